From an optimization exercise on the open Yosys and OpenROAD flow, aimed at small area and a short achievable clock period; shortcuts taken in it are not production practice.
RTL that was checked went through simulation tests only; none was proved equivalent to the original.
Runs are listed by start time; runs that overlapped did not see each other's results, and the first one shown may already differ from the original design.
Some runs may be left out. An edit can pass the tests and still lose a function that they never use.
Function not checked in runs 1 to 5, 9 and 19: the RTL went through the layout flow alone.
Power is estimated from default activity; no workload was simulated.

**flow/run.sh**
```bash
#!/bin/bash
# synth_recipe.tcl (not shown) runs the flow's synth.tcl, then flattens the netlist and writes it again
# the make line also repeats each setting of config.mk as NAME=value (left out here)
make -C /OpenROAD-flow-scripts/flow DESIGN_CONFIG=/design/flow/config.mk WORK_HOME=/design/flow/orfs CLKGATE_MAP_FILE= SYNTH_SCRIPT=/design/flow/synth_recipe.tcl finish
```
**flow/config.mk**
```make
export PLATFORM = sky130hd
export DESIGN_NAME = trace_capture_buf
export DESIGN_NICKNAME = trace_capture_buf
export VERILOG_FILES = /design/flow/design.v
export SDC_FILE = /design/flow/constraint.sdc
export NUM_CORES = 4
export LEC_CHECK = 0
export CAP_MARGIN = 20
export CORE_MARGIN = 2
export CORE_UTILIZATION = 40
export SLEW_MARGIN = 20
```
**flow/constraint.sdc**
```tcl
create_clock -name core_clock -period 4.5 [get_ports {clk}]
set_input_delay 0.9000 -clock core_clock [delete_from_list [all_inputs] [get_ports {clk}]]
set_output_delay 0.9000 -clock core_clock [all_outputs]
set_load 0.01 [all_outputs]
```
**flow/design.v**
```verilog
module trace_capture_buf #(
  parameter  int DATA_W = 32,
  parameter  int DEPTH  = 64,
  localparam int ADDR_W = $clog2(DEPTH)
) (
  input  logic              clk,
  input  logic              rst,
  input  logic              arm,
  input  logic [ADDR_W:0]   post_cnt,
  input  logic              sample_en,
  input  logic [DATA_W-1:0] sample_data,
  input  logic              trig,
  output logic [1:0]        state,
  output logic [ADDR_W:0]   count,
  output logic              wrapped,
  output logic              rd_valid,
  output logic [DATA_W-1:0] rd_data,
  output logic              rd_last,
  input  logic              rd_ready
);
  localparam logic [1:0] S_IDLE = 2'd0;
  localparam logic [1:0] S_PRE  = 2'd1;
  localparam logic [1:0] S_POST = 2'd2;
  localparam logic [1:0] S_DUMP = 2'd3;
  localparam logic [ADDR_W:0] DEPTH_C = (ADDR_W+1)'(DEPTH);
  localparam logic [ADDR_W:0] ONE_C   = (ADDR_W+1)'(1);
  logic [1:0]          state_q;
  logic [ADDR_W-1:0]   wr_ptr_q;    
  logic [ADDR_W:0]     count_q;
  logic                wrapped_q;
  logic [ADDR_W:0]     win_q;       
  logic [ADDR_W-1:0]   rd_ptr_q;    
  logic                rd_valid_q;
  logic [DATA_W-1:0]   rd_data_q;
  logic                rd_last_q;
  logic [DATA_W-1:0]   mem_q [DEPTH];
  wire capt  = (state_q == S_PRE) || (state_q == S_POST);
  wire smp   = capt && sample_en;
  wire full  = (count_q == DEPTH_C);
  wire win1  = (win_q == ONE_C);
  wire trg   = (state_q == S_PRE) ? trig : 1'b1;    
  wire dump  = (state_q == S_DUMP);
  wire more  = !(rd_valid_q && rd_last_q);
  wire adv   = dump && (!rd_valid_q || rd_ready);
  wire ld    = adv && more;
  wire enter = smp && trg && win1;
  wire [ADDR_W:0] post_clamp = (post_cnt == '0)     ? ONE_C :
                               (post_cnt > DEPTH_C) ? DEPTH_C : post_cnt;
  logic [DATA_W-1:0] rd_mux;
  always_comb begin
    rd_mux = '0;
    for (int i = 0; i < DEPTH; i++)
      rd_mux = rd_mux | (mem_q[i] & {DATA_W{rd_ptr_q == ADDR_W'(i)}});
  end
  always_ff @(posedge clk) begin
    if (rst) begin
      state_q    <= S_IDLE;
      count_q    <= '0;
      wrapped_q  <= 1'b0;
      rd_valid_q <= 1'b0;
    end else begin
      case (state_q)
        S_IDLE: if (arm) begin
          state_q   <= S_PRE;
          count_q   <= '0;
          wrapped_q <= 1'b0;
        end
        S_PRE, S_POST: if (sample_en) begin
          if (full) wrapped_q <= 1'b1;
          else      count_q   <= count_q + ONE_C;
          if (trg) state_q <= win1 ? S_DUMP : S_POST;
        end
        default: if (adv) begin
          rd_valid_q <= more;
          if (!more) state_q <= S_IDLE;
        end
      endcase
    end
  end
  always_ff @(posedge clk) begin
    if (state_q == S_IDLE && arm) begin
      wr_ptr_q <= '0;
      win_q    <= post_clamp;
    end
    if (smp) begin
      wr_ptr_q <= wr_ptr_q + 1'b1;
      if (trg) win_q <= win_q - ONE_C;
    end
    if (enter)
      rd_ptr_q <= (count_q >= DEPTH_C - ONE_C) ? wr_ptr_q + 1'b1 : '0;
    if (ld) begin
      rd_data_q <= rd_mux;
      rd_last_q <= (rd_ptr_q + 1'b1 == wr_ptr_q);
      rd_ptr_q  <= rd_ptr_q + 1'b1;
    end
  end
  always_ff @(posedge clk) begin
    for (int i = 0; i < DEPTH; i++)
      if (smp && wr_ptr_q == ADDR_W'(i))
        mem_q[i] <= sample_data;
  end
  assign state    = state_q;
  assign count    = count_q;
  assign wrapped  = wrapped_q;
  assign rd_valid = rd_valid_q;
  assign rd_data  = rd_data_q;
  assign rd_last  = rd_last_q;
endmodule
```
==> results of run 1 <==
## worst paths after layout
kind	startpoint	to	slack, ns	cells after the start
worst max register to register	rd_ptr_q[4]	rd_data_q[11]	0.46	7
worst max-delay path	rd_ptr_q[4]	rd_data_q[11]	0.46	7
worst min-delay path	wrapped_q	wrapped_q	0.49	2
worst min register to register	wrapped_q	wrapped_q	0.49	2
## stage by stage
step	hold WS, ns	power [µW]	area, µm²
2_1_floorplan	0.4791	23820	76870
3_3_place_gp	0.4662	25630	82440
3_5_place_dp	0.4757	25690	82520
4_1_cts	0.4927	41800	88810
5_1_grt	0.5203	42780	88830
6_report	0.4928	41690	88840
## layer usage
metal,GRT usage,share of wire
met5,0,0.00033
met3,0.05441,0.10
met4,0.1057,0.047
met1,0.3307,0.40
met2,0.3669,0.46
## cell usage after synthesis (9+ instances only)
cell / instances
ha_1: 15
mux2i_1: 35
o211ai_1: 31
a21oi_1: 43
a222oi_1: 32
nor2_1: 211
nand3_1: 66
nand2_1: 109
clkbuf_1: 130
dfxtp_1: 18
edfxtp_1: 2093
nor3_1: 42
buf_2: 89
nor4_1: 35
mux2_2: 36
inv_1: 16
a22o_1: 35
o21ai_0: 9
nand4_1: 162
xnor2_1: 11
xor2_1: 11
a22oi_1: 874
## logic make-up (layout without fill, tap and decap cells)
logic type / after synthesis / after routing / share of synthesized area
other: 0 / 4 / 0
muxes: 71 / 71 / 0.009831
xor gates and xnor gates: 22 / 22 / 0.002506
adders and majority gates: 15 / 15 / 0.002441
DFF: 2111 / 2111 / 0.8223
AOI/OAI and AO/OA: 1058 / 1058 / 0.1035
and+or+nand+nor: 690 / 690 / 0.04507
buffers and inverters: 248 / 728 / 0.01440
## layout make-up
| cell class | instances | share of cell area |
|---|---|---|
| antenna | 4 | 0.0001127 |
| timing repair buffer | 340 | 0.03134 |
| sequential | 2111 | 0.7115 |
| clock buffer | 257 | 0.05969 |
| multi-input combinational | 1856 | 0.1501 |
| inverter | 16 | 0.0006761 |
| tap | 2511 | 0.03537 |
| clock inverter | 115 | 0.01118 |
## sequential cells by signal (all words and copies together), names as in the netlist
name,count
count_q,7
rd_ptr_q,6
wrapped_q,1
rd_valid_q,1
wr_ptr_q,6
state_q,2
rd_last_q,1
mem_q,2048
rd_data_q,32
win_q,7
## worst min-delay path: cells and delay by family (launching register included)
kind | cells | cell delay [ns]
simple gates | 1 | 0.06
compound gates | 1 | 0.06
flops | 1 | 0.33
## layout by cell type (no fill, tap or decap), types with 18 or more instances in the layout
cell type and n:
a21oi_1 43, a222oi_1 32, a22o_1 35, a22oi_1 874, buf_2 30, buf_4 240
clkbuf_1 52, clkbuf_16 203, clkdlybuf4s50_1 56, clkinv_1 50, clkinv_2 36, dfxtp_1 18
edfxtp_1 2093, mux2_2 36, mux2i_1 35, nand2_1 108, nand3_1 66, nand4_1 162
nor2_1 99, nor2_2 44, nor2_4 71, nor3_1 34, nor4_1 25, o211ai_1 31
## power breakdown
group          total [µW]  internal [µW]  switching (µW)
clock network       16300           8950            7400
logic                3050            786            2260
registers           22300          22000             254
==> notes.md, run 1 <==
final core utilization: 0.4661
core footprint: 0.1906 mm²
area of the multi-input gates: 0.01333 mm²
synthesized netlist net count: 4275
post-synth cell types: 62
First-pass DRT Iterations: 8
hold crit path type: reg2reg
GRT Residual Overflow: 0
Setup Skew: 0.03739 ns
hold_buf cts: 0
Die H: 442.4 µm
Startpoint Class: flop
CP max stage cell: edfxtp_1
Final Hold Viols: 0
Num CTS Buffers: 202
ys async rst share: 0
clock latency on the worst-skew pair: 0.85 ns
register area: 0.06321 mm²
Initial Util: 0.4034
vias in the first global route: 41670
Mean Syn Cell Area: 18.24 µm²
CP top delay family: simple AND/OR/NAND/NOR gates
Required @ worst endpoint: 5.06 ns
ys flop type: edfxtp_1
Vias: 43700
# IOs: 89
GRT Overall Usage: 0.2404
dominant cell type by area after synthesis: edfxtp_1
initial antenna violation count: 18
post-route insts no fill: 7210
post-CTS setup-driven buffer insertion count: 0
Starting DRT DRC Count: 6710
period utilization: 0.8974
Area Growth Syn to Fin: 15.56%
Vias/cell: 6.061
routability congestion estimate: 1.033
pwr dens: 469.3 mW/mm²
die width: 442.4 µm
P_leak: 0.02743 µW
Max Fclk: 247.6 MHz
WL final: 239800 µm
routed length per placed instance: 33.25 µm
crit path buf inv count: 1
CTS max path bufs: 3
crit-path max FO: 21
# H-tree levels: 4
CTS resizes: 0
largest net degree at the start of global routing: 43
Synth Register Bits: 2111
Post-DRT Antenna Nets: 0
max_slew headroom: 0.1813
Tmin final: 4.038 ns
PortBufs: 88
fin nets: 4587
share of the synthesized area in the top cell type: 0.8176
peak supply drop: 427.8 µV
final setup margin: 0.4616 ns
clock tree from TritonCTS: built
dpl ws: 0.6187 ns
CP endpoint kind: flop
Mapped Cells: 4215
global-route wire length before repair: 331600 µm
# placed instances: 6833
register area share after synthesis: 0.8223
Setup Crit Path Kind: reg2reg
Fillers: 16130
Sink Count: 2111
status: complete, no violations
worst-path cell chain: or3b_1 > nor2_2 > buf_4 > a22oi_1 > nand4_1 > nor4_1 > nand3_1
root buffer cell: clkbuf_16
CP max stage delay: 0.98 ns
setup violators final: 0
site row count: 160
WP data arrival: 4.60 ns
Fin Setup TNS: 0 ns
Post-synth EDFFs: 2093
# Max-Cap Violations: 0
Yosys warning count: 2
synth top area cells: edfxtp_1 82%, a22oi_1 8.5%, nand4_1 1.3%
Post-Syn Area: 0.07687 mm²
Slew @ Worst Pin: 1.227 ns
RSZ-0062 raised after global routing: no
drt drc: 0
Final Max Slew Viols: 0
layout cell share with drive strength beyond 1: 0.1580
Die ar.: 0.1957 mm²
HPWL after DPL: 153000 µm
Worst-path clk slew: 0.07 ns
==> inputs of run 2 (changes only) <==
--- a/flow/config.mk
+++ b/flow/config.mk
@@ -9,3 +9,4 @@
 export CORE_MARGIN = 2
 export CORE_UTILIZATION = 40
+export SETUP_SLACK_MARGIN = 2.3
 export SLEW_MARGIN = 20
==> run 2 against run 1 <==
Still clean on timing, DRC and antenna. Via count rose by 8.1%. Global-route usage rose by 0.67 points. Clock-buffer cell count fell by 8. Maximum frequency rose by 28%. Sequential power barely moved.
==> notes.md, run 2 <==
site row count: 160
post-route insts no fill: 7608
Min Hold Slack: 0.5045 ns
Worst-path clk slew: 0.06 ns
dominant cell type by area after synthesis: edfxtp_1
grt met2 use: 0.3841
Setup Skew: 0.03564 ns
GRT Max-Usage Layer: met2
initial antenna violation count: 20
CP endpoint kind: flop
die width: 442.4 µm
RSZ-0062 raised after global routing: yes
Yosys warning count: 2
HPWL after DPL: 148400 µm
RR Startpoint: rd_ptr_q[0]
Vias/cell: 6.209
share of the synthesized area in the top cell type: 0.8176
Fin Setup TNS: 0 ns
P_leak: 0.03110 µW
global-route wire length before repair: 340500 µm
ys flop type: edfxtp_1
register area: 0.06325 mm²
Final Max Slew Viols: 0
Post-Syn Area: 0.07687 mm²
most frequent cells in the layout: 2093 x edfxtp_1, 792 x a22oi_1, 281 x buf_4
Vias: 47240
Fillers: 15220
area of placed instances: 0.08257 mm²
First-pass DRT Iterations: 8
met1 Resource Use GR: 0.3374
hold_buf cts: 0
pwr dens: 442.4 mW/mm²
register area share after synthesis: 0.8223
core footprint: 0.1906 mm²
drt drc: 0
Startpoint Class: flop
Final Cell Area: 0.09741 mm²
period utilization: 0.7028
final core utilization: 0.5111
commonest cells in the netlist: 2093 x edfxtp_1, 874 x a22oi_1, 211 x nor2_1
HP Start: sample_data[19]
# placed instances: 6829
Final Hold Viols: 0
Max Fclk: 316.2 MHz
Synth Register Bits: 2111
Worst R2R End: rd_data_q[29]
Slew @ Worst Pin: 1.115 ns
Area Growth Syn to Fin: 26.72%
setup violators final: 0
Hold Path Stages: 1
most common cell after layout, fill and taps aside: edfxtp_1
WP data arrival: 3.70 ns
layout cell share with drive strength beyond 1: 0.2744
CTS max path bufs: 3
worst r2r path cells: 9
max_slew headroom: 0.2568
Tmin final: 3.163 ns
Largest Register: mem_q
Die ar.: 0.1957 mm²
hold crit path type: in2reg
# Max-Cap Violations: 0
Sink Count: 2111
GRT Overall Usage: 0.2471
ys async rst share: 0
# H-tree levels: 4
Post-DRT Antenna Nets: 0
# IOs: 89
post-synth cell types: 62
vias in the first global route: 42880
crit-path max FO: 16
synth top area cells: edfxtp_1 82%, a22oi_1 8.5%, nand4_1 1.3%
FF-to-FF setup slack: 1.34 ns
worst hold path endpoint: mem_q[11][19]
Mean Syn Cell Area: 18.24 µm²
area of the multi-input gates: 0.01479 mm²
fin nets: 4987
largest net degree at the start of global routing: 65
peak supply drop: 322.0 µV
Required @ worst endpoint: 5.04 ns
Starting DRT DRC Count: 8167
PortBufs: 88
status: complete, no violations
Largest regs: mem_q: 2048 flops, rd_data_q: 32 flops
most common cell in the netlist: edfxtp_1
Die H: 442.4 µm
root buffer cell: clkbuf_16
WL final: 269200 µm
met3 Use GR: 0.04225
max FFs per register: 2048
Initial Util: 0.4034
Mapped Cells: 4215
synthesized netlist net count: 4275
Post-synth EDFFs: 2093
routed length per placed instance: 35.39 µm
routability congestion estimate: 1.030
clock latency on the worst-skew pair: 0.84 ns
clock tree from TritonCTS: built
Setup Crit Path Kind: reg2reg
GRT Residual Overflow: 0
Num CTS Buffers: 202
-- run 2: cell counts after synthesis --
Identical to the previous run, type by type.
-- run 2: how the worst max path moves through the flow --
| stage | startpoint | to | slack [ns] | cells past startpoint |
|---|---|---|---|---|
| after floorplan | state_q[0] | mem_q[26][0] | 1.91 | 5 |
| after global placement | rd_ptr_q[0] | rd_data_q[0] | -0.17 | 9 |
| after detailed placement | rd_ptr_q[3] | rd_data_q[17] | 0.36 | 8 |
| after CTS | rd_ptr_q[0] | rd_data_q[26] | 1.40 | 9 |
| after global routing | rd_ptr_q[0] | rd_data_q[17] | 1.35 | 11 |
| final | rd_ptr_q[0] | rd_data_q[29] | 1.34 | 9 |
-- run 2: area by class of cell --
| type | instances | share of cell area |
|---|---|---|
| antenna | 5 | 0.0001284 |
| clock buffer | 249 | 0.05446 |
| clock inverter | 120 | 0.01035 |
| inverter | 16 | 0.0007065 |
| multi-input combinational | 1863 | 0.1519 |
| sequential | 2111 | 0.6493 |
| tap | 2511 | 0.03225 |
| timing repair buffer | 733 | 0.1009 |
-- run 2: logic make-up (layout without fill, tap and decap cells) --
family	Yosys count	count (layout)	synth area share
xor gates and xnor gates	22	22	0.002506
buffers and inverters	248	1118	0.01440
other	0	5	0
muxes	71	71	0.009831
DFF	2111	2111	0.8223
and+or+nand+nor	690	697	0.04507
AOI/OAI and AO/OA	1058	1058	0.1035
adders and majority gates	15	15	0.002441
-- run 2: worst max-delay path: stages (launching register included) --
cell      delay [ns]
edfxtp_1        0.49
buf_6           0.17
ha_4            0.20
nand2b_4        0.22
nor2_4          0.07
buf_12          0.16
a22oi_2         0.19
nand4_1         0.38
nor4_4          0.74
nand3_2         0.20
-- run 2: metrics by stage --
step                      setup slack (ns)  total power (µW)
after floorplan                      1.908             23990
after global placement             -0.1721             25650
after detailed placement            0.3647             25700
after CTS                            1.396             42380
after global routing                 1.351             44040
final                                1.337             43090
-- run 2: what timing repair did --
item,in CTS,in global routing
setup buffers,118,157
pin swaps,58,209
gates resized for setup,508,414
endpoints found under the setup margin,2117,1768
cloned,43,86
-- run 2: report_power, final --
| part | switching, µW | internal (µW) |
|---|---|---|
| logic | 2790 | 1490 |
| registers | 257 | 22000 |
| clock network | 7410 | 9110 |
| total | 10500 | 32600 |
-- run 2: routing by layer --
metal	wire length, µm	vias to the layer above
met5	30	-
li1	-	19090
met4	15440	6
met3	29740	564
met1	101200	24290
met2	122800	3285
==> inputs of run 3 (changes only) <==
--- a/flow/design.v
+++ b/flow/design.v
@@ -25,4 +25,6 @@
   localparam logic [ADDR_W:0] DEPTH_C = (ADDR_W+1)'(DEPTH);
   localparam logic [ADDR_W:0] ONE_C   = (ADDR_W+1)'(1);
+  localparam int LO_W = 8;               
+  localparam int HI_W = DEPTH / LO_W;    
   logic [1:0]          state_q;
   logic [ADDR_W-1:0]   wr_ptr_q;    
@@ -30,8 +32,12 @@
   logic                wrapped_q;
   logic [ADDR_W:0]     win_q;       
-  logic [ADDR_W-1:0]   rd_ptr_q;    
+  logic [LO_W-1:0]     rlo_q;       
+  logic [HI_W-1:0]     rhi_q;       
+  logic                byp_q;       
   logic                rd_valid_q;
   logic [DATA_W-1:0]   rd_data_q;
   logic                rd_last_q;
+  logic                we_q;        
+  logic [DATA_W-1:0]   wd_q;
   logic [DATA_W-1:0]   mem_q [DEPTH];
   wire capt  = (state_q == S_PRE) || (state_q == S_POST);
@@ -47,10 +53,20 @@
   wire [ADDR_W:0] post_clamp = (post_cnt == '0)     ? ONE_C :
                                (post_cnt > DEPTH_C) ? DEPTH_C : post_cnt;
+  wire [ADDR_W-1:0] start = (count_q >= DEPTH_C - ONE_C) ? wr_ptr_q + 1'b1 : '0;
+  wire [ADDR_W-1:0] newest = wr_ptr_q - 1'b1;
+  logic [DATA_W-1:0] grp [HI_W];
   logic [DATA_W-1:0] rd_mux;
   always_comb begin
-    rd_mux = '0;
-    for (int i = 0; i < DEPTH; i++)
-      rd_mux = rd_mux | (mem_q[i] & {DATA_W{rd_ptr_q == ADDR_W'(i)}});
+    for (int g = 0; g < HI_W; g++) begin
+      grp[g] = '0;
+      for (int j = 0; j < LO_W; j++)
+        grp[g] = grp[g] | (mem_q[g*LO_W+j] & {DATA_W{rlo_q[j]}});
+    end
+    rd_mux = byp_q ? wd_q : '0;
+    for (int g = 0; g < HI_W; g++)
+      rd_mux = rd_mux | (grp[g] & {DATA_W{rhi_q[g]}});
   end
+  wire is_last = byp_q || ((rlo_q & (LO_W'(1) << newest[2:0])) != '0 &&
+                           (rhi_q & (HI_W'(1) << newest[5:3])) != '0);
   always_ff @(posedge clk) begin
     if (rst) begin
@@ -59,5 +75,7 @@
       wrapped_q  <= 1'b0;
       rd_valid_q <= 1'b0;
+      we_q       <= 1'b0;
     end else begin
+      we_q <= smp;
       case (state_q)
         S_IDLE: if (arm) begin
@@ -79,4 +97,5 @@
   end
   always_ff @(posedge clk) begin
+    wd_q <= sample_data;
     if (state_q == S_IDLE && arm) begin
       wr_ptr_q <= '0;
@@ -87,16 +106,20 @@
       if (trg) win_q <= win_q - ONE_C;
     end
-    if (enter)
-      rd_ptr_q <= (count_q >= DEPTH_C - ONE_C) ? wr_ptr_q + 1'b1 : '0;
+    if (enter) begin
+      byp_q <= (count_q == '0);
+      rlo_q <= (count_q == '0) ? '0 : LO_W'(1) << start[2:0];
+      rhi_q <= (count_q == '0) ? '0 : HI_W'(1) << start[5:3];
+    end
     if (ld) begin
       rd_data_q <= rd_mux;
-      rd_last_q <= (rd_ptr_q + 1'b1 == wr_ptr_q);
-      rd_ptr_q  <= rd_ptr_q + 1'b1;
+      rd_last_q <= is_last;
+      rlo_q     <= {rlo_q[LO_W-2:0], rlo_q[LO_W-1]};
+      if (rlo_q[LO_W-1]) rhi_q <= {rhi_q[HI_W-2:0], rhi_q[HI_W-1]};
     end
   end
   always_ff @(posedge clk) begin
     for (int i = 0; i < DEPTH; i++)
-      if (smp && wr_ptr_q == ADDR_W'(i))
-        mem_q[i] <= sample_data;
+      if (we_q && wr_ptr_q == ADDR_W'(i + 1))
+        mem_q[i] <= wd_q;
   end
   assign state    = state_q;
==> run 3 against run 2 <==
Still clean. Sequential power rose by 3%. Critical path depth fell by 2. Maximum frequency rose by 12%. Utilization shrank 2.2 points. Largest cell class unchanged.
==> notes.md, run 3 <==
HPWL after DPL: 130000 µm
Synth Register Bits: 2155
# Max-Cap Violations: 0
pwr dens: 476.5 mW/mm²
commonest cells in the netlist: 2096 x edfxtp_1, 1123 x a22oi_1, 257 x nand4_1
crit-path max FO: 33
Setup Skew: 0.04387 ns
# IOs: 89
setup violators final: 0
most common cell in the netlist: edfxtp_1
CTS max path bufs: 3
Sink Count: 2155
Final Cell Area: 0.09430 mm²
register area share after synthesis: 0.8252
Pwr Total: 44940 µW
Startpoint Class: flop
Die ar.: 0.1978 mm²
Hold Path Stages: 1
ys async rst share: 0
Fin Setup TNS: 0 ns
Post-Syn Area: 0.07770 mm²
P_leak: 0.03007 µW
First-pass DRT Iterations: 6
CP endpoint kind: flop
dominant cell type by area after synthesis: edfxtp_1
# H-tree levels: 4
GRT Residual Overflow: 0
CP max stage cell: a222oi_1
drt drc: 0
final setup margin: 1.688 ns
Setup Crit Path Kind: reg2reg
Yosys warning count: 3
Largest regs: mem_q: 2048 flops, rd_data_q: 32 flops, wd_q: 32 flops
RSZ-0062 raised after global routing: yes
FF-to-FF setup slack: 1.69 ns
Die H: 444.7 µm
CP max stage delay: 0.98 ns
routed length per placed instance: 33.91 µm
most common cell after layout, fill and taps aside: edfxtp_1
Largest Register: mem_q
synth top area cells: edfxtp_1 81%, a22oi_1 11%, nand4_1 2.1%
Vias: 46640
Post-synth EDFFs: 2096
vias in the first global route: 44410
hold crit path type: in2reg
Worst path depth: 7
global-route wire length before repair: 342400 µm
Starting DRT DRC Count: 6737
Num CTS Buffers: 202
worst hold path endpoint: wd_q[2]
PortBufs: 88
CP top delay family: compound AO/OA/AOI/OAI gates
Vias/cell: 6.324
initial antenna violation count: 12
Min Hold Slack: 0.4869 ns
RR Startpoint: rlo_q[4]
WP data arrival: 3.41 ns
Max Fclk: 355.6 MHz
Tmin final: 2.812 ns
largest net degree at the start of global routing: 83
max FFs per register: 2048
Area Growth Syn to Fin: 21.36%
Worst-path clk slew: 0.07 ns
Mean Syn Cell Area: 18.37 µm²
share of the synthesized area in the top cell type: 0.8100
Worst R2R End: rd_data_q[9]
site row count: 161
Post-DRT Antenna Nets: 0
Final Max Slew Viols: 0
Final Hold Viols: 0
fin nets: 4735
routability congestion estimate: 0.8401
synthesized netlist net count: 4287
Initial Util: 0.4030
Required @ worst endpoint: 5.09 ns
period utilization: 0.6249
ys flop type: edfxtp_1
most frequent cells in the layout: 2096 x edfxtp_1, 1008 x a22oi_1, 257 x nand4_1
HP Start: sample_data[2]
area of placed instances: 0.08325 mm²
clock tree from TritonCTS: built
WL final: 250100 µm
peak supply drop: 437.2 µV
Slew @ Worst Pin: 1.241 ns
layout cell share with drive strength beyond 1: 0.2215
max_slew headroom: 0.1724
die width: 444.7 µm
root buffer cell: clkbuf_16
worst-path cell chain: buf_4 > buf_12 > a22oi_1 > nand4_1 > a222oi_1 > and3_1 > nand2_1
crit path buf inv count: 2
core footprint: 0.1928 mm²
clock latency on the worst-skew pair: 0.86 ns
GRT Overall Usage: 0.2424
post-synth cell types: 56
worst r2r path cells: 7
status: complete, no violations
dpl ws: 1.105 ns
Mapped Cells: 4229
==> run 3: what timing repair did <==
item / in CTS / in global routing
setup buffers: 138 / 55
cloned: 23 / 19
pin swaps: 116 / 112
endpoints found under the setup margin: 2134 / 904
hold buffers: 0 / 0
resized for setup: 464 / 170
==> run 3: worst register-to-register path, cell delays in order (launching register included) <==
cell and delay [ns]:
edfxtp_1 0.36, buf_4 0.22, buf_12 0.21, a22oi_1 0.23, nand4_1 0.14, a222oi_1 0.98
and3_1 0.35, nand2_1 0.08
==> run 3: through the flow <==
| step | utilization | instances |
|---|---|---|
| after floorplan | - | 4229 |
| after global placement | 0.4317 | 6763 |
| after detailed placement | 0.4318 | 6764 |
| after CTS | 0.4800 | 7297 |
| after global routing | 0.4891 | 7371 |
| final | 0.4891 | 7375 |
==> run 3: layout make-up <==
cell class              instances  area [µm²]
clock inverters               117       996.0
flip-flops and latches       2155       64210
inverters                      16       63.81
repair buffers                531        6629
diodes                          4       10.01
clock buffers                 255        5358
multi-input cells            1771       13870
fillers                     15440       98490
well taps                    2526        3161
==> run 3: layer usage <==
layer  global-route usage  part of all wire
met5                    0           0.00014
met4              0.09999             0.045
met3              0.04136             0.098
met2               0.3911              0.48
met1               0.3266              0.38
==> run 3: worst max path at each step <==
| stage | slack (ns) | startpoint | endpoint |
|---|---|---|---|
| 2_1_floorplan | 1.98 | wr_ptr_q[1] | mem_q[30][0] |
| 3_3_place_gp | 1.10 | sample_en | rhi_q[7] |
| 4_1_cts | 1.84 | rlo_q[7] | rd_data_q[9] |
| 5_1_grt | 1.73 | rlo_q[2] | rd_data_q[9] |
| 6_report | 1.69 | rlo_q[4] | rd_data_q[9] |
| 3_5_place_dp | 1.11 | sample_en | rhi_q[7] |
==> run 3: kinds of logic after synthesis <==
group,share of synthesized area
adder cells (fa/ha/maj),0.002093
AND/OR/NAND/NOR,0.03594
XOR/XNOR,0.001353
buffers and inverters,0.01498
multiplexers,0.0002737
AO/OA/AOI/OAI,0.1201
flip-flops,0.8252
==> run 3: power by group <==
part	total (µW)	internal (µW)	switching, µW
logic	5420	1840	3580
clock network	16600	9140	7420
registers	23000	22300	625
==> inputs of run 4 (changes only) <==
--- a/flow/config.mk
+++ b/flow/config.mk
@@ -8,5 +8,6 @@
 export CAP_MARGIN = 20
 export CORE_MARGIN = 2
-export CORE_UTILIZATION = 40
+export CORE_UTILIZATION = 65
 export SETUP_SLACK_MARGIN = 2.3
 export SLEW_MARGIN = 20
+export TNS_END_PERCENT = 10
==> run 4 against run 3 <==
Sequential share of layout area increased by 0.93 points. Via count increased by 3.8%. Global-route usage increased by 17 points. Cell count decreased by 13%. Non-clock buffer count increased by 30. Worst setup slack got worse by 0.31 ns. Worst hold slack improved by 0.013 ns. Still clean on timing, DRC and antenna. Combinational power increased by 7.4%. Sequential cell count unchanged. Clock-buffer cell count increased by 15.
==> notes.md, run 4 <==
status: complete, no violations
Final Max Slew Viols: 0
Largest Register: mem_q
RR Startpoint: rlo_q[7]
Required @ worst endpoint: 5.08 ns
Sw Share: 0.2632
routed length per placed instance: 39.90 µm
Sink Count: 2155
Synth Register Bits: 2155
most common cell after layout, fill and taps aside: edfxtp_1
# H-tree levels: 4
Final Cell Area: 0.09303 mm²
Post-DRT Antenna Nets: 0
hold crit path type: in2reg
worst hold path endpoint: wd_q[8]
clock latency on the worst-skew pair: 0.84 ns
WL final: 256900 µm
layout cell share with drive strength beyond 1: 0.2219
Worst-path clk slew: 0.06 ns
period utilization: 0.6931
Initial Util: 0.6571
# IOs: 89
synth top area cells: edfxtp_1 81%, a22oi_1 11%, nand4_1 2.1%
Max Fclk: 320.6 MHz
share of the synthesized area in the top cell type: 0.8100
setup violators final: 0
Hold Path Stages: 1
post-synth cell types: 56
Setup Crit Path Kind: reg2reg
GRT Overall Usage: 0.4165
P_leak: 0.03017 µW
final core utilization: 0.7868
# placed instances: 5776
max FFs per register: 2048
Yosys warning count: 3
most common cell in the netlist: edfxtp_1
CTS max path bufs: 3
Die H: 349.7 µm
combinational power share: 0.128
site row count: 126
Post-synth EDFFs: 2096
worst r2r path cells: 6
PortBufs: 88
P_int: 33580 µW
HPWL after DPL: 133600 µm
Die ar.: 0.1223 mm²
register area share after synthesis: 0.8252
post-route insts no fill: 6439
most frequent cells in the layout: 2096 x edfxtp_1, 999 x a22oi_1, 303 x buf_4
WP data arrival: 3.69 ns
commonest cells in the netlist: 2096 x edfxtp_1, 1123 x a22oi_1, 257 x nand4_1
Starting DRT DRC Count: 8536
HP Start: sample_data[8]
global-route wire length before repair: 348700 µm
root buffer cell: clkbuf_16
# Max-Cap Violations: 0
Vias: 48400
vias in the first global route: 45090
ys async rst share: 0
Area Growth Syn to Fin: 19.74%
FF-to-FF setup slack: 1.38 ns
max_slew headroom: 0.1751
Vias/cell: 7.516
CP endpoint kind: flop
Tmin final: 3.119 ns
GRT Residual Overflow: 0
Sw Pwr: 12000 µW
Setup Skew: 0.02417 ns
proportion of power drawn by the clock network: 0.366
Slew @ Worst Pin: 1.237 ns
hold_buf cts: 0
Final Hold Viols: 0
register area: 0.06421 mm²
fin nets: 4773
dominant cell type by area after synthesis: edfxtp_1
Post-Syn Area: 0.07770 mm²
Mean Syn Cell Area: 18.37 µm²
largest net degree at the start of global routing: 104
clock tree from TritonCTS: built
Worst R2R End: rd_data_q[15]
Fillers: 6307
initial antenna violation count: 28
Mapped Cells: 4229
area of placed instances: 0.08192 mm²
core footprint: 0.1182 mm²
ys flop type: edfxtp_1
Num CTS Buffers: 202
synthesized netlist net count: 4287
crit-path max FO: 42
Min Hold Slack: 0.4999 ns
Largest regs: mem_q: 2048 flops, rd_data_q: 32 flops, wd_q: 32 flops
First-pass DRT Iterations: 7
drt drc: 0
die width: 349.7 µm
peak supply drop: 413.8 µV
RSZ-0062 raised after global routing: yes
sequential share of power: 0.506
routability congestion estimate: 0.9436
pwr dens: 489.8 mW/mm²
Startpoint Class: flop
Fin Setup TNS: 0 ns
area of the multi-input gates: 0.01387 mm²
==> run 4: cell types whose count changed in the layout (fill, tap and decap cells not counted), sizes merged <==
cell           delta
diode             +6
clkbuf           +22
clkdlybuf4s50     +9
clkinv            +8
bufinv            +2
bufbuf            +5
clkinvlp          -7
nor2              +8
dlygate4sd2       +6
inv               -8
buf               +3
==> run 4: metrics by stage <==
step	setup WS, ns	total power (µW)
after global placement	0.8394	27950
after detailed placement	0.8697	27990
after CTS	1.655	44820
after floorplan	1.984	25250
final	1.381	45570
after global routing	1.422	46270
==> run 4: kinds of logic after synthesis <==
group | after synthesis | synth area share
mux | 2 | 0.0002737
flops | 2155 | 0.8252
compound gates | 1234 | 0.1201
buf+inv | 303 | 0.01498
xor+xnor | 12 | 0.001353
simple gates | 510 | 0.03594
fa+ha+maj | 13 | 0.002093
==> run 4: final cells by class <==
class	instances	share of cell area
timing repair buffer	561	0.07012
clock buffer	270	0.05936
inverter	16	0.0006455
multi-input combinational	1779	0.1491
antenna	10	0.0002690
sequential	2155	0.6902
tap	1536	0.02066
clock inverter	112	0.009656
==> run 4: how the worst max path moves through the flow <==
stage	from	end	slack, ns	cells after the start
2_1_floorplan	wr_ptr_q[1]	mem_q[30][0]	1.98	4
3_3_place_gp	rlo_q[5]	rd_data_q[23]	0.84	7
3_5_place_dp	rlo_q[5]	rd_data_q[21]	0.87	8
4_1_cts	rlo_q[0]	rd_data_q[21]	1.66	8
5_1_grt	rlo_q[2]	rd_data_q[15]	1.42	7
6_report	rlo_q[7]	rd_data_q[15]	1.38	6
==> run 4: timing repair <==
item	CTS	global route
pin swaps	117	124
resized for setup	223	246
setup buffers	150	74
endpoints found under the setup margin	2154	1849
gates cloned	35	11
==> run 4: worst max-delay path, stage by stage (launching register included) <==
cell and delay (ns):
edfxtp_1 0.48, buf_12 0.23, a22oi_2 0.24, nand4_1 0.41, a222oi_1 1.01, and3_4 0.34
nand2_1 0.05
==> run 4: per-layer routing <==
layer	routed length (µm)	part of all wire	vias up	GRT usage
met4	15690	0.061	20	0.2206
met5	143	0.00056	-	0
met3	39210	0.15	792	0.1362
met2	114900	0.45	4179	0.6118
met1	86910	0.34	24460	0.5626
li1	-	-	18950	-
==> run 4: power by group through the flow <==
| stage | sequential (µW) | combinational [µW] | clock (µW) |
|---|---|---|---|
| 2_1_floorplan | 23000 | 2250 | 0 |
| 3_3_place_gp | 23500 | 4490 | 0 |
| 3_5_place_dp | 23500 | 4540 | 0 |
| 4_1_cts | 23000 | 5180 | 16600 |
| 5_1_grt | 23000 | 5840 | 17400 |
| 6_report | 23100 | 5820 | 16700 |
==> inputs of run 5 (changes only) <==
--- a/flow/design.v
+++ b/flow/design.v
@@ -25,8 +25,8 @@
   localparam logic [ADDR_W:0] DEPTH_C = (ADDR_W+1)'(DEPTH);
   localparam logic [ADDR_W:0] ONE_C   = (ADDR_W+1)'(1);
-  localparam int LO_W = 8;               
+  localparam int LO_B = 3;
+  localparam int LO_W = 1 << LO_B;       
   localparam int HI_W = DEPTH / LO_W;    
   logic [1:0]          state_q;
-  logic [ADDR_W-1:0]   wr_ptr_q;    
   logic [ADDR_W:0]     count_q;
   logic                wrapped_q;
@@ -34,10 +34,7 @@
   logic [LO_W-1:0]     rlo_q;       
   logic [HI_W-1:0]     rhi_q;       
-  logic                byp_q;       
   logic                rd_valid_q;
   logic [DATA_W-1:0]   rd_data_q;
   logic                rd_last_q;
-  logic                we_q;        
-  logic [DATA_W-1:0]   wd_q;
   logic [DATA_W-1:0]   mem_q [DEPTH];
   wire capt  = (state_q == S_PRE) || (state_q == S_POST);
@@ -53,6 +50,5 @@
   wire [ADDR_W:0] post_clamp = (post_cnt == '0)     ? ONE_C :
                                (post_cnt > DEPTH_C) ? DEPTH_C : post_cnt;
-  wire [ADDR_W-1:0] start = (count_q >= DEPTH_C - ONE_C) ? wr_ptr_q + 1'b1 : '0;
-  wire [ADDR_W-1:0] newest = wr_ptr_q - 1'b1;
+  wire [ADDR_W-1:0] first = full ? ADDR_W'(DEPTH - 1) : count_q[ADDR_W-1:0];
   logic [DATA_W-1:0] grp [HI_W];
   logic [DATA_W-1:0] rd_mux;
@@ -63,10 +59,8 @@
         grp[g] = grp[g] | (mem_q[g*LO_W+j] & {DATA_W{rlo_q[j]}});
     end
-    rd_mux = byp_q ? wd_q : '0;
+    rd_mux = '0;
     for (int g = 0; g < HI_W; g++)
       rd_mux = rd_mux | (grp[g] & {DATA_W{rhi_q[g]}});
   end
-  wire is_last = byp_q || ((rlo_q & (LO_W'(1) << newest[2:0])) != '0 &&
-                           (rhi_q & (HI_W'(1) << newest[5:3])) != '0);
   always_ff @(posedge clk) begin
     if (rst) begin
@@ -75,7 +69,5 @@
       wrapped_q  <= 1'b0;
       rd_valid_q <= 1'b0;
-      we_q       <= 1'b0;
     end else begin
-      we_q <= smp;
       case (state_q)
         S_IDLE: if (arm) begin
@@ -97,29 +89,25 @@
   end
   always_ff @(posedge clk) begin
-    wd_q <= sample_data;
-    if (state_q == S_IDLE && arm) begin
-      wr_ptr_q <= '0;
-      win_q    <= post_clamp;
-    end
-    if (smp) begin
-      wr_ptr_q <= wr_ptr_q + 1'b1;
-      if (trg) win_q <= win_q - ONE_C;
-    end
+    if (state_q == S_IDLE && arm)
+      win_q <= post_clamp;
+    if (smp && trg)
+      win_q <= win_q - ONE_C;
     if (enter) begin
-      byp_q <= (count_q == '0);
-      rlo_q <= (count_q == '0) ? '0 : LO_W'(1) << start[2:0];
-      rhi_q <= (count_q == '0) ? '0 : HI_W'(1) << start[5:3];
+      rlo_q <= LO_W'(1) << first[LO_B-1:0];
+      rhi_q <= HI_W'(1) << first[ADDR_W-1:LO_B];
     end
     if (ld) begin
       rd_data_q <= rd_mux;
-      rd_last_q <= is_last;
-      rlo_q     <= {rlo_q[LO_W-2:0], rlo_q[LO_W-1]};
-      if (rlo_q[LO_W-1]) rhi_q <= {rhi_q[HI_W-2:0], rhi_q[HI_W-1]};
+      rd_last_q <= rlo_q[0] && rhi_q[0];
+      rlo_q     <= {rlo_q[0], rlo_q[LO_W-1:1]};
+      if (rlo_q[0]) rhi_q <= {rhi_q[0], rhi_q[HI_W-1:1]};
     end
   end
   always_ff @(posedge clk) begin
-    for (int i = 0; i < DEPTH; i++)
-      if (we_q && wr_ptr_q == ADDR_W'(i + 1))
-        mem_q[i] <= wd_q;
+    if (smp) begin
+      mem_q[0] <= sample_data;
+      for (int i = 1; i < DEPTH; i++)
+        mem_q[i] <= mem_q[i-1];
+    end
   end
   assign state    = state_q;
--- a/flow/config.mk
+++ b/flow/config.mk
@@ -8,6 +8,5 @@
 export CAP_MARGIN = 20
 export CORE_MARGIN = 2
-export CORE_UTILIZATION = 65
+export CORE_UTILIZATION = 40
 export SETUP_SLACK_MARGIN = 2.3
 export SLEW_MARGIN = 20
-export TNS_END_PERCENT = 10
==> run 5 against run 4 <==
Clock skew rose by 0.023 ns. Maximum frequency grew 23%. Die area grew 58%. Global-route usage down 23 points. Critical path depth down 5. Sequential share of layout area is 2.7 points higher. Clock-buffer cell count down 12. Register-to-register slack improved by 0.96 ns. Synthesized area down 2.4%. Synthesized cell count fell by 5.7%. Worst setup slack improved by 0.58 ns. Critical endpoint is now rd_data[11]. Largest power group unchanged. Highest routed layer unchanged.
==> notes.md, run 5 <==
status: complete, no violations
largest net degree at the start of global routing: 86
final core utilization: 0.4702
site row count: 159
global-route wire length before repair: 269500 µm
Sink Count: 2115
routed length per placed instance: 26.56 µm
most frequent cells in the layout: 2096 x edfxtp_1, 1099 x a22oi_1, 256 x nand4_1
CP max stage delay: 0.57 ns
FF-to-FF setup slack: 2.34 ns
Mean Syn Cell Area: 19.01 µm²
crit-path max FO: 1
most common cell after layout, fill and taps aside: edfxtp_1
Met1 Wirelength: 78640 µm
Min Hold Slack: 0.4286 ns
fin nets: 4261
# IOs: 89
Mapped Cells: 3988
Setup Crit Path Kind: reg2out
initial antenna violation count: 4
core footprint: 0.1880 mm²
CP max stage cell: edfxtp_1
Post-DRT Antenna Nets: 0
Vias/cell: 5.965
final setup margin: 1.963 ns
Tmin final: 2.537 ns
period utilization: 0.5638
most common cell in the netlist: edfxtp_1
peak supply drop: 455.2 µV
Largest regs: mem_q: 2048 flops, rd_data_q: 32 flops
commonest cells in the netlist: 2096 x edfxtp_1, 1120 x a22oi_1, 256 x clkbuf_1, 256 x nand4_1, 44 x a21oi_1
GRT Overall Usage: 0.1838
met2 WL: 86570 µm
hold crit path type: reg2reg
Final Hold Viols: 0
Post-Syn Area: 0.07580 mm²
crit path buf inv count: 1
pwr dens: 576.0 mW/mm²
HPWL after DPL: 94680 µm
Slew @ Worst Pin: 1.185 ns
# Max-Cap Violations: 0
Final Max Slew Viols: 0
wire length on met3: 12270 µm
clock latency on the worst-skew pair: 0.83 ns
Largest Register: mem_q
Setup Skew: 0.04741 ns
ys async rst share: 0
PortBufs: 88
CTS max path bufs: 3
top sig layer: met5
register area share after synthesis: 0.8354
routability congestion estimate: 0.7651
Worst-path clk slew: 0.06 ns
Fin Setup TNS: 0 ns
Max Fclk: 394.2 MHz
post-synth cell types: 46
Vias: 41020
max_slew headroom: 0.2100
Area Growth Syn to Fin: 16.61%
WL final: 182600 µm
die width: 439.3 µm
dpl ws: 1.229 ns
CP top delay family: flip-flops
WP data arrival: 1.64 ns
worst-path cell chain: buf_6
Required @ worst endpoint: 3.60 ns
Synth Register Bits: 2115
P_leak: 0.02695 µW
root buffer cell: clkbuf_16
share of the synthesized area in the top cell type: 0.8304
Die H: 439.3 µm
Starting DRT DRC Count: 4801
synthesized netlist net count: 4042
CP endpoint kind: output pin
layout cell share with drive strength beyond 1: 0.1315
ys flop type: edfxtp_1
vias in the first global route: 40830
First-pass DRT Iterations: 6
Startpoint Class: flop
Post-synth EDFFs: 2096
synth top area cells: edfxtp_1 83%, a22oi_1 11%, nand4_1 2.1%
Initial Util: 0.4032
hold_buf cts: 0
# H-tree levels: 4
Die ar.: 0.1930 mm²
clock tree from TritonCTS: built
max FFs per register: 2048
RSZ-0062 raised after global routing: yes
Num CTS Buffers: 202
setup violators final: 0
Yosys warning count: 3
dominant cell type by area after synthesis: edfxtp_1
GRT Residual Overflow: 0
drt drc: 0
run 5: cell count changes in the layout (fill, tap and decap cells not counted), sizes merged, moves of 9 or more:
cell           change
dfxtp             -40
and3              -34
a41oi             +33
buf              -234
nand3             -13
nor2              -83
a21oi             +27
clkdlybuf4s50      -9
clkbuf            -33
nand2             -41
a222oi            -32
a211oi            -10
run 5: final cells by class:
type                       instances  area [µm²]
timing repair buffer             287        3844
inverter                          10       37.54
multi-input combinational       1591       11570
sequential                      2115       63380
clock inverter                   118        1082
antenna                            3       7.507
fill                           15540       99610
clock buffer                     258        5344
tap                             2495        3122
run 5: cells by family after synthesis:
family / synth area share
buffers and inverters: 0.01425
muxes: 0.0008089
and+or+nand+nor: 0.02719
AOI/OAI and AO/OA: 0.1202
DFF: 0.8354
adders and majority gates: 0.001486
xor gates and xnor gates: 0.0006933
run 5: stage by stage:
step / area (µm²) / total power (µW) / std cells
6_report: 88390 / 50920 / 6877
5_1_grt: 88380 / 52780 / 6875
4_1_cts: 88040 / 51230 / 6865
3_5_place_dp: 80530 / 34090 / 6428
3_3_place_gp: 80530 / 33890 / 6428
2_1_floorplan: 75800 / 29590 / 3988
run 5: final timing paths:
path | from | to | cells after the start
setup reg to reg | rlo_q[2] | rd_data_q[21] | 7
hold reg to reg | mem_q[12][11] | mem_q[13][11] | 0
hold / removal | mem_q[12][11] | mem_q[13][11] | 0
setup / recovery | rd_data_q[11] | rd_data[11] | 1
run 5: where the power goes:
group	total [µW]	switching (µW)	leakage [µW]	internal, µW
registers	28000	1950	0.0179	26100
clock network	16600	7410	0.00313	9150
logic	6350	4210	0.00593	2150
run 5: layer usage:
| layer | global-route usage | vias to the layer above |
|---|---|---|
| met5 | 0 | - |
| met4 | 0.06025 | 2 |
| met3 | 0.03447 | 290 |
| met2 | 0.2886 | 1672 |
| met1 | 0.2588 | 21520 |
| li1 | - | 17540 |
run 5: timing repair:
item	in CTS	in global routing
gates cloned	15	5
gates resized for setup	295	38
setup endpoints to repair	2140	996
endpoints found under the hold margin	0	0
setup buffers	46	4
pin swaps	2	14
==> inputs of run 6 (changes only) <==
--- a/flow/design.v
+++ b/flow/design.v
@@ -59,7 +59,7 @@
         grp[g] = grp[g] | (mem_q[g*LO_W+j] & {DATA_W{rlo_q[j]}});
     end
-    rd_mux = '0;
+    rd_mux = rd_data_q & {DATA_W{!ld}};
     for (int g = 0; g < HI_W; g++)
-      rd_mux = rd_mux | (grp[g] & {DATA_W{rhi_q[g]}});
+      rd_mux = rd_mux | (grp[g] & {DATA_W{rhi_q[g] && ld}});
   end
   always_ff @(posedge clk) begin
@@ -97,6 +97,6 @@
       rhi_q <= HI_W'(1) << first[ADDR_W-1:LO_B];
     end
+    rd_data_q <= rd_mux;
     if (ld) begin
-      rd_data_q <= rd_mux;
       rd_last_q <= rlo_q[0] && rhi_q[0];
       rlo_q     <= {rlo_q[0], rlo_q[LO_W-1:1]};
==> run 6 against run 5 <==
Still clean. Total power about the same. Global-route usage up 2.9 points. Sequential share of layout area down 2.8 points. Cell count up 1.7%. Clock skew about the same. Clock-buffer cell count up 8. Worst setup slack better by 0.096 ns. Wire length up 16%. Utilization up 1.4 points. Final area up 3.7%. Critical endpoint is now rd_data_q[28]. Largest power group unchanged. Highest routed layer is now met4.
==> notes.md, run 6 <==
status: complete, no violations
area of the multi-input gates: 0.01250 mm²
RR Startpoint: rlo_q[6]
HP Start: mem_q[30][23]
max FFs per register: 2048
Num CTS Buffers: 204
final setup margin: 2.059 ns
Die ar.: 0.1936 mm²
Fin Setup TNS: 0 ns
Yosys warning count: 3
drt drc: 0
crit path buf inv count: 2
Starting DRT DRC Count: 5659
peak supply drop: 386.5 µV
Final Cell Area: 0.09170 mm²
WP data arrival: 3.18 ns
Setup Crit Path Kind: reg2reg
hold crit path type: reg2reg
Fillers: 15210
worst r2r path cells: 7
routed length per placed instance: 30.32 µm
root buffer cell: clkbuf_16
WL final: 212000 µm
site row count: 160
commonest cells in the netlist: 2064 x edfxtp_1, 1023 x a22oi_1, 226 x nand4_1
RSZ-0062 raised after global routing: yes
layout cell share with drive strength beyond 1: 0.1821
Area Growth Syn to Fin: 20.59%
Tmin final: 2.441 ns
Largest regs: mem_q: 2048 flops, rd_data_q: 32 flops
Sink Count: 2115
Required @ worst endpoint: 5.24 ns
Final Max Slew Viols: 0
Hold Path Stages: 0
pwr dens: 555.8 mW/mm²
register area: 0.06315 mm²
HPWL after DPL: 97220 µm
Die H: 440.0 µm
# IOs: 89
Post-DRT Antenna Nets: 0
Vias: 42940
period utilization: 0.5425
synthesized netlist net count: 4056
vias in the first global route: 41820
Startpoint Class: flop
CP max stage cell: edfxtp_1
fin nets: 4359
die width: 440.0 µm
dpl ws: 1.070 ns
Mapped Cells: 4001
ys flop type: edfxtp_1
# H-tree levels: 4
worst-path cell chain: buf_12 > buf_12 > a22oi_1 > nand4_1 > a22oi_1 > nand3_1 > a211o_1
CP max stage delay: 0.44 ns
Final Hold Viols: 0
largest net degree at the start of global routing: 103
Slew @ Worst Pin: 0.8053 ns
max_slew headroom: 0.4596
share of the synthesized area in the top cell type: 0.8151
routability congestion estimate: 0.7784
global-route wire length before repair: 300400 µm
Setup crit start: rlo_q[6]
GRT Residual Overflow: 0
setup violators final: 0
Max Fclk: 409.6 MHz
CTS max path bufs: 3
dominant cell type by area after synthesis: edfxtp_1
core footprint: 0.1896 mm²
crit-path max FO: 65
Synth Register Bits: 2115
Vias/cell: 6.139
register area share after synthesis: 0.8285
area of placed instances: 0.08025 mm²
most common cell after layout, fill and taps aside: edfxtp_1
First-pass DRT Iterations: 9
P_leak: 0.02853 µW
PortBufs: 88
clock tree from TritonCTS: built
most common cell in the netlist: edfxtp_1
post-synth cell types: 49
Setup Skew: 0.04739 ns
Worst-path clk slew: 0.06 ns
CP endpoint kind: flop
most frequent cells in the layout: 2064 x edfxtp_1, 886 x a22oi_1, 226 x nand4_1
synth top area cells: edfxtp_1 82%, a22oi_1 10%, nand4_1 1.9%
Post-Syn Area: 0.07604 mm²
Initial Util: 0.4011
Mean Syn Cell Area: 19.01 µm²
Post-synth EDFFs: 2064
initial antenna violation count: 4
clock latency on the worst-skew pair: 0.86 ns
Largest Register: mem_q
hold_buf cts: 0
GRT Overall Usage: 0.2125
CP top delay family: compound AO/OA/AOI/OAI gates
# Max-Cap Violations: 0
Worst path depth: 7
ys async rst share: 0
## run 6: power by group
part	total (µW)	internal [µW]	switching (µW)
combinational	6040	2130	3910
clock	17100	9580	7490
sequential	27900	26100	1740
## run 6: cell type report
cell class,count,area share
tap,2511,0.03426
clock buffer,266,0.05923
clock inverter,117,0.01303
timing repair buffer,370,0.06777
inverter,16,0.0007368
multi-input combinational,1597,0.1363
sequential,2115,0.6886
antenna,2,0.00005458
## run 6: per-layer routing
metal	track usage	wire [µm]	share of wire	vias to the layer above
met4	0.09142	10460	0.049	0
met2	0.3432	101300	0.48	2313
met1	0.2830	82760	0.39	22400
met5	0	0	0	-
met3	0.03817	17530	0.083	401
li1	-	-	-	17820
## run 6: cells by family (layout without fill, tap and decap cells)
family	after synthesis	after routing	synth area share
xor gates and xnor gates	7	7	0.0008063
DFF	2115	2115	0.8285
other	0	2	0
adders and majority gates	10	10	0.001645
buffers and inverters	290	769	0.01830
AOI/OAI and AO/OA	1245	1245	0.1247
and+or+nand+nor	334	335	0.02606
## run 6: path summary, 6_finish.rpt
kind | endpoint | slack (ns)
hold reg to reg | mem_q[31][23] | 0.42
setup reg to reg | rd_data_q[28] | 2.06
hold / removal | mem_q[31][23] | 0.42
setup / recovery | rd_data_q[28] | 2.06
## run 6: repair_timing
| item | in CTS | in global routing |
|---|---|---|
| resized for setup | 556 | 102 |
| cloned | 70 | 11 |
| endpoints found under the setup margin | 2118 | 887 |
| setup buffers | 72 | 16 |
| pin swaps | 185 | 114 |
## run 6: stage by stage
| stage | hold WS [ns] | cells | power (µW) | utilization |
|---|---|---|---|---|
| CTS | 0.4198 | 6965 | 51060 | 0.4792 |
| global placement | 0.4280 | 6440 | 32910 | 0.4233 |
| detailed placement | 0.4329 | 6440 | 33070 | 0.4233 |
| finish | 0.4214 | 6994 | 50960 | 0.4837 |
| global route | 0.4403 | 6993 | 52640 | 0.4837 |
| floorplan | 0.4267 | 4001 | 31450 | - |
==> inputs of run 7 (changes only) <==
--- a/flow/config.mk
+++ b/flow/config.mk
@@ -9,4 +9,6 @@
 export CORE_MARGIN = 2
 export CORE_UTILIZATION = 40
+export CTS_CLUSTER_DIAMETER = 100
+export CTS_CLUSTER_SIZE = 30
 export SETUP_SLACK_MARGIN = 2.3
 export SLEW_MARGIN = 20
==> run 7 against run 6 <==
Still clean. Utilization decreased by 2.9 points. Clock skew increased by 0.0016 ns. Sequential cell count unchanged. Combinational power decreased by 1%. Register-to-register slack improved by 0.12 ns. Total power decreased by 15%. Cell count decreased by 4.0%. Highest routed layer is now met5.
==> notes.md, run 7 <==
clock tree from TritonCTS: built
FF-to-FF setup slack: 2.18 ns
P_int: 31740 µW
Worst-path clk slew: 0.12 ns
setup violators final: 0
HPWL after DPL: 97220 µm
Hold Path Stages: 0
ys async rst share: 0
Num CTS Buffers: 81
Vias: 41590
Startpoint Class: flop
vias in the first global route: 39810
Sw Share: 0.2638
RR Startpoint: rlo_q[1]
most frequent cells in the layout: 2064 x edfxtp_1, 940 x a22oi_1, 226 x nand4_1
Sink Count: 2115
routed length per placed instance: 30.16 µm
Die H: 440.0 µm
Mapped Cells: 4001
post-synth cell types: 49
die width: 440.0 µm
CP endpoint kind: flop
Mean Syn Cell Area: 19.01 µm²
global-route wire length before repair: 283300 µm
site row count: 160
synthesized netlist net count: 4056
core footprint: 0.1896 mm²
synth top area cells: edfxtp_1 82%, a22oi_1 10%, nand4_1 1.9%
Die ar.: 0.1936 mm²
layout cell share with drive strength beyond 1: 0.1271
Initial Util: 0.4011
GRT Residual Overflow: 0
Required @ worst endpoint: 5.16 ns
hold_buf cts: 0
GRT Overall Usage: 0.1980
CTS max path bufs: 3
dominant cell type by area after synthesis: edfxtp_1
Vias/cell: 6.193
Synth Register Bits: 2115
clock latency on the worst-skew pair: 0.76 ns
# IOs: 89
Final Max Slew Viols: 0
dpl ws: 1.070 ns
pwr dens: 499.6 mW/mm²
max_slew headroom: 0.4588
initial antenna violation count: 5
Yosys warning count: 3
Worst R2R End: rd_data_q[4]
Post-synth EDFFs: 2064
RSZ-0062 raised after global routing: yes
area of placed instances: 0.08025 mm²
share of the synthesized area in the top cell type: 0.8151
peak supply drop: 318.3 µV
Tmin final: 2.323 ns
routability congestion estimate: 0.7784
root buffer cell: clkbuf_16
period utilization: 0.5163
fin nets: 4201
Final Hold Viols: 0
# H-tree levels: 3
Max Fclk: 430.4 MHz
Starting DRT DRC Count: 5368
Largest Register: mem_q
sequential share of power: 0.644
Setup Skew: 0.04898 ns
final setup margin: 2.177 ns
register area share after synthesis: 0.8285
ys flop type: edfxtp_1
worst r2r path cells: 7
largest net degree at the start of global routing: 169
Largest regs: mem_q: 2048 flops, rd_data_q: 32 flops
Post-Syn Area: 0.07604 mm²
Setup crit start: rlo_q[1]
WL final: 202500 µm
most common cell in the netlist: edfxtp_1
status: complete, no violations
P_leak: 0.02604 µW
Pwr Total: 43110 µW
Post-DRT Antenna Nets: 0
most common cell after layout, fill and taps aside: edfxtp_1
Setup Crit Path Kind: reg2reg
# Max-Cap Violations: 0
max FFs per register: 2048
WP data arrival: 2.99 ns
crit-path max FO: 59
Area Growth Syn to Fin: 13.48%
commonest cells in the netlist: 2064 x edfxtp_1, 1023 x a22oi_1, 226 x nand4_1
drt drc: 0
PortBufs: 88
proportion of power drawn by the clock network: 0.217
Setup crit end: rd_data_q[4]
First-pass DRT Iterations: 7
Min Hold Slack: 0.4435 ns
Slew @ Worst Pin: 0.8064 ns
Final Cell Area: 0.08629 mm²
combinational power share: 0.139
Sw Pwr: 11370 µW
hold crit path type: reg2reg
## run 7: cell counts after synthesis
Identical to the previous run, type by type.
## run 7: worst min path at each step
stage	from	endpoint	slack, ns
6_report	mem_q[61][4]	mem_q[62][4]	0.44
3_3_place_gp	mem_q[20][6]	mem_q[21][6]	0.43
5_1_grt	mem_q[61][4]	mem_q[62][4]	0.46
3_5_place_dp	mem_q[36][5]	mem_q[37][5]	0.43
2_1_floorplan	mem_q[40][12]	mem_q[41][12]	0.43
4_1_cts	mem_q[57][23]	mem_q[58][23]	0.44
## run 7: per-stage QoR
step / utilization / std cells / TNS (ns)
after floorplan: - / 4001 / -4086.72
after global placement: 0.4233 / 6440 / 0
after detailed placement: 0.4233 / 6440 / 0
after CTS: 0.4478 / 6663 / 0
after global routing: 0.4552 / 6714 / 0
final: 0.4552 / 6715 / 0
## run 7: final cells by class
class | count | area, µm²
fill | 15800 | 103300
sequential | 2115 | 63150
multi-input combinational | 1597 | 12210
timing repair buffer | 335 | 5356
tap | 2511 | 3142
clock buffer | 135 | 2293
clock inverter | 5 | 72.57
inverter | 16 | 67.56
antenna | 1 | 2.502
## run 7: repair_timing
item                                    4_1_cts  5_1_grt
endpoints found under the hold margin         0        0
pin swaps                                    62       68
setup buffers                                42       27
cloned                                       41       24
gates resized for setup                     432      127
endpoints found under the setup margin     2118     1421
## run 7: power by group through the flow
stage / sequential, µW / combinational (µW) / clock, µW
finish: 27800 / 5980 / 9370
detailed placement: 28100 / 5010 / 0
CTS: 27800 / 5580 / 9560
global route: 28000 / 6390 / 10200
floorplan: 28400 / 3030 / 0
global placement: 28000 / 4900 / 0
## run 7: kinds of logic after synthesis
logic type,Yosys count,share of synthesized area
and+or+nand+nor,334,0.02606
adders and majority gates,10,0.001645
buffers and inverters,290,0.01830
xor gates and xnor gates,7,0.0008063
DFF,2115,0.8285
AOI/OAI and AO/OA,1245,0.1247
## run 7: critical path, stage by stage (launching register included)
cell      delay [ns]
edfxtp_1        0.46
buf_12          0.19
buf_12          0.20
a22oi_2         0.24
nand4_1         0.34
a22oi_2         0.27
nand3_1         0.15
a211o_1         0.30
## run 7: per-layer routing
metal	share of wire	track usage	vias to the layer above	wire, µm
li1	-	-	17340	-
met1	0.40	0.2706	21840	81700
met2	0.48	0.3260	2116	97140
met3	0.077	0.02585	285	15500
met4	0.040	0.07131	6	8153
met5	0.00018	0	-	36
==> inputs of run 8 (changes only) <==
--- a/flow/config.mk
+++ b/flow/config.mk
@@ -9,6 +9,6 @@
 export CORE_MARGIN = 2
 export CORE_UTILIZATION = 40
-export CTS_CLUSTER_DIAMETER = 100
-export CTS_CLUSTER_SIZE = 30
+export CTS_CLUSTER_DIAMETER = 80
+export CTS_CLUSTER_SIZE = 24
 export SETUP_SLACK_MARGIN = 2.3
 export SLEW_MARGIN = 20
==> run 8 against run 7 <==
Worst hold slack got worse by 0.011 ns. Still clean. Utilization increased by 1.1 points. Worst setup slack got worse by 0.12 ns. Global-route usage increased by 0.82 points. Sequential cell count unchanged. Largest power group unchanged. Highest routed layer is now met4. Cell count increased by 1.8%. Non-clock buffer count increased by 71. Combinational power increased by 4.5%. Clock-buffer cell count increased by 29. First-iteration DRC count increased by 2.7%.
==> notes.md, run 8 <==
Area Growth Syn to Fin: 16.17%
WP data arrival: 3.11 ns
most frequent cells in the layout: 2064 x edfxtp_1, 915 x a22oi_1, 226 x nand4_1
RSZ-0062 raised after global routing: yes
Final Hold Viols: 0
WL final: 207300 µm
synthesized netlist net count: 4056
Fillers: 15600
fin nets: 4294
clock tree from TritonCTS: built
Yosys warning count: 3
PortBufs: 88
setup violators final: 0
# IOs: 89
ys async rst share: 0
Final Cell Area: 0.08834 mm²
max_slew headroom: 0.5764
register area share after synthesis: 0.8285
area of placed instances: 0.08025 mm²
synth top area cells: edfxtp_1 82%, a22oi_1 10%, nand4_1 1.9%
largest net degree at the start of global routing: 147
most common cell after layout, fill and taps aside: edfxtp_1
Worst-path clk slew: 0.10 ns
vias in the first global route: 40510
GRT Residual Overflow: 0
max FFs per register: 2048
Setup Crit Path Kind: reg2reg
share of the synthesized area in the top cell type: 0.8151
Tmin final: 2.440 ns
Sink Count: 2115
status: complete, no violations
# Max-Cap Violations: 0
Final Max Slew Viols: 0
Starting DRT DRC Count: 5514
Post-DRT Antenna Nets: 0
pwr dens: 507.2 mW/mm²
Setup Skew: 0.04126 ns
initial antenna violation count: 4
ys flop type: edfxtp_1
Post-synth EDFFs: 2064
clock latency on the worst-skew pair: 0.78 ns
Fin Setup TNS: 0 ns
Slew @ Worst Pin: 0.6305 ns
Vias/cell: 6.176
layout cell share with drive strength beyond 1: 0.1574
Synth Register Bits: 2115
Die H: 440.0 µm
drt drc: 0
site row count: 160
P_leak: 0.02692 µW
Required @ worst endpoint: 5.17 ns
Num CTS Buffers: 103
HPWL after DPL: 97220 µm
CP endpoint kind: flop
die width: 440.0 µm
Initial Util: 0.4011
period utilization: 0.5423
Die ar.: 0.1936 mm²
routed length per placed instance: 30.33 µm
# H-tree levels: 3
routability congestion estimate: 0.7784
hold crit path type: reg2reg
Largest regs: mem_q: 2048 flops, rd_data_q: 32 flops
peak supply drop: 296.8 µV
Largest Register: mem_q
Mapped Cells: 4001
GRT Overall Usage: 0.2062
First-pass DRT Iterations: 6
global-route wire length before repair: 292700 µm
post-synth cell types: 49
most common cell in the netlist: edfxtp_1
Post-Syn Area: 0.07604 mm²
core footprint: 0.1896 mm²
dominant cell type by area after synthesis: edfxtp_1
commonest cells in the netlist: 2064 x edfxtp_1, 1023 x a22oi_1, 226 x nand4_1
CTS max path bufs: 3
crit-path max FO: 9
root buffer cell: clkbuf_16
Max Fclk: 409.8 MHz
Startpoint Class: flop
Mean Syn Cell Area: 19.01 µm²
Vias: 42200
==> run 8: cell counts after synthesis <==
Identical to the previous run, type by type.
==> run 8: cells by family (layout without fill, tap and decap cells) <==
family          Yosys count  count (layout)  synth area share
simple gates            334             335           0.02606
flops                  2115            2115            0.8285
fa+ha+maj                10              10          0.001645
buf+inv                 290             609           0.01830
compound gates         1245            1245            0.1247
xor+xnor                  7               7         0.0008063
other cells               0               1                 0
==> run 8: final timing paths <==
path	start	end	slack, ns	cells past startpoint
worst max-delay path	rlo_q[0]	rd_data_q[8]	2.06	10
worst max register to register	rlo_q[0]	rd_data_q[8]	2.06	10
worst min-delay path	mem_q[30][22]	mem_q[31][22]	0.43	0
worst min register to register	mem_q[30][22]	mem_q[31][22]	0.43	0
==> run 8: critical path, stage by stage (launching register included) <==
cell       delay (ns)
edfxtp_1         0.41
buf_6            0.15
buf_12           0.15
buf_16           0.17
buf_4            0.18
clkbuf_16        0.16
a22oi_1          0.16
nand4_1          0.25
a22oi_1          0.28
nand3_1          0.10
a211o_1          0.28
==> run 8: stage by stage <==
stage | instances | setup WS, ns | hold WS (ns) | total power (µW) | utilization
after floorplan | 4001 | -3.458 | 0.4267 | 31450 | -
after global placement | 6440 | 1.120 | 0.4280 | 32910 | 0.4233
after detailed placement | 6440 | 1.070 | 0.4329 | 33070 | 0.4233
after CTS | 6788 | 2.133 | 0.4340 | 44630 | 0.4608
after global routing | 6833 | 2.000 | 0.4464 | 46370 | 0.4660
final | 6833 | 2.060 | 0.4323 | 44810 | 0.4660
==> run 8: layout make-up <==
| class | instances | area, µm² | area share |
|---|---|---|---|
| flip-flops and latches | 2115 | 63150 | 0.7149 |
| multi-input cells | 1597 | 12400 | 0.1403 |
| repair buffers | 406 | 6411 | 0.07258 |
| well taps | 2511 | 3142 | 0.03557 |
| clock buffers | 164 | 2858 | 0.03235 |
| clock inverters | 23 | 309.0 | 0.003498 |
| inverters | 16 | 67.56 | 0.0007649 |
| diodes | 1 | 2.502 | 0.00002833 |
==> run 8: timing repair <==
action / 4_1_cts / 5_1_grt
setup endpoints to repair: 2120 / 1320
pin swaps: 168 / 103
setup buffers: 104 / 26
gates resized for setup: 559 / 94
hold buffers: 0 / 0
gates cloned: 57 / 18
==> run 8: layer usage <==
layer | vias up | routed length [µm] | track usage
met5 | - | 0 | 0
met4 | 0 | 10220 | 0.08700
met3 | 330 | 15350 | 0.02905
met2 | 2090 | 99200 | 0.3361
met1 | 22200 | 82490 | 0.2781
li1 | 17580 | - | -
==> run 8: power by group <==
group	internal [µW]	total [µW]	switching, µW	leakage (µW)
clock	4610	10800	6180	0.00151
combinational	2250	6250	3990	0.00753
sequential	26100	27800	1710	0.0179
total	32900	44800	11900	0.0269
==> inputs of run 9 (changes only) <==
--- a/flow/design.v
+++ b/flow/design.v
@@ -32,6 +32,6 @@
   logic                wrapped_q;
   logic [ADDR_W:0]     win_q;       
-  logic [LO_W-1:0]     rlo_q;       
-  logic [HI_W-1:0]     rhi_q;       
+  localparam int NL   = 4;              
+  localparam int LW   = DATA_W / NL;
   logic                rd_valid_q;
   logic [DATA_W-1:0]   rd_data_q;
@@ -51,16 +51,34 @@
                                (post_cnt > DEPTH_C) ? DEPTH_C : post_cnt;
   wire [ADDR_W-1:0] first = full ? ADDR_W'(DEPTH - 1) : count_q[ADDR_W-1:0];
-  logic [DATA_W-1:0] grp [HI_W];
   logic [DATA_W-1:0] rd_mux;
-  always_comb begin
-    for (int g = 0; g < HI_W; g++) begin
-      grp[g] = '0;
-      for (int j = 0; j < LO_W; j++)
-        grp[g] = grp[g] | (mem_q[g*LO_W+j] & {DATA_W{rlo_q[j]}});
+  logic              at_row0;
+  for (genvar l = 0; l < NL; l++) begin : g_lane
+    logic [LO_W-1:0] rlo_q;
+    logic [HI_W-1:0] rhi_q;
+    logic [LW-1:0]   grp [HI_W];
+    logic [LW-1:0]   mux;
+    always_comb begin
+      for (int g = 0; g < HI_W; g++) begin
+        grp[g] = '0;
+        for (int j = 0; j < LO_W; j++)
+          grp[g] = grp[g] | (mem_q[g*LO_W+j][l*LW +: LW] & {LW{rlo_q[j]}});
+      end
+      mux = rd_data_q[l*LW +: LW] & {LW{!ld}};
+      for (int g = 0; g < HI_W; g++)
+        mux = mux | (grp[g] & {LW{rhi_q[g] && ld}});
     end
-    rd_mux = rd_data_q & {DATA_W{!ld}};
-    for (int g = 0; g < HI_W; g++)
-      rd_mux = rd_mux | (grp[g] & {DATA_W{rhi_q[g] && ld}});
+    assign rd_mux[l*LW +: LW] = mux;
+    always_ff @(posedge clk) begin
+      if (enter) begin
+        rlo_q <= LO_W'(1) << first[LO_B-1:0];
+        rhi_q <= HI_W'(1) << first[ADDR_W-1:LO_B];
+      end
+      if (ld) begin
+        rlo_q <= {rlo_q[0], rlo_q[LO_W-1:1]};
+        if (rlo_q[0]) rhi_q <= {rhi_q[0], rhi_q[HI_W-1:1]};
+      end
+    end
   end
+  assign at_row0 = g_lane[0].rlo_q[0] && g_lane[0].rhi_q[0];
   always_ff @(posedge clk) begin
     if (rst) begin
@@ -93,14 +111,7 @@
     if (smp && trg)
       win_q <= win_q - ONE_C;
-    if (enter) begin
-      rlo_q <= LO_W'(1) << first[LO_B-1:0];
-      rhi_q <= HI_W'(1) << first[ADDR_W-1:LO_B];
-    end
     rd_data_q <= rd_mux;
-    if (ld) begin
-      rd_last_q <= rlo_q[0] && rhi_q[0];
-      rlo_q     <= {rlo_q[0], rlo_q[LO_W-1:1]};
-      if (rlo_q[0]) rhi_q <= {rhi_q[0], rhi_q[HI_W-1:1]};
-    end
+    if (ld)
+      rd_last_q <= at_row0;
   end
   always_ff @(posedge clk) begin
--- a/flow/config.mk
+++ b/flow/config.mk
@@ -9,6 +9,6 @@
 export CORE_MARGIN = 2
 export CORE_UTILIZATION = 40
-export CTS_CLUSTER_DIAMETER = 80
-export CTS_CLUSTER_SIZE = 24
+export CTS_CLUSTER_DIAMETER = 100
+export CTS_CLUSTER_SIZE = 30
 export SETUP_SLACK_MARGIN = 2.3
 export SLEW_MARGIN = 20
==> run 9 against run 8 <==
Via count is 3.2% higher. Total power is 12% higher. Worst hold slack better by 0.013 ns. Clock power is about 10% lower. Largest cell class unchanged. Synthesized area is 2.5% higher. Global-route usage is 1.5 points lower. Highest routed layer unchanged. Final area is 2.1% higher. Register-to-register slack better by 0.03 ns. First-iteration DRC count is 2.9% higher. Critical endpoint is now rd_data_q[18]. Worst setup slack better by 0.027 ns. Wire length is 3.9% lower. Critical path type unchanged. Still clean on timing, DRC and antenna.
==> notes.md, run 9 <==
status: complete, no violations
Setup Crit Path Kind: reg2reg
Yosys warning count: 6
# placed instances: 6713
most frequent cells in the layout: 2088 x edfxtp_1, 809 x a22oi_1, 169 x nand4_1
Final Hold Viols: 0
hold crit path type: reg2reg
WL final: 199200 µm
CTS max path bufs: 3
CP endpoint kind: flop
Antenna Cells: 0
share of the synthesized area in the top cell type: 0.8042
Worst-path clk slew: 0.12 ns
Startpoint Class: flop
Final Max Slew Viols: 0
# Max-Cap Violations: 0
post-route insts no fill: 7122
RSZ-0062 raised after global routing: yes
proportion of power drawn by the clock network: 0.193
# IOs: 89
WP data arrival: 3.03 ns
synth top area cells: edfxtp_1 80%, a22oi_1 8.7%, dfxtp_1 1.9%
crit-path max FO: 21
ys async rst share: 0
wire length on met3: 15160 µm
Post-Syn Area: 0.07797 mm²
Fin Setup TNS: 0 ns
Num CTS Buffers: 82
core footprint: 0.1944 mm²
ys flop type: edfxtp_1
Pwr Total: 50220 µW
Post-DRT Antenna Nets: 0
Initial Util: 0.4011
FF-to-FF setup slack: 2.09 ns
combinational power share: 0.189
routed length per placed instance: 27.97 µm
site row count: 162
Mapped Cells: 4252
HPWL after DPL: 97550 µm
Slew @ Worst Pin: 0.9510 ns
area of the multi-input gates: 0.01332 mm²
layout cell share with drive strength beyond 1: 0.1533
Setup Skew: 0.02264 ns
most common cell after layout, fill and taps aside: edfxtp_1
Fillers: 15970
most common cell in the netlist: edfxtp_1
dominant cell type by area after synthesis: edfxtp_1
Die H: 445.5 µm
Post-synth EDFFs: 2088
Vias: 43570
P_leak: 0.02762 µW
Sw Share: 0.2928
Vias/cell: 6.117
Max Fclk: 414.3 MHz
peak supply drop: 399.4 µV
clock latency on the worst-skew pair: 0.74 ns
routability congestion estimate: 0.7940
Mean Syn Cell Area: 18.34 µm²
max_slew headroom: 0.3652
synthesized netlist net count: 4307
P_int: 35520 µW
Met1 Wirelength: 82020 µm
PortBufs: 88
Required @ worst endpoint: 5.12 ns
Starting DRT DRC Count: 5675
Sw Pwr: 14710 µW
Die ar.: 0.1985 mm²
drt drc: 0
First-pass DRT Iterations: 6
root buffer cell: clkbuf_16
final core utilization: 0.4640
max FFs per register: 2048
global-route wire length before repair: 287200 µm
register area: 0.06435 mm²
vias in the first global route: 41760
register area share after synthesis: 0.8234
Area Growth Syn to Fin: 15.69%
sequential share of power: 0.618
pwr dens: 556.8 mW/mm²
post-synth cell types: 49
GRT Residual Overflow: 0
Sink Count: 2163
period utilization: 0.5363
fin nets: 4566
met2 WL: 97290 µm
Min Hold Slack: 0.4451 ns
largest net degree at the start of global routing: 96
Tmin final: 2.414 ns
GRT Overall Usage: 0.1915
die width: 445.5 µm
Synth Register Bits: 2163
commonest cells in the netlist: 2088 x edfxtp_1, 907 x a22oi_1, 169 x nand4_1
setup violators final: 0
top sig layer: met4
Largest Register: mem_q
clock tree from TritonCTS: built
initial antenna violation count: 2
# H-tree levels: 3
## run 9: timing repair
action	in CTS	in global routing
cloned	74	6
setup endpoints to repair	2129	246
hold buffers	0	0
resized for setup	625	120
setup buffers	134	42
pin swaps	109	90
## run 9: metal layers
metal  vias up  GRT usage
met4         0    0.04617
met1     22850     0.2737
met5         -          0
met3       196    0.02319
met2      2070     0.3135
li1      18450          -
## run 9: final timing paths
check | cells past startpoint | startpoint | to
max | 7 | g_lane[2].rlo_q[0] | rd_data_q[18]
min | 0 | mem_q[44][3] | mem_q[45][3]
min reg2reg | 0 | mem_q[44][3] | mem_q[45][3]
max reg2reg | 7 | g_lane[2].rlo_q[0] | rd_data_q[18]
## run 9: area by class of cell
cell class / instances / area share
clock buffer: 149 / 0.02694
clock inverter: 4 / 0.0007074
inverter: 11 / 0.0007490
multi-input combinational: 1804 / 0.1477
sequential: 2163 / 0.7134
tap: 2542 / 0.03526
timing repair buffer: 444 / 0.07418
timing repair inverter: 5 / 0.001137
## run 9: power by group through the flow
stage               clock, µW  sequential (µW)  combinational (µW)
floorplan                   0            27700                3010
global placement            0            31400                6920
detailed placement          0            31500                7040
CTS                      9920            31000                9230
global route            10500            31400               10100
finish                   9690            31100                9480
## run 9: critical path: stages, from the launching register on
cell      delay (ns)
edfxtp_1        0.53
buf_6           0.19
buf_16          0.16
a22oi_1         0.18
nand4_1         0.19
a222oi_1        0.50
a21oi_1         0.11
or4_1           0.40
## run 9: kinds of logic after synthesis
kind of cell	count (synthesis)	synth area share
muxes	2	0.0002568
adders and majority gates	10	0.001605
buffers and inverters	286	0.01629
AOI/OAI and AO/OA	1270	0.1211
and+or+nand+nor	512	0.03633
DFF	2163	0.8234
xor gates and xnor gates	9	0.001011
## run 9: stage by stage
stage,instance area (µm²),setup slack [ns]
6_report,90200,2.086
5_1_grt,90200,2.011
4_1_cts,89170,2.059
3_5_place_dp,81880,0.8346
3_3_place_gp,81880,0.9538
2_1_floorplan,78020,-13.91
==> inputs of run 10 (changes only) <==
--- a/flow/design.v
+++ b/flow/design.v
@@ -32,6 +32,6 @@
   logic                wrapped_q;
   logic [ADDR_W:0]     win_q;       
-  localparam int NL   = 4;              
-  localparam int LW   = DATA_W / NL;
+  logic [LO_W-1:0]     rlo_q;       
+  logic [HI_W-1:0]     rhi_q;       
   logic                rd_valid_q;
   logic [DATA_W-1:0]   rd_data_q;
@@ -51,34 +51,16 @@
                                (post_cnt > DEPTH_C) ? DEPTH_C : post_cnt;
   wire [ADDR_W-1:0] first = full ? ADDR_W'(DEPTH - 1) : count_q[ADDR_W-1:0];
+  logic [DATA_W-1:0] grp [HI_W];
   logic [DATA_W-1:0] rd_mux;
-  logic              at_row0;
-  for (genvar l = 0; l < NL; l++) begin : g_lane
-    logic [LO_W-1:0] rlo_q;
-    logic [HI_W-1:0] rhi_q;
-    logic [LW-1:0]   grp [HI_W];
-    logic [LW-1:0]   mux;
-    always_comb begin
-      for (int g = 0; g < HI_W; g++) begin
-        grp[g] = '0;
-        for (int j = 0; j < LO_W; j++)
-          grp[g] = grp[g] | (mem_q[g*LO_W+j][l*LW +: LW] & {LW{rlo_q[j]}});
-      end
-      mux = rd_data_q[l*LW +: LW] & {LW{!ld}};
-      for (int g = 0; g < HI_W; g++)
-        mux = mux | (grp[g] & {LW{rhi_q[g] && ld}});
+  always_comb begin
+    for (int g = 0; g < HI_W; g++) begin
+      grp[g] = '0;
+      for (int j = 0; j < LO_W; j++)
+        grp[g] = grp[g] | (mem_q[g*LO_W+j] & {DATA_W{rlo_q[j]}});
     end
-    assign rd_mux[l*LW +: LW] = mux;
-    always_ff @(posedge clk) begin
-      if (enter) begin
-        rlo_q <= LO_W'(1) << first[LO_B-1:0];
-        rhi_q <= HI_W'(1) << first[ADDR_W-1:LO_B];
-      end
-      if (ld) begin
-        rlo_q <= {rlo_q[0], rlo_q[LO_W-1:1]};
-        if (rlo_q[0]) rhi_q <= {rhi_q[0], rhi_q[HI_W-1:1]};
-      end
-    end
+    rd_mux = rd_data_q & {DATA_W{!ld}};
+    for (int g = 0; g < HI_W; g++)
+      rd_mux = rd_mux | (grp[g] & {DATA_W{rhi_q[g] && ld}});
   end
-  assign at_row0 = g_lane[0].rlo_q[0] && g_lane[0].rhi_q[0];
   always_ff @(posedge clk) begin
     if (rst) begin
@@ -111,7 +93,14 @@
     if (smp && trg)
       win_q <= win_q - ONE_C;
+    if (enter) begin
+      rlo_q <= LO_W'(1) << first[LO_B-1:0];
+      rhi_q <= HI_W'(1) << first[ADDR_W-1:LO_B];
+    end
     rd_data_q <= rd_mux;
-    if (ld)
-      rd_last_q <= at_row0;
+    if (ld) begin
+      rd_last_q <= rlo_q[0] && rhi_q[0];
+      rlo_q     <= {rlo_q[0], rlo_q[LO_W-1:1]};
+      if (rlo_q[0]) rhi_q <= {rhi_q[0], rhi_q[HI_W-1:1]};
+    end
   end
   always_ff @(posedge clk) begin
--- a/flow/config.mk
+++ b/flow/config.mk
@@ -9,6 +9,6 @@
 export CORE_MARGIN = 2
 export CORE_UTILIZATION = 40
-export CTS_CLUSTER_DIAMETER = 100
-export CTS_CLUSTER_SIZE = 30
+export CTS_CLUSTER_DIAMETER = 70
+export CTS_CLUSTER_SIZE = 27
 export SETUP_SLACK_MARGIN = 2.3
 export SLEW_MARGIN = 20
==> run 10 against run 9 <==
Still clean. Final area shrank 2.3%. Synthesized area shrank 2.5%. Clock power grew 28%. Via count shrank 4.0%. Global-route usage grew 0.13 points. Non-clock buffer count shrank 102. Critical endpoint is now rd_data_q[9]. Highest routed layer unchanged.
==> notes.md, run 10 <==
Mean Syn Cell Area: 19.01 µm²
initial antenna violation count: 3
# H-tree levels: 3
Post-Syn Area: 0.07604 mm²
# placed instances: 6440
Final Max Slew Viols: 0
Yosys warning count: 3
drt drc: 0
die width: 440.0 µm
Post-DRT Antenna Nets: 0
GRT Overall Usage: 0.1928
Max Fclk: 424.1 MHz
Vias/cell: 6.161
Worst R2R End: rd_data_q[9]
# Max-Cap Violations: 0
Crit path top cell by count: a22oi_2
Sink Count: 2115
period utilization: 0.5240
Final Hold Viols: 0
post-route insts no fill: 6786
CP endpoint kind: flop
max FFs per register: 2048
max_slew headroom: 0.4647
CP max stage cell: nand4_1
# IOs: 89
clock tree from TritonCTS: built
WL final: 203300 µm
Mapped Cells: 4001
synth top area cells: edfxtp_1 82%, a22oi_1 10%, nand4_1 1.9%
Num CTS Buffers: 111
Post-synth EDFFs: 2064
worst-path cell chain: buf_12 > buf_16 > buf_8 > a22oi_2 > nand4_1 > a22oi_2 > nand3_1 > a211o_1
largest net degree at the start of global routing: 165
Largest regs: mem_q: 2048 flops, rd_data_q: 32 flops
hold_buf cts: 0
RR Startpoint: rlo_q[1]
core footprint: 0.1896 mm²
site row count: 160
most frequent cells in the layout: 2064 x edfxtp_1, 905 x a22oi_1, 226 x nand4_1
CP max stage delay: 0.48 ns
ys flop type: edfxtp_1
FF-to-FF setup slack: 2.14 ns
register area share after synthesis: 0.8285
pwr dens: 522.9 mW/mm²
Worst-path clk slew: 0.10 ns
P_leak: 0.02676 µW
Pwr Total: 46060 µW
dominant cell type by area after synthesis: edfxtp_1
Starting DRT DRC Count: 5528
crit-path max FO: 8
HPWL after DPL: 97220 µm
Setup Skew: 0.03816 ns
setup violators final: 0
Vias: 41810
status: complete, no violations
PortBufs: 88
Setup crit end: rd_data_q[9]
root buffer cell: clkbuf_16
commonest cells in the netlist: 2064 x edfxtp_1, 1023 x a22oi_1, 226 x nand4_1
CTS max path bufs: 3
most common cell in the netlist: edfxtp_1
share of the synthesized area in the top cell type: 0.8151
Area Growth Syn to Fin: 15.83%
worst r2r path cells: 8
Die H: 440.0 µm
global-route wire length before repair: 278100 µm
Slew @ Worst Pin: 0.7975 ns
GRT Residual Overflow: 0
RSZ-0062 raised after global routing: yes
layout cell share with drive strength beyond 1: 0.1612
Initial Util: 0.4011
hold crit path type: reg2reg
fin nets: 4238
Required @ worst endpoint: 5.17 ns
Setup crit start: rlo_q[1]
Die ar.: 0.1936 mm²
ys async rst share: 0
routed length per placed instance: 29.96 µm
Tmin final: 2.358 ns
vias in the first global route: 39920
routability congestion estimate: 0.7784
WP data arrival: 3.03 ns
post-synth cell types: 49
most common cell after layout, fill and taps aside: edfxtp_1
Largest Register: mem_q
peak supply drop: 353.1 µV
synthesized netlist net count: 4056
Synth Register Bits: 2115
clock latency on the worst-skew pair: 0.78 ns
Startpoint Class: flop
First-pass DRT Iterations: 7
Setup Crit Path Kind: reg2reg
==> run 10: worst min path at each step <==
stage / cells after the start / start / endpoint / slack [ns]
after detailed placement: 0 / mem_q[36][5] / mem_q[37][5] / 0.43
final: 0 / mem_q[60][9] / mem_q[61][9] / 0.43
after floorplan: 0 / mem_q[40][12] / mem_q[41][12] / 0.43
after CTS: 0 / mem_q[60][9] / mem_q[61][9] / 0.42
after global placement: 0 / mem_q[20][6] / mem_q[21][6] / 0.43
after global routing: 0 / mem_q[60][9] / mem_q[61][9] / 0.43
==> run 10: logic make-up after synthesis <==
kind of cell | after synthesis | synth area share
buffers and inverters | 290 | 0.01830
xor gates and xnor gates | 7 | 0.0008063
DFF | 2115 | 0.8285
and+or+nand+nor | 334 | 0.02606
AOI/OAI and AO/OA | 1245 | 0.1247
adders and majority gates | 10 | 0.001645
==> run 10: repair_timing <==
action / CTS / global route
resized for setup: 426 / 167
setup buffers: 52 / 25
gates cloned: 32 / 32
pin swaps: 50 / 155
setup endpoints to repair: 2118 / 609
==> run 10: final cells by class <==
type / instances / area [µm²]
clock inverter: 84 / 1126
fill: 15560 / 101500
sequential: 2115 / 63150
antenna: 1 / 2.502
clock buffer: 120 / 2875
timing repair buffer: 342 / 5259
multi-input combinational: 1597 / 12460
inverter: 16 / 70.07
tap: 2511 / 3142
==> run 10: metal layers <==
metal	GRT usage	wire length [µm]
met3	0.02328	14870
met2	0.3176	98000
met5	0	0
met4	0.06877	8051
met1	0.2648	82380
==> run 10: power by group <==
part | leakage (µW) | internal, µW | total, µW | switching [µW]
combinational | 0.00697 | 2050 | 5920 | 3870
clock | 0.00191 | 5660 | 12400 | 6700
sequential | 0.0179 | 26100 | 27800 | 1720
total | 0.0268 | 33800 | 46100 | 12300
==> run 10: stage by stage <==
stage | instance area, µm² | hold slack (ns) | worst slack [ns] | util | setup TNS [ns]
after floorplan | 76100 | 0.4267 | -3.458 | - | -4086.72
after global placement | 80250 | 0.4280 | 1.120 | 0.4233 | 0
after detailed placement | 80250 | 0.4329 | 1.070 | 0.4233 | 0
after CTS | 86380 | 0.4245 | 2.155 | 0.4556 | 0
after global routing | 88080 | 0.4255 | 2.117 | 0.4646 | 0
final | 88080 | 0.4251 | 2.142 | 0.4646 | 0
==> run 10: critical path: cells and delay by family (launching register included) <==
family                 cells  cell delay [ns]
AO/OA/AOI/OAI              3             0.71
AND/OR/NAND/NOR            2             0.58
buffers and inverters      3             0.52
flip-flops                 1             0.43
==> inputs of run 11 (changes only) <==
--- a/flow/design.v
+++ b/flow/design.v
@@ -63,44 +63,44 @@
       rd_mux = rd_mux | (grp[g] & {DATA_W{rhi_q[g] && ld}});
   end
-  always_ff @(posedge clk) begin
-    if (rst) begin
-      state_q    <= S_IDLE;
-      count_q    <= '0;
-      wrapped_q  <= 1'b0;
-      rd_valid_q <= 1'b0;
-    end else begin
-      case (state_q)
-        S_IDLE: if (arm) begin
-          state_q   <= S_PRE;
-          count_q   <= '0;
-          wrapped_q <= 1'b0;
-        end
-        S_PRE, S_POST: if (sample_en) begin
-          if (full) wrapped_q <= 1'b1;
-          else      count_q   <= count_q + ONE_C;
-          if (trg) state_q <= win1 ? S_DUMP : S_POST;
-        end
-        default: if (adv) begin
-          rd_valid_q <= more;
-          if (!more) state_q <= S_IDLE;
-        end
-      endcase
-    end
+  wire idle   = (state_q == S_IDLE);
+  wire pre    = (state_q == S_PRE);
+  wire post   = (state_q == S_POST);
+  wire start  = idle && arm;
+  wire fin    = adv && !more;
+  wire go_dmp = smp && trg && win1;
+  wire at_row0  = rlo_q[0] && rhi_q[0];
+  wire at_rowN  = rlo_q[LO_W-1] && rhi_q[HI_W-1];
+  wire hi_step  = ld && rlo_q[0];
+  wire [1:0] state_d;
+  assign state_d[0] = start || (pre && !(sample_en && trig && !win1)) ||
+                      (post && sample_en && win1) || (dump && !fin);
+  assign state_d[1] = (pre && sample_en && trig) || post || (dump && !fin);
+  logic [LO_W-1:0] rlo_d;
+  logic [HI_W-1:0] rhi_d;
+  wire  [LO_W-1:0] rlo_init = LO_W'(1) << first[LO_B-1:0];
+  wire  [HI_W-1:0] rhi_init = HI_W'(1) << first[ADDR_W-1:LO_B];
+  always_comb begin
+    for (int j = 0; j < LO_W; j++)
+      rlo_d[j] = (enter && rlo_init[j]) || (ld && rlo_q[(j+1)%LO_W]) ||
+                 (!ld && !enter && rlo_q[j]);
+    for (int g = 0; g < HI_W; g++)
+      rhi_d[g] = (enter && rhi_init[g]) || (hi_step && rhi_q[(g+1)%HI_W]) ||
+                 (!hi_step && !enter && rhi_q[g]);
   end
   always_ff @(posedge clk) begin
-    if (state_q == S_IDLE && arm)
+    state_q    <= rst ? S_IDLE : state_d;
+    count_q    <= (rst || start) ? '0 : count_q + (ADDR_W+1)'(smp && !full);
+    wrapped_q  <= !rst && !start && (wrapped_q || (smp && full));
+    rd_valid_q <= !rst && dump && (!rd_valid_q || !rd_ready || !rd_last_q);
+    rd_last_q  <= ld ? at_row0 : at_rowN;
+    rd_data_q  <= rd_mux;
+    rlo_q      <= rlo_d;
+    rhi_q      <= rhi_d;
+  end
+  always_ff @(posedge clk) begin
+    if (start)
       win_q <= post_clamp;
     if (smp && trg)
       win_q <= win_q - ONE_C;
-    if (enter) begin
-      rlo_q <= LO_W'(1) << first[LO_B-1:0];
-      rhi_q <= HI_W'(1) << first[ADDR_W-1:LO_B];
-    end
-    rd_data_q <= rd_mux;
-    if (ld) begin
-      rd_last_q <= rlo_q[0] && rhi_q[0];
-      rlo_q     <= {rlo_q[0], rlo_q[LO_W-1:1]};
-      if (rlo_q[0]) rhi_q <= {rhi_q[0], rhi_q[HI_W-1:1]};
-    end
   end
   always_ff @(posedge clk) begin
--- a/flow/config.mk
+++ b/flow/config.mk
@@ -9,6 +9,6 @@
 export CORE_MARGIN = 2
 export CORE_UTILIZATION = 40
-export CTS_CLUSTER_DIAMETER = 70
-export CTS_CLUSTER_SIZE = 27
+export CTS_CLUSTER_DIAMETER = 100
+export CTS_CLUSTER_SIZE = 30
 export SETUP_SLACK_MARGIN = 2.3
 export SLEW_MARGIN = 20
==> run 11 against run 10 <==
First-iteration DRC count shrank 2.7%. Cell count is essentially flat. Worst hold slack lost 0.0091 ns. Still clean. Maximum frequency grew 4.5%. Critical path depth shrank 1. Final area shrank 2.8%. Global-route usage shrank 0.081 points. Sequential power shrank 14%. Critical endpoint is now rd_data_q[12]. Combinational power grew 11%. Sequential cell count is the same.
==> notes.md, run 11 <==
CP endpoint kind: flop
met2 WL: 92150 µm
Min Hold Slack: 0.4160 ns
hold crit path type: reg2reg
Worst-path clk slew: 0.11 ns
most common cell in the netlist: edfxtp_1
commonest cells in the netlist: 2055 x edfxtp_1, 1028 x a22oi_1, 226 x nand4_1
layout cell share with drive strength beyond 1: 0.1261
dpl ws: 1.042 ns
core footprint: 0.1896 mm²
initial antenna violation count: 4
proportion of power drawn by the clock network: 0.236
register area share after synthesis: 0.8276
top sig layer: met5
site row count: 160
Post-DRT Antenna Nets: 0
routed length per placed instance: 29.06 µm
Max Fclk: 443.3 MHz
max FFs per register: 2048
status: complete, no violations
Required @ worst endpoint: 5.13 ns
Setup Crit Path Kind: reg2reg
share of the synthesized area in the top cell type: 0.8118
fin nets: 4265
Post-Syn Area: 0.07602 mm²
final setup margin: 2.244 ns
# H-tree levels: 3
Starting DRT DRC Count: 5379
Slew @ Worst Pin: 0.9140 ns
Sw Share: 0.2685
Final Hold Viols: 0
most frequent cells in the layout: 2055 x edfxtp_1, 962 x a22oi_1, 226 x nand4_1
P_int: 29090 µW
synth top area cells: edfxtp_1 81%, a22oi_1 10%, nand4_1 1.9%
Largest regs: mem_q: 2048 flops, rd_data_q: 32 flops
dominant cell type by area after synthesis: edfxtp_1
CP max stage delay: 0.47 ns
wire length on met3: 16500 µm
Sink Count: 2115
Yosys warning count: 3
Startpoint Class: flop
PortBufs: 88
post-synth cell types: 46
# IOs: 89
CP max stage cell: or4_4
Vias/cell: 6.187
Die H: 439.9 µm
clock latency on the worst-skew pair: 0.76 ns
Sw Pwr: 10680 µW
Mean Syn Cell Area: 18.67 µm²
Final Max Slew Viols: 0
Post-synth EDFFs: 2055
synthesized netlist net count: 4125
WP data arrival: 2.88 ns
root buffer cell: clkbuf_16
clock tree from TritonCTS: built
Largest Register: mem_q
die width: 439.9 µm
pwr dens: 464.4 mW/mm²
global-route wire length before repair: 278000 µm
P_leak: 0.02429 µW
# placed instances: 6499
period utilization: 0.5012
Area Growth Syn to Fin: 12.64%
ys async rst share: 0
max_slew headroom: 0.3907
HPWL after DPL: 95020 µm
post-route insts no fill: 6784
# Max-Cap Violations: 0
worst-path cell chain: buf_12 > buf_12 > a22oi_1 > nand4_1 > a22oi_1 > nand2_1 > or4_4
Initial Util: 0.4010
Met1 Wirelength: 83900 µm
vias in the first global route: 40210
GRT Residual Overflow: 0
area of placed instances: 0.08024 mm²
Antenna Cells: 0
sequential share of power: 0.599
largest net degree at the start of global routing: 126
Final Cell Area: 0.08562 mm²
Num CTS Buffers: 81
setup violators final: 0
CTS max path bufs: 3
combinational power share: 0.165
final core utilization: 0.4517
crit-path max FO: 44
First-pass DRT Iterations: 6
RSZ-0062 raised after global routing: yes
Die ar.: 0.1936 mm²
GRT Overall Usage: 0.1920
peak supply drop: 259.3 µV
most common cell after layout, fill and taps aside: edfxtp_1
drt drc: 0
Mapped Cells: 4072
routability congestion estimate: 0.7658
ys flop type: edfxtp_1
Setup Skew: 0.05498 ns
Vias: 41970
WL final: 197200 µm
Synth Register Bits: 2115
Tmin final: 2.256 ns
-- run 11: cell count changes after synthesis, moves of 25 or more --
cell      previous run  this run
nor2_1              14        49
nand3_1             36         8
nand2_1             22        81
a21oi_1             17        42
a22o_1              32        63
a211o_1             31         1
a222oi_1            32         1
-- run 11: worst paths after layout --
check,start,end,slack (ns),cells after the start
hold / removal,mem_q[54][17],mem_q[55][17],0.42,0
setup reg to reg,rlo_q[3],rd_data_q[12],2.24,7
hold reg to reg,mem_q[54][17],mem_q[55][17],0.42,0
setup / recovery,rlo_q[3],rd_data_q[12],2.24,7
-- run 11: what timing repair did --
item	CTS	global route
resized for setup	386	98
gates cloned	25	14
hold buffers	0	0
pin swaps	24	71
setup buffers	74	28
endpoints found under the setup margin	1652	582
endpoints found under the hold margin	0	0
-- run 11: area by class of cell --
class | count | area [µm²]
clock buffers | 137 | 2301
clock inverters | 7 | 83.83
fillers | 15960 | 104000
inverters | 6 | 25.02
multi-input cells | 1690 | 12480
flip-flops and latches | 2115 | 63100
well taps | 2511 | 3142
repair buffers | 318 | 4493
-- run 11: cell families (layout without fill, tap and decap cells) --
kind of cell,after synthesis,in the layout,synth area share
AO/OA/AOI/OAI,1235,1240,0.1218
XOR/XNOR,9,9,0.001037
adder cells (fa/ha/maj),8,8,0.001317
buffers and inverters,279,468,0.01606
flip-flops,2115,2115,0.8276
AND/OR/NAND/NOR,426,433,0.03224
-- run 11: critical path: cells and delay by family (launching register included) --
kind,cells,cell delay [ns]
and+or+nand+nor,3,0.80
AOI/OAI and AO/OA,2,0.50
DFF,1,0.40
buffers and inverters,2,0.34
-- run 11: power groups by stage --
stage,Clock (µW),Sequential [µW],Combinational (µW)
final,9390,23800,6550
after global placement,0,24400,5250
after floorplan,0,24100,3110
after CTS,9630,23900,6090
after detailed placement,0,24400,5240
after global routing,10200,23900,6900
-- run 11: layer usage --
| metal | vias to the layer above | global-route usage |
|---|---|---|
| li1 | 17490 | - |
| met1 | 22180 | 0.2853 |
| met2 | 2069 | 0.3013 |
| met3 | 226 | 0.02338 |
| met4 | 4 | 0.04783 |
| met5 | - | 0 |
-- run 11: per-stage QoR --
stage	power, µW	setup TNS [ns]
final	39760	0
after global routing	41000	0
after CTS	39620	0
after detailed placement	29610	0
after global placement	29610	0
after floorplan	27180	-4105.29
==> inputs of run 12 (changes only) <==
--- a/flow/config.mk
+++ b/flow/config.mk
@@ -9,6 +9,6 @@
 export CORE_MARGIN = 2
 export CORE_UTILIZATION = 40
-export CTS_CLUSTER_DIAMETER = 100
-export CTS_CLUSTER_SIZE = 30
+export CTS_CLUSTER_DIAMETER = 70
+export CTS_CLUSTER_SIZE = 27
 export SETUP_SLACK_MARGIN = 2.3
 export SLEW_MARGIN = 20
==> run 12 against run 11 <==
Clock power up 29%. Combinational power is 4.4% lower. Maximum frequency grew 0.18%. Non-clock buffer count decreased by 10. Utilization increased by 0.58 points. Via count up 0.34%. Final area up 1.3%. Critical path type unchanged. Critical endpoint is now rd_data_q[18]. Largest cell class unchanged. Highest routed layer is now met4.
==> notes.md, run 12 <==
clock tree from TritonCTS: built
P_int: 30750 µW
GRT Overall Usage: 0.1938
# H-tree levels: 3
fin nets: 4278
drt drc: 0
final core utilization: 0.4574
Area Growth Syn to Fin: 14.07%
PortBufs: 88
Final Cell Area: 0.08672 mm²
Die H: 439.9 µm
GRT Residual Overflow: 0
top sig layer: met4
crit-path max FO: 39
Final Max Slew Viols: 0
Mean Syn Cell Area: 18.67 µm²
initial antenna violation count: 0
synth top area cells: edfxtp_1 81%, a22oi_1 10%, nand4_1 1.9%
Required @ worst endpoint: 5.15 ns
Tmin final: 2.252 ns
Setup Crit Path Kind: reg2reg
max_slew headroom: 0.4014
Starting DRT DRC Count: 5139
Num CTS Buffers: 108
Yosys warning count: 3
setup violators final: 0
Sink Count: 2115
Max Fclk: 444.1 MHz
met2 WL: 89830 µm
core footprint: 0.1896 mm²
wire length on met3: 16290 µm
Pwr Total: 42190 µW
Met1 Wirelength: 83230 µm
dominant cell type by area after synthesis: edfxtp_1
Synth Register Bits: 2115
Vias/cell: 6.174
Fin Setup TNS: 0 ns
Largest regs: mem_q: 2048 flops, rd_data_q: 32 flops
Worst-path clk slew: 0.11 ns
largest net degree at the start of global routing: 101
area of placed instances: 0.08024 mm²
CP top delay family: simple AND/OR/NAND/NOR gates
most frequent cells in the layout: 2055 x edfxtp_1, 988 x a22oi_1, 226 x nand4_1
Sw Pwr: 11440 µW
die width: 439.9 µm
Final Hold Viols: 0
period utilization: 0.5003
hold crit path type: reg2reg
synthesized netlist net count: 4125
Post-synth EDFFs: 2055
Post-DRT Antenna Nets: 0
HPWL after DPL: 95020 µm
crit path buf inv count: 2
Largest Register: mem_q
RSZ-0062 raised after global routing: yes
share of the synthesized area in the top cell type: 0.8118
# IOs: 89
Mapped Cells: 4072
worst-path cell chain: buf_12 > buf_12 > a22oi_1 > nand4_1 > a22oi_1 > nand2_1 > or4_1
status: complete, no violations
clock latency on the worst-skew pair: 0.79 ns
proportion of power drawn by the clock network: 0.286
routability congestion estimate: 0.7658
Sw Share: 0.2712
layout cell share with drive strength beyond 1: 0.1360
pwr dens: 486.6 mW/mm²
CP max stage cell: dfxtp_4
CP max stage delay: 0.48 ns
Post-Syn Area: 0.07602 mm²
register area share after synthesis: 0.8276
P_leak: 0.02488 µW
sequential share of power: 0.566
Initial Util: 0.4010
global-route wire length before repair: 280600 µm
root buffer cell: clkbuf_16
routed length per placed instance: 28.67 µm
First-pass DRT Iterations: 6
Slew @ Worst Pin: 0.8979 ns
CP endpoint kind: flop
post-synth cell types: 46
Vias: 42120
Startpoint Class: flop
commonest cells in the netlist: 2055 x edfxtp_1, 1028 x a22oi_1, 226 x nand4_1
ys async rst share: 0
CTS max path bufs: 3
FF-to-FF setup slack: 2.25 ns
Die ar.: 0.1936 mm²
WL final: 195600 µm
most common cell in the netlist: edfxtp_1
peak supply drop: 292.2 µV
combinational power share: 0.148
ys flop type: edfxtp_1
WP data arrival: 2.91 ns
Setup Skew: 0.04900 ns
site row count: 160
most common cell after layout, fill and taps aside: edfxtp_1
max FFs per register: 2048
# Max-Cap Violations: 0
vias in the first global route: 40750
[run 12: cell counts after synthesis]
Identical to the previous run, type by type.
[run 12: cell type report]
cell class | instances | area [µm²]
well taps | 2511 | 3142
diodes | 2 | 5.005
inverters | 6 | 25.02
repair buffers | 308 | 4364
clock inverters | 73 | 992.2
fillers | 15860 | 102900
flip-flops and latches | 2115 | 63100
clock buffers | 121 | 2773
multi-input cells | 1686 | 12310
[run 12: metal layers]
layer  up-vias  GRT usage
met5         -          0
met4         0    0.06253
met3       285    0.02765
met2      2055     0.2970
met1     22210     0.2860
li1      17560          -
[run 12: through the flow]
stage / worst slack (ns) / instances / hold slack, ns
floorplan: -3.684 / 4072 / 0.4267
finish: 2.248 / 6822 / 0.4287
CTS: 2.202 / 6797 / 0.4431
global placement: 1.063 / 6499 / 0.4276
detailed placement: 1.042 / 6499 / 0.4330
global route: 2.234 / 6820 / 0.4506
[run 12: kinds of logic (layout without fill, tap and decap cells)]
family          after synthesis  count (layout)  synth area share
fa+ha+maj                     8               8          0.001317
buf+inv                     279             508           0.01606
simple gates                426             430           0.03224
other cells                   0               2                 0
compound gates             1235            1239            0.1218
xor+xnor                      9               9          0.001037
flops                      2115            2115            0.8276
[run 12: worst register-to-register path: stages, from the launching register on]
cell and delay [ns]:
dfxtp_4 0.48, buf_12 0.20, buf_12 0.21, a22oi_1 0.23, nand4_1 0.23, a22oi_1 0.26
nand2_1 0.06, or4_1 0.46
[run 12: repair_timing]
item                                    in CTS  in global routing
setup buffers                               81                 16
pin swaps                                   14                 51
cloned                                      23                  7
hold buffers                                 0                  0
endpoints found under the setup margin    1645                548
hold endpoints to repair                     0                  0
gates resized for setup                    386                 71
[run 12: power groups by stage]
| stage | combinational (µW) | clock (µW) | sequential [µW] |
|---|---|---|---|
| after detailed placement | 5240 | 0 | 24400 |
| after floorplan | 3110 | 0 | 24100 |
| after global routing | 6610 | 12900 | 24000 |
| final | 6260 | 12100 | 23900 |
| after global placement | 5250 | 0 | 24400 |
| after CTS | 6020 | 12300 | 23900 |
[run 12: final timing paths]
kind,cells past startpoint,from,endpoint
setup reg to reg,7,rlo_q[2],rd_data_q[18]
hold reg to reg,0,mem_q[18][7],mem_q[19][7]
setup / recovery,7,rlo_q[2],rd_data_q[18]
hold / removal,0,mem_q[18][7],mem_q[19][7]
==> inputs of run 13 (changes only) <==
==> flow/flow/run.sh (new file) <==
#!/bin/bash
# The standard layout, except that the ports are buffered with a plain
# buffer (buf_4) instead of the delay cell buffer_ports picks by default.
# Each step's full output goes to its own log in the work folder.
set -euo pipefail
bash standard.sh synth > synth.log 2>&1
bash standard.sh 'BUFFER_PORTS_ARGS=-buffer_cell sky130_fd_sc_hd__buf_4' finish > layout.log 2>&1
==> flow/standard.sh (new file) <==
#!/bin/bash
# synth_recipe.tcl (not shown) runs the flow's synth.tcl, then flattens the netlist and writes it again
# the make line also repeats each setting of config.mk as NAME=value (left out here)
make -C /OpenROAD-flow-scripts/flow DESIGN_CONFIG=/design/flow/config.mk WORK_HOME=/design/flow/orfs CLKGATE_MAP_FILE= SYNTH_SCRIPT=/design/flow/synth_recipe.tcl "${@:-finish}"
removed: flow/run.sh
==> run 13 against run 12 <==
Non-clock buffer count rose by 35. Clock skew fell by 0.0048 ns. Sequential cell count unchanged. Worst hold slack worse by 0.14 ns.
==> notes.md, run 13 <==
GRT Residual Overflow: 0
area of placed instances: 0.08008 mm²
Required @ worst endpoint: 3.60 ns
Post-DRT Antenna Nets: 0
max FFs per register: 2048
Synth Register Bits: 2115
share of the synthesized area in the top cell type: 0.8118
vias in the first global route: 40050
CP endpoint kind: output pin
Post-synth EDFFs: 2055
hold crit path type: in2reg
synth top area cells: edfxtp_1 81%, a22oi_1 10%, nand4_1 1.9%
Worst-path clk slew: 0.09 ns
synthesized netlist net count: 4125
Vias: 42700
Final Hold Viols: 0
Largest regs: mem_q: 2048 flops, rd_data_q: 32 flops
# Max-Cap Violations: 0
drt drc: 0
RSZ-0062 raised after global routing: yes
Initial Util: 0.4010
most frequent cells in the layout: 2055 x edfxtp_1, 946 x a22oi_1, 226 x nand4_1
Die ar.: 0.1936 mm²
PortBufs: 88
First-pass DRT Iterations: 6
status: complete, no violations
Setup Crit Path Kind: reg2out
initial antenna violation count: 3
CP max stage delay: 0.37 ns
pwr dens: 487.5 mW/mm²
ys async rst share: 0
HPWL after DPL: 90230 µm
largest net degree at the start of global routing: 149
P_leak: 0.02524 µW
Vias/cell: 6.213
Mean Syn Cell Area: 18.67 µm²
commonest cells in the netlist: 2055 x edfxtp_1, 1028 x a22oi_1, 226 x nand4_1
final core utilization: 0.4614
Tmin final: 2.277 ns
Sink Count: 2115
post-synth cell types: 46
Mapped Cells: 4072
Final Max Slew Viols: 0
Slew @ Worst Pin: 0.8205 ns
most common cell in the netlist: edfxtp_1
dominant cell type by area after synthesis: edfxtp_1
GRT Overall Usage: 0.1854
peak supply drop: 354.2 µV
Area Growth Syn to Fin: 15.06%
Num CTS Buffers: 109
setup violators final: 0
Starting DRT DRC Count: 5908
CTS max path bufs: 3
most common cell after layout, fill and taps aside: edfxtp_1
# IOs: 89
Yosys warning count: 3
# H-tree levels: 3
register area: 0.06309 mm²
area of the multi-input gates: 0.01258 mm²
CP max stage cell: dfxtp_4
Startpoint Class: flop
Setup Skew: 0.04425 ns
Largest Register: mem_q
WP data arrival: 1.38 ns
clock tree from TritonCTS: built
max_slew headroom: 0.4530
Die H: 439.9 µm
global-route wire length before repair: 269800 µm
routability congestion estimate: 0.7538
WL final: 206300 µm
die width: 439.9 µm
Post-Syn Area: 0.07602 mm²
fin nets: 4317
core footprint: 0.1896 mm²
worst-path cell chain: buf_6 > buf_6
Max Fclk: 439.2 MHz
layout cell share with drive strength beyond 1: 0.1649
Crit path top cell by count: buf_6
crit-path max FO: 3
Final Cell Area: 0.08747 mm²
period utilization: 0.5060
root buffer cell: clkbuf_16
ys flop type: edfxtp_1
register area share after synthesis: 0.8276
site row count: 160
clock latency on the worst-skew pair: 0.80 ns
Fillers: 15790
routed length per placed instance: 30.02 µm
[run 13: cell counts after synthesis]
No cell type changed its count.
[run 13: stage by stage]
step	hold slack, ns	TNS (ns)	setup slack, ns	power (µW)	instances
finish	0.2885	0	2.223	42640	6873
global placement	0.4279	0	1.236	29400	6496
detailed placement	0.4336	0	1.217	29410	6496
CTS	0.2430	0	2.158	41870	6750
global route	0.2702	0	2.195	43970	6870
floorplan	0.4267	-4105.29	-3.684	27180	4072
[run 13: worst max-delay path, delay by kind of cell (launching register included)]
family	cells	cell delay, ns
flip-flops	1	0.37
buffers and inverters	2	0.23
[run 13: final timing paths]
check                                startpoint            end  slack (ns)  cells past startpoint
worst min register to register    mem_q[39][31]  mem_q[40][31]        0.44                      0
worst max-delay path                 state_q[0]       state[0]        2.22                      2
worst min-delay path            sample_data[30]   mem_q[0][30]        0.29                      1
worst max register to register         rlo_q[7]  rd_data_q[29]        2.24                      8
[run 13: power breakdown]
group | total (µW) | internal (µW) | switching [µW] | leakage, µW
combinational | 6610 | 2490 | 4130 | 0.00540
sequential | 23800 | 23000 | 807 | 0.0180
clock | 12200 | 5530 | 6710 | 0.00188
[run 13: kinds of logic (layout without fill, tap and decap cells)]
logic type               after synthesis  in the layout  synth area share
flip-flops                          2115           2115            0.8276
adder cells (fa/ha/maj)                8              8          0.001317
buffers and inverters                279            555           0.01606
AND/OR/NAND/NOR                      426            433           0.03224
other                                  0              3                 0
XOR/XNOR                               9              9          0.001037
AO/OA/AOI/OAI                       1235           1239            0.1218
[run 13: routing by layer]
metal | vias to the layer above | GRT usage | routed length [µm]
met1 | 22420 | 0.2658 | 84830
li1 | 17650 | - | -
met4 | 2 | 0.05838 | 6423
met3 | 260 | 0.03540 | 19800
met2 | 2367 | 0.2868 | 95190
met5 | - | 0 | 91
[run 13: cell type report]
class	instances	share of cell area
timing repair buffer	343	0.05361
inverter	6	0.0003147
clock inverter	72	0.01139
tap	2511	0.03592
sequential	2115	0.7213
antenna	3	0.00008583
clock buffer	134	0.03357
multi-input combinational	1689	0.1438
[run 13: repair_timing]
action                     in CTS  in global routing
setup endpoints to repair    2100                978
cloned                         13                 42
hold buffers                    0                  0
setup buffers                  35                 78
pin swaps                       4                 71
gates resized for setup       150                147
==> inputs of run 14 (changes only) <==
==> flow/run.sh (new file) <==
#!/bin/bash
# synth_recipe.tcl (not shown) runs the flow's synth.tcl, then flattens the netlist and writes it again
# the make line also repeats each setting of config.mk as NAME=value (left out here)
make -C /OpenROAD-flow-scripts/flow DESIGN_CONFIG=/design/flow/config.mk WORK_HOME=/design/flow/orfs CLKGATE_MAP_FILE= SYNTH_SCRIPT=/design/flow/synth_recipe.tcl finish
--- a/flow/config.mk
+++ b/flow/config.mk
@@ -11,4 +11,4 @@
 export CTS_CLUSTER_DIAMETER = 70
 export CTS_CLUSTER_SIZE = 27
-export SETUP_SLACK_MARGIN = 2.3
+export SETUP_SLACK_MARGIN = 2.6
 export SLEW_MARGIN = 20
removed: flow/flow/run.sh
removed: flow/standard.sh
==> run 14 against run 13 <==
Still clean. Register-to-register slack lost 0.03 ns. Final area grew 10%. Wire length grew 14%. Maximum frequency shrank 0.42%. Total power grew 4.8%. Clock-buffer cell count shrank 13. Worst hold slack gained 0.15 ns. Combinational power grew 31%. Sequential cell count is the same. Largest cell class unchanged.
==> notes.md, run 14 <==
First-pass DRT Iterations: 6
die width: 439.9 µm
routed length per placed instance: 32.69 µm
Starting DRT DRC Count: 6429
Slew @ Worst Pin: 0.9740 ns
Startpoint Class: flop
synth top area cells: edfxtp_1 81%, a22oi_1 10%, nand4_1 1.9%
CP endpoint kind: flop
proportion of power drawn by the clock network: 0.272
Synth Register Bits: 2115
Fin Setup TNS: 0 ns
share of the synthesized area in the top cell type: 0.8118
peak supply drop: 334.8 µV
global-route wire length before repair: 318500 µm
Post-synth EDFFs: 2055
core footprint: 0.1896 mm²
Initial Util: 0.4010
# Max-Cap Violations: 0
routability congestion estimate: 0.7658
Final Max Slew Viols: 0
largest net degree at the start of global routing: 67
period utilization: 0.5081
Sink Count: 2115
most common cell in the netlist: edfxtp_1
clock tree from TritonCTS: built
Worst-path clk slew: 0.11 ns
Final Hold Viols: 0
layout cell share with drive strength beyond 1: 0.2501
sequential share of power: 0.534
site row count: 160
root buffer cell: clkbuf_16
Setup Crit Path Kind: reg2reg
WL final: 235300 µm
status: complete, no violations
hold_buf cts: 0
CTS max path bufs: 3
# H-tree levels: 3
register area share after synthesis: 0.8276
Largest Register: mem_q
Area Growth Syn to Fin: 26.79%
setup violators final: 0
WP data arrival: 2.96 ns
drt drc: 0
CP max stage delay: 0.53 ns
pwr dens: 463.8 mW/mm²
ys async rst share: 0
most common cell after layout, fill and taps aside: edfxtp_1
Yosys warning count: 3
initial antenna violation count: 2
CP max stage cell: or4_4
vias in the first global route: 42900
worst-path cell chain: buf_12 > buf_16 > buf_16 > buf_12 > a22o_1 > a221oi_1 > a31oi_1 > or4_4
ys flop type: edfxtp_1
Die ar.: 0.1936 mm²
PortBufs: 88
synthesized netlist net count: 4125
crit path buf inv count: 4
fin nets: 4652
post-synth cell types: 46
Setup Skew: 0.04222 ns
P_int: 32280 µW
Post-DRT Antenna Nets: 0
max FFs per register: 2048
# IOs: 89
HPWL after DPL: 95020 µm
Mean Syn Cell Area: 18.67 µm²
P_leak: 0.02877 µW
Mapped Cells: 4072
RSZ-0062 raised after global routing: yes
most frequent cells in the layout: 2055 x edfxtp_1, 798 x a22oi_1, 230 x a22oi_2
Max Fclk: 437.3 MHz
Tmin final: 2.287 ns
Fillers: 14680
max_slew headroom: 0.3507
Required @ worst endpoint: 5.17 ns
Pwr Total: 44700 µW
hold crit path type: reg2reg
dominant cell type by area after synthesis: edfxtp_1
crit-path max FO: 8
Post-Syn Area: 0.07602 mm²
Sw Share: 0.2779
commonest cells in the netlist: 2055 x edfxtp_1, 1028 x a22oi_1, 226 x nand4_1
clock latency on the worst-skew pair: 0.79 ns
Num CTS Buffers: 108
Vias: 46400
Largest regs: mem_q: 2048 flops, rd_data_q: 32 flops
CP top delay family: compound AO/OA/AOI/OAI gates
GRT Overall Usage: 0.2265
Sw Pwr: 12420 µW
GRT Residual Overflow: 0
combinational power share: 0.194
Vias/cell: 6.448
Die H: 439.9 µm
==> run 14: cells by family after synthesis <==
logic type / count (synthesis) / share of synthesized area
AND/OR/NAND/NOR: 426 / 0.03224
flip-flops: 2115 / 0.8276
AO/OA/AOI/OAI: 1235 / 0.1218
buffers and inverters: 279 / 0.01606
XOR/XNOR: 9 / 0.001037
adder cells (fa/ha/maj): 8 / 0.001317
==> run 14: per-stage QoR <==
step                setup slack [ns]  std cells  instance area [µm²]  utilization  hold slack (ns)
floorplan                     -3.684       4072                76100            -           0.4267
global placement               1.063       6499                80240       0.4233           0.4276
detailed placement             1.042       6499                80240       0.4233           0.4330
CTS                            2.202       7036                92590       0.4884           0.4431
global route                   2.166       7194                96380       0.5084           0.4499
finish                         2.213       7196                96390       0.5084           0.4388
==> run 14: worst reg2reg max path: cells and delay by family, from the launching register on <==
family	cells	cell delay, ns
buffers and inverters	4	0.58
and+or+nand+nor	1	0.53
DFF	1	0.43
AOI/OAI and AO/OA	3	0.64
==> run 14: final timing paths <==
path / start / end / slack (ns) / cells after the start
worst max-delay path: rlo_q[4] / rd_data_q[21] / 2.21 / 8
worst min-delay path: mem_q[18][7] / mem_q[19][7] / 0.44 / 0
worst max register to register: rlo_q[4] / rd_data_q[21] / 2.21 / 8
worst min register to register: mem_q[18][7] / mem_q[19][7] / 0.44 / 0
==> run 14: cell type report <==
cell class              count  area [µm²]  area share
multi-input cells        1687       13410      0.1392
diodes                      2       5.005  0.00005192
flip-flops and latches   2115       63100      0.6547
clock inverters            73       992.2     0.01029
well taps                2511        3142     0.03260
clock buffers             121        2773     0.02877
inverters                   6       32.53   0.0003375
repair buffers            681       12930      0.1341
==> run 14: power groups by stage <==
stage	clock network (µW)	registers [µW]	logic, µW
after floorplan	0	24100	3110
after global placement	0	24400	5250
after detailed placement	0	24400	5240
after CTS	12300	23900	7870
after global routing	13000	24000	8920
final	12100	23900	8660
==> run 14: routing by layer <==
metal  GRT usage  part of all wire  vias up
met3     0.03503              0.11      412
met1      0.3349              0.40    24300
met4     0.07849             0.038        4
met2      0.3417              0.45     3227
met5           0          0.000098        -
li1            -                 -    18460
==> run 14: repair_timing <==
item	in CTS	in global routing
pin swaps	198	121
cloned	149	102
gates resized for setup	841	243
setup buffers	194	56
endpoints found under the setup margin	2014	1544
==> inputs of run 15 (changes only) <==
--- a/flow/config.mk
+++ b/flow/config.mk
@@ -8,7 +8,7 @@
 export CAP_MARGIN = 20
 export CORE_MARGIN = 2
-export CORE_UTILIZATION = 40
+export CORE_UTILIZATION = 50
 export CTS_CLUSTER_DIAMETER = 70
 export CTS_CLUSTER_SIZE = 27
-export SETUP_SLACK_MARGIN = 2.6
+export SETUP_SLACK_MARGIN = 2.3
 export SLEW_MARGIN = 20
==> run 15 against run 14 <==
Still clean on timing, DRC and antenna. Non-clock buffer count fell by 374. Worst setup slack lost 0.085 ns. Clock skew grew 0.0014 ns. Utilization increased by 6.4 points. Sequential power barely moved. Critical path type unchanged. Critical endpoint is now rd_data_q[12].
==> notes.md, run 15 <==
commonest cells in the netlist: 2055 x edfxtp_1, 1028 x a22oi_1, 226 x nand4_1
# IOs: 89
core footprint: 0.1515 mm²
Die H: 393.9 µm
Mapped Cells: 4072
HPWL after DPL: 94580 µm
WL final: 200000 µm
Mean Syn Cell Area: 18.67 µm²
Hold Path Stages: 0
post-synth cell types: 46
CP max stage cell: dfxtp_4
dpl ws: 0.9352 ns
Vias/cell: 6.688
RR Startpoint: rlo_q[0]
Final Cell Area: 0.08680 mm²
CP max stage delay: 0.46 ns
hold_buf cts: 0
final setup margin: 2.128 ns
worst hold path endpoint: mem_q[27][16]
Starting DRT DRC Count: 5627
status: complete, no violations
initial antenna violation count: 3
synth top area cells: edfxtp_1 81%, a22oi_1 10%, nand4_1 1.9%
max FFs per register: 2048
# H-tree levels: 3
setup violators final: 0
First-pass DRT Iterations: 6
Synth Register Bits: 2115
CTS max path bufs: 3
Setup Skew: 0.04366 ns
CP endpoint kind: flop
layout cell share with drive strength beyond 1: 0.1414
fin nets: 4293
area of placed instances: 0.07970 mm²
clock latency on the worst-skew pair: 0.79 ns
WP data arrival: 3.01 ns
Required @ worst endpoint: 5.14 ns
Startpoint Class: flop
Post-Syn Area: 0.07602 mm²
Worst R2R End: rd_data_q[12]
RSZ-0062 raised after global routing: yes
ys async rst share: 0
# Max-Cap Violations: 0
routability congestion estimate: 0.7542
Sink Count: 2115
Worst-path clk slew: 0.11 ns
vias in the first global route: 40570
most common cell in the netlist: edfxtp_1
worst-path cell chain: buf_16 > a22oi_1 > nand4_1 > a22oi_2 > nand2_1 > or4_4
Slew @ Worst Pin: 0.7762 ns
most common cell after layout, fill and taps aside: edfxtp_1
period utilization: 0.5270
HP Start: mem_q[26][16]
CP top delay family: simple AND/OR/NAND/NOR gates
Yosys warning count: 3
synthesized netlist net count: 4125
Final Max Slew Viols: 0
root buffer cell: clkbuf_16
GRT Overall Usage: 0.2396
Die ar.: 0.1552 mm²
max_slew headroom: 0.4771
largest net degree at the start of global routing: 178
worst r2r path cells: 6
most frequent cells in the layout: 2055 x edfxtp_1, 999 x a22oi_1, 226 x nand4_1
Setup Crit Path Kind: reg2reg
site row count: 143
PortBufs: 88
drt drc: 0
dominant cell type by area after synthesis: edfxtp_1
Area Growth Syn to Fin: 14.18%
Final Hold Viols: 0
GRT Residual Overflow: 0
routed length per placed instance: 31.38 µm
Max Fclk: 421.6 MHz
global-route wire length before repair: 278200 µm
FF-to-FF setup slack: 2.13 ns
crit path buf inv count: 1
peak supply drop: 406.5 µV
Initial Util: 0.5016
Largest regs: mem_q: 2048 flops, rd_data_q: 32 flops
Largest Register: mem_q
Post-synth EDFFs: 2055
ys flop type: edfxtp_1
Post-DRT Antenna Nets: 0
Vias: 42620
share of the synthesized area in the top cell type: 0.8118
die width: 393.9 µm
crit-path max FO: 42
pwr dens: 493.4 mW/mm²
clock tree from TritonCTS: built
P_leak: 0.02520 µW
Num CTS Buffers: 116
hold crit path type: reg2reg
Tmin final: 2.372 ns
register area share after synthesis: 0.8276
==> run 15: cell counts after synthesis <==
No cell type changed its count.
==> run 15: per-layer routing <==
layer	GRT usage	wire, µm	share of wire
met1	0.3665	84130	0.42
met2	0.3650	91720	0.46
met3	0.03795	19140	0.096
met4	0.05473	4969	0.025
met5	0	0	0
==> run 15: report_power, final <==
part	internal, µW	switching, µW
clock network	5950	6860
logic	2280	3840
registers	23000	904
==> run 15: worst max-delay path by stage <==
stage                       start  depth (start not counted)       endpoint  slack (ns)
floorplan               sample_en                          5       win_q[0]       -3.68
global placement         rd_ready                          6  rd_data_q[11]        1.00
detailed placement       rd_ready                          6  rd_data_q[15]        0.94
CTS                 rd_data_q[27]                          1    rd_data[27]        2.16
global route             rlo_q[0]                          6  rd_data_q[12]        2.18
finish                   rlo_q[0]                          6  rd_data_q[12]        2.13
==> run 15: cell families after synthesis <==
logic type                 Yosys count  synth area share
buffers and inverters              279           0.01606
and+or+nand+nor                    426           0.03224
DFF                               2115            0.8276
AOI/OAI and AO/OA                 1235            0.1218
xor gates and xnor gates             9          0.001037
adders and majority gates            8          0.001317
==> run 15: per-stage QoR <==
stage          total power (µW)  setup TNS (ns)  utilization  hold WS (ns)  instances
3_5_place_dp              29560               0       0.5259        0.4329       6024
2_1_floorplan             27180        -4105.29            -        0.4267       4072
4_1_cts                   42830               0       0.5658        0.4401       6322
3_3_place_gp              29530               0       0.5259        0.4281       6024
6_report                  42820               0       0.5727        0.4426       6373
5_1_grt                   44150               0       0.5727        0.4460       6372
==> run 15: layout make-up <==
| cell class | instances | area [µm²] |
|---|---|---|
| diodes | 1 | 2.502 |
| clock buffers | 133 | 3028 |
| clock inverters | 87 | 1201 |
| fillers | 11360 | 64750 |
| inverters | 6 | 25.02 |
| multi-input cells | 1694 | 12400 |
| flip-flops and latches | 2115 | 63100 |
| well taps | 2030 | 2540 |
| repair buffers | 307 | 4507 |
==> run 15: what timing repair did <==
item | 4_1_cts | 5_1_grt
pin swaps | 6 | 27
gates resized for setup | 374 | 81
setup buffers | 51 | 32
gates cloned | 27 | 18
setup endpoints to repair | 1646 | 1207
==> inputs of run 16 (changes only) <==
--- a/flow/design.v
+++ b/flow/design.v
@@ -32,6 +32,6 @@
   logic                wrapped_q;
   logic [ADDR_W:0]     win_q;       
-  logic [LO_W-1:0]     rlo_q;       
-  logic [HI_W-1:0]     rhi_q;       
+  localparam int NL   = 4;              
+  localparam int LW   = DATA_W / NL;
   logic                rd_valid_q;
   logic [DATA_W-1:0]   rd_data_q;
@@ -51,16 +51,38 @@
                                (post_cnt > DEPTH_C) ? DEPTH_C : post_cnt;
   wire [ADDR_W-1:0] first = full ? ADDR_W'(DEPTH - 1) : count_q[ADDR_W-1:0];
-  logic [DATA_W-1:0] grp [HI_W];
   logic [DATA_W-1:0] rd_mux;
-  always_comb begin
-    for (int g = 0; g < HI_W; g++) begin
-      grp[g] = '0;
+  logic              at_row0, at_rowN;
+  for (genvar l = 0; l < NL; l++) begin : g_lane
+    logic [LO_W-1:0] rlo_q, rlo_d;
+    logic [HI_W-1:0] rhi_q, rhi_d;
+    logic [LW-1:0]   mux;
+    wire             hi_step = ld && rlo_q[0];
+    always_comb begin : g_mux
+      logic [LW-1:0] grp, acc;
+      acc = rd_data_q[l*LW +: LW] & {LW{!ld}};
+      for (int g = 0; g < HI_W; g++) begin
+        grp = '0;
+        for (int j = 0; j < LO_W; j++)
+          grp = grp | (mem_q[g*LO_W+j][l*LW +: LW] & {LW{rlo_q[j]}});
+        acc = acc | (grp & {LW{rhi_q[g] && ld}});
+      end
+      mux = acc;
+    end
+    assign rd_mux[l*LW +: LW] = mux;
+    always_comb begin
       for (int j = 0; j < LO_W; j++)
-        grp[g] = grp[g] | (mem_q[g*LO_W+j] & {DATA_W{rlo_q[j]}});
+        rlo_d[j] = (enter && first[LO_B-1:0] == LO_B'(j)) ||
+                   (ld && rlo_q[(j+1)%LO_W]) || (!ld && !enter && rlo_q[j]);
+      for (int g = 0; g < HI_W; g++)
+        rhi_d[g] = (enter && first[ADDR_W-1:LO_B] == (ADDR_W-LO_B)'(g)) ||
+                   (hi_step && rhi_q[(g+1)%HI_W]) || (!hi_step && !enter && rhi_q[g]);
     end
-    rd_mux = rd_data_q & {DATA_W{!ld}};
-    for (int g = 0; g < HI_W; g++)
-      rd_mux = rd_mux | (grp[g] & {DATA_W{rhi_q[g] && ld}});
+    always_ff @(posedge clk) begin
+      rlo_q <= rlo_d;
+      rhi_q <= rhi_d;
+    end
   end
+  assign at_row0 = g_lane[0].rlo_q[0] && g_lane[0].rhi_q[0];
+  assign at_rowN = g_lane[0].rlo_q[LO_W-1] && g_lane[0].rhi_q[HI_W-1];
   wire idle   = (state_q == S_IDLE);
   wire pre    = (state_q == S_PRE);
@@ -69,23 +91,8 @@
   wire fin    = adv && !more;
   wire go_dmp = smp && trg && win1;
-  wire at_row0  = rlo_q[0] && rhi_q[0];
-  wire at_rowN  = rlo_q[LO_W-1] && rhi_q[HI_W-1];
-  wire hi_step  = ld && rlo_q[0];
   wire [1:0] state_d;
   assign state_d[0] = start || (pre && !(sample_en && trig && !win1)) ||
                       (post && sample_en && win1) || (dump && !fin);
   assign state_d[1] = (pre && sample_en && trig) || post || (dump && !fin);
-  logic [LO_W-1:0] rlo_d;
-  logic [HI_W-1:0] rhi_d;
-  wire  [LO_W-1:0] rlo_init = LO_W'(1) << first[LO_B-1:0];
-  wire  [HI_W-1:0] rhi_init = HI_W'(1) << first[ADDR_W-1:LO_B];
-  always_comb begin
-    for (int j = 0; j < LO_W; j++)
-      rlo_d[j] = (enter && rlo_init[j]) || (ld && rlo_q[(j+1)%LO_W]) ||
-                 (!ld && !enter && rlo_q[j]);
-    for (int g = 0; g < HI_W; g++)
-      rhi_d[g] = (enter && rhi_init[g]) || (hi_step && rhi_q[(g+1)%HI_W]) ||
-                 (!hi_step && !enter && rhi_q[g]);
-  end
   always_ff @(posedge clk) begin
     state_q    <= rst ? S_IDLE : state_d;
@@ -95,6 +102,4 @@
     rd_last_q  <= ld ? at_row0 : at_rowN;
     rd_data_q  <= rd_mux;
-    rlo_q      <= rlo_d;
-    rhi_q      <= rhi_d;
   end
   always_ff @(posedge clk) begin
--- a/flow/config.mk
+++ b/flow/config.mk
@@ -8,5 +8,5 @@
 export CAP_MARGIN = 20
 export CORE_MARGIN = 2
-export CORE_UTILIZATION = 50
+export CORE_UTILIZATION = 40
 export CTS_CLUSTER_DIAMETER = 70
 export CTS_CLUSTER_SIZE = 27
==> run 16 against run 15 <==
Register-to-register slack better by 0.12 ns. Maximum frequency is 5.2% higher. First-iteration DRC count is 4.8% lower. Critical path depth is 4 higher. Utilization is 12 points lower.
==> notes.md, run 16 <==
status: complete, no violations
hold_buf cts: 0
Starting DRT DRC Count: 5357
site row count: 161
dominant cell type by area after synthesis: edfxtp_1
Fillers: 16080
# Max-Cap Violations: 0
most frequent cells in the layout: 2055 x edfxtp_1, 1060 x a22oi_1, 256 x nand4_1
RSZ-0062 raised after global routing: yes
pwr dens: 439.6 mW/mm²
Final Max Slew Viols: 0
Required @ worst endpoint: 5.19 ns
final setup margin: 2.246 ns
Yosys warning count: 2
Fin Setup TNS: 0 ns
Vias/cell: 6.127
P_leak: 0.02504 µW
ys flop type: edfxtp_1
Initial Util: 0.4022
# placed instances: 6550
WP data arrival: 2.94 ns
GRT Overall Usage: 0.1786
HPWL after DPL: 97720 µm
# H-tree levels: 3
WL final: 183300 µm
GRT Residual Overflow: 0
Setup Crit Path Kind: reg2reg
die width: 443.8 µm
share of the synthesized area in the top cell type: 0.7976
Largest Register: mem_q
Slew @ Worst Pin: 1.052 ns
Worst-path clk slew: 0.10 ns
post-route insts no fill: 6838
Tmin final: 2.254 ns
commonest cells in the netlist: 2055 x edfxtp_1, 1060 x a22oi_1, 256 x nand4_1
initial antenna violation count: 1
global-route wire length before repair: 271100 µm
dpl ws: 1.064 ns
max_slew headroom: 0.2976
CP endpoint kind: flop
Sink Count: 2163
clock tree from TritonCTS: built
drt drc: 0
core footprint: 0.1924 mm²
Pwr Total: 38330 µW
PortBufs: 88
Die ar.: 0.1970 mm²
largest net degree at the start of global routing: 140
First-pass DRT Iterations: 6
setup violators final: 0
most common cell in the netlist: edfxtp_1
crit-path max FO: 7
synthesized netlist net count: 4174
routability congestion estimate: 0.7775
Post-synth EDFFs: 2055
Setup crit end: count_q[6]
Min Hold Slack: 0.4229 ns
worst r2r path cells: 10
vias in the first global route: 41230
RR Startpoint: state_q[0]
# IOs: 89
CTS max path bufs: 3
Hold Path Stages: 0
Final Hold Viols: 0
clock latency on the worst-skew pair: 0.77 ns
Area Growth Syn to Fin: 12.69%
Setup crit start: state_q[0]
Die H: 443.8 µm
Post-DRT Antenna Nets: 0
FF-to-FF setup slack: 2.25 ns
layout cell share with drive strength beyond 1: 0.1243
peak supply drop: 312.9 µV
most common cell after layout, fill and taps aside: edfxtp_1
hold crit path type: reg2reg
Synth Register Bits: 2163
post-synth cell types: 49
Max Fclk: 443.7 MHz
register area share after synthesis: 0.8256
synth top area cells: edfxtp_1 80%, a22oi_1 10%, dfxtp_1 2.8%
Vias: 41900
ys async rst share: 0
Setup Skew: 0.04332 ns
Mapped Cells: 4121
Num CTS Buffers: 111
Mean Syn Cell Area: 18.77 µm²
Post-Syn Area: 0.07737 mm²
root buffer cell: clkbuf_16
Worst R2R End: count_q[6]
fin nets: 4268
Startpoint Class: flop
max FFs per register: 2048
routed length per placed instance: 26.80 µm
period utilization: 0.5009
run 16: changes by cell type after synthesis, moves of 31 or more:
| cell | change |
|---|---|
| a221oi_1 | -31 |
| buf_1 | +32 |
| a22o_1 | -63 |
| clkbuf_1 | -45 |
| a22oi_1 | +32 |
| a222oi_1 | +48 |
| a221o_1 | +49 |
| dfxtp_1 | +48 |
| nand2_1 | -61 |
run 16: layer usage:
| metal | GRT usage | part of all wire | vias to the layer above |
|---|---|---|---|
| li1 | - | - | 17800 |
| met3 | 0.02090 | 0.072 | 232 |
| met4 | 0.05656 | 0.026 | 0 |
| met2 | 0.2844 | 0.48 | 1848 |
| met5 | 0 | 0 | - |
| met1 | 0.2575 | 0.43 | 22020 |
run 16: kinds of logic after synthesis:
group	share of synthesized area
DFF	0.8256
and+or+nand+nor	0.03031
xor gates and xnor gates	0.0009056
AOI/OAI and AO/OA	0.1249
adders and majority gates	0.001294
buffers and inverters	0.01696
run 16: layout make-up:
| cell class | count | area, µm² | share of cell area |
|---|---|---|---|
| sequential | 2163 | 64130 | 0.7355 |
| multi-input combinational | 1672 | 12450 | 0.1428 |
| timing repair buffer | 261 | 3550 | 0.04071 |
| tap | 2526 | 3161 | 0.03625 |
| clock buffer | 120 | 2864 | 0.03285 |
| clock inverter | 89 | 1006 | 0.01154 |
| inverter | 6 | 22.52 | 0.0002583 |
| antenna | 1 | 2.502 | 0.00002870 |
run 16: through the flow:
| step | util | instance area (µm²) |
|---|---|---|
| finish | 0.4532 | 87190 |
| global route | 0.4532 | 87190 |
| CTS | 0.4503 | 86630 |
| detailed placement | 0.4232 | 81420 |
| global placement | 0.4232 | 81420 |
| floorplan | - | 77560 |
run 16: report_power, final:
part	switching [µW]	total, µW	internal [µW]
clock	6740	12100	5400
combinational	1400	2230	824
sequential	714	24000	23200
total	8860	38300	29500
run 16: how the worst min path moves through the flow:
stage                              from       endpoint  slack [ns]
after global routing      mem_q[40][15]  mem_q[41][15]        0.42
after floorplan            mem_q[0][14]   mem_q[1][14]        0.43
after detailed placement  mem_q[56][22]  mem_q[57][22]        0.43
final                     mem_q[40][15]  mem_q[41][15]        0.42
after global placement    mem_q[21][23]  mem_q[22][23]        0.43
after CTS                 mem_q[40][15]  mem_q[41][15]        0.42
run 16: critical path: stages (launching register included):
cell     delay (ns)
dfxtp_4        0.38
inv_2          0.04
ha_1           0.26
and2_4         0.24
buf_16         0.19
and2_4         0.17
ha_4           0.14
ha_4           0.14
nand2_1        0.08
or3_1          0.37
a21oi_2        0.13
run 16: repair_timing:
action / 4_1_cts / 5_1_grt
pin swaps: 6 / 7
setup endpoints to repair: 1901 / 1188
resized for setup: 403 / 41
setup buffers: 35 / 17
gates cloned: 18 / 8
==> inputs of run 17 (changes only) <==
==> flow/design.v: back to that of run 11 <==
--- a/flow/config.mk
+++ b/flow/config.mk
@@ -11,4 +11,4 @@
 export CTS_CLUSTER_DIAMETER = 70
 export CTS_CLUSTER_SIZE = 27
-export SETUP_SLACK_MARGIN = 2.3
+export SETUP_SLACK_MARGIN = 2.15
 export SLEW_MARGIN = 20
==> run 17 against run 16 <==
Still clean. Maximum frequency shrank 6.9%. Clock skew decreased by 0.0035 ns. Non-clock buffer count shrank 10. Die area down 1.7%. Largest cell class unchanged. Via count shrank 1.8%.
==> notes.md, run 17 <==
hold crit path type: reg2reg
CTS max path bufs: 3
Die ar.: 0.1936 mm²
synth top area cells: edfxtp_1 81%, a22oi_1 10%, nand4_1 1.9%
Largest Register: mem_q
post-synth cell types: 46
Yosys warning count: 3
period utilization: 0.5378
RSZ-0062 raised after global routing: yes
commonest cells in the netlist: 2055 x edfxtp_1, 1028 x a22oi_1, 226 x nand4_1
Die H: 439.9 µm
Final Hold Viols: 0
# placed instances: 6499
Sink Count: 2115
Setup Skew: 0.03981 ns
Initial Util: 0.4010
# IOs: 89
Tmin final: 2.420 ns
hold_buf cts: 0
clock tree from TritonCTS: built
max FFs per register: 2048
Num CTS Buffers: 108
Post-Syn Area: 0.07602 mm²
Largest regs: mem_q: 2048 flops, rd_data_q: 32 flops
CP endpoint kind: flop
GRT Overall Usage: 0.1819
Worst-path clk slew: 0.10 ns
root buffer cell: clkbuf_16
status: complete, no violations
core footprint: 0.1896 mm²
ys flop type: edfxtp_1
PortBufs: 88
drt drc: 0
Final Max Slew Viols: 0
Starting DRT DRC Count: 5024
setup violators final: 0
# H-tree levels: 3
Mean Syn Cell Area: 18.67 µm²
largest net degree at the start of global routing: 200
Max Fclk: 413.2 MHz
initial antenna violation count: 1
ys async rst share: 0
routed length per placed instance: 27.41 µm
First-pass DRT Iterations: 6
routability congestion estimate: 0.7658
max_slew headroom: 0.4149
Vias: 41150
Setup Crit Path Kind: in2reg
crit-path max FO: 16
Final Cell Area: 0.08517 mm²
Area Growth Syn to Fin: 12.04%
post-route insts no fill: 6761
synthesized netlist net count: 4125
pwr dens: 486.6 mW/mm²
Post-synth EDFFs: 2055
most common cell after layout, fill and taps aside: edfxtp_1
clock latency on the worst-skew pair: 0.78 ns
dominant cell type by area after synthesis: edfxtp_1
layout cell share with drive strength beyond 1: 0.1126
Slew @ Worst Pin: 0.8777 ns
Pwr Total: 41440 µW
Vias/cell: 6.086
final setup margin: 2.080 ns
global-route wire length before repair: 267200 µm
fin nets: 4216
most common cell in the netlist: edfxtp_1
Synth Register Bits: 2115
WP data arrival: 3.07 ns
WL final: 185300 µm
die width: 439.9 µm
area of placed instances: 0.08024 mm²
dpl ws: 1.042 ns
Startpoint Class: input port
share of the synthesized area in the top cell type: 0.8118
Required @ worst endpoint: 5.15 ns
Mapped Cells: 4072
vias in the first global route: 40070
P_leak: 0.02424 µW
GRT Residual Overflow: 0
HPWL after DPL: 95020 µm
# Max-Cap Violations: 0
register area share after synthesis: 0.8276
Post-DRT Antenna Nets: 0
most frequent cells in the layout: 2055 x edfxtp_1, 1024 x a22oi_1, 226 x nand4_1
peak supply drop: 325.3 µV
site row count: 160
run 17: where the power goes:
group | leakage, µW | internal, µW | total [µW] | switching, µW
clock | 0.00182 | 5400 | 12000 | 6630
sequential | 0.0180 | 23000 | 23900 | 881
combinational | 0.00445 | 1940 | 5550 | 3610
run 17: path summary, 6_finish.rpt:
path            startpoint            end  slack [ns]  depth (start not counted)
max               rd_ready  rd_data_q[11]        2.08                          7
min          mem_q[56][14]  mem_q[57][14]        0.44                          0
max reg2reg       rlo_q[5]  rd_data_q[12]        2.16                          6
min reg2reg  mem_q[56][14]  mem_q[57][14]        0.44                          0
run 17: worst max-delay path, cell delays in order:
cell             delay (ns)
clkdlybuf4s50_1        0.48
nor2b_4                0.19
buf_4                  0.17
o211a_4                0.49
a22oi_1                0.27
nand2_1                0.08
or4_4                  0.47
run 17: area by class of cell:
type,count,area (µm²)
fillers,15990,104400
flip-flops and latches,2115,63080
multi-input cells,1681,12040
well taps,2511,3142
repair buffers,251,3108
clock buffers,121,2773
clock inverters,73,992.2
inverters,6,22.52
diodes,3,7.507
run 17: per-layer routing:
layer  vias up  wire [µm]  track usage
met1     21610      79430       0.2688
li1      17410          -            -
met3       228      14670      0.02501
met4         2       4513      0.04695
met5         -         89            0
met2      1896      86620       0.2843
run 17: cell families (layout without fill, tap and decap cells):
logic type               count (synthesis)  count (layout)  synth area share
flip-flops                            2115            2115            0.8276
other                                    0               3                 0
AO/OA/AOI/OAI                         1235            1238            0.1218
buffers and inverters                  279             451           0.01606
adder cells (fa/ha/maj)                  8               8          0.001317
AND/OR/NAND/NOR                        426             426           0.03224
XOR/XNOR                                 9               9          0.001037
run 17: repair_timing:
item | in CTS | in global routing
pin swaps | 0 | 6
endpoints found under the setup margin | 1436 | 775
resized for setup | 240 | 24
setup buffers | 28 | 26
gates cloned | 2 | 9
run 17: stage by stage:
stage	TNS (ns)	utilization	hold WS, ns
after floorplan	-4105.29	-	0.4267
after global placement	0	0.4233	0.4276
after detailed placement	0	0.4233	0.4330
after CTS	0	0.4461	0.4431
after global routing	0	0.4492	0.4492
final	0	0.4493	0.4419
==> inputs of run 18 (changes only) <==
==> flow/design.v: back to that of run 16 <==
==> flow/flow/run.sh (new file) <==
#!/bin/bash
# The standard layout, except that the ports are buffered with a plain
# buffer (buf_4) instead of the delay cell buffer_ports picks by default.
# Each step's full output goes to its own log in the work folder.
set -euo pipefail
bash standard.sh synth > synth.log 2>&1
bash standard.sh 'BUFFER_PORTS_ARGS=-buffer_cell sky130_fd_sc_hd__buf_4' finish > layout.log 2>&1
==> flow/standard.sh (new file) <==
#!/bin/bash
# synth_recipe.tcl (not shown) runs the flow's synth.tcl, then flattens the netlist and writes it again
# the make line also repeats each setting of config.mk as NAME=value (left out here)
make -C /OpenROAD-flow-scripts/flow DESIGN_CONFIG=/design/flow/config.mk WORK_HOME=/design/flow/orfs CLKGATE_MAP_FILE= SYNTH_SCRIPT=/design/flow/synth_recipe.tcl "${@:-finish}"
--- a/flow/config.mk
+++ b/flow/config.mk
@@ -11,4 +11,4 @@
 export CTS_CLUSTER_DIAMETER = 70
 export CTS_CLUSTER_SIZE = 27
-export SETUP_SLACK_MARGIN = 2.15
+export SETUP_SLACK_MARGIN = 2.3
 export SLEW_MARGIN = 20
removed: flow/run.sh
==> run 18 against run 17 <==
Clock power rose by 6%. Non-clock buffer count is 7 higher. Synthesized area rose by 1.8%. Register-to-register slack improved by 0.16 ns. Clock skew increased by 0.0064 ns. Die area is 1.8% higher. Maximum frequency up 7.8%. Sequential power is essentially flat. Final area rose by 2.1%. Sequential cell count grew 48. Critical path depth down 6. Still clean. Largest power group unchanged.
==> notes.md, run 18 <==
complex-gate fraction of the synthesized area: 0.1249
most common cell in the netlist: edfxtp_1
ys flop type: edfxtp_1
clock latency on the worst-skew pair: 0.78 ns
peak supply drop: 448.1 µV
vias in the first global route: 40820
Final Max Slew Viols: 0
post-synth cell types: 49
Post-Syn Area: 0.07737 mm²
WL final: 183400 µm
Die ar.: 0.1970 mm²
CP max stage delay: 0.44 ns
Initial Util: 0.4022
Vias/cell: 6.074
crit-path max FO: 2
Die H: 443.8 µm
global-route wire length before repair: 269200 µm
Area Growth Syn to Fin: 12.36%
PortBufs: 88
Setup crit start: wrapped_q
GRT Residual Overflow: 0
die width: 443.8 µm
Mean Syn Cell Area: 18.77 µm²
HP Start: sample_data[4]
routed length per placed instance: 26.81 µm
post-synthesis simple-gate area fraction: 0.03031
# Max-Cap Violations: 0
period utilization: 0.4988
CTS max path bufs: 3
largest family of logic cells by synthesized area: compound AO/OA/AOI/OAI gates
initial antenna violation count: 3
Pwr Total: 38710 µW
post-route insts no fill: 6842
synth top area cells: edfxtp_1 80%, a22oi_1 10%, dfxtp_1 2.8%
hold crit path type: in2reg
commonest cells in the netlist: 2055 x edfxtp_1, 1060 x a22oi_1, 256 x nand4_1
layout cell share with drive strength beyond 1: 0.1361
drt drc: 0
Sink Count: 2163
Yosys warning count: 2
Final Hold Viols: 0
Fillers: 16160
synthesized netlist net count: 4174
Required @ worst endpoint: 3.60 ns
CP top delay family: flip-flops
max_slew headroom: 0.2402
Slew @ Worst Pin: 1.138 ns
# IOs: 89
HPWL after DPL: 98180 µm
RR Startpoint: g_lane[2].rlo_q[3]
fin nets: 4268
Post-synth EDFFs: 2055
Max Fclk: 445.5 MHz
Adder-Cell Fraction of Synth Area: 0.001294
max FFs per register: 2048
dominant cell type by area after synthesis: edfxtp_1
largest net degree at the start of global routing: 158
crit path buf inv count: 1
root buffer cell: clkbuf_16
P_leak: 0.02506 µW
WP data arrival: 1.34 ns
Post-DRT Antenna Nets: 0
Worst-path clk slew: 0.10 ns
routability congestion estimate: 0.7467
pwr dens: 445.3 mW/mm²
core footprint: 0.1924 mm²
CP endpoint kind: output pin
Starting DRT DRC Count: 5658
GRT Overall Usage: 0.1786
Num CTS Buffers: 112
Largest Register: mem_q
Synth Register Bits: 2163
worst-path cell chain: buf_6
# H-tree levels: 3
Vias: 41560
clock tree from TritonCTS: built
First-pass DRT Iterations: 8
CP max stage cell: dfxtp_4
most common cell after layout, fill and taps aside: edfxtp_1
setup violators final: 0
Setup Crit Path Kind: reg2out
mux share of post-synthesis cell area: 0
ys async rst share: 0
Mapped Cells: 4121
Startpoint Class: flop
Setup Skew: 0.04621 ns
status: complete, no violations
xor/xnor share of the synthesized area: 0.0009057
Tmin final: 2.245 ns
most frequent cells in the layout: 2055 x edfxtp_1, 1060 x a22oi_1, 256 x nand4_1
site row count: 161
share of the synthesized area in the top cell type: 0.7976
RSZ-0062 raised after global routing: yes
register area share after synthesis: 0.8256
# placed instances: 6560
run 18: changes by cell type in the layout (fill, tap and decap cells not counted), moves of 48 or more:
cell and change:
a221o_1 +49, a222oi_1 +48, nand2_1 -62, buf_6 +48, buf_4 +63, a22o_1 -63
run 18: logic make-up (layout without fill, tap and decap cells):
| family | after synthesis | in the layout |
|---|---|---|
| AOI/OAI and AO/OA | 1261 | 1263 |
| xor gates and xnor gates | 8 | 8 |
| adders and majority gates | 8 | 8 |
| buffers and inverters | 288 | 476 |
| DFF | 2163 | 2163 |
| other | 0 | 3 |
| and+or+nand+nor | 393 | 395 |
run 18: cell type report:
type	instances	area (µm²)	share of cell area
tap	2526	3161	0.03636
sequential	2163	64130	0.7377
clock inverter	86	1199	0.01379
multi-input combinational	1674	12450	0.1433
timing repair buffer	258	3034	0.03490
antenna	3	7.507	0.00008636
clock buffer	126	2928	0.03368
inverter	6	22.52	0.0002591
run 18: power breakdown:
part           switching [µW]  internal, µW  total [µW]
registers                 682         23200       23900
logic                    1390           735        2120
clock network            6830          5840       12700
total                    8890         29800       38700
run 18: metal layers:
layer  part of all wire  track usage
met5                  0            0
met4              0.029      0.05872
met3              0.073      0.02924
met2               0.47       0.2832
met1               0.42       0.2520
run 18: repair_timing:
item | 4_1_cts | 5_1_grt
hold buffers | 0 | 0
gates cloned | 8 | 2
endpoints found under the setup margin | 1981 | 848
gates resized for setup | 186 | 31
pin swaps | 5 | 5
setup buffers | 42 | 15
run 18: worst paths after layout:
check	to	slack (ns)	cells after the start
setup reg to reg	rd_data_q[18]	2.32	6
hold reg to reg	mem_q[22][20]	0.43	0
setup / recovery	wrapped	2.26	1
hold / removal	mem_q[0][4]	0.29	1
run 18: metrics by stage:
step,hold WS [ns],util,setup slack [ns],TNS [ns],cell area (µm²)
finish,0.2877,0.4519,2.255,0,86930
global route,0.2523,0.4519,2.197,0,86930
floorplan,0.4268,-,-3.686,-4238.92,77560
global placement,0.4274,0.4224,1.531,0,81250
detailed placement,0.4329,0.4224,1.504,0,81250
CTS,0.2271,0.4499,2.187,0,86560
==> inputs of run 19 (changes only) <==
--- a/flow/design.v
+++ b/flow/design.v
@@ -32,5 +32,5 @@
   logic                wrapped_q;
   logic [ADDR_W:0]     win_q;       
-  localparam int NL   = 4;              
+  localparam int NL   = 2;              
   localparam int LW   = DATA_W / NL;
   logic                rd_valid_q;
==> run 19 against run 18 <==
Synthesized area shrank 1.4%. Critical endpoint is now rd_data_q[3]. Clock skew shrank 0.021 ns. Final area grew 2.0%. Global-route usage grew 1.8 points. Cell count grew 0.98%. Maximum frequency shrank 3.6%. Clock-buffer cell count shrank 1. Combinational power grew 18%.
==> notes.md, run 19 <==
initial antenna violation count: 3
most frequent cells in the layout: 2055 x edfxtp_1, 860 x a22oi_1, 203 x nand4_1
Startpoint Class: flop
Tmin final: 2.329 ns
ys async rst share: 0
synth top area cells: edfxtp_1 81%, a22oi_1 9.2%, dfxtp_1 2.0%
dpl ws: 1.033 ns
Post-DRT Antenna Nets: 0
max_slew headroom: 0.2732
Starting DRT DRC Count: 5639
Largest regs: mem_q: 2048 flops, rd_data_q: 32 flops
First-pass DRT Iterations: 6
RR Startpoint: g_lane[0].rlo_q[6]
period utilization: 0.5175
routed length per placed instance: 28.64 µm
# H-tree levels: 3
synthesized netlist net count: 4093
status: complete, no violations
Sink Count: 2131
Yosys warning count: 2
# placed instances: 6499
CP max stage delay: 0.49 ns
Final Hold Viols: 0
Worst-path clk slew: 0.10 ns
CP endpoint kind: flop
CP top delay family: compound AO/OA/AOI/OAI gates
worst-path cell chain: buf_4 > buf_8 > a22oi_1 > nand4_1 > a222oi_1 > a21oi_1 > or4b_4
Mean Syn Cell Area: 18.89 µm²
# IOs: 89
clock tree from TritonCTS: built
RSZ-0062 raised after global routing: yes
die width: 440.8 µm
routability congestion estimate: 0.7579
Final Max Slew Viols: 0
Setup Crit Path Kind: reg2reg
pwr dens: 432.2 mW/mm²
Synth Register Bits: 2131
most common cell after layout, fill and taps aside: edfxtp_1
CP max stage cell: or4b_4
core footprint: 0.1898 mm²
ys flop type: edfxtp_1
HPWL after DPL: 95730 µm
Die ar.: 0.1943 mm²
commonest cells in the netlist: 2055 x edfxtp_1, 932 x a22oi_1, 203 x nand4_1
drt drc: 0
Setup crit start: g_lane[0].rlo_q[6]
peak supply drop: 329.9 µV
setup violators final: 0
CTS max path bufs: 3
Slew @ Worst Pin: 1.090 ns
WP data arrival: 2.99 ns
site row count: 160
Vias/cell: 6.142
vias in the first global route: 41060
WL final: 197900 µm
max FFs per register: 2048
P_leak: 0.02563 µW
fin nets: 4353
root buffer cell: clkbuf_16
largest net degree at the start of global routing: 117
global-route wire length before repair: 285400 µm
post-route insts no fill: 6909
dominant cell type by area after synthesis: edfxtp_1
Post-synth EDFFs: 2055
share of the synthesized area in the top cell type: 0.8086
Initial Util: 0.4021
Antenna Cells: 0
GRT Overall Usage: 0.1963
register area share after synthesis: 0.8285
Area Growth Syn to Fin: 16.16%
Setup Skew: 0.02500 ns
PortBufs: 88
Largest Register: mem_q
GRT Residual Overflow: 0
Max Fclk: 429.4 MHz
Vias: 42440
Mapped Cells: 4040
Num CTS Buffers: 114
HP Start: sample_data[23]
final setup margin: 2.171 ns
Die H: 440.8 µm
# Max-Cap Violations: 0
post-synth cell types: 51
Post-Syn Area: 0.07632 mm²
Required @ worst endpoint: 5.16 ns
crit-path max FO: 11
layout cell share with drive strength beyond 1: 0.1801
crit path buf inv count: 2
clock latency on the worst-skew pair: 0.79 ns
hold crit path type: in2reg
most common cell in the netlist: edfxtp_1
==> run 19: cell types whose count changed after synthesis, sizes merged, moves of 13 or more <==
cell / previous run / this run
a22oi: 1062 / 932
nand4: 256 / 203
a31oi: 29 / 55
a221o: 56 / 27
a21o: 20 / 0
a22o: 0 / 61
dfxtp: 108 / 76
clkbuf: 111 / 90
buf: 171 / 184
a221oi: 1 / 54
a21oi: 14 / 33
or4b: 0 / 20
==> run 19: repair_timing <==
item,in CTS,in global routing
setup buffers,127,37
cloned,24,8
hold buffers,0,0
pin swaps,45,93
gates resized for setup,252,112
endpoints found under the setup margin,1910,584
==> run 19: worst paths after layout <==
check                      end  cells after the start  slack [ns]
hold / removal    mem_q[0][23]                      1        0.29
setup reg to reg  rd_data_q[3]                      7        2.17
hold reg to reg   mem_q[62][1]                      0        0.43
setup / recovery  rd_data_q[3]                      7        2.17
==> run 19: routing by layer <==
metal | vias up | part of all wire | global-route usage | wire [µm]
li1 | 17860 | - | - | -
met4 | 2 | 0.026 | 0.04800 | 5090
met5 | - | 0.000066 | 0 | 13
met3 | 261 | 0.077 | 0.02889 | 15160
met1 | 22360 | 0.41 | 0.2780 | 81240
met2 | 1959 | 0.49 | 0.3203 | 96370
==> run 19: through the flow <==
stage | util | TNS (ns) | instance area (µm²) | hold slack [ns] | total power, µW
2_1_floorplan | - | -4158.30 | 76430 | 0.4264 | 25330
3_3_place_gp | 0.4244 | 0 | 80550 | 0.4290 | 26150
3_5_place_dp | 0.4244 | 0 | 80550 | 0.4322 | 26200
4_1_cts | 0.4615 | 0 | 87590 | 0.2324 | 38540
5_1_grt | 0.4671 | 0 | 88660 | 0.2349 | 39510
6_report | 0.4671 | 0 | 88660 | 0.2901 | 38320
==> run 19: kinds of logic (layout without fill, tap and decap cells) <==
logic type,after synthesis,count (layout),share of synthesized area
flip-flops,2131,2131,0.8285
AO/OA/AOI/OAI,1248,1250,0.1252
AND/OR/NAND/NOR,364,365,0.02835
buffers and inverters,281,636,0.01572
adder cells (fa/ha/maj),8,8,0.001312
XOR/XNOR,8,8,0.0009180
==> run 19: power breakdown <==
part | switching (µW) | internal, µW | total, µW | leakage (µW)
clock | 6810 | 5270 | 12100 | 0.00186
combinational | 1550 | 956 | 2500 | 0.00567
sequential | 702 | 23000 | 23700 | 0.0181
total | 9060 | 29300 | 38300 | 0.0256
==> run 19: layout make-up <==
class                   instances  area, µm²
clock inverters                89      913.4
well taps                    2511       3142
fillers                     15770     101100
inverters                       7      28.78
multi-input cells            1631      12490
flip-flops and latches       2131      63440
clock buffers                 125       2957
repair buffers                415       5688
==> inputs of run 20 (changes only) <==
--- a/flow/design.v
+++ b/flow/design.v
@@ -32,5 +32,5 @@
   logic                wrapped_q;
   logic [ADDR_W:0]     win_q;       
-  localparam int NL   = 2;              
+  localparam int NL   = 4;              
   localparam int LW   = DATA_W / NL;
   logic                rd_valid_q;
--- a/flow/config.mk
+++ b/flow/config.mk
@@ -11,4 +11,5 @@
 export CTS_CLUSTER_DIAMETER = 70
 export CTS_CLUSTER_SIZE = 27
+export PLACE_DENSITY = 0.8
 export SETUP_SLACK_MARGIN = 2.3
 export SLEW_MARGIN = 20
==> run 20 against run 19 <==
Highest routed layer is now met4. Sequential power about the same. Final area shrank 3.3%. Utilization is 2.2 points lower. Sequential share of layout area rose by 3.2 points. Critical path type unchanged. Cell count is 2.0% lower.
==> notes.md, run 20 <==
Fin Setup TNS: 0 ns
status: complete, no violations
period utilization: 0.4972
Tmin final: 2.237 ns
Area Growth Syn to Fin: 10.80%
Mean Syn Cell Area: 18.77 µm²
CTS max path bufs: 3
die width: 443.8 µm
worst-path cell chain: buf_4 > nor4_2 > nand3_2 > and2_1 > ha_4 > ha_4 > nand2_1 > o21ai_0 > a21oi_1
CP max stage cell: nor4_2
Yosys warning count: 2
Setup Skew: 0.03752 ns
clock tree from TritonCTS: built
# Max-Cap Violations: 0
dominant cell type by area after synthesis: edfxtp_1
GRT Residual Overflow: 0
Post-DRT Antenna Nets: 0
site row count: 161
Slew @ Worst Pin: 1.002 ns
Worst-path clk slew: 0.10 ns
register area share after synthesis: 0.8256
CP max stage delay: 0.41 ns
P_int: 28500 µW
P_leak: 0.02443 µW
drt drc: 0
synth top area cells: edfxtp_1 80%, a22oi_1 10%, dfxtp_1 2.8%
hold crit path type: in2reg
WP data arrival: 2.91 ns
Setup Crit Path Kind: reg2reg
fin nets: 4212
First-pass DRT Iterations: 10
sequential share of power: 0.652
Vias: 42590
Initial Util: 0.4022
Fillers: 15580
Sink Count: 2163
clock latency on the worst-skew pair: 0.77 ns
area of placed instances: 0.08104 mm²
most common cell in the netlist: edfxtp_1
routability congestion estimate: 0.7892
vias in the first global route: 42000
CP top delay family: simple AND/OR/NAND/NOR gates
RSZ-0062 raised after global routing: yes
FF-to-FF setup slack: 2.26 ns
CP endpoint kind: flop
ys async rst share: 0
commonest cells in the netlist: 2055 x edfxtp_1, 1060 x a22oi_1, 256 x nand4_1
share of the synthesized area in the top cell type: 0.7976
Vias/cell: 6.291
layout cell share with drive strength beyond 1: 0.1139
core footprint: 0.1924 mm²
combinational power share: 0.057
Starting DRT DRC Count: 6699
Crit path top cell by count: ha_4
final setup margin: 2.263 ns
initial antenna violation count: 5
most common cell after layout, fill and taps aside: edfxtp_1
HPWL after DPL: 96610 µm
max FFs per register: 2048
routed length per placed instance: 26.24 µm
Final Hold Viols: 0
GRT Overall Usage: 0.1718
crit-path max FO: 5
crit path buf inv count: 1
WL final: 177600 µm
Die H: 443.8 µm
peak supply drop: 376.6 µV
pwr dens: 429.7 mW/mm²
ys flop type: edfxtp_1
setup violators final: 0
Final Cell Area: 0.08572 mm²
proportion of power drawn by the clock network: 0.291
Largest Register: mem_q
Max Fclk: 446.9 MHz
PortBufs: 88
Sw Share: 0.2262
Num CTS Buffers: 98
Startpoint Class: flop
root buffer cell: clkbuf_16
Required @ worst endpoint: 5.17 ns
Post-synth EDFFs: 2055
largest net degree at the start of global routing: 125
Sw Pwr: 8331 µW
synthesized netlist net count: 4174
hold_buf cts: 0
global-route wire length before repair: 263700 µm
# IOs: 89
most frequent cells in the layout: 2055 x edfxtp_1, 1060 x a22oi_1, 256 x nand4_1
dpl ws: 1.498 ns
# H-tree levels: 3
Synth Register Bits: 2163
Mapped Cells: 4121
Final Max Slew Viols: 0
Die ar.: 0.1970 mm²
max_slew headroom: 0.3313
Post-Syn Area: 0.07737 mm²
post-synth cell types: 49
==> run 20: cell types whose count changed after synthesis, moves of 26 or more <==
cell,delta
a22oi_1,+128
a22o_1,-61
a221oi_1,-53
nand4_1,+53
buf_1,-40
dfxtp_1,+32
a221o_1,+29
a31oi_1,-26
==> run 20: path summary, 6_finish.rpt <==
| kind | endpoint | from | cells past startpoint |
|---|---|---|---|
| setup / recovery | count_q[6] | count_q[3] | 9 |
| hold reg to reg | mem_q[60][25] | mem_q[59][25] | 0 |
| hold / removal | mem_q[0][28] | sample_data[28] | 1 |
| setup reg to reg | count_q[6] | count_q[3] | 9 |
==> run 20: cell families (layout without fill, tap and decap cells) <==
family,count (synthesis),after routing,synth area share
other cells,0,4,0
compound gates,1261,1262,0.1249
flops,2163,2163,0.8256
buf+inv,288,403,0.01696
simple gates,393,395,0.03031
fa+ha+maj,8,8,0.001294
xor+xnor,8,8,0.0009056
==> run 20: power groups by stage <==
stage                     Clock [µW]  Sequential [µW]  Combinational, µW
after floorplan                    0            24300               1200
after global placement             0            24400               1740
after detailed placement           0            24400               1810
after CTS                      10900            24000               2040
after global routing           11500            24100               2240
final                          10700            24000               2090
==> run 20: per-stage QoR <==
step	total power [µW]	hold WS, ns	std cells	util
3_3_place_gp	26120	0.4288	6532	0.4213
2_1_floorplan	25530	0.4268	4121	-
3_5_place_dp	26240	0.4334	6532	0.4213
5_1_grt	37840	0.2773	6768	0.4456
6_report	36830	0.3177	6769	0.4456
4_1_cts	36920	0.2698	6760	0.4445
==> run 20: layer usage <==
layer	routed length, µm	vias to the layer above	GRT usage
met5	0	-	0
met4	7421	0	0.07438
met3	18950	326	0.03136
met2	84570	2935	0.2752
met1	66650	21690	0.2304
li1	-	17640	-
==> run 20: cell type report <==
type,instances,area (µm²),area share
sequential,2163,64110,0.7479
multi-input combinational,1673,12440,0.1452
tap,2526,3161,0.03687
timing repair buffer,217,2803,0.03270
clock buffer,145,2720,0.03173
clock inverter,35,451.7,0.005269
inverter,6,22.52,0.0002627
antenna,4,10.01,0.0001168
==> run 20: repair_timing <==
action	in CTS	in global routing
gates cloned	20	2
hold endpoints to repair	0	0
pin swaps	2	2
setup buffers	28	3
resized for setup	180	29
endpoints found under the setup margin	1939	304
==> inputs of run 21 (changes only) <==
--- a/flow/config.mk
+++ b/flow/config.mk
@@ -9,7 +9,6 @@
 export CORE_MARGIN = 2
 export CORE_UTILIZATION = 40
-export CTS_CLUSTER_DIAMETER = 70
-export CTS_CLUSTER_SIZE = 27
-export PLACE_DENSITY = 0.8
+export CTS_CLUSTER_DIAMETER = 80
+export CTS_CLUSTER_SIZE = 30
 export SETUP_SLACK_MARGIN = 2.3
 export SLEW_MARGIN = 20
==> run 21 against run 20 <==
Clock power increased by 6%. Combinational power is 2% higher. Die area unchanged. Wire length increased by 3.7%. Sequential cell count unchanged. Clock-buffer cell count is 31 lower. Sequential share of layout area decreased by 0.47 points. Critical path type is now reg2out.
==> notes.md, run 21 <==
status: complete, no violations
HP Start: sample_data[4]
Post-Syn Area: 0.07737 mm²
First-pass DRT Iterations: 6
GRT Overall Usage: 0.1780
register area share after synthesis: 0.8256
# H-tree levels: 3
Required @ worst endpoint: 3.60 ns
Setup Skew: 0.03575 ns
PortBufs: 88
max FFs per register: 2048
ys async rst share: 0
post-route insts no fill: 6820
P_leak: 0.02479 µW
ys flop type: edfxtp_1
CP max stage delay: 0.45 ns
Worst-path clk slew: 0.11 ns
Synth Register Bits: 2163
initial antenna violation count: 2
most frequent cells in the layout: 2055 x edfxtp_1, 1055 x a22oi_1, 256 x nand4_1
Post-synth EDFFs: 2055
# Max-Cap Violations: 0
post-synth cell types: 49
Post-DRT Antenna Nets: 0
P_int: 28620 µW
die width: 443.8 µm
sequential share of power: 0.640
worst r2r path cells: 6
final setup margin: 2.270 ns
dominant cell type by area after synthesis: edfxtp_1
Die H: 443.8 µm
Final Hold Viols: 0
most common cell in the netlist: edfxtp_1
layout cell share with drive strength beyond 1: 0.1335
CP top delay family: flip-flops
WL final: 184100 µm
clock latency on the worst-skew pair: 0.76 ns
routability congestion estimate: 0.7467
RSZ-0062 raised after global routing: yes
CTS max path bufs: 3
vias in the first global route: 40780
WP data arrival: 1.33 ns
synth top area cells: edfxtp_1 80%, a22oi_1 10%, dfxtp_1 2.8%
core footprint: 0.1924 mm²
root buffer cell: clkbuf_16
synthesized netlist net count: 4174
Final Max Slew Viols: 0
Sw Pwr: 8736 µW
Vias/cell: 6.092
combinational power share: 0.057
share of the synthesized area in the top cell type: 0.7976
peak supply drop: 333.5 µV
CP endpoint kind: output pin
Num CTS Buffers: 99
Tmin final: 2.230 ns
Slew @ Worst Pin: 1.108 ns
period utilization: 0.4956
GRT Residual Overflow: 0
max_slew headroom: 0.2601
final core utilization: 0.4485
# placed instances: 6560
routed length per placed instance: 27.00 µm
proportion of power drawn by the clock network: 0.303
dpl ws: 1.504 ns
Mean Syn Cell Area: 18.77 µm²
Sw Share: 0.2339
Startpoint Class: flop
site row count: 161
most common cell after layout, fill and taps aside: edfxtp_1
Sink Count: 2163
setup violators final: 0
Die ar.: 0.1970 mm²
Area Growth Syn to Fin: 11.52%
fin nets: 4264
FF-to-FF setup slack: 2.32 ns
Largest Register: mem_q
crit-path max FO: 2
crit path buf inv count: 1
Yosys warning count: 2
Starting DRT DRC Count: 5777
HPWL after DPL: 98180 µm
worst hold path endpoint: mem_q[0][4]
Worst R2R End: rd_data_q[28]
# IOs: 89
largest net degree at the start of global routing: 158
Vias: 41550
hold crit path type: in2reg
commonest cells in the netlist: 2055 x edfxtp_1, 1060 x a22oi_1, 256 x nand4_1
Initial Util: 0.4022
CP max stage cell: dfxtp_4
Setup Crit Path Kind: reg2out
RR Startpoint: rd_last_q
drt drc: 0
global-route wire length before repair: 268300 µm
Mapped Cells: 4121
Pwr Total: 37350 µW
pwr dens: 432.9 mW/mm²
clock tree from TritonCTS: built
worst-path cell chain: buf_6
Max Fclk: 448.4 MHz
Hold Path Stages: 1
run 21: changes by cell type in the layout (fill, tap and decap cells not counted), moves of 4 or more:
cell | before | now
dfxtp_2 | 19 | 14
inv_6 | 6 | 22
buf_16 | 26 | 17
clkinv_4 | 2 | 8
a22oi_2 | 2 | 7
inv_8 | 3 | 8
a22oi_1 | 1060 | 1055
buf_12 | 15 | 24
clkbuf_16 | 101 | 105
clkbuf_1 | 39 | 10
clkinv_8 | 4 | 10
buf_4 | 109 | 156
dfxtp_4 | 57 | 62
bufbuf_16 | 7 | 3
run 21: power groups by stage:
stage	logic [µW]	clock network (µW)	registers (µW)
2_1_floorplan	1200	0	24300
3_3_place_gp	1870	0	24400
3_5_place_dp	1900	0	24400
4_1_cts	2060	11600	23900
5_1_grt	2300	12200	24000
6_report	2130	11300	23900
run 21: cell families (layout without fill, tap and decap cells):
family	after synthesis	count (layout)	synth area share
AO/OA/AOI/OAI	1261	1263	0.1249
XOR/XNOR	8	8	0.0009056
adder cells (fa/ha/maj)	8	8	0.001294
buffers and inverters	288	456	0.01696
flip-flops	2163	2163	0.8256
other	0	1	0
AND/OR/NAND/NOR	393	395	0.03031
run 21: metrics by stage:
step	hold WS [ns]	TNS, ns	instance area (µm²)
2_1_floorplan	0.4268	-4238.92	77560
5_1_grt	0.2650	0	86280
4_1_cts	0.2435	0	85770
6_report	0.3075	0	86280
3_5_place_dp	0.4329	0	81250
3_3_place_gp	0.4274	0	81250
run 21: worst max-delay path by stage:
stage / end / cells past startpoint / start / slack (ns)
2_1_floorplan: win_q[0] / 5 / sample_en / -3.69
3_3_place_gp: rd_data_q[28] / 6 / rd_ready / 1.53
3_5_place_dp: rd_data_q[28] / 6 / rd_ready / 1.50
4_1_cts: count[6] / 1 / count_q[6] / 2.21
5_1_grt: count[6] / 1 / count_q[6] / 2.23
6_report: wrapped / 1 / wrapped_q / 2.27
run 21: final cells by class:
| class | count | area, µm² |
|---|---|---|
| Multi-Input combinational cell | 1674 | 12480 |
| Antenna cell | 1 | 2.502 |
| Sequential cell | 2163 | 64120 |
| Timing Repair Buffer | 267 | 3085 |
| Tap cell | 2526 | 3161 |
| Inverter | 6 | 22.52 |
| Clock buffer | 114 | 2595 |
| Clock inverter | 69 | 813.3 |
| Fill cell | 16240 | 106100 |
run 21: metal layers:
metal,vias up,wire (µm),GRT usage,share of wire
met1,21780,77720,0.2516,0.42
li1,17780,-,-,-
met3,225,13490,0.02722,0.073
met5,-,0,0,0
met4,0,5540,0.05894,0.030
met2,1763,87400,0.2828,0.47
run 21: repair_timing:
item                                     CTS  global route
endpoints found under the hold margin      0             0
setup buffers                             43            22
hold buffers                               0             0
gates resized for setup                  179            39
gates cloned                               7             4
endpoints found under the setup margin  1975           943
pin swaps                                  5             8
==> inputs of run 22 (changes only) <==
--- a/flow/config.mk
+++ b/flow/config.mk
@@ -9,6 +9,7 @@
 export CORE_MARGIN = 2
 export CORE_UTILIZATION = 40
-export CTS_CLUSTER_DIAMETER = 80
-export CTS_CLUSTER_SIZE = 30
+export CTS_CLUSTER_DIAMETER = 70
+export CTS_CLUSTER_SIZE = 27
+export PLACE_DENSITY = 0.7
 export SETUP_SLACK_MARGIN = 2.3
 export SLEW_MARGIN = 20
==> run 22 against run 21 <==
Still clean. Utilization is 0.29 points lower. Global-route usage fell by 0.79 points. Sequential cell count did not move. Synthesized area unchanged. Die area unchanged. Clock-buffer cell count increased by 22. Synthesized cell count is the same. Combinational power shrank 7%. Total power rose by 0.81%. Clock skew is 0.00064 ns higher. Sequential power barely moved. Critical path depth unchanged. Largest power group unchanged.
==> notes.md, run 22 <==
First-pass DRT Iterations: 7
Worst-path clk slew: 0.10 ns
hold crit path type: in2reg
Setup Skew: 0.03639 ns
# Max-Cap Violations: 0
layout cell share with drive strength beyond 1: 0.1180
post-synth cell types: 49
Max Fclk: 450.6 MHz
WL final: 174900 µm
sequential share of power: 0.637
Area Growth Syn to Fin: 10.80%
final setup margin: 2.281 ns
Final Hold Viols: 0
Sw Share: 0.2267
PortBufs: 88
period utilization: 0.4932
GRT Residual Overflow: 0
site row count: 161
clock tree from TritonCTS: built
CP max stage cell: dfxtp_4
Final Max Slew Viols: 0
Num CTS Buffers: 106
max_slew headroom: 0.2939
core footprint: 0.1924 mm²
root buffer cell: clkbuf_16
ys flop type: edfxtp_1
CTS max path bufs: 3
Initial Util: 0.4022
global-route wire length before repair: 260000 µm
drt drc: 0
combinational power share: 0.053
# IOs: 89
worst-path cell chain: buf_6
RSZ-0062 raised after global routing: yes
Die H: 443.8 µm
Synth Register Bits: 2163
routability congestion estimate: 0.7860
share of the synthesized area in the top cell type: 0.7976
commonest cells in the netlist: 2055 x edfxtp_1, 1060 x a22oi_1, 256 x nand4_1
Yosys warning count: 2
Tmin final: 2.219 ns
Slew @ Worst Pin: 1.058 ns
initial antenna violation count: 4
crit-path max FO: 2
Largest Register: mem_q
Post-synth EDFFs: 2055
clock latency on the worst-skew pair: 0.77 ns
synthesized netlist net count: 4174
Sw Pwr: 8535 µW
max FFs per register: 2048
pwr dens: 439.3 mW/mm²
crit path buf inv count: 1
fin nets: 4207
vias in the first global route: 40700
Mean Syn Cell Area: 18.77 µm²
dpl ws: 1.477 ns
status: complete, no violations
Starting DRT DRC Count: 6069
die width: 443.8 µm
P_leak: 0.02448 µW
peak supply drop: 386.2 µV
dominant cell type by area after synthesis: edfxtp_1
CP endpoint kind: output pin
Setup Crit Path Kind: reg2out
Required @ worst endpoint: 3.60 ns
Die ar.: 0.1970 mm²
Post-DRT Antenna Nets: 0
WP data arrival: 1.32 ns
proportion of power drawn by the clock network: 0.310
CP top delay family: flip-flops
most common cell in the netlist: edfxtp_1
most frequent cells in the layout: 2055 x edfxtp_1, 1060 x a22oi_1, 256 x nand4_1
routed length per placed instance: 25.83 µm
register area share after synthesis: 0.8256
Mapped Cells: 4121
P_int: 29120 µW
Post-Syn Area: 0.07737 mm²
Vias: 41670
Min Hold Slack: 0.3109 ns
CP max stage delay: 0.43 ns
HPWL after DPL: 93750 µm
Startpoint Class: flop
final core utilization: 0.4456
ys async rst share: 0
most common cell after layout, fill and taps aside: edfxtp_1
Fillers: 15980
largest net degree at the start of global routing: 185
# H-tree levels: 3
GRT Overall Usage: 0.1701
setup violators final: 0
Vias/cell: 6.153
Sink Count: 2163
synth top area cells: edfxtp_1 80%, a22oi_1 10%, dfxtp_1 2.8%
## run 22: final cells by class
class | count | area (µm²) | area share
diodes | 2 | 5.005 | 0.00005839
clock buffers | 136 | 2900 | 0.03384
clock inverters | 62 | 770.7 | 0.008992
inverters | 6 | 22.52 | 0.0002627
multi-input cells | 1673 | 12430 | 0.1450
flip-flops and latches | 2163 | 64100 | 0.7479
well taps | 2526 | 3161 | 0.03687
repair buffers | 204 | 2321 | 0.02708
## run 22: stage by stage
stage	cells	instance area, µm²	total power (µW)	setup TNS, ns
2_1_floorplan	4121	77560	25530	-4238.92
3_3_place_gp	6534	80920	26160	0
3_5_place_dp	6534	80920	26240	0
4_1_cts	6763	85460	37860	0
5_1_grt	6772	85720	38790	0
6_report	6772	85720	37660	0
## run 22: worst paths after layout
path | from | end | slack [ns] | cells past startpoint
max | rd_data_q[2] | rd_data[2] | 2.28 | 1
min reg2reg | mem_q[53][6] | mem_q[54][6] | 0.44 | 0
min | sample_data[23] | mem_q[0][23] | 0.31 | 1
max reg2reg | state_q[0] | mem_q[45][9] | 2.29 | 6
## run 22: per-layer routing
layer  GRT usage  routed length [µm]  vias up
met1      0.2412               70630    21500
met5           0                   0        -
met3     0.02764               15600      258
li1            -                   -    17640
met4     0.05504                5542        0
met2      0.2689               83150     2268
## run 22: what timing repair did
action / CTS / global route
gates cloned: 7 / 3
hold endpoints to repair: 0 / 0
resized for setup: 166 / 34
hold buffers: 0 / 0
setup endpoints to repair: 1731 / 706
pin swaps: 3 / 6
setup buffers: 24 / 4
## run 22: kinds of logic (layout without fill, tap and decap cells)
| family | after synthesis | count (layout) | share of synthesized area |
|---|---|---|---|
| AO/OA/AOI/OAI | 1261 | 1262 | 0.1249 |
| XOR/XNOR | 8 | 8 | 0.0009056 |
| adder cells (fa/ha/maj) | 8 | 8 | 0.001294 |
| buffers and inverters | 288 | 408 | 0.01696 |
| flip-flops | 2163 | 2163 | 0.8256 |
| other | 0 | 2 | 0 |
| AND/OR/NAND/NOR | 393 | 395 | 0.03031 |
## run 22: power by group through the flow
stage,registers [µW],clock network (µW),logic [µW]
floorplan,24300,0,1200
global placement,24400,0,1780
detailed placement,24400,0,1820
CTS,24000,11900,1950
global route,24100,12600,2160
finish,24000,11700,1990

[re-timing with driven ports]
How much do the figures lean on ideal ports? The routed layouts below were timed once more, with nothing changed but the port constraints. Step 1 (the two cells are an assumption about what drives the block):
set clk [get_ports {clk}]
set_driving_cell -lib_cell sky130_fd_sc_hd__clkbuf_16 $clk
set_driving_cell -lib_cell sky130_fd_sc_hd__buf_2 [delete_from_list [all_inputs] $clk]
Step 2 also shifts input and output timing later by t, the mid clock arrival at the registers, as if the neighbouring blocks saw the same clock. a / b / c = ideal / step 1 / step 2; a / b = the first two.
run	t, ns	setup slack, ns	hold slack, ns	pins driven straight from the clock port
run 1	0.925	0.462 / 0.462 / 0.462	0.493 / 0.478 / 0.493	1
run 2	0.913	1.337 / 1.337 / 1.327	0.505 / 0.448 / 0.553	1
run 3	0.924	1.688 / 1.688 / 1.480	0.487 / 0.435 / 0.506	1
run 4	0.909	1.381 / 1.381 / 1.381	0.500 / 0.442 / 0.514	1
run 5	0.889	1.963 / 1.881 / 1.617	0.429 / 0.429 / 0.429	1
run 6	0.925	2.059 / 2.059 / 1.462	0.421 / 0.421 / 0.421	1
run 7	0.830	2.177 / 2.124 / 1.520	0.444 / 0.444 / 0.444	1
run 8	0.851	2.060 / 2.060 / 1.482	0.432 / 0.432 / 0.432	1
run 9	0.818	2.086 / 2.086 / 1.531	0.445 / 0.445 / 0.445	1
run 10	0.853	2.142 / 2.123 / 1.495	0.425 / 0.425 / 0.425	1
run 11	0.816	2.244 / 2.169 / 1.546	0.416 / 0.416 / 0.416	1
run 12	0.847	2.248 / 2.180 / 1.531	0.429 / 0.429 / 0.429	1
run 13	0.843	2.223 / 2.148 / 1.602	0.289 / 0.239 / 0.437	1
run 14	0.849	2.213 / 2.158 / 1.517	0.439 / 0.439 / 0.439	1
run 15	0.854	2.128 / 2.126 / 1.590	0.443 / 0.443 / 0.443	1
run 16	0.835	2.246 / 2.179 / 1.588	0.423 / 0.423 / 0.423	1
run 17	0.839	2.080 / 2.123 / 1.290	0.442 / 0.442 / 0.442	1
run 18	0.839	2.255 / 2.177 / 1.735	0.288 / 0.239 / 0.432	1
run 19	0.849	2.171 / 2.171 / 1.636	0.290 / 0.244 / 0.434	1
run 20	0.817	2.263 / 2.211 / 1.709	0.318 / 0.272 / 0.426	1
run 21	0.812	2.270 / 2.195 / 1.786	0.307 / 0.260 / 0.429	1
run 22	0.824	2.281 / 2.206 / 1.616	0.311 / 0.264 / 0.437	1
After both steps every run listed still meets setup and hold. The setup slack of run 17, which loses most, moves by +0.043 ns with the drivers and by -0.790 ns with both steps.
